This is an optimization exercise on Yosys and OpenROAD, whose aim is small area, a short achievable clock period and few clock cycles per item, not a production implementation.
RTL that was checked went through simulation tests only; none was proved equivalent to the original.
The runs stand in the order in which they began. Some may have run side by side, so a run need not build on the results above it, and the first need not be the original design.
The series may have gaps, and a smaller design here may also do less where the tests do not look.
For runs 3 to 6, only the layout was checked, not whether the RTL still works.
No activity file was given, so power comes from the tool's default toggle rates.

File: flow/design.v
package scb_pkg;
    localparam int RING_DEPTH = 256;
    localparam int PTR_W      = $clog2(RING_DEPTH);
    localparam int KEY_COUNT  = 128;
    localparam int KEY_W      = $clog2(KEY_COUNT);
    localparam int CODE_W     = 8;
    localparam int KIDX_W     = 7;
    localparam int REQ_W      = 3;
    localparam int TABLE_LEN  = 84;
    localparam int S_TDATA_W  = 16;
    localparam int M_TDATA_W  = 16;
    localparam logic [6:0] CODE_LSHIFT = 7'h2A;
    localparam logic [6:0] CODE_RSHIFT = 7'h36;
    localparam logic [6:0] CODE_ALT    = 7'h38;
    localparam logic [REQ_W-1:0] REQ_SCAN  = 3'd0;
    localparam logic [REQ_W-1:0] REQ_READ  = 3'd1;
    localparam logic [REQ_W-1:0] REQ_ALT   = 3'd2;
    localparam logic [REQ_W-1:0] REQ_CLEAR = 3'd3;
    localparam logic [REQ_W-1:0] REQ_QUERY = 3'd4;
    localparam logic [2:0] ST_IDLE  = 3'b001;
    localparam logic [2:0] ST_EXEC  = 3'b010;
    localparam logic [2:0] ST_FETCH = 3'b100;
    localparam int RES_W          = 12;
    localparam int RES_CHAR_VALID = 8;
    localparam int RES_ALT_SEEN   = 9;
    localparam int RES_KEY_DOWN   = 10;
    localparam int RES_SNAPSHOT   = 11;
    function automatic logic [7:0] lower_char(input logic [6:0] key);
        case (key)
            7'h01: lower_char = 8'h1B;
            7'h02: lower_char = 8'h31;
            7'h03: lower_char = 8'h32;
            7'h04: lower_char = 8'h33;
            7'h05: lower_char = 8'h34;
            7'h06: lower_char = 8'h35;
            7'h07: lower_char = 8'h36;
            7'h08: lower_char = 8'h37;
            7'h09: lower_char = 8'h38;
            7'h0A: lower_char = 8'h39;
            7'h0B: lower_char = 8'h30;
            7'h0C: lower_char = 8'h2D;
            7'h0D: lower_char = 8'h3D;
            7'h0E: lower_char = 8'h08;
            7'h0F: lower_char = 8'h09;
            7'h10: lower_char = 8'h71;
            7'h11: lower_char = 8'h77;
            7'h12: lower_char = 8'h65;
            7'h13: lower_char = 8'h72;
            7'h14: lower_char = 8'h74;
            7'h15: lower_char = 8'h79;
            7'h16: lower_char = 8'h75;
            7'h17: lower_char = 8'h69;
            7'h18: lower_char = 8'h6F;
            7'h19: lower_char = 8'h70;
            7'h1A: lower_char = 8'h5B;
            7'h1B: lower_char = 8'h5D;
            7'h1C: lower_char = 8'h0A;
            7'h1E: lower_char = 8'h61;
            7'h1F: lower_char = 8'h73;
            7'h20: lower_char = 8'h64;
            7'h21: lower_char = 8'h66;
            7'h22: lower_char = 8'h67;
            7'h23: lower_char = 8'h68;
            7'h24: lower_char = 8'h6A;
            7'h25: lower_char = 8'h6B;
            7'h26: lower_char = 8'h6C;
            7'h27: lower_char = 8'h3B;
            7'h28: lower_char = 8'h27;
            7'h29: lower_char = 8'h60;
            7'h2B: lower_char = 8'h5C;
            7'h2C: lower_char = 8'h7A;
            7'h2D: lower_char = 8'h78;
            7'h2E: lower_char = 8'h63;
            7'h2F: lower_char = 8'h76;
            7'h30: lower_char = 8'h62;
            7'h31: lower_char = 8'h6E;
            7'h32: lower_char = 8'h6D;
            7'h33: lower_char = 8'h2C;
            7'h34: lower_char = 8'h2E;
            7'h35: lower_char = 8'h2F;
            7'h37: lower_char = 8'h2A;
            7'h39: lower_char = 8'h20;
            7'h48: lower_char = 8'h26;
            7'h4A: lower_char = 8'h2D;
            7'h4B: lower_char = 8'h25;
            7'h4D: lower_char = 8'h27;
            7'h4E: lower_char = 8'h2B;
            7'h50: lower_char = 8'h28;
            default: lower_char = 8'h00;
        endcase
    endfunction
    function automatic logic [7:0] upper_char(input logic [6:0] key);
        case (key)
            7'h01: upper_char = 8'h1B;
            7'h02: upper_char = 8'h21;
            7'h03: upper_char = 8'h40;
            7'h04: upper_char = 8'h23;
            7'h05: upper_char = 8'h24;
            7'h06: upper_char = 8'h25;
            7'h07: upper_char = 8'h5E;
            7'h08: upper_char = 8'h26;
            7'h09: upper_char = 8'h2A;
            7'h0A: upper_char = 8'h28;
            7'h0B: upper_char = 8'h29;
            7'h0C: upper_char = 8'h5F;
            7'h0D: upper_char = 8'h2B;
            7'h0E: upper_char = 8'h08;
            7'h0F: upper_char = 8'h09;
            7'h10: upper_char = 8'h51;
            7'h11: upper_char = 8'h57;
            7'h12: upper_char = 8'h45;
            7'h13: upper_char = 8'h52;
            7'h14: upper_char = 8'h54;
            7'h15: upper_char = 8'h59;
            7'h16: upper_char = 8'h55;
            7'h17: upper_char = 8'h49;
            7'h18: upper_char = 8'h4F;
            7'h19: upper_char = 8'h50;
            7'h1A: upper_char = 8'h7B;
            7'h1B: upper_char = 8'h7D;
            7'h1C: upper_char = 8'h0A;
            7'h1E: upper_char = 8'h41;
            7'h1F: upper_char = 8'h53;
            7'h20: upper_char = 8'h44;
            7'h21: upper_char = 8'h46;
            7'h22: upper_char = 8'h47;
            7'h23: upper_char = 8'h48;
            7'h24: upper_char = 8'h4A;
            7'h25: upper_char = 8'h4B;
            7'h26: upper_char = 8'h4C;
            7'h27: upper_char = 8'h3A;
            7'h28: upper_char = 8'h22;
            7'h29: upper_char = 8'h7E;
            7'h2B: upper_char = 8'h7C;
            7'h2C: upper_char = 8'h5A;
            7'h2D: upper_char = 8'h58;
            7'h2E: upper_char = 8'h43;
            7'h2F: upper_char = 8'h56;
            7'h30: upper_char = 8'h42;
            7'h31: upper_char = 8'h4E;
            7'h32: upper_char = 8'h4D;
            7'h33: upper_char = 8'h3C;
            7'h34: upper_char = 8'h3E;
            7'h35: upper_char = 8'h3F;
            7'h37: upper_char = 8'h2A;
            7'h39: upper_char = 8'h20;
            7'h4A: upper_char = 8'h2D;
            7'h4E: upper_char = 8'h2B;
            default: upper_char = 8'h00;
        endcase
    endfunction
    function automatic logic [7:0] char_lookup(input logic [6:0] key, input logic shift);
        char_lookup = shift ? upper_char(key) : lower_char(key);
    endfunction
    function automatic logic [PTR_W-1:0] ptr_next(input logic [PTR_W-1:0] p);
        if (p == PTR_W'(RING_DEPTH - 1)) begin
            ptr_next = '0;
        end else begin
            ptr_next = p + PTR_W'(1);
        end
    endfunction
endpackage
import scb_pkg::*;
module scb_ctrl (
    input  logic    aclk,
    input  logic    aresetn,
    input  logic    s_tvalid,
    output logic    s_tready,
    input  logic    m_tready,
    output logic    m_tvalid,
    input  logic    status_is_read,
    output logic    cmd_capture,
    output logic    cmd_commit_op,
    output logic    cmd_commit_read
);
    logic   [2:0] state_reg, state_next;
    logic   out_valid_reg, out_valid_next;
    logic   out_free;
    assign out_free = !out_valid_reg || m_tready;
    assign s_tready = (state_reg == ST_IDLE);
    assign m_tvalid = out_valid_reg;
    always_comb begin
        state_next = state_reg;
        cmd_capture     = 1'b0;
        cmd_commit_op   = 1'b0;
        cmd_commit_read = 1'b0;
        unique case (state_reg)
            ST_IDLE: begin
                if (s_tvalid) begin
                    cmd_capture = 1'b1;
                    state_next  = ST_EXEC;
                end
            end
            ST_EXEC: begin
                if (status_is_read) begin
                    state_next = ST_FETCH;
                end else if (out_free) begin
                    cmd_commit_op = 1'b1;
                    state_next    = ST_IDLE;
                end
            end
            ST_FETCH: begin
                if (out_free) begin
                    cmd_commit_read = 1'b1;
                    state_next      = ST_IDLE;
                end
            end
            default: state_next = ST_IDLE;
        endcase
    end
    always_comb begin
        if (cmd_commit_op || cmd_commit_read) begin
            out_valid_next = 1'b1;
        end else if (m_tready) begin
            out_valid_next = 1'b0;
        end else begin
            out_valid_next = out_valid_reg;
        end
    end
    always_ff @(posedge aclk) begin
        if (!aresetn) begin
            state_reg     <= ST_IDLE;
            out_valid_reg <= 1'b0;
        end else begin
            state_reg     <= state_next;
            out_valid_reg <= out_valid_next;
        end
    end
endmodule
import scb_pkg::*;
module scb_dp (
    input  logic                  aclk,
    input  logic                  aresetn,
    input  logic [REQ_W-1:0]      req_in,
    input  logic [CODE_W-1:0]     code_in,
    input  logic [KIDX_W-1:0]     kidx_in,
    input  logic                  cmd_capture,
    input  logic                  cmd_commit_op,
    input  logic                  cmd_commit_read,
    output logic                  status_is_read,
    output logic [M_TDATA_W-1:0]  result_data
);
    logic [REQ_W-1:0]  req_reg;
    logic [CODE_W-1:0] code_reg;
    logic [KIDX_W-1:0] kidx_reg;
    logic                 shift_reg, shift_next;
    logic                 alt_reg, alt_next;
    logic [PTR_W-1:0]     wptr_reg, wptr_next;
    logic [PTR_W-1:0]     rptr_reg, rptr_next;
    logic [KEY_COUNT-1:0] keymap_reg, keymap_next;
    logic [7:0] ring [0:RING_DEPTH-1];
    logic [7:0] rd_data_reg;
    logic       ring_we;
    logic [7:0] push_char;
    logic [RES_W-1:0] out_reg, out_next;
    logic [6:0]       key;
    logic             is_break;
    logic             shift_code;
    logic [PTR_W-1:0] wptr_inc;
    assign key        = code_reg[6:0];
    assign is_break   = code_reg[7];
    assign shift_code = (key == CODE_LSHIFT) || (key == CODE_RSHIFT);
    assign wptr_inc   = scb_pkg::ptr_next(wptr_reg);
    assign push_char  = scb_pkg::char_lookup(key, shift_reg);
    assign status_is_read = (req_reg == REQ_READ);
    assign result_data    = M_TDATA_W'(out_reg);
    always_comb begin
        shift_next  = shift_reg;
        alt_next    = alt_reg;
        wptr_next   = wptr_reg;
        rptr_next   = rptr_reg;
        keymap_next = keymap_reg;
        out_next    = out_reg;
        ring_we     = 1'b0;
        if (cmd_commit_op) begin
            out_next = '0;
            case (req_reg)
                REQ_SCAN: begin
                    keymap_next[KEY_W'(key)] = !is_break;
                    if (is_break) begin
                        if (shift_code) begin
                            shift_next = 1'b0;
                        end
                    end else if (shift_code) begin
                        shift_next = 1'b1;
                    end else if (key == CODE_ALT) begin
                        alt_next                = 1'b1;
                        out_next[RES_SNAPSHOT] = 1'b1;
                    end else begin
                        ring_we   = 1'b1;
                        wptr_next = wptr_inc;
                        if (wptr_inc == rptr_reg) begin
                            rptr_next = scb_pkg::ptr_next(rptr_reg);
                        end
                    end
                end
                REQ_ALT: begin
                    out_next[RES_ALT_SEEN] = alt_reg;
                    alt_next          = 1'b0;
                end
                REQ_CLEAR: begin
                    wptr_next = '0;
                    rptr_next = '0;
                end
                REQ_QUERY: begin
                    out_next[RES_KEY_DOWN] = keymap_reg[KEY_W'(kidx_reg)];
                end
                default: ;
            endcase
        end else if (cmd_commit_read) begin
            out_next = '0;
            if (rptr_reg != wptr_reg) begin
                out_next[7:0] = rd_data_reg;
                out_next[RES_CHAR_VALID] = 1'b1;
                rptr_next           = scb_pkg::ptr_next(rptr_reg);
            end
        end
    end
    always_ff @(posedge aclk) begin
        if (cmd_capture) begin
            req_reg  <= req_in;
            code_reg <= code_in;
            kidx_reg <= kidx_in;
        end
        out_reg <= out_next;
    end
    always_ff @(posedge aclk) begin
        if (ring_we) begin
            ring[wptr_reg] <= push_char;
        end
        rd_data_reg <= ring[rptr_reg];
    end
    always_ff @(posedge aclk) begin
        if (!aresetn) begin
            shift_reg  <= 1'b0;
            alt_reg    <= 1'b0;
            wptr_reg   <= '0;
            rptr_reg   <= '0;
            keymap_reg <= '0;
        end else begin
            shift_reg  <= shift_next;
            alt_reg    <= alt_next;
            wptr_reg   <= wptr_next;
            rptr_reg   <= rptr_next;
            keymap_reg <= keymap_next;
        end
    end
endmodule
import scb_pkg::*;
module scancode_to_char_buffer (
    input  logic                 aclk,
    input  logic                 aresetn,
    input  logic                 s_tvalid,
    output logic                 s_tready,
    input  logic [S_TDATA_W-1:0] s_tdata,
    input  logic [REQ_W-1:0]     s_tuser,
    output logic                 m_tvalid,
    input  logic                 m_tready,
    output logic [M_TDATA_W-1:0] m_tdata
);
    logic cmd_capture;
    logic cmd_commit_op;
    logic cmd_commit_read;
    logic status_is_read;
    scb_ctrl u_ctrl (
        .aclk     (aclk),
        .aresetn  (aresetn),
        .s_tvalid (s_tvalid),
        .s_tready (s_tready),
        .m_tready (m_tready),
        .m_tvalid (m_tvalid),
        .status_is_read  (status_is_read),
        .cmd_capture     (cmd_capture),
        .cmd_commit_op   (cmd_commit_op),
        .cmd_commit_read (cmd_commit_read)
    );
    scb_dp u_dp (
        .aclk        (aclk),
        .aresetn     (aresetn),
        .req_in      (s_tuser),
        .code_in     (s_tdata[CODE_W-1:0]),
        .kidx_in     (s_tdata[CODE_W +: KIDX_W]),
        .cmd_capture     (cmd_capture),
        .cmd_commit_op   (cmd_commit_op),
        .cmd_commit_read (cmd_commit_read),
        .status_is_read  (status_is_read),
        .result_data (m_tdata)
    );
endmodule
File: flow/run.sh
#!/bin/bash
# synth_recipe.tcl (not shown) runs the flow's synth.tcl, then flattens the netlist and writes it again
# the make line also repeats each setting of config.mk as NAME=value (left out here)
make -C /OpenROAD-flow-scripts/flow DESIGN_CONFIG=/design/flow/config.mk WORK_HOME=/design/flow/orfs CLKGATE_MAP_FILE= SYNTH_SCRIPT=/design/flow/synth_recipe.tcl finish
File: flow/config.mk
export PLATFORM = sky130hd
export DESIGN_NAME = scancode_to_char_buffer
export DESIGN_NICKNAME = scancode_to_char_buffer
export VERILOG_FILES = /design/flow/design.v
export SDC_FILE = /design/flow/constraint.sdc
export NUM_CORES = 4
export LEC_CHECK = 0
export CAP_MARGIN = 20
export CORE_MARGIN = 2
export CORE_UTILIZATION = 40
export SLEW_MARGIN = 20
File: flow/constraint.sdc
create_clock -name core_clock -period 4.5 [get_ports {aclk}]
set_input_delay 0.9000 -clock core_clock [delete_from_list [all_inputs] [get_ports {aclk}]]
set_output_delay 0.9000 -clock core_clock [all_outputs]
set_load 0.01 [all_outputs]
==> results of run 1 <==
[per-layer routing]
| metal | GRT usage, % | vias up |
|---|---|---|
| met2 | 31.4 | 1666 |
| met3 | 3.01 | 302 |
| met4 | 5.93 | 0 |
| met1 | 27.5 | 22900 |
| met5 | 0 | - |
| li1 | - | 19000 |
[Yosys cell counts (all sizes together), types with 28 or more instances]
library cell     n  area share, %
a211oi          52           0.49
a21oi          110           0.69
a221oi          37           0.40
a311oi          30           0.33
a31oi           35           0.27
buf            178            1.3
clkbuf         144           0.67
dfxtp          179            4.5
edfxtp        1813             68
mux2            32           0.45
mux2i          235            2.9
mux4           441             12
nand2          159           0.74
nand3           60           0.37
nor2           401            1.9
nor3            76           0.49
nor4            28           0.23
o21ai          109           0.68
o221ai          46           0.50
o22ai           40           0.31
[cell usage in the layout (no fill, tap or decap), types with 41 or more instances in the layout]
master     Yosys  final
o221ai_1      46     46
dfxtp_1      179    174
mux2i_1      235    233
edfxtp_1    1813   1813
nor3_1        74     74
o21ai_0      106    105
clkinv_2       0     42
buf_4         32    463
nor2_1       395    393
nand2_1      159    149
mux4_2       441    441
a21oi_1      109    109
a211oi_1      52     52
clkbuf_16      0    207
clkinv_1       2     41
nand3_1       60     56
[final timing paths]
path,start,to,slack (ns),cells past startpoint
max reg2reg,u_dp.rptr_reg[1]$_SDFFE_PN0P_,u_dp.rd_data_reg[4]$_DFF_P_,0.42,9
min,u_dp.rd_data_reg[3]$_DFF_P_,u_dp.out_reg[3]$_SDFFE_PP0P_,0.44,1
max,u_dp.rptr_reg[1]$_SDFFE_PN0P_,u_dp.rd_data_reg[4]$_DFF_P_,0.42,9
min reg2reg,u_dp.rd_data_reg[3]$_DFF_P_,u_dp.out_reg[3]$_SDFFE_PP0P_,0.44,1
[layout make-up]
class	count	area [sq um]	share of cell area, %
Inverter	28	110	0.118
Tap cell	2656	3320	3.55
Antenna cell	1	2.50	0.00268
Sequential cell	1992	58000	62.0
Multi-Input combinational cell	2153	20900	22.4
Clock inverter	133	1470	1.57
Timing Repair Buffer	523	4340	4.64
Clock buffer	237	5340	5.71
[cells by family (layout without fill, tap and decap cells)]
| kind of cell | count (synthesis) | count (layout) |
|---|---|---|
| xor gates and xnor gates | 18 | 18 |
| and+or+nand+nor | 837 | 837 |
| adders and majority gates | 17 | 17 |
| other | 1 | 6 |
| buffers and inverters | 350 | 921 |
| DFF | 1992 | 1992 |
| AOI/OAI and AO/OA | 568 | 568 |
| muxes | 708 | 708 |
[power groups by stage]
| stage | combinational, mW | sequential, mW | clock, mW |
|---|---|---|---|
| floorplan | 0.855 | 21.4 | 0 |
| global placement | 1.65 | 21.3 | 0 |
| detailed placement | 1.72 | 21.3 | 0 |
| CTS | 1.72 | 20.9 | 17.3 |
| global route | 1.86 | 20.9 | 18.0 |
| finish | 1.72 | 21.0 | 17.0 |
==> impl_metrics.json, run 1 <==
{
  "status": "timing/DRC/antenna clean",
  "dr_total_vias": 43900,
  "critPathBufInv": 2,
  "antenna_found_initial": 3,
  "synth-seq-cells": 1992,
  "worstPathRequired_ns": 5.31,
  "finalSetupViolCount": 0,
  "min_period_over_period_pct": 90.7,
  "synth_comb_area_leader": "multiplexers",
  "final_core_util_pct": 46.8,
  "irDropWorstVdd_mv": 0.384,
  "cell_internal_pwr_mw": 30.9,
  "largest_reg_flops": 1792,
  "dr_wl_met3_mm": 13.9,
  "cts_tree": "built",
  "gp_congestion": 0.861,
  "met2WireLength_mm": 96.9,
  "die_width_um": 452,
  "cts.clk_slew.worst_paths_ns": 0.06,
  "fmax_mhz": 245,
  "clockBufferDepth": 3,
  "slew_viol_final": 0,
  "synth_mux_area_share_pct": 15.7,
  "max_slew_margin_pct": 20.8,
  "rsz0062_at_grt": "false",
  "max_stage_delay_ns": 0.95,
  "cts_made_buffers": 199,
  "grt_pass1_wl_mm": 297,
  "hold_path.class": "flop to flop",
  "ant_nets": 0,
  "clock_sinks": 1992,
  "cp_slowest_cell": "a2111oi_0",
  "grt_max_degree": 154,
  "synth_compound_area_share_pct": 4.85,
  "grt_usage_pct": 19.5,
  "die-area_sq_mm": 0.205,
  "nFillCells": 16800,
  "pin_count": 41,
  "post_drt_wl_per_cell_um": 26.0,
  "powerDensity_mw_per_mm2": 424,
  "grt_pass1_vias": 44000,
  "postCtsSetupRepairBufs": 0,
  "clk-insertion-delay-late_ns": 0.88,
  "syn_area_per_cell_sq_um": 17.9,
  "synth_xor_area_share_pct": 0.196,
  "yosys.area_share.simple_pct": 4.69,
  "ys_types": 77,
  "finalWorstSetupSlack_ns": 0.420,
  "drt-total-wl_mm": 201,
  "die_h_um": 452,
  "skew_ns": 0.0890,
  "finalSetupTns_ns": 0,
  "via_per_inst": 5.68,
  "hold_viol": 0,
  "worst_setup_path_end_kind": "flop",
  "highest_layer": "met4",
  "areaGrowthSynthToFinish_pct": 16.3,
  "core-area_sq_mm": 0.200,
  "fin_crit_ns": 4.08,
  "synth_seq_area_share_pct": 72.2,
  "initial_core_util_pct": 40.2,
  "path_class": "flop to flop",
  "start_kind": "flop",
  "drc": 0,
  "path_cells": "buf_4, mux2i_1, a221oi_1, o21ai_0, a32o_1, a2111oi_0, a311oi_1, a211oi_1, buf_4",
  "drt-pass1-iter-count": 6,
  "cp.arrival_ns": 4.89,
  "syn_inst": 4491,
  "met1Wirelength_mm": 84.5,
  "pwr-share-comb_pct": 4.3,
  "cts_resized": 0,
  "clockRootBuffer": "clkbuf_16",
  "critPathMaxFanout": 35,
  "power_leakage_nw": 29.4,
  "drt_first_iter_violations": 4690,
  "dp.cells": 7351,
  "pwr-share-seq_pct": 52.9,
  "drive_gt1_share_pct": 26.1,
  "htreeDepth": 4,
  "nets": 4937,
  "synthArstFlopShare_pct": 0,
  "drv_cap": 0,
  "syn_area_sq_mm": 0.0804,
  "pwr-share-clk_pct": 42.8,
  "p_sw_mw": 8.74,
  "path_delay_family": "compound AO/OA/AOI/OAI gates",
  "grt-ovfl-total": 0,
  "synth_ff_type": "edfxtp_1",
  "rows": 164,
  "yosys.area_share.adder_pct": 0.265,
  "port_buffers": 34,
  "whs_ns": 0.444,
  "layout.cells.non_filler": 7723,
  "place_ws_ns": 0.409,
  "cp_common_cell": "buf_4",
  "synth_edf_count": 1813,
  "ctsHoldBuffers": 0,
  "postLayoutCellArea_sq_mm": 0.0935,
  "swShare_pct": 22.0,
  "dp_hpwl_mm": 123,
  "total_power_mw": 39.6,
  "place_area_sq_mm": 0.0867,
  "yosysWarnings": 2,
  "worstMarginPinSlew_ns": 1.19
}
Testbench counts, summed over its fixed seeds: cycles 37,500, items 16,000.
==> inputs of run 2 (changes only) <==
==> flow/design.v (replaced) <==
package scb_pkg;
    localparam logic [6:0] CODE_LSHIFT = 7'h2A;
    localparam logic [6:0] CODE_RSHIFT = 7'h36;
    localparam logic [6:0] CODE_ALT    = 7'h38;
    localparam logic [2:0] REQ_SCAN  = 3'd0;
    localparam logic [2:0] REQ_READ  = 3'd1;
    localparam logic [2:0] REQ_ALT   = 3'd2;
    localparam logic [2:0] REQ_CLEAR = 3'd3;
    localparam logic [2:0] REQ_QUERY = 3'd4;
    function automatic logic [6:0] char_lookup(input logic [6:0] key, input logic shift);
        case ({shift, key})
            8'h01: char_lookup = 7'h1B;
            8'h02: char_lookup = 7'h31;
            8'h03: char_lookup = 7'h32;
            8'h04: char_lookup = 7'h33;
            8'h05: char_lookup = 7'h34;
            8'h06: char_lookup = 7'h35;
            8'h07: char_lookup = 7'h36;
            8'h08: char_lookup = 7'h37;
            8'h09: char_lookup = 7'h38;
            8'h0A: char_lookup = 7'h39;
            8'h0B: char_lookup = 7'h30;
            8'h0C: char_lookup = 7'h2D;
            8'h0D: char_lookup = 7'h3D;
            8'h0E: char_lookup = 7'h08;
            8'h0F: char_lookup = 7'h09;
            8'h10: char_lookup = 7'h71;
            8'h11: char_lookup = 7'h77;
            8'h12: char_lookup = 7'h65;
            8'h13: char_lookup = 7'h72;
            8'h14: char_lookup = 7'h74;
            8'h15: char_lookup = 7'h79;
            8'h16: char_lookup = 7'h75;
            8'h17: char_lookup = 7'h69;
            8'h18: char_lookup = 7'h6F;
            8'h19: char_lookup = 7'h70;
            8'h1A: char_lookup = 7'h5B;
            8'h1B: char_lookup = 7'h5D;
            8'h1C: char_lookup = 7'h0A;
            8'h1E: char_lookup = 7'h61;
            8'h1F: char_lookup = 7'h73;
            8'h20: char_lookup = 7'h64;
            8'h21: char_lookup = 7'h66;
            8'h22: char_lookup = 7'h67;
            8'h23: char_lookup = 7'h68;
            8'h24: char_lookup = 7'h6A;
            8'h25: char_lookup = 7'h6B;
            8'h26: char_lookup = 7'h6C;
            8'h27: char_lookup = 7'h3B;
            8'h28: char_lookup = 7'h27;
            8'h29: char_lookup = 7'h60;
            8'h2B: char_lookup = 7'h5C;
            8'h2C: char_lookup = 7'h7A;
            8'h2D: char_lookup = 7'h78;
            8'h2E: char_lookup = 7'h63;
            8'h2F: char_lookup = 7'h76;
            8'h30: char_lookup = 7'h62;
            8'h31: char_lookup = 7'h6E;
            8'h32: char_lookup = 7'h6D;
            8'h33: char_lookup = 7'h2C;
            8'h34: char_lookup = 7'h2E;
            8'h35: char_lookup = 7'h2F;
            8'h37: char_lookup = 7'h2A;
            8'h39: char_lookup = 7'h20;
            8'h48: char_lookup = 7'h26;
            8'h4A: char_lookup = 7'h2D;
            8'h4B: char_lookup = 7'h25;
            8'h4D: char_lookup = 7'h27;
            8'h4E: char_lookup = 7'h2B;
            8'h50: char_lookup = 7'h28;
            8'h81: char_lookup = 7'h1B;
            8'h82: char_lookup = 7'h21;
            8'h83: char_lookup = 7'h40;
            8'h84: char_lookup = 7'h23;
            8'h85: char_lookup = 7'h24;
            8'h86: char_lookup = 7'h25;
            8'h87: char_lookup = 7'h5E;
            8'h88: char_lookup = 7'h26;
            8'h89: char_lookup = 7'h2A;
            8'h8A: char_lookup = 7'h28;
            8'h8B: char_lookup = 7'h29;
            8'h8C: char_lookup = 7'h5F;
            8'h8D: char_lookup = 7'h2B;
            8'h8E: char_lookup = 7'h08;
            8'h8F: char_lookup = 7'h09;
            8'h90: char_lookup = 7'h51;
            8'h91: char_lookup = 7'h57;
            8'h92: char_lookup = 7'h45;
            8'h93: char_lookup = 7'h52;
            8'h94: char_lookup = 7'h54;
            8'h95: char_lookup = 7'h59;
            8'h96: char_lookup = 7'h55;
            8'h97: char_lookup = 7'h49;
            8'h98: char_lookup = 7'h4F;
            8'h99: char_lookup = 7'h50;
            8'h9A: char_lookup = 7'h7B;
            8'h9B: char_lookup = 7'h7D;
            8'h9C: char_lookup = 7'h0A;
            8'h9E: char_lookup = 7'h41;
            8'h9F: char_lookup = 7'h53;
            8'hA0: char_lookup = 7'h44;
            8'hA1: char_lookup = 7'h46;
            8'hA2: char_lookup = 7'h47;
            8'hA3: char_lookup = 7'h48;
            8'hA4: char_lookup = 7'h4A;
            8'hA5: char_lookup = 7'h4B;
            8'hA6: char_lookup = 7'h4C;
            8'hA7: char_lookup = 7'h3A;
            8'hA8: char_lookup = 7'h22;
            8'hA9: char_lookup = 7'h7E;
            8'hAB: char_lookup = 7'h7C;
            8'hAC: char_lookup = 7'h5A;
            8'hAD: char_lookup = 7'h58;
            8'hAE: char_lookup = 7'h43;
            8'hAF: char_lookup = 7'h56;
            8'hB0: char_lookup = 7'h42;
            8'hB1: char_lookup = 7'h4E;
            8'hB2: char_lookup = 7'h4D;
            8'hB3: char_lookup = 7'h3C;
            8'hB4: char_lookup = 7'h3E;
            8'hB5: char_lookup = 7'h3F;
            8'hB7: char_lookup = 7'h2A;
            8'hB9: char_lookup = 7'h20;
            8'hCA: char_lookup = 7'h2D;
            8'hCE: char_lookup = 7'h2B;
            default: char_lookup = 7'h00;
        endcase
    endfunction
endpackage
import scb_pkg::*;
module scancode_to_char_buffer (
    input  logic        aclk,
    input  logic        aresetn,
    input  logic        s_tvalid,
    output logic        s_tready,
    input  logic [15:0] s_tdata,
    input  logic [2:0]  s_tuser,
    output logic        m_tvalid,
    input  logic        m_tready,
    output logic [15:0] m_tdata
);
    logic       q_valid;
    logic [2:0] q_kind;
    logic [7:0] q_code;
    logic [6:0] q_kidx;
    logic         shift_reg, alt_reg;
    logic [127:0] keymap;
    logic [7:0]   wptr, rptr;
    logic [6:0]   ring [0:255];
    logic [6:0]   head;
    logic        out_valid, skid_valid;
    logic [10:0] out_data, skid_data;
    logic e_fire;
    assign e_fire   = q_valid && !skid_valid;
    assign s_tready = !q_valid || !skid_valid;
    logic [6:0] key;
    logic       brk, is_shift, is_alt;
    logic       k_scan, k_read, k_alt, k_clear, k_query;
    assign key      = q_code[6:0];
    assign brk      = q_code[7];
    assign is_shift = (key == CODE_LSHIFT) || (key == CODE_RSHIFT);
    assign is_alt   = (key == CODE_ALT);
    assign k_scan   = (q_kind == REQ_SCAN);
    assign k_read   = (q_kind == REQ_READ);
    assign k_alt    = (q_kind == REQ_ALT);
    assign k_clear  = (q_kind == REQ_CLEAR);
    assign k_query  = (q_kind == REQ_QUERY);
    logic       empty, full;
    logic [7:0] wptr_inc, rptr_inc;
    logic       wr, rd, adv;
    logic [6:0] wchar;
    assign empty    = (rptr == wptr);
    assign wptr_inc = wptr + 8'd1;
    assign rptr_inc = rptr + 8'd1;
    assign full     = (wptr_inc == rptr);
    assign wr       = e_fire && k_scan && !brk && !is_shift && !is_alt;
    assign rd       = e_fire && k_read && !empty;
    assign adv      = rd || (wr && full);
    assign wchar    = scb_pkg::char_lookup(key, shift_reg);
    logic [10:0] res;
    always_comb begin
        res = '0;
        if (k_read && !empty) begin
            res[6:0] = head;
            res[7]   = 1'b1;
        end
        res[8]  = k_alt && alt_reg;
        res[9]  = k_query && keymap[q_kidx];
        res[10] = k_scan && !brk && is_alt;
    end
    always_ff @(posedge aclk) begin
        if (s_tready) begin
            q_kind <= s_tuser;
            q_code <= s_tdata[7:0];
            q_kidx <= s_tdata[14:8];
        end
        if (wr) ring[wptr] <= wchar;
        if (adv) head <= ring[rptr_inc];
        else if (wr && empty) head <= wchar;
        if (skid_valid) begin
            if (m_tready) out_data <= skid_data;
        end else if (!out_valid || m_tready) begin
            out_data <= res;
        end
        if (!skid_valid) skid_data <= res;
    end
    always_ff @(posedge aclk) begin
        if (!aresetn) begin
            q_valid    <= 1'b0;
            shift_reg  <= 1'b0;
            alt_reg    <= 1'b0;
            keymap     <= '0;
            wptr       <= '0;
            rptr       <= '0;
            out_valid  <= 1'b0;
            skid_valid <= 1'b0;
        end else begin
            if (s_tready) q_valid <= s_tvalid;
            if (e_fire) begin
                if (k_scan) begin
                    keymap[key] <= !brk;
                    if (is_shift) shift_reg <= !brk;
                    if (is_alt && !brk) alt_reg <= 1'b1;
                end
                if (k_alt) alt_reg <= 1'b0;
            end
            if (e_fire && k_clear) begin
                wptr <= '0;
                rptr <= '0;
            end else begin
                if (wr) wptr <= wptr_inc;
                if (adv) rptr <= rptr_inc;
            end
            if (skid_valid) begin
                if (m_tready) skid_valid <= 1'b0;
            end else if (!out_valid || m_tready) begin
                out_valid <= e_fire;
            end else if (e_fire) begin
                skid_valid <= 1'b1;
            end
        end
    end
    assign m_tvalid = out_valid;
    assign m_tdata  = {4'b0, out_data[10:7], 1'b0, out_data[6:0]};
endmodule
==> run 2 against run 1 <==
- final cell count grew 1.7%
- clock-buffer cell count grew 25
- power shrank 3.5%
- setup slack lost 0.067 ns
- first-iteration DRC count grew 9.0%
- sequential share of layout area grew 0.16 points
- die area grew 0.23%
- highest routed layer is now met5
- core utilization is essentially flat
- area after synthesis grew 0.23%
- via count grew 2.9%
- clock skew shrank 0.046 ns
- synthesized cell count grew 3.9%
==> impl_metrics.json, run 2 <==
{
  "die_h_um": 453,
  "dr_total_vias": 45200,
  "hold_path.class": "flop to flop",
  "drt-pass1-iter-count": 7,
  "nets": 5072,
  "rows": 164,
  "yosys-top-cells-area": "edfxtp_1 (69%), mux4_2 (13%), dfxtp_1 (3.7%), nand2_1 (2.1%), nor2_1 (2.1%)",
  "max_stage_delay_ns": 0.58,
  "n_antenna_cell": 0,
  "synth_edf_count": 1839,
  "synth_top_cell_by_area": "edfxtp_1",
  "whs_ns": 0.474,
  "highest_layer": "met5",
  "mostFrequentLayoutCell": "edfxtp_1",
  "hold_viol": 0,
  "syn_inst": 4668,
  "worst_setup_path_end_kind": "flop",
  "die_width_um": 453,
  "cts_tree": "built",
  "yosysWarnings": 1,
  "grt_usage_pct": 20.5,
  "synth_seq_area_share_pct": 72.2,
  "synth_most_common_cell": "edfxtp_1",
  "nFillCells": 16900,
  "syn_area_per_cell_sq_um": 17.3,
  "clockBufferDepth": 3,
  "skew_ns": 0.0434,
  "cts_made_buffers": 204,
  "dr_wl_met3_mm": 17.0,
  "slew_viol_final": 0,
  "clk-insertion-delay-late_ns": 0.85,
  "worstPathRequired_ns": 5.06,
  "pwr-share-seq_pct": 53.4,
  "path_cells": "ha_4, nand3_1, buf_4, xnor2_2, buf_4, nand2_1, buf_4, o211ai_1, o22ai_1, a311oi_1, a211oi_1",
  "drv_cap": 0,
  "rr_worst_depth": 11,
  "synthArstFlopShare_pct": 0,
  "pin_count": 41,
  "irDropWorstVdd_mv": 0.396,
  "hold_path_depth": 2,
  "synth_ff_type": "edfxtp_1",
  "drt_first_iter_violations": 5113,
  "largest_reg_flops": 1792,
  "gp_congestion": 0.867,
  "grt-ovfl-total": 0,
  "critPathMaxFanout": 10,
  "power_leakage_nw": 29.1,
  "port_buffers": 34,
  "path_depth": 11,
  "drc": 0,
  "ys_types": 83,
  "clock_sinks": 1988,
  "cts.clk_slew.worst_paths_ns": 0.07,
  "syn_area_sq_mm": 0.0806,
  "fin_crit_ns": 4.15,
  "powerDensity_mw_per_mm2": 409,
  "antenna_found_initial": 3,
  "drive_gt1_share_pct": 24.3,
  "min_period_over_period_pct": 92.2,
  "critPathBufInv": 3,
  "final_core_util_pct": 46.8,
  "cp_common_cell": "buf_4",
  "cts_resized": 0,
  "cp_slowest_cell": "o211ai_1",
  "top_register": "ring",
  "fmax_mhz": 241,
  "met2WireLength_mm": 98.1,
  "via_per_inst": 5.75,
  "pwr-share-comb_pct": 2.7,
  "cp.arrival_ns": 4.71,
  "start_kind": "flop",
  "die-area_sq_mm": 0.205,
  "total_power_mw": 38.3,
  "areaGrowthSynthToFinish_pct": 16.1,
  "ctsHoldBuffers": 0,
  "worstMarginPinSlew_ns": 1.11,
  "finalSetupViolCount": 0,
  "final_cell_mix": "edfxtp_1 (1839), nand2_1 (459), mux4_2 (456)",
  "rsz0062_at_grt": "false",
  "initial_core_util_pct": 40.3,
  "swShare_pct": 20.8,
  "synth-seq-cells": 1988,
  "path_delay_family": "compound AO/OA/AOI/OAI gates",
  "p_sw_mw": 7.94,
  "synth_top_area_share_pct": 68.5,
  "met1Wirelength_mm": 90.4,
  "post_drt_wl_per_cell_um": 26.9,
  "yosys-top-cells-count": "edfxtp_1 (1839), nand2_1 (459), mux4_2 (456), nor2_1 (450), dfxtp_1 (149)",
  "htreeDepth": 4,
  "core-area_sq_mm": 0.200,
  "pwr-share-clk_pct": 43.9,
  "max_slew_margin_pct": 24.2,
  "grt_pass1_vias": 44700,
  "cell_internal_pwr_mw": 30.3,
  "grt_max_degree": 138,
  "drt-total-wl_mm": 212,
  "clockRootBuffer": "clkbuf_16",
  "ant_nets": 0,
  "path_class": "flop to flop",
  "dp_hpwl_mm": 132,
  "status": "timing/DRC/antenna clean",
  "postCtsSetupRepairBufs": 0,
  "grt_pass1_wl_mm": 309
}
==> run 2: worst register-to-register path, stage by stage (launching register included) <==
cell and delay, ns:
dfxtp_1 0.53, ha_4 0.29, nand3_1 0.17, buf_4 0.22, xnor2_2 0.30, buf_4 0.35, nand2_1 0.12, buf_4 0.22
o211ai_1 0.58, o22ai_1 0.32, a311oi_1 0.57, a211oi_1 0.20
==> run 2: routing by layer <==
metal	track usage, %	up-vias
met4	6.16	2
met5	0	-
li1	-	19300
met2	31.4	1831
met1	29.5	23700
met3	4.11	340
==> run 2: area by class of cell <==
class                      count  area, sq um  share of cell area (%)
clock buffer                 262         5470                    5.84
clock inverter               116         1160                    1.24
inverter                      26          104                   0.111
multi-input combinational   2346        21200                    22.7
sequential                  1988        58200                    62.2
tap                         2656         3320                    3.55
timing repair buffer         463         4110                    4.39
==> run 2: power by group through the flow <==
stage | logic (mW) | registers [mW] | clock network, mW
3_3_place_gp | 0.989 | 20.8 | 0
2_1_floorplan | 0.504 | 20.9 | 0
5_1_grt | 1.10 | 20.4 | 17.8
6_report | 1.02 | 20.4 | 16.8
3_5_place_dp | 1.03 | 20.8 | 0
4_1_cts | 1.03 | 20.4 | 17.1
==> run 2: kinds of logic (layout without fill, tap and decap cells) <==
family          Yosys count  in the layout  synth area share, %
flops                  1988           1988                 72.2
simple gates           1241           1241                 6.79
mux                     583            583                 14.4
compound gates          463            463                 4.10
buf+inv                 338            867                 1.84
xor+xnor                 34             34                0.379
fa+ha+maj                20             20                0.310
other cells               1              5              0.00465
==> run 2: path summary, 6_finish.rpt <==
| path | from | to | slack [ns] |
|---|---|---|---|
| setup / recovery | rptr[1]$_SDFFE_PP0N_ | head[3]$_DFFE_PP_ | 0.35 |
| hold / removal | keymap[44]$_SDFFE_PN0N_ | keymap[44]$_SDFFE_PN0N_ | 0.47 |
| setup reg to reg | rptr[1]$_SDFFE_PP0N_ | head[3]$_DFFE_PP_ | 0.35 |
| hold reg to reg | keymap[44]$_SDFFE_PN0N_ | keymap[44]$_SDFFE_PN0N_ | 0.47 |
==> run 2: stage by stage <==
stage / instances / setup slack (ns) / area, sq um / setup TNS (ns)
after floorplan: 4672 / -2.98 / 80700 / -3592.59
after detailed placement: 7479 / 0.527 / 86900 / 0
after global placement: 7479 / 0.554 / 86900 / 0
after global routing: 7857 / 0.415 / 93600 / 0
final: 7857 / 0.353 / 93600 / 0
after CTS: 7857 / 0.526 / 93600 / 0
Testbench counts for the RTL of run 2, summed over its fixed seeds: cycles 16,016, items 16,000.
==> inputs of run 3 (changes only) <==
--- a/flow/design.v
+++ b/flow/design.v
@@ -139,64 +139,63 @@
     input  logic        m_tready,
     output logic [15:0] m_tdata
 );
-    logic       q_valid;
-    logic [2:0] q_kind;
-    logic [7:0] q_code;
-    logic [6:0] q_kidx;
     logic         shift_reg, alt_reg;
     logic [127:0] keymap;
     logic [7:0]   wptr, rptr;
+    logic [5:0]   gnext;             
     logic [6:0]   ring [0:255];
-    logic [6:0]   head;
+    logic [6:0]   grp_cur [0:3];
+    logic [6:0]   grp_nxt [0:3];
     logic        out_valid, skid_valid;
     logic [10:0] out_data, skid_data;
-    logic e_fire;
-    assign e_fire   = q_valid && !skid_valid;
-    assign s_tready = !q_valid || !skid_valid;
+    logic fire;
+    assign s_tready = !skid_valid;
+    assign fire     = s_tvalid && !skid_valid;
     logic [6:0] key;
     logic       brk, is_shift, is_alt;
     logic       k_scan, k_read, k_alt, k_clear, k_query;
-    assign key      = q_code[6:0];
-    assign brk      = q_code[7];
+    assign key      = s_tdata[6:0];
+    assign brk      = s_tdata[7];
     assign is_shift = (key == CODE_LSHIFT) || (key == CODE_RSHIFT);
     assign is_alt   = (key == CODE_ALT);
-    assign k_scan   = (q_kind == REQ_SCAN);
-    assign k_read   = (q_kind == REQ_READ);
-    assign k_alt    = (q_kind == REQ_ALT);
-    assign k_clear  = (q_kind == REQ_CLEAR);
-    assign k_query  = (q_kind == REQ_QUERY);
+    assign k_scan   = (s_tuser == REQ_SCAN);
+    assign k_read   = (s_tuser == REQ_READ);
+    assign k_alt    = (s_tuser == REQ_ALT);
+    assign k_clear  = (s_tuser == REQ_CLEAR);
+    assign k_query  = (s_tuser == REQ_QUERY);
     logic       empty, full;
     logic [7:0] wptr_inc, rptr_inc;
-    logic       wr, rd, adv;
+    logic       wr, rd, adv, gcross, clr;
     logic [6:0] wchar;
     assign empty    = (rptr == wptr);
     assign wptr_inc = wptr + 8'd1;
     assign rptr_inc = rptr + 8'd1;
     assign full     = (wptr_inc == rptr);
-    assign wr       = e_fire && k_scan && !brk && !is_shift && !is_alt;
-    assign rd       = e_fire && k_read && !empty;
+    assign wr       = fire && k_scan && !brk && !is_shift && !is_alt;
+    assign rd       = fire && k_read && !empty;
     assign adv      = rd || (wr && full);
+    assign gcross   = adv && (rptr[1:0] == 2'd3);
+    assign clr      = fire && k_clear;
     assign wchar    = scb_pkg::char_lookup(key, shift_reg);
     logic [10:0] res;
     always_comb begin
         res = '0;
         if (k_read && !empty) begin
-            res[6:0] = head;
+            res[6:0] = grp_cur[rptr[1:0]];
             res[7]   = 1'b1;
         end
         res[8]  = k_alt && alt_reg;
-        res[9]  = k_query && keymap[q_kidx];
+        res[9]  = k_query && keymap[s_tdata[14:8]];
         res[10] = k_scan && !brk && is_alt;
     end
     always_ff @(posedge aclk) begin
-        if (s_tready) begin
-            q_kind <= s_tuser;
-            q_code <= s_tdata[7:0];
-            q_kidx <= s_tdata[14:8];
-        end
         if (wr) ring[wptr] <= wchar;
-        if (adv) head <= ring[rptr_inc];
-        else if (wr && empty) head <= wchar;
+        for (int s = 0; s < 4; s++) begin
+            if (wr && wptr == {gnext, 2'(s)}) grp_nxt[s] <= wchar;
+            else grp_nxt[s] <= ring[{gnext, 2'(s)}];
+            if (gcross) grp_cur[s] <= grp_nxt[s];
+            else if (wr && wptr == {rptr[7:2], 2'(s)}) grp_cur[s] <= wchar;
+        end
         if (skid_valid) begin
             if (m_tready) out_data <= skid_data;
         end else if (!out_valid || m_tready) begin
@@ -206,36 +205,35 @@
     end
     always_ff @(posedge aclk) begin
         if (!aresetn) begin
-            q_valid    <= 1'b0;
             shift_reg  <= 1'b0;
             alt_reg    <= 1'b0;
             keymap     <= '0;
             wptr       <= '0;
             rptr       <= '0;
+            gnext      <= 6'd1;
             out_valid  <= 1'b0;
             skid_valid <= 1'b0;
         end else begin
-            if (s_tready) q_valid <= s_tvalid;
-            if (e_fire) begin
-                if (k_scan) begin
-                    keymap[key] <= !brk;
-                    if (is_shift) shift_reg <= !brk;
-                    if (is_alt && !brk) alt_reg <= 1'b1;
-                end
-                if (k_alt) alt_reg <= 1'b0;
+            if (fire && k_scan) begin
+                keymap[key] <= !brk;
+                if (is_shift) shift_reg <= !brk;
+                if (is_alt && !brk) alt_reg <= 1'b1;
             end
-            if (e_fire && k_clear) begin
-                wptr <= '0;
-                rptr <= '0;
+            if (fire && k_alt) alt_reg <= 1'b0;
+            if (clr) begin
+                wptr  <= '0;
+                rptr  <= '0;
+                gnext <= 6'd1;
             end else begin
                 if (wr) wptr <= wptr_inc;
                 if (adv) rptr <= rptr_inc;
+                if (gcross) gnext <= gnext + 6'd1;
             end
             if (skid_valid) begin
                 if (m_tready) skid_valid <= 1'b0;
             end else if (!out_valid || m_tready) begin
-                out_valid <= e_fire;
-            end else if (e_fire) begin
+                out_valid <= fire;
+            end else if (fire) begin
                 skid_valid <= 1'b1;
             end
         end
--- a/flow/config.mk
+++ b/flow/config.mk
@@ -8,4 +8,6 @@
 export CAP_MARGIN = 20
 export CORE_MARGIN = 2
 export CORE_UTILIZATION = 40
+export SETUP_SLACK_MARGIN = 1.8
 export SLEW_MARGIN = 20
+export TNS_END_PERCENT = 10
==> run 3 against run 2 <==
- still clean on timing, DRC and antenna
- power is 1.9% lower
- area after synthesis decreased by 0.40%
- setup slack better by 1.2 ns
- sequential share of layout area fell by 1.8 points
- combinational power up 11%
- die area is 0.39% lower
- critical path type unchanged
==> impl_metrics.json, run 3 <==
{
  "status": "timing/DRC/antenna clean",
  "clock_sinks": 2002,
  "path_delay_family": "multiplexers",
  "dp_hpwl_mm": 116,
  "clockBufferDepth": 3,
  "critPathMaxFanout": 7,
  "synth_compound_area_share_pct": 3.23,
  "regArea_sq_mm": 0.0586,
  "syn_area_sq_mm": 0.0803,
  "synth_mux_area_share_pct": 17.5,
  "ys_types": 76,
  "grt-ovfl-total": 0,
  "grt_pass1_vias": 42900,
  "start_kind": "flop",
  "cts.clk_slew.worst_paths_ns": 0.06,
  "nFillCells": 16100,
  "top_register": "ring",
  "cts_made_buffers": 201,
  "dp.cells": 7062,
  "path_depth": 11,
  "ant_nets": 0,
  "synth_comb_area_leader": "multiplexers",
  "layout.cells.non_filler": 7579,
  "synth_seq_area_share_pct": 72.9,
  "nets": 4812,
  "synth_top_cell_by_area": "edfxtp_1",
  "multi_input_area_sq_mm": 0.0215,
  "largest_reg_flops": 1792,
  "yosys-top-cells-count": "edfxtp_1 (1842), mux4_2 (593), nor2_1 (489), clkbuf_1 (198), nand2_1 (168)",
  "grt_max_degree": 142,
  "total_power_mw": 37.5,
  "finalSetupViolCount": 0,
  "final_core_util_pct": 48.5,
  "cp_common_cell": "buf_12",
  "min_period_over_period_pct": 66.5,
  "htreeDepth": 4,
  "die-area_sq_mm": 0.204,
  "core-area_sq_mm": 0.200,
  "drc": 0,
  "cp.arrival_ns": 3.59,
  "clk-insertion-delay-late_ns": 0.85,
  "yosysWarnings": 3,
  "max_stage_delay_ns": 0.57,
  "synth_ff_type": "edfxtp_1",
  "synth_edf_count": 1842,
  "drv_cap": 0,
  "fmax_mhz": 334,
  "drt-pass1-iter-count": 8,
  "finalSetupTns_ns": 0,
  "final_cell_mix": "edfxtp_1 (1842), mux4_2 (593), buf_4 (458)",
  "cts_tree": "built",
  "grt_pass1_wl_mm": 298,
  "powerDensity_mw_per_mm2": 387,
  "initial_core_util_pct": 40.2,
  "drive_gt1_share_pct": 34.0,
  "yosys.area_share.simple_pct": 4.19,
  "path_class": "flop to flop",
  "hold_path.class": "flop to flop",
  "syn_inst": 4188,
  "fin_crit_ns": 2.99,
  "die_width_um": 452,
  "synthArstFlopShare_pct": 0,
  "port_buffers": 34,
  "power_leakage_nw": 30.6,
  "path_cells": "buf_12, buf_12, buf_16, buf_12, buf_16, mux4_2, mux4_2, mux2i_4, nor2_1, a21oi_2, o21bai_1",
  "slew_viol_final": 0,
  "drt_first_iter_violations": 4655,
  "hold_viol": 0,
  "rr_worst_depth": 11,
  "drt-total-wl_mm": 206,
  "synth-seq-cells": 2002,
  "rows": 164,
  "max_slew_margin_pct": 21.0,
  "yosys.area_share.adder_pct": 0.374,
  "worstMarginPinSlew_ns": 1.18,
  "clockRootBuffer": "clkbuf_16",
  "antenna_found_initial": 4,
  "hold_path_depth": 0,
  "die_h_um": 452,
  "worstPathRequired_ns": 5.10,
  "areaGrowthSynthToFinish_pct": 20.7,
  "worst_setup_path_end_kind": "flop",
  "post_drt_wl_per_cell_um": 27.2,
  "irDropWorstVdd_mv": 0.375,
  "syn_area_per_cell_sq_um": 19.2,
  "mostFrequentLayoutCell": "edfxtp_1",
  "critPathBufInv": 5,
  "via_per_inst": 5.68,
  "synth_top_area_share_pct": 68.9,
  "dr_total_vias": 43000,
  "synth_most_common_cell": "edfxtp_1",
  "grt_usage_pct": 19.8,
  "pin_count": 41,
  "synth_xor_area_share_pct": 0.284,
  "gp_congestion": 0.852,
  "skew_ns": 0.0454,
  "yosys-top-cells-area": "edfxtp_1 (69%), mux4_2 (17%), dfxtp_1 (4.0%), nor2_1 (2.3%), clkbuf_1 (0.93%)",
  "cp_slowest_cell": "mux4_2",
  "rsz0062_at_grt": "true",
  "whs_ns": 0.363
}
[run 3: cell types whose count changed after synthesis, sizes merged, moves of 14 or more]
cell | before | now
nand2 | 459 | 168
mux4 | 456 | 593
buf | 172 | 82
nand3 | 116 | 34
mux2i | 106 | 36
clkbuf | 140 | 198
nand4 | 58 | 7
a22oi | 138 | 97
nor2 | 454 | 489
nor3 | 44 | 14
a32oi | 20 | 1
o21bai | 2 | 16
[run 3: layer usage]
layer  GRT usage, %  vias up  share of wire (%)
met3           2.97      293                6.8
li1               -    18300                  -
met5              0        -             0.0063
met1           28.1    22800                 42
met4           5.52        2                2.5
met2           31.9     1649                 48
[run 3: cell families after synthesis]
kind of cell,Yosys count
muxes,662
DFF,2002
other,1
buffers and inverters,300
xor gates and xnor gates,26
adders and majority gates,24
and+or+nand+nor,797
AOI/OAI and AO/OA,376
[run 3: worst paths after layout]
| path | start | endpoint | slack (ns) |
|---|---|---|---|
| hold reg to reg | gnext[5]$_SDFFE_PP0P_ | flop | 0.36 |
| setup reg to reg | flop | grp_cur[1][0]$_DFFE_PP_ | 1.51 |
| setup / recovery | flop | grp_cur[1][0]$_DFFE_PP_ | 1.51 |
| hold / removal | gnext[5]$_SDFFE_PP0P_ | flop | 0.36 |
[run 3: timing repair]
item / in CTS / in global routing
setup buffers: 79 / 21
pin swaps: 23 / 9
hold buffers: 0 / 0
resized for setup: 255 / 61
endpoints found under the setup margin: 3793 / 3572
gates cloned: 38 / 17
[run 3: cell type report]
type / instances / area share [%]
antenna: 2 / 0.00516
multi-input combinational: 1892 / 22.2
inverter: 20 / 0.103
clock inverter: 102 / 0.913
sequential: 2002 / 60.4
clock buffer: 257 / 5.45
tap: 2656 / 3.43
timing repair buffer: 648 / 7.45
[run 3: where the power goes]
group | total, mW | switching, mW | internal, mW
logic | 1.13 | 0.847 | 0.287
clock network | 15.9 | 6.97 | 8.90
registers | 20.5 | 0.0119 | 20.5
total | 37.5 | 7.83 | 29.7
[run 3: stage by stage]
| stage | setup WS, ns | cell area [sq um] |
|---|---|---|
| final | 1.51 | 96900 |
| after detailed placement | 0.141 | 87100 |
| after global routing | 1.46 | 96900 |
| after floorplan | -1.94 | 80500 |
| after CTS | 1.52 | 96100 |
| after global placement | 0.189 | 87100 |
==> inputs of run 4 (changes only) <==
--- a/flow/config.mk
+++ b/flow/config.mk
@@ -8,6 +8,4 @@
 export CAP_MARGIN = 20
 export CORE_MARGIN = 2
 export CORE_UTILIZATION = 40
-export SETUP_SLACK_MARGIN = 1.8
 export SLEW_MARGIN = 20
-export TNS_END_PERCENT = 10
==> run 4 against run 3 <==
- still clean on timing, DRC and antenna
- area after synthesis unchanged
- fmax decreased by 19%
- via count decreased by 3.6%
- combinational power decreased by 13%
- clock-buffer cell count unchanged
- clock power about the same
- core utilization decreased by 1.8 points
- design area decreased by 3.8%
- sequential power about the same
- power decreased by 0.47%
- hold slack got worse by 0.0059 ns
==> impl_metrics.json, run 4 <==
{
  "finalWorstSetupSlack_ns": 0.819,
  "powerDensity_mw_per_mm2": 400,
  "place_ws_ns": 0.141,
  "port_buffers": 34,
  "synth-seq-cells": 2002,
  "drt_first_iter_violations": 4070,
  "yosys-top-cells-count": "edfxtp_1 (1842), mux4_2 (593), nor2_1 (489), clkbuf_1 (198), nand2_1 (168)",
  "cp.arrival_ns": 4.25,
  "drt-pass1-iter-count": 6,
  "ys_types": 76,
  "synth_seq_area_share_pct": 72.9,
  "synth_edf_count": 1842,
  "power_leakage_nw": 28.9,
  "drc": 0,
  "htreeDepth": 4,
  "start_kind": "flop",
  "clk-insertion-delay-late_ns": 0.84,
  "grt_pass1_wl_mm": 285,
  "nets": 4656,
  "worst_setup_path_end_kind": "flop",
  "synth_most_common_cell": "edfxtp_1",
  "irDropWorstVdd_mv": 0.370,
  "pin_count": 41,
  "worstMarginPinSlew_ns": 1.14,
  "via_per_inst": 5.59,
  "synthArstFlopShare_pct": 0,
  "rsz0062_at_grt": "false",
  "synth_top_area_share_pct": 68.9,
  "critPathBufInv": 0,
  "clock_sinks": 2002,
  "yosysWarnings": 3,
  "areaGrowthSynthToFinish_pct": 16.2,
  "ant_nets": 0,
  "clockRootBuffer": "clkbuf_16",
  "drt-total-wl_mm": 192,
  "grt_pass1_vias": 41900,
  "cell_internal_pwr_mw": 29.6,
  "postCtsSetupRepairBufs": 0,
  "slew_viol_final": 0,
  "drive_gt1_share_pct": 29.2,
  "fin_crit_ns": 3.68,
  "path_delay_family": "simple AND/OR/NAND/NOR gates",
  "fmax_mhz": 272,
  "grt_max_degree": 177,
  "critPathMaxFanout": 28,
  "path_cells": "ha_1, nand3_1, xor2_1, nand3_1, or4_4, o32a_4, o21ai_0, o21ai_0",
  "antenna_found_initial": 3,
  "ctsHoldBuffers": 0,
  "r2r_slack_ns": 0.82,
  "swShare_pct": 20.7,
  "gp_congestion": 0.852,
  "die-area_sq_mm": 0.204,
  "syn_area_per_cell_sq_um": 19.2,
  "final_cell_mix": "edfxtp_1 (1842), mux4_2 (593), nor2_1 (488)",
  "synth_ff_type": "edfxtp_1",
  "cts_tree": "built",
  "die_h_um": 452,
  "initial_core_util_pct": 40.2,
  "dp.cells": 7062,
  "dp_hpwl_mm": 116,
  "syn_inst": 4188,
  "synth_top_cell_by_area": "edfxtp_1",
  "die_width_um": 452,
  "layout.cells.non_filler": 7422,
  "cts.clk_slew.worst_paths_ns": 0.06,
  "mostFrequentLayoutCell": "edfxtp_1",
  "core-area_sq_mm": 0.200,
  "max_stage_delay_ns": 0.56,
  "yosys-top-cells-area": "edfxtp_1 (69%), mux4_2 (17%), dfxtp_1 (4.0%), nor2_1 (2.3%), clkbuf_1 (0.93%)",
  "rows": 164,
  "cts_made_buffers": 201,
  "drv_cap": 0,
  "finalSetupViolCount": 0,
  "path_class": "flop to flop",
  "worstPathRequired_ns": 5.07,
  "post_drt_wl_per_cell_um": 25.8,
  "syn_area_sq_mm": 0.0803,
  "p_sw_mw": 7.72,
  "grt-ovfl-total": 0,
  "pwr-share-seq_pct": 54.9,
  "top_register": "ring",
  "status": "timing/DRC/antenna clean",
  "pwr-share-clk_pct": 42.4,
  "skew_ns": 0.0454,
  "grt_usage_pct": 18.8,
  "min_period_over_period_pct": 81.8,
  "largest_reg_flops": 1792,
  "hold_viol": 0,
  "nFillCells": 16500,
  "clockBufferDepth": 3,
  "pwr-share-comb_pct": 2.6,
  "dr_total_vias": 41500,
  "cts_resized": 0,
  "hold_path.class": "flop to flop",
  "max_slew_margin_pct": 23.9,
  "cp_slowest_cell": "or4_4"
}
## run 4: cell count changes in the layout (fill, tap and decap cells not counted), sizes merged
cell / previous run / this run
diode: 2 / 1
inv: 25 / 27
clkbuf: 272 / 257
clkinvlp: 8 / 6
bufbuf: 7 / 0
clkdlybuf4s15: 3 / 0
buf: 597 / 463
dlygate4sd2: 6 / 0
dlymetal6s2s: 1 / 0
clkdlybuf4s50: 19 / 31
o32a: 3 / 1
## run 4: cells by family after synthesis
family / count (synthesis) / share of synthesized area [%]
flops: 2002 / 72.9
other cells: 1 / 0.00467
fa+ha+maj: 24 / 0.374
xor+xnor: 26 / 0.284
compound gates: 376 / 3.23
simple gates: 797 / 4.19
buf+inv: 300 / 1.47
mux: 662 / 17.5
## run 4: final timing paths
check,start,end,depth (start not counted)
setup reg to reg,wptr[1]$_SDFFE_PP0P_,grp_cur[0][3]$_DFFE_PP_,8
hold reg to reg,gnext[5]$_SDFFE_PP0P_,flop,0
hold / removal,gnext[5]$_SDFFE_PP0P_,flop,0
setup / recovery,wptr[1]$_SDFFE_PP0P_,grp_cur[0][3]$_DFFE_PP_,8
## run 4: per-layer routing
layer  global-route usage [%]  part of all wire (%)  up-vias
li1                         -                     -    17900
met1                     26.8                    43    21900
met2                     30.1                    48     1379
met3                     3.00                   6.0      260
met4                     5.01                   2.3        2
met5                        0                0.0068        -
## run 4: layout make-up
class | instances | area, sq um | share of cell area (%)
clock buffers | 257 | 5280 | 5.66
well taps | 2656 | 3320 | 3.56
flip-flops and latches | 2002 | 58500 | 62.8
repair buffers | 494 | 4390 | 4.71
inverters | 20 | 92.6 | 0.0993
multi-input cells | 1890 | 20800 | 22.3
clock inverters | 102 | 885 | 0.948
diodes | 1 | 2.50 | 0.00268
## run 4: through the flow
step	utilization, %	area, sq um	hold WS, ns	setup TNS [ns]	power (mW)
after floorplan	-	80500	0.339	-1745.59	21.5
after global placement	43.6	87100	0.341	0	21.9
after detailed placement	43.6	87100	0.342	0	21.9
after CTS	46.7	93300	0.356	0	37.7
after global routing	46.7	93300	0.373	0	38.5
final	46.7	93300	0.357	0	37.3
## run 4: power groups by stage
stage               clock, mW  combinational (mW)  sequential (mW)
CTS                      16.2                1.00             20.5
global placement            0               0.967             20.9
floorplan                   0               0.488             21.0
global route             16.9                1.07             20.5
detailed placement          0                1.00             20.9
finish                   15.8               0.987             20.5
==> inputs of run 5 (changes only) <==
--- a/flow/design.v
+++ b/flow/design.v
@@ -143,13 +143,14 @@
     logic [127:0] keymap;
     logic [7:0]   wptr, rptr;
     logic [5:0]   gnext;             
-    logic [6:0]   ring [0:255];
+    logic [7:0]   gnext_lo, gnext_hi;  
+    logic [255:0][6:0] ring;
     logic [6:0]   grp_cur [0:3];
     logic [6:0]   grp_nxt [0:3];
-    logic        out_valid, skid_valid;
+    logic        out_valid, skid_valid, s_rdy;
     logic [10:0] out_data, skid_data;
     logic fire;
-    assign s_tready = !skid_valid;
+    assign s_tready = s_rdy;         
     assign fire     = s_tvalid && !skid_valid;
     logic [6:0] key;
     logic       brk, is_shift, is_alt;
@@ -188,13 +189,24 @@
         res[9]  = k_query && keymap[s_tdata[14:8]];
         res[10] = k_scan && !brk && is_alt;
     end
+    logic [63:0][27:0] groups;
+    logic [3:0][6:0]   nxt_rd;
+    assign groups = ring;
+    always_comb begin
+        nxt_rd = '0;
+        for (int j = 0; j < 64; j++) begin
+            nxt_rd = nxt_rd | (groups[j] & {28{gnext_hi[j / 8] && gnext_lo[j % 8]}});
+        end
+    end
     always_ff @(posedge aclk) begin
-        if (wr) ring[wptr] <= wchar;
+        for (int i = 0; i < 256; i++) begin
+            if (wptr == 8'(i)) ring[i] <= wchar;
+        end
         for (int s = 0; s < 4; s++) begin
-            if (wr && wptr == {gnext, 2'(s)}) grp_nxt[s] <= wchar;
-            else grp_nxt[s] <= ring[{gnext, 2'(s)}];
+            if (wptr == {gnext, 2'(s)}) grp_nxt[s] <= wchar;
+            else grp_nxt[s] <= nxt_rd[s];
             if (gcross) grp_cur[s] <= grp_nxt[s];
-            else if (wr && wptr == {rptr[7:2], 2'(s)}) grp_cur[s] <= wchar;
+            else if (wptr == {rptr[7:2], 2'(s)}) grp_cur[s] <= wchar;
         end
         if (skid_valid) begin
             if (m_tready) out_data <= skid_data;
@@ -211,8 +223,11 @@
             wptr       <= '0;
             rptr       <= '0;
             gnext      <= 6'd1;
+            gnext_lo   <= 8'd2;
+            gnext_hi   <= 8'd1;
             out_valid  <= 1'b0;
             skid_valid <= 1'b0;
+            s_rdy      <= 1'b1;
         end else begin
             if (fire && k_scan) begin
                 keymap[key] <= !brk;
@@ -223,18 +238,28 @@
             if (clr) begin
                 wptr  <= '0;
                 rptr  <= '0;
-                gnext <= 6'd1;
+                gnext    <= 6'd1;
+                gnext_lo <= 8'd2;
+                gnext_hi <= 8'd1;
             end else begin
                 if (wr) wptr <= wptr_inc;
                 if (adv) rptr <= rptr_inc;
-                if (gcross) gnext <= gnext + 6'd1;
+                if (gcross) begin
+                    gnext    <= gnext + 6'd1;
+                    gnext_lo <= {gnext_lo[6:0], gnext_lo[7]};
+                    if (gnext_lo[7]) gnext_hi <= {gnext_hi[6:0], gnext_hi[7]};
+                end
             end
             if (skid_valid) begin
-                if (m_tready) skid_valid <= 1'b0;
+                if (m_tready) begin
+                    skid_valid <= 1'b0;
+                    s_rdy      <= 1'b1;
+                end
             end else if (!out_valid || m_tready) begin
                 out_valid <= fire;
             end else if (fire) begin
                 skid_valid <= 1'b1;
+                s_rdy      <= 1'b0;
             end
         end
     end
==> flow/flow/run.sh (new file) <==
#!/bin/bash
# The standard layout, with the port buffers made as sky130_fd_sc_hd__buf_4
# instead of the default delay cell, which the footprint-matched resizer
# cannot swap for a faster buffer afterwards; the resizer may also change
# a cell for one of another footprint. Make's full output goes to
# flow_make.log; each ORFS step keeps its own log under orfs/logs/.
set -euo pipefail
export BUFFER_PORTS_ARGS="-buffer_cell sky130_fd_sc_hd__buf_4"
bash standard.sh "BUFFER_PORTS_ARGS=$BUFFER_PORTS_ARGS" MATCH_CELL_FOOTPRINT=0 finish > flow_make.log 2>&1
==> flow/standard.sh (new file) <==
#!/bin/bash
# synth_recipe.tcl (not shown) runs the flow's synth.tcl, then flattens the netlist and writes it again
# the make line also repeats each setting of config.mk as NAME=value (left out here)
make -C /OpenROAD-flow-scripts/flow DESIGN_CONFIG=/design/flow/config.mk WORK_HOME=/design/flow/orfs CLKGATE_MAP_FILE= SYNTH_SCRIPT=/design/flow/synth_recipe.tcl "${@:-finish}"
--- a/flow/config.mk
+++ b/flow/config.mk
@@ -8,4 +8,6 @@
 export CAP_MARGIN = 20
 export CORE_MARGIN = 2
 export CORE_UTILIZATION = 40
+export SETUP_SLACK_MARGIN = 2.2
 export SLEW_MARGIN = 20
+export TNS_END_PERCENT = 10
removed: flow/run.sh
==> run 5 against run 4 <==
- global-route usage up 13 points
- flip-flop and latch count up 39
- core utilization up 2.5 points
- fmax up 26%
- via count up 34%
- critical path type unchanged
==> impl_metrics.json, run 5 <==
{
  "yosysWarnings": 3,
  "path_class": "flop to flop",
  "place_ws_ns": 0.380,
  "cp_slowest_cell": "dfxtp_2",
  "pin_count": 41,
  "path_cells": "nor2b_1, nand2_1, buf_4, nor2_2, buf_4",
  "cts.clk_slew.worst_paths_ns": 0.06,
  "drc": 0,
  "pwr-share-comb_pct": 3.5,
  "die_h_um": 446,
  "fin_crit_ns": 2.92,
  "clockBufferDepth": 3,
  "max_stage_delay_ns": 0.53,
  "swShare_pct": 21.3,
  "status": "timing/DRC/antenna clean",
  "max_slew_margin_pct": 26.1,
  "synth_ff_type": "edfxtp_1",
  "synth_most_common_cell": "edfxtp_1",
  "yosys-top-cells-area": "edfxtp_1 (71%), dfxtp_1 (5.1%), a221oi_1 (3.3%), a22o_1 (3.3%), a22oi_1 (3.0%)",
  "drt-total-wl_mm": 320,
  "min_period_over_period_pct": 64.8,
  "met1Wirelength_mm": 110,
  "grt_pass1_wl_mm": 427,
  "pwr-share-seq_pct": 53.5,
  "cp.arrival_ns": 3.46,
  "finalWorstSetupSlack_ns": 1.58,
  "largest_reg_flops": 1792,
  "clk-insertion-delay-late_ns": 0.89,
  "drt_first_iter_violations": 10700,
  "hold_path.class": "input port to flop",
  "whs_ns": 0.197,
  "synth-seq-cells": 2041,
  "worstPathRequired_ns": 5.05,
  "initial_core_util_pct": 40.1,
  "synth_edf_count": 1842,
  "irDropWorstVdd_mv": 0.430,
  "drive_gt1_share_pct": 25.3,
  "yosys-top-cells-count": "edfxtp_1 (1842), nor2_1 (356), a22oi_1 (313), a221oi_1 (295), a22o_1 (294)",
  "synth_top_area_share_pct": 70.9,
  "met2WireLength_mm": 135,
  "post_drt_wl_per_cell_um": 38.6,
  "skew_ns": 0.0612,
  "cell_internal_pwr_mw": 30.7,
  "htreeDepth": 4,
  "ctsHoldBuffers": 0,
  "fmax_mhz": 343,
  "grt-ovfl-total": 0,
  "worst_setup_path_end_kind": "flop",
  "synthArstFlopShare_pct": 0,
  "nFillCells": 16000,
  "drt-pass1-iter-count": 9,
  "rsz0062_at_grt": "true",
  "areaGrowthSynthToFinish_pct": 22.7,
  "ant_nets": 0,
  "finalSetupTns_ns": 0,
  "top_register": "ring",
  "synth_top_cell_by_area": "edfxtp_1",
  "syn_area_per_cell_sq_um": 15.7,
  "pwr-share-clk_pct": 43.0,
  "drv_cap": 0,
  "hold_viol": 0,
  "synth_seq_area_share_pct": 76.0,
  "via_per_inst": 6.69,
  "die_width_um": 446,
  "cp_common_cell": "buf_4",
  "power_leakage_nw": 31.7,
  "antenna_found_initial": 22,
  "dr_total_vias": 55500,
  "ys_types": 74,
  "grt_max_degree": 143,
  "critPathMaxFanout": 12,
  "rows": 162,
  "dp_hpwl_mm": 193,
  "powerDensity_mw_per_mm2": 408,
  "p_sw_mw": 8.33,
  "port_buffers": 34,
  "cts_made_buffers": 198,
  "slew_viol_final": 0,
  "final_cell_mix": "edfxtp_1 (1842), buf_4 (612), a22oi_1 (313)",
  "worstMarginPinSlew_ns": 1.10,
  "mostFrequentLayoutCell": "edfxtp_1",
  "nets": 5619,
  "core-area_sq_mm": 0.194,
  "critPathBufInv": 2,
  "grt_usage_pct": 31.4,
  "start_kind": "flop",
  "finalSetupViolCount": 0,
  "gp_congestion": 0.937,
  "die-area_sq_mm": 0.199,
  "syn_area_sq_mm": 0.0780,
  "total_power_mw": 39.0,
  "clockRootBuffer": "clkbuf_16",
  "dr_wl_met3_mm": 51.6,
  "cts_tree": "built",
  "grt_pass1_vias": 50800,
  "highest_layer": "met5",
  "clock_sinks": 2041,
  "path_delay_family": "simple AND/OR/NAND/NOR gates",
  "syn_inst": 4953
}
==> run 5: cell count changes in the layout (fill, tap and decap cells not counted), moves of 187 or more <==
cell | before | now
buf_4 | 411 | 612
nor2_1 | 488 | 301
mux4_2 | 593 | 25
a221oi_1 | 4 | 233
a22o_1 | 2 | 294
a22oi_1 | 96 | 313
==> run 5: worst reg2reg max path, cell delays in order (launching register included) <==
cell and delay (ns):
dfxtp_2 0.53, nor2b_1 0.53, nand2_1 0.41, buf_4 0.40, nor2_2 0.48, buf_4 0.27
==> run 5: per-stage QoR <==
stage | utilization (%) | cell area, sq um | std cells
global placement | 43.2 | 84000 | 7625
global route | 49.2 | 95700 | 8286
CTS | 48.8 | 94900 | 8256
detailed placement | 43.2 | 84000 | 7626
finish | 49.2 | 95700 | 8299
floorplan | - | 78200 | 4957
==> run 5: timing repair <==
item,CTS,global route
endpoints found under the setup margin,3629,2865
pin swaps,75,32
setup buffers,225,24
gates cloned,33,6
resized for setup,407,121
==> run 5: final timing paths <==
check	cells past startpoint	start	end	slack [ns]
setup / recovery	5	wptr[5]$_SDFFE_PP0P_	ring[699]$_DFFE_PN_	1.58
hold / removal	2	m_tready	skid_valid$_SDFF_PN0_	0.20
setup reg to reg	5	wptr[5]$_SDFFE_PP0P_	ring[699]$_DFFE_PN_	1.58
hold reg to reg	2	keymap[18]$_SDFFE_PN0P_	keymap[18]$_SDFFE_PN0P_	0.48
==> run 5: cell type report <==
cell class | count | area [sq um] | share of cell area [%]
Timing Repair Buffer | 753 | 7240 | 7.56
Inverter | 28 | 143 | 0.149
Sequential cell | 2041 | 59400 | 62.0
Antenna cell | 13 | 32.5 | 0.0340
Clock inverter | 117 | 1200 | 1.26
Clock buffer | 255 | 5280 | 5.52
Multi-Input combinational cell | 2550 | 19300 | 20.1
Tap cell | 2542 | 3180 | 3.32
==> run 5: power by group through the flow <==
stage                     sequential [mW]  combinational, mW  clock (mW)
final                                20.9               1.35        16.8
after global routing                 20.9               1.41        17.5
after CTS                            20.9               1.26        16.8
after detailed placement             21.3               1.00           0
after global placement               21.3              0.974           0
after floorplan                      21.4              0.509           0
==> run 5: cell families (layout without fill, tap and decap cells) <==
logic type | after synthesis | count (layout) | share of synthesized area [%]
simple gates | 1035 | 1041 | 6.43
flops | 2041 | 2041 | 76.0
other cells | 1 | 18 | 0.00481
buf+inv | 374 | 1153 | 1.85
mux | 61 | 61 | 1.19
compound gates | 1382 | 1384 | 13.7
xor+xnor | 35 | 35 | 0.411
fa+ha+maj | 24 | 24 | 0.385
==> run 5: routing by layer <==
| metal | global-route usage, % | vias to the layer above |
|---|---|---|
| met2 | 45.3 | 5059 |
| met5 | 0 | - |
| met3 | 11.6 | 1166 |
| met1 | 40.7 | 27900 |
| li1 | - | 21300 |
| met4 | 17.9 | 32 |
==> inputs of run 6 (changes only) <==
==> flow/flow/run.sh (replaced) <==
#!/bin/bash
# The standard layout, with the port buffers made as sky130_fd_sc_hd__buf_4
# instead of the default delay cell, which the footprint-matched resizer
# cannot swap for a faster buffer afterwards. Make's full output goes to
# flow_make.log; each ORFS step keeps its own log under orfs/logs/.
set -euo pipefail
export BUFFER_PORTS_ARGS="-buffer_cell sky130_fd_sc_hd__buf_4"
bash standard.sh "BUFFER_PORTS_ARGS=$BUFFER_PORTS_ARGS" finish > flow_make.log 2>&1
==> run 6 against run 5 <==
- still clean
- via count grew 2.3%
- global-route usage grew 0.41 points
- sequential power is essentially flat
- die area is the same
- core utilization grew 1.4 points
- synthesized cell count is the same
- register-to-register slack gained 0.08 ns
- clock-buffer cell count grew 8
- fmax grew 2.9%
- flip-flop and latch count is the same
- clock skew shrank 0.010 ns
- largest cell class unchanged
- highest routed layer unchanged
==> impl_metrics.json, run 6 <==
{
  "start_kind": "flop",
  "postLayoutCellArea_sq_mm": 0.0984,
  "clock_sinks": 2041,
  "r2r-end": "grp_nxt[1][5]$_DFF_P_",
  "initial_core_util_pct": 40.1,
  "syn_area_per_cell_sq_um": 15.7,
  "syn_area_sq_mm": 0.0780,
  "die_width_um": 446,
  "hold_path.class": "input port to flop",
  "htreeDepth": 4,
  "areaGrowthSynthToFinish_pct": 26.1,
  "top_register": "ring",
  "drt-total-wl_mm": 331,
  "clk-insertion-delay-late_ns": 0.89,
  "skew_ns": 0.0507,
  "cts_made_buffers": 198,
  "powerDensity_mw_per_mm2": 398,
  "dp_hpwl_mm": 189,
  "synth_top_area_share_pct": 70.9,
  "path_cells": "buf_6, and2_4, buf_4, a221oi_1, nand4_1, nor4_4, a21oi_1",
  "syn_inst": 4953,
  "ctsHoldBuffers": 0,
  "nets": 5728,
  "place_area_sq_mm": 0.0840,
  "max_slew_margin_pct": 23.1,
  "synth_ff_type": "edfxtp_1",
  "worstPathRequired_ns": 5.22,
  "drv_cap": 0,
  "synth_top_cell_by_area": "edfxtp_1",
  "grt-ovfl-total": 0,
  "ys_types": 74,
  "fin_crit_ns": 2.83,
  "post_drt_wl_per_cell_um": 39.4,
  "grt_max_degree": 145,
  "rsz0062_at_grt": "true",
  "path_delay_family": "simple AND/OR/NAND/NOR gates",
  "r2r_slack_ns": 1.67,
  "finalSetupViolCount": 0,
  "power_leakage_nw": 32.6,
  "synth_most_common_cell": "edfxtp_1",
  "grt_usage_pct": 31.8,
  "drc": 0,
  "clockBufferDepth": 3,
  "total_power_mw": 39.1,
  "min_period_over_period_pct": 63.0,
  "synth_edf_count": 1842,
  "grt_pass1_wl_mm": 432,
  "drt_first_iter_violations": 11300,
  "drt-pass1-iter-count": 9,
  "status": "timing/DRC/antenna clean",
  "grt_pass1_vias": 51500,
  "rr_worst_depth": 7,
  "largest_reg_flops": 1792,
  "irDropWorstVdd_mv": 0.428,
  "hold_path_depth": 2,
  "startpoint": "gnext_lo[7]$_SDFFE_PP0P_",
  "cts.clk_slew.worst_paths_ns": 0.06,
  "drive_gt1_share_pct": 27.6,
  "path_class": "flop to flop",
  "finalWorstSetupSlack_ns": 1.67,
  "die_h_um": 446,
  "mostFrequentLayoutCell": "edfxtp_1",
  "yosysWarnings": 3,
  "worstMarginPinSlew_ns": 1.15,
  "ant_nets": 0,
  "dp.cells": 7613,
  "r2r_start": "gnext_lo[7]$_SDFFE_PP0P_",
  "dr_total_vias": 56800,
  "nFillCells": 15500,
  "yosys-top-cells-area": "edfxtp_1 (71%), dfxtp_1 (5.1%), a221oi_1 (3.3%), a22o_1 (3.3%), a22oi_1 (3.0%)",
  "min_to": "skid_valid$_SDFF_PN0_",
  "antenna_found_initial": 24,
  "via_per_inst": 6.76,
  "worst_setup_path_end_kind": "flop",
  "final_cell_mix": "edfxtp_1 (1842), buf_4 (615), a22oi_1 (310)",
  "yosys-top-cells-count": "edfxtp_1 (1842), nor2_1 (356), a22oi_1 (313), a221oi_1 (295), a22o_1 (294)",
  "port_buffers": 34,
  "layout.cells.non_filler": 8398,
  "fmax_mhz": 353,
  "die-area_sq_mm": 0.199,
  "rows": 162,
  "cp.arrival_ns": 3.56,
  "cp_slowest_cell": "nor4_4",
  "hold_viol": 0,
  "max_stage_delay_ns": 0.68,
  "core-area_sq_mm": 0.194,
  "slew_viol_final": 0,
  "synthArstFlopShare_pct": 0,
  "clockRootBuffer": "clkbuf_16",
  "synth-seq-cells": 2041,
  "critPathBufInv": 2,
  "cts_tree": "built",
  "pin_count": 41,
  "place_ws_ns": 0.304,
  "critPathMaxFanout": 14,
  "synth_seq_area_share_pct": 76.0,
  "hold_path_startpoint": "m_tready",
  "gp_congestion": 0.936
}
==> run 6: kinds of logic after synthesis <==
logic type      Yosys count  synth area share [%]
flops                  2041                  76.0
compound gates         1382                  13.7
simple gates           1035                  6.43
buf+inv                 374                  1.85
mux                      61                  1.19
xor+xnor                 35                 0.411
fa+ha+maj                24                 0.385
other cells               1               0.00481
==> run 6: power breakdown <==
group | internal, mW | total (mW) | switching, mW
combinational | 0.628 | 1.72 | 1.09
sequential | 20.9 | 20.9 | 0.00907
clock | 9.14 | 16.5 | 7.41
total | 30.6 | 39.1 | 8.51
==> run 6: worst max-delay path by stage <==
stage | endpoint | slack [ns] | depth (start not counted)
after detailed placement | grp_cur[3][0]$_DFFE_PP_ | 0.30 | 8
after global placement | grp_cur[3][5]$_DFFE_PP_ | 0.37 | 8
final | grp_nxt[1][5]$_DFF_P_ | 1.67 | 7
after global routing | gnext_lo[7]$_SDFFE_PP0P_ | 1.66 | 10
after CTS | ring[742]$_DFFE_PN_ | 1.76 | 5
after floorplan | ring[1002]$_DFFE_PN_ | -1.92 | 9
==> run 6: timing repair <==
action | CTS | global route
gates cloned | 39 | 25
setup buffers | 278 | 68
endpoints found under the setup margin | 3708 | 2857
resized for setup | 556 | 216
pin swaps | 121 | 43
==> run 6: area by class of cell <==
class                      instances  area, sq um  share of cell area (%)
sequential                      2041        59400                    60.4
tap                             2542         3180                    3.23
timing repair buffer             856         9170                    9.32
clock buffer                     263         5320                    5.41
multi-input combinational       2556        20200                    20.5
inverter                          28          141                   0.144
clock inverter                   100          990                    1.01
antenna                           12         30.0                  0.0305
==> run 6: worst register-to-register path: stages, from the launching register on <==
cell,delay (ns)
dfxtp_4,0.40
buf_6,0.15
and2_4,0.17
buf_4,0.24
a221oi_1,0.48
nand4_1,0.36
nor4_4,0.68
a21oi_1,0.18
==> run 6: through the flow <==
| step | TNS [ns] | hold WS, ns | util, % |
|---|---|---|---|
| 3_5_place_dp | 0 | 0.474 | 43.2 |
| 5_1_grt | 0 | 0.205 | 50.6 |
| 4_1_cts | 0 | 0.186 | 49.5 |
| 3_3_place_gp | 0 | 0.466 | 43.2 |
| 6_report | 0 | 0.215 | 50.6 |
| 2_1_floorplan | -1937.23 | 0.452 | - |
==> run 6: metal layers <==
metal / vias up / wire length (um) / share of wire (%) / GRT usage [%]
li1: 21600 / - / - / -
met1: 28500 / 111000 / 34 / 40.7
met2: 5332 / 138000 / 42 / 46.0
met3: 1350 / 52700 / 16 / 10.8
met4: 34 / 28500 / 8.6 / 20.9
met5: - / 333 / 0.10 / 0.220
==> inputs of run 7 (changes only) <==
--- a/flow/design.v
+++ b/flow/design.v
@@ -143,15 +143,18 @@
     logic [127:0] keymap;
     logic [7:0]   wptr, rptr;
     logic [5:0]   gnext;             
+    logic [15:0]  wptr_lo, wptr_hi;  
     logic [7:0]   gnext_lo, gnext_hi;  
     logic [255:0][6:0] ring;
     logic [6:0]   grp_cur [0:3];
     logic [6:0]   grp_nxt [0:3];
-    logic        out_valid, skid_valid, s_rdy;
-    logic [10:0] out_data, skid_data;
+    logic        out_valid, skid_valid, s1_valid, s_rdy;
+    logic [10:0] out_data, skid_data, s1_res;
+    logic [7:0]  s1_kp;
+    logic [2:0]  s1_khi;
     logic fire;
-    assign s_tready = s_rdy;         
-    assign fire     = s_tvalid && !skid_valid;
+    assign s_tready = s_rdy;
+    assign fire     = s_tvalid && s_rdy;
     logic [6:0] key;
     logic       brk, is_shift, is_alt;
     logic       k_scan, k_read, k_alt, k_clear, k_query;
@@ -168,16 +171,20 @@
     logic [7:0] wptr_inc, rptr_inc;
     logic       wr, rd, adv, gcross, clr;
     logic [6:0] wchar;
-    assign empty    = (rptr == wptr);
     assign wptr_inc = wptr + 8'd1;
     assign rptr_inc = rptr + 8'd1;
-    assign full     = (wptr_inc == rptr);
     assign wr       = fire && k_scan && !brk && !is_shift && !is_alt;
     assign rd       = fire && k_read && !empty;
     assign adv      = rd || (wr && full);
     assign gcross   = adv && (rptr[1:0] == 2'd3);
     assign clr      = fire && k_clear;
     assign wchar    = scb_pkg::char_lookup(key, shift_reg);
+    logic [7:0] kp;
+    always_comb begin
+        for (int h = 0; h < 8; h++) begin
+            kp[h] = k_query && keymap[{3'(h), s_tdata[11:8]}];
+        end
+    end
     logic [10:0] res;
     always_comb begin
         res = '0;
@@ -186,9 +193,22 @@
             res[7]   = 1'b1;
         end
         res[8]  = k_alt && alt_reg;
-        res[9]  = k_query && keymap[s_tdata[14:8]];
         res[10] = k_scan && !brk && is_alt;
     end
+    logic [10:0] fin;
+    always_comb begin
+        fin    = s1_res;
+        fin[9] = s1_kp[s1_khi];
+    end
+    logic pop, out_free, s1_to_out, s1_to_skid;
+    logic out_valid_n, skid_valid_n, s1_valid_n;
+    assign pop        = out_valid && m_tready;
+    assign out_free   = !out_valid || pop;
+    assign s1_to_out  = s1_valid && out_free && !skid_valid;
+    assign s1_to_skid = s1_valid && (out_free ? skid_valid : !skid_valid);
+    assign out_valid_n  = out_free ? (skid_valid || s1_valid) : 1'b1;
+    assign skid_valid_n = out_free ? (skid_valid && s1_valid) : (skid_valid || s1_valid);
+    assign s1_valid_n   = fire || (s1_valid && !s1_to_out && !s1_to_skid);
     logic [63:0][27:0] groups;
     logic [3:0][6:0]   nxt_rd;
     assign groups = ring;
@@ -200,7 +220,7 @@
     end
     always_ff @(posedge aclk) begin
         for (int i = 0; i < 256; i++) begin
-            if (wptr == 8'(i)) ring[i] <= wchar;
+            if (wptr_hi[i / 16] && wptr_lo[i % 16]) ring[i] <= wchar;
         end
         for (int s = 0; s < 4; s++) begin
             if (wptr == {gnext, 2'(s)}) grp_nxt[s] <= wchar;
@@ -208,12 +228,13 @@
             if (gcross) grp_cur[s] <= grp_nxt[s];
             else if (wptr == {rptr[7:2], 2'(s)}) grp_cur[s] <= wchar;
         end
-        if (skid_valid) begin
-            if (m_tready) out_data <= skid_data;
-        end else if (!out_valid || m_tready) begin
-            out_data <= res;
-        end
-        if (!skid_valid) skid_data <= res;
+        if (out_free) out_data <= skid_valid ? skid_data : fin;
+        if (s1_to_skid) skid_data <= fin;
+        if (s_rdy) begin
+            s1_res <= res;
+            s1_kp  <= kp;
+            s1_khi <= s_tdata[14:12];
+        end
     end
     always_ff @(posedge aclk) begin
         if (!aresetn) begin
@@ -221,12 +242,17 @@
             alt_reg    <= 1'b0;
             keymap     <= '0;
             wptr       <= '0;
+            wptr_lo    <= 16'd1;
+            wptr_hi    <= 16'd1;
             rptr       <= '0;
+            empty      <= 1'b1;
+            full       <= 1'b0;
             gnext      <= 6'd1;
             gnext_lo   <= 8'd2;
             gnext_hi   <= 8'd1;
             out_valid  <= 1'b0;
             skid_valid <= 1'b0;
+            s1_valid   <= 1'b0;
             s_rdy      <= 1'b1;
         end else begin
             if (fire && k_scan) begin
@@ -236,13 +262,29 @@
             end
             if (fire && k_alt) alt_reg <= 1'b0;
             if (clr) begin
-                wptr  <= '0;
-                rptr  <= '0;
+                empty <= 1'b1;
+                full  <= 1'b0;
+            end else if (wr) begin
+                empty <= 1'b0;
+                if (!full) full <= (wptr_inc + 8'd1 == rptr);
+            end else if (rd) begin
+                empty <= (rptr_inc == wptr);
+                full  <= 1'b0;
+            end
+            if (clr) begin
+                wptr     <= '0;
+                wptr_lo  <= 16'd1;
+                wptr_hi  <= 16'd1;
+                rptr     <= '0;
                 gnext    <= 6'd1;
                 gnext_lo <= 8'd2;
                 gnext_hi <= 8'd1;
             end else begin
-                if (wr) wptr <= wptr_inc;
+                if (wr) begin
+                    wptr    <= wptr_inc;
+                    wptr_lo <= {wptr_lo[14:0], wptr_lo[15]};
+                    if (wptr_lo[15]) wptr_hi <= {wptr_hi[14:0], wptr_hi[15]};
+                end
                 if (adv) rptr <= rptr_inc;
                 if (gcross) begin
                     gnext    <= gnext + 6'd1;
@@ -250,17 +292,10 @@
                     if (gnext_lo[7]) gnext_hi <= {gnext_hi[6:0], gnext_hi[7]};
                 end
             end
-            if (skid_valid) begin
-                if (m_tready) begin
-                    skid_valid <= 1'b0;
-                    s_rdy      <= 1'b1;
-                end
-            end else if (!out_valid || m_tready) begin
-                out_valid <= fire;
-            end else if (fire) begin
-                skid_valid <= 1'b1;
-                s_rdy      <= 1'b0;
-            end
+            out_valid  <= out_valid_n;
+            skid_valid <= skid_valid_n;
+            s1_valid   <= s1_valid_n;
+            s_rdy      <= !(out_valid_n && skid_valid_n && s1_valid_n);
         end
     end
     assign m_tvalid = out_valid;
==> flow/flow/run.sh (replaced) <==
#!/bin/bash
# The standard layout, with the port buffers made as sky130_fd_sc_hd__buf_4
# instead of the default delay cell, which the footprint-matched resizer
# cannot swap for a faster buffer afterwards; the resizer may also change
# a cell for one of another footprint. Make's full output goes to
# flow_make.log; each ORFS step keeps its own log under orfs/logs/.
set -euo pipefail
export BUFFER_PORTS_ARGS="-buffer_cell sky130_fd_sc_hd__buf_4"
bash standard.sh "BUFFER_PORTS_ARGS=$BUFFER_PORTS_ARGS" MATCH_CELL_FOOTPRINT=0 finish > flow_make.log 2>&1
--- a/flow/config.mk
+++ b/flow/config.mk
@@ -8,6 +8,8 @@
 export CAP_MARGIN = 20
 export CORE_MARGIN = 2
 export CORE_UTILIZATION = 40
+export CTS_CLUSTER_DIAMETER = 120
+export CTS_CLUSTER_SIZE = 24
 export SETUP_SLACK_MARGIN = 2.2
 export SLEW_MARGIN = 20
 export TNS_END_PERCENT = 10
==> run 7 against run 6 <==
- setup slack got worse by 0.078 ns
- flip-flop and latch count rose by 56
- fmax fell by 2.7%
- area after synthesis rose by 4.8%
- combinational power fell by 9%
- clock power fell by 36%
- highest routed layer unchanged
- via count fell by 1.4%
- core utilization fell by 3.9 points
- clock-buffer cell count fell by 106
- non-clock buffer count fell by 325
- critical path depth rose by 1
- global-route usage fell by 3.9 points
==> impl_metrics.json, run 7 <==
{
  "pwr-share-clk_pct": 31.4,
  "ant_nets": 0,
  "via_per_inst": 6.67,
  "yosys-top-cells-count": "edfxtp_1 (1863), a22oi_1 (599), a21oi_1 (316), and2_1 (273), clkbuf_1 (272)",
  "initial_core_util_pct": 40.3,
  "skew_ns": 0.0424,
  "rows": 165,
  "synth_edf_count": 1863,
  "synth_top_area_share_pct": 68.4,
  "swShare_pct": 21.7,
  "cts.clk_slew.worst_paths_ns": 0.11,
  "gp_congestion": 0.934,
  "p_sw_mw": 7.24,
  "synthArstFlopShare_pct": 0,
  "slew_viol_final": 0,
  "htreeDepth": 3,
  "total_power_mw": 33.4,
  "clock_sinks": 2097,
  "nets": 5707,
  "drt_first_iter_violations": 10300,
  "die_width_um": 456,
  "min_period_over_period_pct": 64.7,
  "grt_usage_pct": 27.9,
  "regArea_sq_mm": 0.0607,
  "synth_top_cell_by_area": "edfxtp_1",
  "dp_hpwl_mm": 177,
  "synth_ff_type": "edfxtp_1",
  "drc": 0,
  "multi_input_area_sq_mm": 0.0207,
  "synth_seq_area_share_pct": 74.2,
  "drive_gt1_share_pct": 16.6,
  "cp.arrival_ns": 3.61,
  "drt-total-wl_mm": 306,
  "status": "timing/DRC/antenna clean",
  "fmax_mhz": 343,
  "syn_area_per_cell_sq_um": 15.1,
  "post_drt_wl_per_cell_um": 36.5,
  "die-area_sq_mm": 0.208,
  "pwr-share-comb_pct": 4.7,
  "yosysWarnings": 3,
  "top_register": "ring",
  "drt-pass1-iter-count": 9,
  "grt_max_degree": 94,
  "pwr-share-seq_pct": 63.9,
  "max_slew_margin_pct": 13.0,
  "dp.cells": 7962,
  "yosys-top-cells-area": "edfxtp_1 (68%), dfxtp_1 (5.7%), a22oi_1 (5.5%), and2_1 (2.1%), a21oi_1 (1.9%)",
  "clk-insertion-delay-late_ns": 0.80,
  "ys_types": 85,
  "power_leakage_nw": 30.1,
  "final_cell_mix": "edfxtp_1 (1863), a22oi_1 (578), a21oi_1 (300)",
  "mostFrequentLayoutCell": "edfxtp_1",
  "finalSetupViolCount": 0,
  "synth_most_common_cell": "edfxtp_1",
  "nFillCells": 17400,
  "core-area_sq_mm": 0.203,
  "die_h_um": 456,
  "powerDensity_mw_per_mm2": 353,
  "hold_viol": 0,
  "clockBufferDepth": 3,
  "layout.cells.non_filler": 8396,
  "cell_internal_pwr_mw": 26.2,
  "start_kind": "flop",
  "cts_tree": "built",
  "worst_setup_path_end_kind": "flop",
  "drv_cap": 0,
  "worstMarginPinSlew_ns": 1.30,
  "pin_count": 41,
  "hold_path.class": "input port to flop",
  "grt_pass1_wl_mm": 415,
  "areaGrowthSynthToFinish_pct": 15.7,
  "postLayoutCellArea_sq_mm": 0.0946,
  "place_area_sq_mm": 0.0864,
  "port_buffers": 34,
  "irDropWorstVdd_mv": 0.315,
  "dr_total_vias": 56000,
  "grt_pass1_vias": 51500,
  "fin_crit_ns": 2.91,
  "syn_area_sq_mm": 0.0817,
  "critPathMaxFanout": 25,
  "final_core_util_pct": 46.7,
  "syn_inst": 5429,
  "synth-seq-cells": 2097,
  "worstPathRequired_ns": 5.20,
  "grt-ovfl-total": 0,
  "largest_reg_flops": 1792,
  "cts_made_buffers": 98,
  "path_class": "flop to flop",
  "antenna_found_initial": 17,
  "rsz0062_at_grt": "true",
  "clockRootBuffer": "clkbuf_16"
}
[run 7: cell count changes after synthesis, moves of 74 or more]
cell	before	now
a221oi_1	295	17
a22o_1	294	37
a222oi_1	7	95
nand3_1	83	202
and2_1	90	273
nor2_1	356	222
nand4_1	131	57
o22ai_1	5	103
a21oi_1	58	316
a22oi_1	313	599
a21boi_0	113	0
[run 7: worst max-delay path, stage by stage, from the launching register on]
cell and delay [ns]:
dfxtp_4 0.44, buf_4 0.20, buf_12 0.18, a222oi_1 0.70, o22ai_1 0.21, nor2_2 0.19
nand4_1 0.25, nand3b_1 0.31, mux2_2 0.32
[run 7: final cells by class]
class / count / area share, %
flip-flops and latches: 2097 / 64.2
multi-input cells: 2891 / 21.9
repair buffers: 531 / 7.13
well taps: 2672 / 3.53
clock buffers: 157 / 2.93
inverters: 38 / 0.271
clock inverters: 8 / 0.116
repair inverters: 1 / 0.00926
diodes: 1 / 0.00265
[run 7: final timing paths]
| path | startpoint | to | slack [ns] | depth (start not counted) |
|---|---|---|---|---|
| setup reg to reg | gnext_lo[2]$_SDFFE_PP0P_ | grp_nxt[1][4]$_DFF_P_ | 1.59 | 8 |
| hold / removal | s_tdata[13] | s1_khi[1]$_DFFE_PP_ | 0.31 | 1 |
| hold reg to reg | s1_res[10]$_DFFE_PP_ | skid_data[10]$_DFFE_PP_ | 0.46 | 0 |
| setup / recovery | gnext_lo[2]$_SDFFE_PP0P_ | grp_nxt[1][4]$_DFF_P_ | 1.59 | 8 |
[run 7: cell families (layout without fill, tap and decap cells)]
kind of cell / Yosys count / in the layout / share of synthesized area, %
flops: 2097 / 2097 / 74.2
other cells: 1 / 6 / 0.00459
buf+inv: 449 / 735 / 2.14
simple gates: 1163 / 1163 / 7.43
fa+ha+maj: 27 / 27 / 0.410
xor+xnor: 55 / 55 / 0.589
compound gates: 1526 / 1530 / 13.2
mux: 111 / 111 / 2.09
[run 7: metrics by stage]
step | hold slack [ns] | setup TNS (ns) | setup slack, ns
after global routing | 0.278 | 0 | 1.68
after CTS | 0.260 | 0 | 1.71
final | 0.313 | 0 | 1.59
after detailed placement | 0.434 | 0 | 0.418
after floorplan | 0.422 | -2805.48 | -2.07
after global placement | 0.433 | 0 | 0.431
[run 7: layer usage]
layer	wire (um)	vias up	part of all wire, %	track usage (%)
li1	-	22200	-	-
met1	113000	28500	37	38.6
met2	134000	4497	44	42.0
met3	41800	763	14	6.24
met4	17700	6	5.8	12.8
met5	34	-	0.011	0
[run 7: repair_timing]
action / 4_1_cts / 5_1_grt
pin swaps: 49 / 50
setup endpoints to repair: 2064 / 1996
setup buffers: 120 / 78
gates cloned: 45 / 25
hold buffers: 0 / 0
hold endpoints to repair: 0 / 0
gates resized for setup: 222 / 199
[run 7: power groups by stage]
stage | sequential, mW | combinational, mW | clock (mW)
finish | 21.3 | 1.57 | 10.5
global route | 21.4 | 1.61 | 11.0
CTS | 21.3 | 1.33 | 10.5
detailed placement | 21.8 | 1.07 | 0
global placement | 21.8 | 1.04 | 0
floorplan | 21.9 | 0.506 | 0
Testbench counts for the RTL of run 7, summed over its fixed seeds: cycles 16,016, items 16,000.
==> inputs of run 8 (changes only) <==
--- a/flow/design.v
+++ b/flow/design.v
@@ -143,7 +143,10 @@
     logic [127:0] keymap;
     logic [7:0]   wptr, rptr;
     logic [5:0]   gnext;             
-    logic [15:0]  wptr_lo, wptr_hi;  
+    logic [6:0]   wchar_q;
+    logic [7:0]   wd;
+    logic [15:0]  wd_lo, wd_hi;
+    logic         pend_head;         
     logic [7:0]   gnext_lo, gnext_hi;  
     logic [255:0][6:0] ring;
     logic [6:0]   grp_cur [0:3];
@@ -189,7 +192,7 @@
     always_comb begin
         res = '0;
         if (k_read && !empty) begin
-            res[6:0] = grp_cur[rptr[1:0]];
+            res[6:0] = pend_head ? wchar_q : grp_cur[rptr[1:0]];
             res[7]   = 1'b1;
         end
         res[8]  = k_alt && alt_reg;
@@ -220,13 +223,23 @@
     end
     always_ff @(posedge aclk) begin
         for (int i = 0; i < 256; i++) begin
-            if (wptr_hi[i / 16] && wptr_lo[i % 16]) ring[i] <= wchar;
+            if (wd_hi[i / 16] && wd_lo[i % 16]) ring[i] <= wchar_q;
         end
         for (int s = 0; s < 4; s++) begin
-            if (wptr == {gnext, 2'(s)}) grp_nxt[s] <= wchar;
+            if (wd == {gnext, 2'(s)}) grp_nxt[s] <= wchar_q;
             else grp_nxt[s] <= nxt_rd[s];
-            if (gcross) grp_cur[s] <= grp_nxt[s];
-            else if (wptr == {rptr[7:2], 2'(s)}) grp_cur[s] <= wchar;
+            if (gcross) begin
+                if (wd == {gnext, 2'(s)}) grp_cur[s] <= wchar_q;
+                else grp_cur[s] <= grp_nxt[s];
+            end else if (wd == {rptr[7:2], 2'(s)}) begin
+                grp_cur[s] <= wchar_q;
+            end
+        end
+        wchar_q <= wchar;
+        wd      <= wptr;
+        for (int i = 0; i < 16; i++) begin
+            wd_lo[i] <= (wptr[3:0] == 4'(i));
+            wd_hi[i] <= (wptr[7:4] == 4'(i));
         end
         if (out_free) out_data <= skid_valid ? skid_data : fin;
         if (s1_to_skid) skid_data <= fin;
@@ -242,8 +255,7 @@
             alt_reg    <= 1'b0;
             keymap     <= '0;
             wptr       <= '0;
-            wptr_lo    <= 16'd1;
-            wptr_hi    <= 16'd1;
+            pend_head  <= 1'b0;
             rptr       <= '0;
             empty      <= 1'b1;
             full       <= 1'b0;
@@ -261,6 +273,7 @@
                 if (is_alt && !brk) alt_reg <= 1'b1;
             end
             if (fire && k_alt) alt_reg <= 1'b0;
+            pend_head <= wr && empty;
             if (clr) begin
                 empty <= 1'b1;
                 full  <= 1'b0;
@@ -273,18 +286,12 @@
             end
             if (clr) begin
                 wptr     <= '0;
-                wptr_lo  <= 16'd1;
-                wptr_hi  <= 16'd1;
                 rptr     <= '0;
                 gnext    <= 6'd1;
                 gnext_lo <= 8'd2;
                 gnext_hi <= 8'd1;
             end else begin
-                if (wr) begin
-                    wptr    <= wptr_inc;
-                    wptr_lo <= {wptr_lo[14:0], wptr_lo[15]};
-                    if (wptr_lo[15]) wptr_hi <= {wptr_hi[14:0], wptr_hi[15]};
-                end
+                if (wr) wptr <= wptr_inc;
                 if (adv) rptr <= rptr_inc;
                 if (gcross) begin
                     gnext    <= gnext + 6'd1;
==> run 8 against run 7 <==
- still clean
- sequential power hardly changed
- clock power barely moved
- global-route usage down 1.3 points
- via count fell by 3.0%
- final cell count shrank 2.7%
- register-to-register slack better by 0.21 ns
- design area down 2.5%
- first-iteration DRC count shrank 4.1%
- flip-flop and latch count grew 16
- hold slack got worse by 0.010 ns
- critical endpoint is now grp_nxt[2][5]$_DFF_P_
- highest routed layer unchanged
==> impl_metrics.json, run 8 <==
{
  "powerDensity_mw_per_mm2": 359,
  "clockRootBuffer": "clkbuf_16",
  "critPathMaxFanout": 25,
  "synth_most_common_cell": "edfxtp_1",
  "grt_max_degree": 133,
  "drt-total-wl_mm": 294,
  "layout.cells.non_filler": 8170,
  "cts_made_buffers": 99,
  "port_buffers": 34,
  "synth-seq-cells": 2113,
  "pin_count": 41,
  "min_to": "s1_khi[2]$_DFFE_PP_",
  "r2r_slack_ns": 1.79,
  "syn_inst": 5365,
  "synth_ff_type": "edfxtp_1",
  "top_register": "ring",
  "slew_viol_final": 0,
  "nFillCells": 17900,
  "hold_viol": 0,
  "pwr-share-seq_pct": 65.4,
  "r2r_start": "gnext_lo[3]$_SDFFE_PP0P_",
  "cell_internal_pwr_mw": 26.0,
  "die_h_um": 457,
  "syn_area_per_cell_sq_um": 15.3,
  "synthArstFlopShare_pct": 0,
  "grt_pass1_wl_mm": 399,
  "hold_path_startpoint": "s_tdata[14]",
  "swShare_pct": 21.5,
  "status": "timing/DRC/antenna clean",
  "min_period_over_period_pct": 60.1,
  "grt_pass1_vias": 50500,
  "total_power_mw": 33.1,
  "yosys-top-cells-count": "edfxtp_1 (1863), a22oi_1 (496), clkbuf_1 (288), and2_1 (281), dfxtp_1 (250)",
  "rows": 166,
  "pwr-share-comb_pct": 2.7,
  "max_stage_delay_ns": 0.66,
  "synth_top_cell_by_area": "edfxtp_1",
  "drt-pass1-iter-count": 10,
  "place_ws_ns": 0.407,
  "drive_gt1_share_pct": 15.0,
  "cts.clk_slew.worst_paths_ns": 0.10,
  "drc": 0,
  "clock_sinks": 2113,
  "path_class": "flop to flop",
  "largest_reg_flops": 1792,
  "yosys-top-cells-area": "edfxtp_1 (68%), dfxtp_1 (6.1%), a22oi_1 (4.5%), and2_1 (2.1%), a222oi_1 (1.5%)",
  "final_cell_mix": "edfxtp_1 (1863), a22oi_1 (478), and2_1 (272)",
  "drt_first_iter_violations": 9899,
  "ant_nets": 0,
  "gp_congestion": 0.908,
  "worstMarginPinSlew_ns": 1.24,
  "core-area_sq_mm": 0.204,
  "path_cells": "buf_8, buf_4, a222oi_1, nor2_1, nor3_1, a41oi_4",
  "finalSetupViolCount": 0,
  "clk-insertion-delay-late_ns": 0.80,
  "start_kind": "flop",
  "cp.arrival_ns": 3.28,
  "ctsHoldBuffers": 0,
  "die_width_um": 457,
  "initial_core_util_pct": 40.2,
  "synth_seq_area_share_pct": 74.2,
  "syn_area_sq_mm": 0.0821,
  "ys_types": 85,
  "regArea_sq_mm": 0.0610,
  "fmax_mhz": 369,
  "rr_worst_depth": 6,
  "drv_cap": 0,
  "dp.cells": 7841,
  "synth_edf_count": 1863,
  "p_sw_mw": 7.12,
  "antenna_found_initial": 19,
  "areaGrowthSynthToFinish_pct": 12.4,
  "die-area_sq_mm": 0.209,
  "power_leakage_nw": 28.9,
  "r2r-end": "grp_nxt[2][5]$_DFF_P_",
  "finalWorstSetupSlack_ns": 1.79,
  "irDropWorstVdd_mv": 0.329,
  "via_per_inst": 6.64,
  "multi_input_area_sq_mm": 0.0207,
  "cp_slowest_cell": "nor3_1",
  "worstPathRequired_ns": 5.07,
  "post_drt_wl_per_cell_um": 35.9,
  "htreeDepth": 3,
  "synth_top_area_share_pct": 68.1,
  "dr_total_vias": 54300,
  "nets": 5447,
  "fin_crit_ns": 2.71,
  "grt_usage_pct": 26.6,
  "finalSetupTns_ns": 0,
  "pwr-share-clk_pct": 31.9,
  "cts_tree": "built",
  "worst_setup_path_end_kind": "flop",
  "hold_path_depth": 1,
  "yosysWarnings": 3,
  "dp_hpwl_mm": 171,
  "rsz0062_at_grt": "true",
  "clockBufferDepth": 3,
  "grt-ovfl-total": 0,
  "max_slew_margin_pct": 17.0,
  "skew_ns": 0.0642,
  "hold_path.class": "input port to flop",
  "mostFrequentLayoutCell": "edfxtp_1"
}
[run 8: cell count changes after synthesis, sizes merged, moves of 16 or more]
cell,delta
a222oi,+26
a311oi,-23
a21oi,-78
a32o,+66
mux2i,-24
a22o,+77
clkbuf,+21
a22oi,-103
a32oi,+27
dfxtp,+16
nand3,-71
o22ai,-20
[run 8: routing by layer]
metal	vias to the layer above	global-route usage [%]	wire length [um]
li1	21600	-	-
met1	27800	37.3	111000
met2	4189	40.2	130000
met3	650	5.92	37900
met4	8	10.9	14600
met5	-	0	64
[run 8: cell type report]
class                           instances  area share, %
Timing Repair Buffer                  361           4.39
Clock inverter                          7          0.122
Inverter                               32          0.217
Tap cell                             2688           3.65
Antenna cell                           16         0.0434
Clock buffer                          161           2.98
Sequential cell                      2113           66.2
Multi-Input combinational cell       2792           22.4
[run 8: timing repair]
action,4_1_cts,5_1_grt
pin swaps,39,72
gates resized for setup,184,169
gates cloned,3,16
endpoints found under the setup margin,247,249
setup buffers,71,55
[run 8: critical path: cells and delay by family (launching register included)]
family	cells	cell delay [ns]
buf+inv	2	0.46
flops	1	0.44
compound gates	2	0.79
simple gates	2	0.74
[run 8: cells by family after synthesis]
| logic type | synth area share, % |
|---|---|
| flops | 74.2 |
| simple gates | 7.19 |
| compound gates | 13.5 |
| other cells | 0.00457 |
| buf+inv | 2.22 |
| mux | 1.81 |
| fa+ha+maj | 0.393 |
| xor+xnor | 0.683 |
[run 8: metrics by stage]
| step | area [sq um] | hold slack, ns | utilization (%) |
|---|---|---|---|
| 2_1_floorplan | 82300 | 0.329 | - |
| 3_3_place_gp | 85900 | 0.434 | 42.0 |
| 3_5_place_dp | 85900 | 0.438 | 42.0 |
| 4_1_cts | 90500 | 0.260 | 44.3 |
| 5_1_grt | 92200 | 0.264 | 45.1 |
| 6_report | 92300 | 0.303 | 45.1 |
[run 8: power by group through the flow]
stage          clock network [mW]  registers, mW  logic (mW)
2_1_floorplan                   0           22.2       0.293
3_3_place_gp                    0           22.1       0.816
3_5_place_dp                    0           22.1       0.838
4_1_cts                      10.5           21.6       0.858
5_1_grt                      11.2           21.6       0.956
6_report                     10.5           21.6       0.908
[run 8: how the worst max path moves through the flow]
stage	startpoint	end	slack [ns]	cells after the start
after floorplan	s_tdata[1]	keymap[61]$_SDFFE_PN0P_	1.49	11
after global placement	s_tdata[0]	keymap[117]$_SDFFE_PN0P_	0.48	9
after detailed placement	s_tdata[0]	keymap[117]$_SDFFE_PN0P_	0.41	9
after CTS	gnext_lo[3]$_SDFFE_PP0P_	grp_nxt[0][6]$_DFF_P_	1.89	7
after global routing	gnext_lo[2]$_SDFFE_PP0P_	grp_nxt[2][5]$_DFF_P_	1.88	7
final	gnext_lo[3]$_SDFFE_PP0P_	grp_nxt[2][5]$_DFF_P_	1.79	6
Testbench counts for the RTL of run 8, summed over its fixed seeds: cycles 16,016, items 16,000.
==> inputs of run 9 (changes only) <==
--- a/flow/config.mk
+++ b/flow/config.mk
@@ -7,7 +7,7 @@
 export LEC_CHECK = 0
 export CAP_MARGIN = 20
 export CORE_MARGIN = 2
-export CORE_UTILIZATION = 40
+export CORE_UTILIZATION = 60
 export CTS_CLUSTER_DIAMETER = 120
 export CTS_CLUSTER_SIZE = 24
 export SETUP_SLACK_MARGIN = 2.2
==> run 9 against run 8 <==
- setup slack improved by 0.16 ns
- non-clock buffer count up 56
- fmax increased by 6.3%
- core utilization increased by 23 points
- clock skew down 0.028 ns
- hold slack improved by 0.029 ns
- clock-buffer cell count down 5
- first-iteration DRC count grew 3.8%
- design area shrank 0.55%
==> impl_metrics.json, run 9 <==
{
  "synth_comb_area_leader": "compound AO/OA/AOI/OAI gates",
  "yosys.area_share.simple_pct": 7.19,
  "startpoint": "gnext_lo[2]$_SDFFE_PP0P_",
  "top_register": "ring",
  "synth-seq-cells": 2113,
  "synth_top_area_share_pct": 68.1,
  "syn_area_per_cell_sq_um": 15.3,
  "syn_area_sq_mm": 0.0821,
  "yosys-top-cells-area": "edfxtp_1 (68%), dfxtp_1 (6.1%), a22oi_1 (4.5%), and2_1 (2.1%), a222oi_1 (1.5%)",
  "areaGrowthSynthToFinish_pct": 11.7,
  "syn_inst": 5365,
  "drt_first_iter_violations": 10300,
  "cell_internal_pwr_mw": 25.9,
  "grt_usage_pct": 40.3,
  "mostFrequentLayoutCell": "edfxtp_1",
  "hold_path_depth": 1,
  "path_cells": "buf_12, a22oi_1, o22ai_2, a221oi_2, or4b_4, nor4_4, a21oi_2",
  "path_class": "flop to flop",
  "min_to": "s1_khi[1]$_DFFE_PP_",
  "clock_sinks": 2113,
  "r2r_slack_ns": 1.95,
  "grt_max_degree": 124,
  "hold_path.class": "input port to flop",
  "cp_slowest_cell": "or4b_4",
  "grt_pass1_wl_mm": 396,
  "rr_worst_depth": 7,
  "max_slew_margin_pct": 12.2,
  "synth_mux_area_share_pct": 1.81,
  "drv_cap": 0,
  "cp.arrival_ns": 3.20,
  "grt_pass1_vias": 50500,
  "final_cell_mix": "edfxtp_1 (1863), a22oi_1 (472), buf_4 (281)",
  "slew_viol_final": 0,
  "drt-pass1-iter-count": 7,
  "synth_edf_count": 1863,
  "skew_ns": 0.0365,
  "max_stage_delay_ns": 0.54,
  "hold_path_startpoint": "s_tdata[13]",
  "path_delay_family": "simple AND/OR/NAND/NOR gates",
  "drive_gt1_share_pct": 16.2,
  "core-area_sq_mm": 0.136,
  "clockRootBuffer": "clkbuf_16",
  "synthArstFlopShare_pct": 0,
  "yosys.area_share.adder_pct": 0.393,
  "hold_viol": 0,
  "finalSetupTns_ns": 0,
  "ctsHoldBuffers": 0,
  "fin_crit_ns": 2.55,
  "critPathMaxFanout": 17,
  "htreeDepth": 3,
  "synth_top_cell_by_area": "edfxtp_1",
  "yosys-top-cells-count": "edfxtp_1 (1863), a22oi_1 (496), clkbuf_1 (288), and2_1 (281), dfxtp_1 (250)",
  "r2r-end": "grp_nxt[2][2]$_DFF_P_",
  "rows": 135,
  "critPathBufInv": 1,
  "die-area_sq_mm": 0.140,
  "pin_count": 41,
  "die_h_um": 374,
  "dp_hpwl_mm": 170,
  "rsz0062_at_grt": "true",
  "clockBufferDepth": 3,
  "dr_total_vias": 55200,
  "die_width_um": 374,
  "powerDensity_mw_per_mm2": 358,
  "cts_made_buffers": 98,
  "port_buffers": 34,
  "nets": 5502,
  "synth_compound_area_share_pct": 13.5,
  "via_per_inst": 7.55,
  "ant_nets": 0,
  "post_drt_wl_per_cell_um": 40.1,
  "start_kind": "flop",
  "final_core_util_pct": 67.7,
  "nFillCells": 9352,
  "yosysWarnings": 3,
  "clk-insertion-delay-late_ns": 0.77,
  "worst_setup_path_end_kind": "flop",
  "finalSetupViolCount": 0,
  "cts.clk_slew.worst_paths_ns": 0.10,
  "power_leakage_nw": 29.2,
  "min_period_over_period_pct": 56.6,
  "grt-ovfl-total": 0,
  "ys_types": 85,
  "r2r_start": "gnext_lo[2]$_SDFFE_PP0P_",
  "synth_most_common_cell": "edfxtp_1",
  "gp_congestion": 0.929,
  "drt-total-wl_mm": 293,
  "status": "timing/DRC/antenna clean",
  "initial_core_util_pct": 60.5,
  "worstMarginPinSlew_ns": 1.31,
  "drc": 0,
  "pwr-share-seq_pct": 65.8,
  "irDropWorstVdd_mv": 0.395,
  "pwr-share-clk_pct": 31.4,
  "worstPathRequired_ns": 5.16,
  "largest_reg_flops": 1792,
  "synth_xor_area_share_pct": 0.683,
  "p_sw_mw": 6.93,
  "synth_ff_type": "edfxtp_1",
  "synth_seq_area_share_pct": 74.2,
  "pwr-share-comb_pct": 2.8,
  "fmax_mhz": 393,
  "swShare_pct": 21.1,
  "antenna_found_initial": 10,
  "cts_tree": "built"
}
## run 9: cell types whose count changed in the layout (fill, tap and decap cells not counted), moves of 6 or more
cell	change
a22oi_1	-6
a22oi_2	+6
buf_4	+37
buf_8	+6
ha_1	-6
inv_6	-6
## run 9: power groups by stage
stage | Clock, mW | Sequential [mW] | Combinational [mW]
4_1_cts | 10.2 | 21.6 | 0.871
3_3_place_gp | 0 | 22.1 | 0.819
5_1_grt | 10.8 | 21.6 | 0.967
2_1_floorplan | 0 | 22.2 | 0.293
3_5_place_dp | 0 | 22.1 | 0.839
6_report | 10.3 | 21.6 | 0.922
## run 9: area by class of cell
| type | count | area, sq um | area share [%] |
|---|---|---|---|
| sequential | 2113 | 61100 | 66.5 |
| multi-input combinational | 2792 | 20800 | 22.6 |
| timing repair buffer | 417 | 4650 | 5.07 |
| clock buffer | 156 | 2730 | 2.98 |
| tap | 1781 | 2230 | 2.43 |
| inverter | 32 | 188 | 0.205 |
| clock inverter | 5 | 88.8 | 0.0968 |
| antenna | 21 | 52.6 | 0.0573 |
## run 9: how the worst max path moves through the flow
stage | end | slack (ns) | cells past startpoint
2_1_floorplan | keymap[61]$_SDFFE_PN0P_ | 1.49 | 11
3_3_place_gp | keymap[57]$_SDFFE_PN0P_ | 0.66 | 10
3_5_place_dp | keymap[53]$_SDFFE_PN0P_ | 0.64 | 10
4_1_cts | grp_nxt[2][3]$_DFF_P_ | 2.02 | 8
5_1_grt | grp_nxt[2][2]$_DFF_P_ | 1.98 | 7
6_report | grp_nxt[2][2]$_DFF_P_ | 1.95 | 7
## run 9: per-layer routing
metal | routed length (um) | part of all wire, % | GRT usage [%]
met5 | 74 | 0.025 | 0
met1 | 105000 | 36 | 56.8
met2 | 130000 | 44 | 60.3
met3 | 42000 | 14 | 9.66
met4 | 15900 | 5.4 | 17.4
## run 9: worst reg2reg max path: stages, from the launching register on
cell      delay, ns
dfxtp_4        0.45
buf_12         0.22
a22oi_1        0.26
o22ai_2        0.14
a221oi_2       0.36
or4b_4         0.54
nor4_4         0.38
a21oi_2        0.09
## run 9: cell families after synthesis
kind of cell	after synthesis
muxes	91
DFF	2113
other	1
and+or+nand+nor	1119
adders and majority gates	26
xor gates and xnor gates	64
AOI/OAI and AO/OA	1485
buffers and inverters	466
## run 9: repair_timing
action | CTS | global route
resized for setup | 264 | 136
endpoints found under the setup margin | 232 | 225
pin swaps | 82 | 79
gates cloned | 7 | 16
setup buffers | 104 | 70
## run 9: stage by stage
stage	hold WS, ns	worst slack, ns	power (mW)	area, sq um	instances
2_1_floorplan	0.329	1.49	22.5	82300	5369
3_3_place_gp	0.431	0.662	22.9	84800	6938
3_5_place_dp	0.434	0.643	22.9	84800	6938
4_1_cts	0.301	2.02	32.7	90100	7210
5_1_grt	0.302	1.98	33.4	91700	7301
6_report	0.332	1.95	32.9	91800	7317
==> inputs of run 10 (changes only) <==
--- a/flow/design.v
+++ b/flow/design.v
@@ -147,7 +147,10 @@
     logic [7:0]   wd;
     logic [15:0]  wd_lo, wd_hi;
     logic         pend_head;         
-    logic [7:0]   gnext_lo, gnext_hi;  
+    logic [63:0]  gsel;              
+    logic [7:0]   cnt;               
+    logic         kw_en, kw_val;
+    logic [6:0]   kw_key;
     logic [255:0][6:0] ring;
     logic [6:0]   grp_cur [0:3];
     logic [6:0]   grp_nxt [0:3];
@@ -185,7 +188,8 @@
     logic [7:0] kp;
     always_comb begin
         for (int h = 0; h < 8; h++) begin
-            kp[h] = k_query && keymap[{3'(h), s_tdata[11:8]}];
+            if (kw_en && kw_key == {3'(h), s_tdata[11:8]}) kp[h] = k_query && kw_val;
+            else kp[h] = k_query && keymap[{3'(h), s_tdata[11:8]}];
         end
     end
     logic [10:0] res;
@@ -218,7 +222,7 @@
     always_comb begin
         nxt_rd = '0;
         for (int j = 0; j < 64; j++) begin
-            nxt_rd = nxt_rd | (groups[j] & {28{gnext_hi[j / 8] && gnext_lo[j % 8]}});
+            nxt_rd = nxt_rd | (groups[j] & {28{gsel[j]}});
         end
     end
     always_ff @(posedge aclk) begin
@@ -236,6 +240,8 @@
             end
         end
         wchar_q <= wchar;
+        kw_key  <= key;
+        kw_val  <= !brk;
         wd      <= wptr;
         for (int i = 0; i < 16; i++) begin
             wd_lo[i] <= (wptr[3:0] == 4'(i));
@@ -260,43 +266,48 @@
             empty      <= 1'b1;
             full       <= 1'b0;
             gnext      <= 6'd1;
-            gnext_lo   <= 8'd2;
-            gnext_hi   <= 8'd1;
+            gsel       <= 64'd2;
+            cnt        <= '0;
+            kw_en      <= 1'b0;
             out_valid  <= 1'b0;
             skid_valid <= 1'b0;
             s1_valid   <= 1'b0;
             s_rdy      <= 1'b1;
         end else begin
             if (fire && k_scan) begin
-                keymap[key] <= !brk;
                 if (is_shift) shift_reg <= !brk;
                 if (is_alt && !brk) alt_reg <= 1'b1;
             end
             if (fire && k_alt) alt_reg <= 1'b0;
+            kw_en <= fire && k_scan;
+            if (kw_en) keymap[kw_key] <= kw_val;
             pend_head <= wr && empty;
             if (clr) begin
                 empty <= 1'b1;
                 full  <= 1'b0;
+                cnt   <= '0;
             end else if (wr) begin
                 empty <= 1'b0;
-                if (!full) full <= (wptr_inc + 8'd1 == rptr);
+                if (!full) begin
+                    full <= (cnt == 8'd254);
+                    cnt  <= cnt + 8'd1;
+                end
             end else if (rd) begin
-                empty <= (rptr_inc == wptr);
+                empty <= (cnt == 8'd1);
                 full  <= 1'b0;
+                cnt   <= cnt - 8'd1;
             end
             if (clr) begin
                 wptr     <= '0;
                 rptr     <= '0;
                 gnext    <= 6'd1;
-                gnext_lo <= 8'd2;
-                gnext_hi <= 8'd1;
+                gsel     <= 64'd2;
             end else begin
                 if (wr) wptr <= wptr_inc;
                 if (adv) rptr <= rptr_inc;
                 if (gcross) begin
                     gnext    <= gnext + 6'd1;
-                    gnext_lo <= {gnext_lo[6:0], gnext_lo[7]};
-                    if (gnext_lo[7]) gnext_hi <= {gnext_hi[6:0], gnext_hi[7]};
+                    gsel     <= {gsel[62:0], gsel[63]};
                 end
             end
             out_valid  <= out_valid_n;
--- a/flow/config.mk
+++ b/flow/config.mk
@@ -7,7 +7,7 @@
 export LEC_CHECK = 0
 export CAP_MARGIN = 20
 export CORE_MARGIN = 2
-export CORE_UTILIZATION = 60
+export CORE_UTILIZATION = 70
 export CTS_CLUSTER_DIAMETER = 120
 export CTS_CLUSTER_SIZE = 24
 export SETUP_SLACK_MARGIN = 2.2
==> run 10 against run 9 <==
- still clean on timing, DRC and antenna
- non-clock buffer count fell by 153
- clock power barely moved
- global-route usage rose by 8.3 points
- clock skew barely moved
- first-iteration DRC count rose by 13%
- core utilization rose by 9.0 points
- largest cell class unchanged
- largest power group unchanged
==> impl_metrics.json, run 10 <==
{
  "finalSetupViolCount": 0,
  "skew_ns": 0.0365,
  "status": "timing/DRC/antenna clean",
  "yosysWarnings": 3,
  "syn_area_per_cell_sq_um": 15.7,
  "clockBufferDepth": 3,
  "worstPathRequired_ns": 5.08,
  "post_drt_wl_per_cell_um": 43.2,
  "port_buffers": 34,
  "gp_congestion": 1.02,
  "cp.arrival_ns": 3.32,
  "worstMarginPinSlew_ns": 1.31,
  "max_slew_margin_pct": 12.7,
  "top_register": "ring",
  "grt_max_degree": 116,
  "worst_setup_path_end_kind": "flop",
  "multi_input_area_sq_mm": 0.0193,
  "die-area_sq_mm": 0.120,
  "synth-seq-cells": 2178,
  "clk-insertion-delay-late_ns": 0.77,
  "htreeDepth": 3,
  "drv_cap": 0,
  "synth_top_area_share_pct": 68.0,
  "hold_path.class": "input port to flop",
  "synthArstFlopShare_pct": 0,
  "grt_usage_pct": 48.5,
  "grt-ovfl-total": 0,
  "clock_sinks": 2178,
  "power_leakage_nw": 29.5,
  "via_per_inst": 8.04,
  "hold_viol": 0,
  "nets": 5285,
  "initial_core_util_pct": 70.7,
  "final_cell_mix": "edfxtp_1 (1863), a22oi_1 (494), and2_1 (282)",
  "syn_area_sq_mm": 0.0823,
  "cts_made_buffers": 100,
  "synth_top_cell_by_area": "edfxtp_1",
  "grt_pass1_vias": 50700,
  "die_h_um": 347,
  "path_class": "flop to flop",
  "antenna_found_initial": 24,
  "drt_first_iter_violations": 11600,
  "nFillCells": 6804,
  "rsz0062_at_grt": "true",
  "dp_hpwl_mm": 186,
  "pin_count": 41,
  "syn_inst": 5246,
  "drive_gt1_share_pct": 12.3,
  "powerDensity_mw_per_mm2": 377,
  "synth_ff_type": "edfxtp_1",
  "min_period_over_period_pct": 60.9,
  "synth_most_common_cell": "edfxtp_1",
  "regArea_sq_mm": 0.0625,
  "dr_total_vias": 55100,
  "slew_viol_final": 0,
  "cts_tree": "built",
  "cts.clk_slew.worst_paths_ns": 0.10,
  "grt_pass1_wl_mm": 399,
  "ctsHoldBuffers": 0,
  "synth_edf_count": 1863,
  "irDropWorstVdd_mv": 0.561,
  "yosys-top-cells-count": "edfxtp_1 (1863), a22oi_1 (497), dfxtp_1 (315), clkbuf_1 (287), and2_1 (286)",
  "place_ws_ns": 0.483,
  "fin_crit_ns": 2.74,
  "drt-total-wl_mm": 296,
  "mostFrequentLayoutCell": "edfxtp_1",
  "die_width_um": 347,
  "core-area_sq_mm": 0.116,
  "finalWorstSetupSlack_ns": 1.76,
  "ant_nets": 0,
  "ys_types": 69,
  "fmax_mhz": 365,
  "drc": 0,
  "clockRootBuffer": "clkbuf_16",
  "critPathMaxFanout": 13,
  "start_kind": "flop",
  "synth_seq_area_share_pct": 75.7,
  "drt-pass1-iter-count": 7,
  "rows": 125,
  "whs_ns": 0.302,
  "yosys-top-cells-area": "edfxtp_1 (68%), dfxtp_1 (7.7%), a22oi_1 (4.5%), a221oi_1 (2.3%), a22o_1 (2.3%)",
  "postLayoutCellArea_sq_mm": 0.0892,
  "largest_reg_flops": 1792,
  "place_area_sq_mm": 0.0845,
  "areaGrowthSynthToFinish_pct": 8.47,
  "finalSetupTns_ns": 0
}
[run 10: cell count changes in the layout (fill, tap and decap cells not counted), moves of 71 or more]
cell	before	now
o22ai_1	78	6
a222oi_1	121	7
o211ai_1	17	99
nor2_1	205	124
a21oi_1	224	103
a22o_1	114	212
nand4_1	54	128
a221oi_1	23	189
a32o_1	71	0
[run 10: logic make-up after synthesis]
| logic type | Yosys count | synth area share (%) |
|---|---|---|
| AOI/OAI and AO/OA | 1401 | 12.8 |
| and+or+nand+nor | 1082 | 6.88 |
| buffers and inverters | 412 | 1.97 |
| DFF | 2178 | 75.7 |
| adders and majority gates | 28 | 0.423 |
| other | 1 | 0.00456 |
| xor gates and xnor gates | 45 | 0.479 |
| muxes | 99 | 1.80 |
[run 10: timing repair]
action / in CTS / in global routing
gates cloned: 5 / 5
pin swaps: 7 / 18
endpoints found under the hold margin: 0 / 0
setup endpoints to repair: 308 / 348
gates resized for setup: 120 / 139
setup buffers: 18 / 30
[run 10: report_power, final]
part | internal [mW] | switching, mW | total [mW]
Combinational | 0.213 | 0.701 | 0.914
Clock | 4.28 | 6.16 | 10.4
Sequential | 22.1 | 0.177 | 22.3
Total | 26.6 | 7.04 | 33.6
[run 10: per-stage QoR]
step | cells | util (%) | power [mW]
4_1_cts | 6798 | 75.8 | 33.4
5_1_grt | 6839 | 76.6 | 34.1
3_3_place_gp | 6599 | 72.7 | 23.5
6_report | 6857 | 76.7 | 33.6
3_5_place_dp | 6599 | 72.7 | 23.5
2_1_floorplan | 5250 | - | 23.1
[run 10: critical path: stages (launching register included)]
cell and delay, ns:
dfxtp_2 0.53, buf_6 0.32, a221oi_2 0.58, nand4_1 0.15, nor3_1 0.67, a31oi_1 0.31
[run 10: final cells by class]
type	count	share of cell area, %
diodes	24	0.0673
clock buffers	171	3.13
clock inverters	5	0.0785
inverters	30	0.143
multi-input cells	2661	21.6
flip-flops and latches	2178	70.0
well taps	1524	2.14
repair buffers	264	2.82
[run 10: layer usage]
layer	vias to the layer above	global-route usage, %	routed length, um
li1	21000	-	-
met1	26800	63.6	93700
met2	5912	68.0	123000
met3	1366	21.6	56000
met4	38	27.0	23300
met5	-	1.44	505
[run 10: worst paths after layout]
path,slack (ns),depth (start not counted),startpoint,end
setup / recovery,1.76,5,gsel[3]$_SDFFE_PP0P_,grp_nxt[2][4]$_DFF_P_
hold / removal,0.30,1,s_tdata[14],s1_khi[2]$_DFFE_PP_
setup reg to reg,1.76,5,gsel[3]$_SDFFE_PP0P_,grp_nxt[2][4]$_DFF_P_
hold reg to reg,0.43,0,wptr[0]$_SDFFE_PP0P_,wd[0]$_DFF_P_
Testbench counts for the RTL of run 10, summed over its fixed seeds: cycles 16,016, items 16,000.
==> inputs of run 11 (changes only) <==
--- a/flow/config.mk
+++ b/flow/config.mk
@@ -7,7 +7,7 @@
 export LEC_CHECK = 0
 export CAP_MARGIN = 20
 export CORE_MARGIN = 2
-export CORE_UTILIZATION = 70
+export CORE_UTILIZATION = 60
 export CTS_CLUSTER_DIAMETER = 120
 export CTS_CLUSTER_SIZE = 24
 export SETUP_SLACK_MARGIN = 2.2
==> run 11 against run 10 <==
- still clean
- routed wire length grew 3.9%
- non-clock buffer count stayed put
- core utilization down 11 points
- critical path depth increased by 1
- largest cell class unchanged
- largest power group unchanged
==> impl_metrics.json, run 11 <==
{
  "status": "timing/DRC/antenna clean",
  "cts.clk_slew.worst_paths_ns": 0.10,
  "grt_usage_pct": 43.2,
  "synth_top_area_share_pct": 68.0,
  "yosys-top-cells-count": "edfxtp_1 (1863), a22oi_1 (497), dfxtp_1 (315), clkbuf_1 (287), and2_1 (286)",
  "grt_pass1_wl_mm": 413,
  "cts_made_buffers": 100,
  "synth_edf_count": 1863,
  "synth_top_cell_by_area": "edfxtp_1",
  "start_kind": "flop",
  "mostFrequentLayoutCell": "edfxtp_1",
  "initial_core_util_pct": 60.6,
  "drt_first_iter_violations": 10900,
  "grt_pass1_vias": 49500,
  "grt_max_degree": 127,
  "largest_reg_flops": 1792,
  "rows": 135,
  "pwr-share-seq_pct": 65.9,
  "port_buffers": 34,
  "htreeDepth": 3,
  "path_class": "flop to flop",
  "syn_inst": 5246,
  "synth_ff_type": "edfxtp_1",
  "grt-ovfl-total": 0,
  "max_slew_margin_pct": 12.0,
  "r2r_start": "gsel[16]$_SDFFE_PP0P_",
  "skew_ns": 0.0345,
  "via_per_inst": 7.66,
  "ant_nets": 0,
  "gp_congestion": 0.961,
  "post_drt_wl_per_cell_um": 43.2,
  "fin_crit_ns": 2.67,
  "dp_hpwl_mm": 193,
  "max_stage_delay_ns": 0.56,
  "clockBufferDepth": 3,
  "core-area_sq_mm": 0.136,
  "fmax_mhz": 375,
  "dr_total_vias": 54500,
  "yosys-top-cells-area": "edfxtp_1 (68%), dfxtp_1 (7.7%), a22oi_1 (4.5%), a221oi_1 (2.3%), a22o_1 (2.3%)",
  "ys_types": 69,
  "cts_tree": "built",
  "rsz0062_at_grt": "true",
  "swShare_pct": 21.2,
  "critPathBufInv": 1,
  "cell_internal_pwr_mw": 26.6,
  "path_cells": "buf_4, a22o_1, a221oi_1, nand4_1, nor3_1, a31oi_1",
  "clk-insertion-delay-late_ns": 0.78,
  "synth_seq_area_share_pct": 75.7,
  "pwr-share-comb_pct": 2.7,
  "cp.arrival_ns": 3.25,
  "worst_setup_path_end_kind": "flop",
  "syn_area_per_cell_sq_um": 15.7,
  "r2r_slack_ns": 1.83,
  "finalSetupViolCount": 0,
  "synth-seq-cells": 2178,
  "nets": 5286,
  "drt-total-wl_mm": 307,
  "yosysWarnings": 3,
  "syn_area_sq_mm": 0.0823,
  "drv_cap": 0,
  "min_period_over_period_pct": 59.2,
  "ctsHoldBuffers": 0,
  "areaGrowthSynthToFinish_pct": 8.54,
  "hold_viol": 0,
  "powerDensity_mw_per_mm2": 378,
  "cp_slowest_cell": "dfxtp_4",
  "pin_count": 41,
  "die_width_um": 374,
  "final_core_util_pct": 65.7,
  "hold_path_startpoint": "s_tdata[3]",
  "top_register": "ring",
  "synth_most_common_cell": "edfxtp_1",
  "drive_gt1_share_pct": 11.9,
  "irDropWorstVdd_mv": 0.414,
  "clockRootBuffer": "clkbuf_16",
  "hold_path.class": "input port to flop",
  "slew_viol_final": 0,
  "drt-pass1-iter-count": 9,
  "die_h_um": 374,
  "die-area_sq_mm": 0.140,
  "path_delay_family": "compound AO/OA/AOI/OAI gates",
  "antenna_found_initial": 20,
  "nFillCells": 9596,
  "drc": 0,
  "worstMarginPinSlew_ns": 1.32,
  "final_cell_mix": "edfxtp_1 (1863), a22oi_1 (495), and2_1 (282)",
  "power_leakage_nw": 29.4,
  "finalSetupTns_ns": 0,
  "startpoint": "gsel[16]$_SDFFE_PP0P_",
  "critPathMaxFanout": 24,
  "pwr-share-clk_pct": 31.4,
  "clock_sinks": 2178,
  "synthArstFlopShare_pct": 0,
  "worstPathRequired_ns": 5.08,
  "p_sw_mw": 7.16
}
## run 11: path summary, 6_finish.rpt
| path | endpoint | depth (start not counted) |
|---|---|---|
| worst min register to register | wd[1]$_DFF_P_ | 0 |
| worst min-delay path | kw_key[3]$_DFF_P_ | 1 |
| worst max-delay path | grp_nxt[1][1]$_DFF_P_ | 6 |
| worst max register to register | grp_nxt[1][1]$_DFF_P_ | 6 |
## run 11: layout make-up
cell class	count	area, sq um	area share (%)
Sequential cell	2178	62500	70.0
Multi-Input combinational cell	2662	19200	21.5
Clock buffer	169	2830	3.16
Timing Repair Buffer	264	2360	2.64
Tap cell	1781	2230	2.50
Inverter	30	124	0.139
Clock inverter	5	53.8	0.0603
Antenna cell	18	45.0	0.0505
## run 11: per-layer routing
layer / up-vias / track usage, % / wire length, um
met5: - / 0.103 / 111
met4: 18 / 20.8 / 18200
met3: 902 / 14.0 / 47900
met2: 4867 / 62.1 / 132000
met1: 27700 / 59.9 / 109000
li1: 21000 / - / -
## run 11: cell families (layout without fill, tap and decap cells)
kind of cell             after synthesis  after routing  share of synthesized area [%]
AO/OA/AOI/OAI                       1401           1401                           12.8
multiplexers                          99             99                           1.80
adder cells (fa/ha/maj)               28             28                          0.423
AND/OR/NAND/NOR                     1082           1084                           6.88
XOR/XNOR                              45             45                          0.479
flip-flops                          2178           2178                           75.7
buffers and inverters                412            468                           1.97
other                                  1             23                        0.00456
## run 11: power by group through the flow
stage	Sequential [mW]	Combinational, mW	Clock, mW
2_1_floorplan	22.8	0.297	0
3_3_place_gp	22.7	0.811	0
3_5_place_dp	22.7	0.834	0
4_1_cts	22.2	0.869	10.5
5_1_grt	22.2	0.964	11.1
6_report	22.2	0.918	10.6
## run 11: stage by stage
| stage | instance area (sq um) | hold slack [ns] | setup WS [ns] | total power [mW] | std cells |
|---|---|---|---|---|---|
| after CTS | 88400 | 0.265 | 1.87 | 33.6 | 7057 |
| after global placement | 84900 | 0.424 | 0.584 | 23.5 | 6862 |
| after floorplan | 82300 | 0.329 | 1.22 | 23.1 | 5250 |
| after detailed placement | 84900 | 0.429 | 0.568 | 23.5 | 6862 |
| final | 89300 | 0.295 | 1.83 | 33.8 | 7107 |
| after global routing | 89200 | 0.278 | 1.92 | 34.3 | 7091 |
## run 11: what timing repair did
action                     in CTS  in global routing
setup buffers                  18                 26
cloned                          3                  5
gates resized for setup        97                109
pin swaps                       8                  9
setup endpoints to repair     328                329
==> inputs of run 12 (changes only) <==
--- a/flow/design.v
+++ b/flow/design.v
@@ -182,7 +182,8 @@
     assign wr       = fire && k_scan && !brk && !is_shift && !is_alt;
     assign rd       = fire && k_read && !empty;
     assign adv      = rd || (wr && full);
-    assign gcross   = adv && (rptr[1:0] == 2'd3);
+    logic       rl_ne, rl_full;
+    assign gcross   = (rd && rl_ne) || (wr && rl_full);
     assign clr      = fire && k_clear;
     assign wchar    = scb_pkg::char_lookup(key, shift_reg);
     logic [7:0] kp;
@@ -273,6 +274,8 @@
             skid_valid <= 1'b0;
             s1_valid   <= 1'b0;
             s_rdy      <= 1'b1;
+            rl_ne      <= 1'b0;
+            rl_full    <= 1'b0;
         end else begin
             if (fire && k_scan) begin
                 if (is_shift) shift_reg <= !brk;
@@ -283,6 +286,15 @@
             if (kw_en) keymap[kw_key] <= kw_val;
             pend_head <= wr && empty;
             if (clr) begin
+                rl_ne   <= 1'b0;
+                rl_full <= 1'b0;
+            end else begin
+                rl_ne   <= (adv ? (rptr[1:0] == 2'd2) : (rptr[1:0] == 2'd3))
+                           && !(rd ? (cnt == 8'd1) : (empty && !wr));
+                rl_full <= (adv ? (rptr[1:0] == 2'd2) : (rptr[1:0] == 2'd3))
+                           && (wr ? (full || cnt == 8'd254) : (full && !rd));
+            end
+            if (clr) begin
                 empty <= 1'b1;
                 full  <= 1'b0;
                 cnt   <= '0;
==> run 12 against run 11 <==
- still clean
- via count increased by 0.75%
- global-route usage decreased by 0.21 points
- sequential share of layout area decreased by 1.5 points
- routed wire length increased by 0.29%
- sequential power about the same
- clock skew increased by 0.014 ns
- core utilization increased by 0.79 points
- area after synthesis increased by 0.74%
- register-to-register slack improved by 0.06 ns
- non-clock buffer count increased by 86
- hold slack got worse by 0.014 ns
- final cell count increased by 1.2%
- largest power group unchanged
- highest routed layer unchanged
==> impl_metrics.json, run 12 <==
{
  "cp_slowest_cell": "dfxtp_1",
  "drc": 0,
  "drt-pass1-iter-count": 8,
  "die_h_um": 376,
  "synth_edf_count": 1863,
  "rsz0062_at_grt": "true",
  "ctsHoldBuffers": 0,
  "grt_pass1_wl_mm": 412,
  "hold_viol": 0,
  "rr_worst_depth": 2,
  "pin_count": 41,
  "finalSetupTns_ns": 0,
  "dp.cells": 6867,
  "grt_usage_pct": 43.0,
  "top_register": "ring",
  "largest_reg_flops": 1792,
  "fmax_mhz": 384,
  "dp_hpwl_mm": 188,
  "grt-ovfl-total": 0,
  "clk-insertion-delay-late_ns": 0.80,
  "drive_gt1_share_pct": 15.3,
  "nFillCells": 9502,
  "clockRootBuffer": "clkbuf_16",
  "grt_pass1_vias": 49600,
  "max_stage_delay_ns": 1.16,
  "r2r_start": "wd_hi[10]$_DFF_P_",
  "layout.cells.non_filler": 7195,
  "synth-seq-cells": 2180,
  "grt_max_degree": 156,
  "cp.arrival_ns": 3.01,
  "worstMarginPinSlew_ns": 1.25,
  "ys_types": 90,
  "via_per_inst": 7.63,
  "skew_ns": 0.0484,
  "min_period_over_period_pct": 57.9,
  "cts.clk_slew.worst_paths_ns": 0.11,
  "drt-total-wl_mm": 308,
  "die_width_um": 376,
  "yosysWarnings": 3,
  "cts_made_buffers": 100,
  "fin_crit_ns": 2.61,
  "yosys-top-cells-count": "edfxtp_1 (1863), a22oi_1 (433), dfxtp_1 (317), clkbuf_1 (282), and2_1 (273)",
  "clock_sinks": 2180,
  "slew_viol_final": 0,
  "critPathMaxFanout": 12,
  "path_cells": "buf_4, and2_1",
  "syn_inst": 5259,
  "powerDensity_mw_per_mm2": 370,
  "hold_path_startpoint": "s_tdata[14]",
  "synthArstFlopShare_pct": 0,
  "dr_total_vias": 54900,
  "drv_cap": 0,
  "nets": 5382,
  "min_to": "s1_khi[2]$_DFFE_PP_",
  "gp_congestion": 0.946,
  "post_drt_wl_per_cell_um": 42.8,
  "die-area_sq_mm": 0.141,
  "status": "timing/DRC/antenna clean",
  "core-area_sq_mm": 0.137,
  "htreeDepth": 3,
  "worstPathRequired_ns": 4.91,
  "max_slew_margin_pct": 16.9,
  "start_kind": "flop",
  "power_leakage_nw": 29.1,
  "synth_seq_area_share_pct": 75.2,
  "antenna_found_initial": 20,
  "synth_ff_type": "edfxtp_1",
  "syn_area_per_cell_sq_um": 15.8,
  "clockBufferDepth": 3,
  "synth_most_common_cell": "edfxtp_1",
  "final_cell_mix": "edfxtp_1 (1863), a22oi_1 (432), buf_4 (286)",
  "initial_core_util_pct": 60.3,
  "r2r_slack_ns": 1.89,
  "drt_first_iter_violations": 10300,
  "path_class": "flop to flop",
  "ant_nets": 0,
  "rows": 136,
  "syn_area_sq_mm": 0.0829,
  "port_buffers": 34,
  "finalWorstSetupSlack_ns": 1.89,
  "yosys-top-cells-area": "edfxtp_1 (68%), dfxtp_1 (7.7%), a22oi_1 (3.9%), a221oi_1 (2.5%), a22o_1 (2.5%)",
  "hold_path_depth": 1,
  "total_power_mw": 33.8,
  "finalSetupViolCount": 0,
  "r2r-end": "ring[1169]$_DFFE_PP_",
  "synth_top_area_share_pct": 67.5,
  "irDropWorstVdd_mv": 0.445,
  "place_ws_ns": 0.920,
  "cts_tree": "built",
  "mostFrequentLayoutCell": "edfxtp_1",
  "synth_top_cell_by_area": "edfxtp_1",
  "areaGrowthSynthToFinish_pct": 10.3,
  "hold_path.class": "input port to flop",
  "final_core_util_pct": 66.5,
  "worst_setup_path_end_kind": "flop"
}
==> run 12: cell count changes in the layout (fill, tap and decap cells not counted), sizes merged, moves of 23 or more <==
| cell | previous run | this run |
|---|---|---|
| a22oi | 497 | 433 |
| o211ai | 99 | 51 |
| xor2 | 31 | 8 |
| a22o | 212 | 240 |
| nand2 | 252 | 222 |
| buf | 259 | 346 |
| o21ai | 139 | 114 |
| o31ai | 25 | 49 |
| a221oi | 212 | 242 |
| a21boi | 0 | 37 |
| clkbuf | 174 | 149 |
==> run 12: area by class of cell <==
type / count / area [sq um] / area share [%]
diodes: 17 / 42.5 / 0.0466
clock buffers: 145 / 2690 / 2.95
clock inverters: 6 / 139 / 0.152
inverters: 27 / 118 / 0.129
multi-input cells: 2676 / 20300 / 22.2
flip-flops and latches: 2180 / 62500 / 68.5
well taps: 1794 / 2240 / 2.46
repair buffers: 350 / 3280 / 3.59
==> run 12: report_power, final <==
| part | internal, mW | switching, mW | leakage, nW |
|---|---|---|---|
| clock network | 4.27 | 6.29 | 1.36 |
| registers | 22.1 | 0.154 | 19.8 |
| logic | 0.241 | 0.769 | 7.95 |
| total | 26.6 | 7.21 | 29.1 |
==> run 12: worst max-delay path by stage <==
stage                                   from                 endpoint  slack (ns)  cells past startpoint
final                      wd_hi[10]$_DFF_P_     ring[1169]$_DFFE_PP_        1.89                      2
after global routing       kw_key[0]$_DFF_P_  keymap[90]$_SDFFE_PN0P_        2.00                      8
after CTS                 empty$_SDFFE_PP1P_  grp_cur[3][6]$_DFFE_PP_        2.05                      6
after detailed placement          s_tdata[1]     gsel[4]$_SDFFE_PP0N_        0.92                      9
after global placement            s_tdata[3]  grp_cur[3][4]$_DFFE_PP_        0.96                      6
after floorplan                   s_tdata[1]  grp_cur[0][0]$_DFFE_PP_        1.72                     10
==> run 12: kinds of logic (layout without fill, tap and decap cells) <==
group	count (synthesis)	in the layout	share of synthesized area, %
DFF	2180	2180	75.2
AOI/OAI and AO/OA	1433	1434	13.3
buffers and inverters	410	528	1.94
and+or+nand+nor	1063	1063	6.84
muxes	117	117	2.03
xor gates and xnor gates	30	32	0.317
other	1	22	0.00453
adders and majority gates	25	25	0.374
==> run 12: what timing repair did <==
item / CTS / global route
pin swaps: 34 / 47
cloned: 1 / 6
gates resized for setup: 198 / 110
endpoints found under the setup margin: 311 / 331
setup buffers: 85 / 68
==> run 12: layer usage <==
| layer | global-route usage, % | vias to the layer above | share of wire [%] |
|---|---|---|---|
| li1 | - | 21400 | - |
| met1 | 59.9 | 27800 | 35 |
| met2 | 62.4 | 4803 | 43 |
| met3 | 12.9 | 909 | 15 |
| met4 | 20.3 | 20 | 6.0 |
| met5 | 0 | - | 0.035 |
==> run 12: critical path: cells and delay by family, from the launching register on <==
kind / cells / cell delay (ns)
buffers and inverters: 1 / 0.34
flip-flops: 1 / 1.16
AND/OR/NAND/NOR: 1 / 0.74
==> run 12: metrics by stage <==
stage               hold WS [ns]  instance area (sq um)
global route               0.260                  91300
finish                     0.281                  91400
CTS                        0.249                  90100
detailed placement         0.438                  85600
floorplan                  0.329                  83100
global placement           0.428                  85500
Testbench counts for the RTL of run 12, summed over its fixed seeds: cycles 16,016, items 16,000.
==> inputs of run 13 (changes only) <==
--- a/flow/config.mk
+++ b/flow/config.mk
@@ -12,4 +12,4 @@
 export CTS_CLUSTER_SIZE = 24
 export SETUP_SLACK_MARGIN = 2.2
 export SLEW_MARGIN = 20
-export TNS_END_PERCENT = 10
+export TNS_END_PERCENT = 30
==> run 13 against run 12 <==
- clock-buffer cell count is the same
- critical endpoint unchanged
- setup slack got worse by 0.013 ns
- flip-flop and latch count is the same
- design area grew 0.54%
==> impl_metrics.json, run 13 <==
{
  "cts_made_buffers": 100,
  "max_stage_delay_ns": 1.17,
  "path_delay_family": "flip-flops",
  "drt_first_iter_violations": 10400,
  "largest_reg_flops": 1792,
  "power_leakage_nw": 29.3,
  "grt_pass1_wl_mm": 413,
  "min_period_over_period_pct": 58.2,
  "antenna_found_initial": 17,
  "clk-insertion-delay-late_ns": 0.80,
  "die_width_um": 376,
  "cts.clk_slew.worst_paths_ns": 0.11,
  "ys_types": 90,
  "dp_hpwl_mm": 188,
  "die_h_um": 376,
  "hold_viol": 0,
  "syn_area_per_cell_sq_um": 15.8,
  "port_buffers": 34,
  "critPathBufInv": 1,
  "yosys-top-cells-area": "edfxtp_1 (68%), dfxtp_1 (7.7%), a22oi_1 (3.9%), a221oi_1 (2.5%), a22o_1 (2.5%)",
  "grt_usage_pct": 43.1,
  "synth-seq-cells": 2180,
  "htreeDepth": 3,
  "hold_path.class": "input port to flop",
  "via_per_inst": 7.62,
  "post_drt_wl_per_cell_um": 42.8,
  "rsz0062_at_grt": "true",
  "synth_seq_area_share_pct": 75.2,
  "final_cell_mix": "edfxtp_1 (1863), a22oi_1 (432), buf_4 (294)",
  "mostFrequentLayoutCell": "edfxtp_1",
  "slew_viol_final": 0,
  "clockRootBuffer": "clkbuf_16",
  "regArea_sq_mm": 0.0626,
  "die-area_sq_mm": 0.141,
  "rows": 136,
  "drt-total-wl_mm": 309,
  "synth_most_common_cell": "edfxtp_1",
  "powerDensity_mw_per_mm2": 368,
  "pin_count": 41,
  "top_register": "ring",
  "ant_nets": 0,
  "areaGrowthSynthToFinish_pct": 10.9,
  "yosysWarnings": 3,
  "drv_cap": 0,
  "drc": 0,
  "yosys-top-cells-count": "edfxtp_1 (1863), a22oi_1 (433), dfxtp_1 (317), clkbuf_1 (282), and2_1 (273)",
  "synth_ff_type": "edfxtp_1",
  "fmax_mhz": 382,
  "drive_gt1_share_pct": 16.0,
  "max_slew_margin_pct": 15.6,
  "syn_area_sq_mm": 0.0829,
  "layout.cells.non_filler": 7211,
  "synth_top_cell_by_area": "edfxtp_1",
  "syn_inst": 5259,
  "gp_congestion": 0.946,
  "cp.arrival_ns": 3.03,
  "fin_crit_ns": 2.62,
  "final_core_util_pct": 66.9,
  "grt_pass1_vias": 49600,
  "whs_ns": 0.285,
  "path_class": "flop to flop",
  "skew_ns": 0.0481,
  "status": "timing/DRC/antenna clean",
  "worstMarginPinSlew_ns": 1.26,
  "critPathMaxFanout": 12,
  "clockBufferDepth": 3,
  "finalSetupTns_ns": 0,
  "core-area_sq_mm": 0.137,
  "irDropWorstVdd_mv": 0.451,
  "synth_top_area_share_pct": 67.5,
  "clock_sinks": 2180,
  "grt_max_degree": 156,
  "drt-pass1-iter-count": 6,
  "worstPathRequired_ns": 4.91,
  "finalSetupViolCount": 0,
  "synth_edf_count": 1863,
  "worst_setup_path_end_kind": "flop",
  "start_kind": "flop",
  "nets": 5403,
  "synthArstFlopShare_pct": 0,
  "grt-ovfl-total": 0,
  "initial_core_util_pct": 60.3,
  "cp_slowest_cell": "dfxtp_1",
  "dr_total_vias": 54900,
  "cts_tree": "built",
  "dp.cells": 6867,
  "nFillCells": 9462,
  "path_cells": "buf_4, and2_1",
  "multi_input_area_sq_mm": 0.0205
}
==> run 13: logic make-up after synthesis <==
kind of cell | after synthesis | synth area share, %
buf+inv | 410 | 1.94
flops | 2180 | 75.2
xor+xnor | 30 | 0.317
simple gates | 1063 | 6.84
compound gates | 1433 | 13.3
fa+ha+maj | 25 | 0.374
mux | 117 | 2.03
other cells | 1 | 0.00453
==> run 13: power breakdown <==
group / leakage [nW] / internal, mW / total [mW] / switching [mW]
Combinational: 8.17 / 0.239 / 1.00 / 0.764
Sequential: 19.8 / 22.1 / 22.3 / 0.158
Clock: 1.36 / 4.27 / 10.6 / 6.30
Total: 29.3 / 26.6 / 33.8 / 7.23
==> run 13: repair_timing <==
action                                  in CTS  in global routing
pin swaps                                   39                 41
hold buffers                                 0                  0
endpoints found under the setup margin     311                328
setup buffers                               99                 73
gates resized for setup                    238                114
cloned                                       3                  6
==> run 13: through the flow <==
stage / worst slack, ns / total power, mW / cell area, sq um
final: 1.88 / 33.8 / 91900
after global routing: 2.02 / 34.4 / 91800
after floorplan: 1.72 / 23.2 / 83100
after global placement: 0.964 / 23.6 / 85500
after detailed placement: 0.920 / 23.6 / 85600
after CTS: 2.05 / 33.7 / 90400
==> run 13: final timing paths <==
path	startpoint	to	slack, ns	cells after the start
setup / recovery	wd_hi[10]$_DFF_P_	ring[1169]$_DFFE_PP_	1.88	2
hold / removal	s_tdata[14]	s1_khi[2]$_DFFE_PP_	0.28	1
setup reg to reg	wd_hi[10]$_DFF_P_	ring[1169]$_DFFE_PP_	1.88	2
hold reg to reg	wptr[1]$_SDFFE_PP0P_	wd[1]$_DFF_P_	0.45	0
==> run 13: final cells by class <==
class / count / share of cell area, %
sequential: 2180 / 68.1
tap: 1794 / 2.44
antenna: 12 / 0.0327
timing repair buffer: 371 / 3.88
clock inverter: 6 / 0.151
clock buffer: 145 / 2.93
multi-input combinational: 2676 / 22.3
inverter: 27 / 0.128
==> run 13: worst register-to-register path: cells and delay by family (launching register included) <==
family	cells	cell delay, ns
buffers and inverters	1	0.35
flip-flops	1	1.17
AND/OR/NAND/NOR	1	0.74
==> run 13: metal layers <==
| layer | vias to the layer above | track usage [%] | wire length [um] |
|---|---|---|---|
| li1 | 21400 | - | - |
| met1 | 27800 | 60.1 | 109000 |
| met2 | 4855 | 62.4 | 133000 |
| met3 | 885 | 13.1 | 48000 |
| met4 | 20 | 20.3 | 18300 |
| met5 | - | 0 | 135 |
==> inputs of run 14 (changes only) <==
==> flow/design.v: back to that of run 8 <==
==> run 14 against run 13 <==
- still clean
- final cell count grew 1.8%
- design area grew 0.61%
- global-route usage shrank 2.4 points
- critical path depth grew 6
- critical path type unchanged
==> impl_metrics.json, run 14 <==
{
  "status": "timing/DRC/antenna clean",
  "critPathMaxFanout": 10,
  "post_drt_wl_per_cell_um": 40.1,
  "gp_congestion": 0.929,
  "cp_slowest_cell": "dfxtp_4",
  "multi_input_area_sq_mm": 0.0210,
  "critPathBufInv": 2,
  "mostFrequentLayoutCell": "edfxtp_1",
  "finalWorstSetupSlack_ns": 1.93,
  "htreeDepth": 3,
  "drt-pass1-iter-count": 10,
  "largest_reg_flops": 1792,
  "synth_most_common_cell": "edfxtp_1",
  "hold_path.class": "input port to flop",
  "drc": 0,
  "regArea_sq_mm": 0.0611,
  "syn_area_per_cell_sq_um": 15.3,
  "drt_first_iter_violations": 10300,
  "ctsHoldBuffers": 0,
  "fmax_mhz": 388,
  "worst_setup_path_end_kind": "flop",
  "min_period_over_period_pct": 57.2,
  "ys_types": 85,
  "top_register": "ring",
  "ant_nets": 0,
  "die_h_um": 374,
  "rr_worst_depth": 8,
  "crit_path_end": "grp_nxt[1][2]$_DFF_P_",
  "synth_edf_count": 1863,
  "synth-seq-cells": 2113,
  "grt_usage_pct": 40.6,
  "worstPathRequired_ns": 5.16,
  "final_cell_mix": "edfxtp_1 (1863), a22oi_1 (468), buf_4 (290)",
  "startpoint": "gnext_hi[6]$_SDFFE_PP0P_",
  "die-area_sq_mm": 0.140,
  "dr_total_vias": 55500,
  "grt-ovfl-total": 0,
  "syn_inst": 5365,
  "drt-total-wl_mm": 294,
  "drive_gt1_share_pct": 17.1,
  "port_buffers": 34,
  "drv_cap": 0,
  "path_depth": 8,
  "path_delay_family": "simple AND/OR/NAND/NOR gates",
  "syn_area_sq_mm": 0.0821,
  "clockRootBuffer": "clkbuf_16",
  "finalSetupTns_ns": 0,
  "synth_top_area_share_pct": 68.1,
  "synthArstFlopShare_pct": 0,
  "path_cells": "buf_8, buf_4, a22o_1, nand2_1, o21ai_0, nor4_2, nand4_1, mux2_4",
  "power_leakage_nw": 29.4,
  "core-area_sq_mm": 0.136,
  "path_class": "flop to flop",
  "powerDensity_mw_per_mm2": 356,
  "grt_max_degree": 124,
  "rows": 135,
  "grt_pass1_wl_mm": 399,
  "irDropWorstVdd_mv": 0.396,
  "die_width_um": 374,
  "hold_path_depth": 1,
  "clockBufferDepth": 3,
  "r2r-end": "grp_nxt[1][2]$_DFF_P_",
  "skew_ns": 0.0400,
  "dp_hpwl_mm": 170,
  "finalSetupViolCount": 0,
  "place_ws_ns": 0.643,
  "r2r_slack_ns": 1.93,
  "cts_tree": "built",
  "nets": 5535,
  "r2r_start": "gnext_hi[6]$_SDFFE_PP0P_",
  "cp.arrival_ns": 3.24,
  "yosysWarnings": 3,
  "grt_pass1_vias": 50700,
  "slew_viol_final": 0,
  "areaGrowthSynthToFinish_pct": 12.5,
  "clk-insertion-delay-late_ns": 0.78,
  "clock_sinks": 2113,
  "via_per_inst": 7.56,
  "rsz0062_at_grt": "true",
  "pin_count": 41,
  "fin_crit_ns": 2.57,
  "synth_seq_area_share_pct": 74.2,
  "max_stage_delay_ns": 0.49,
  "start_kind": "flop",
  "worstMarginPinSlew_ns": 1.31,
  "synth_top_cell_by_area": "edfxtp_1",
  "cts_made_buffers": 98,
  "yosys-top-cells-count": "edfxtp_1 (1863), a22oi_1 (496), clkbuf_1 (288), and2_1 (281), dfxtp_1 (250)",
  "max_slew_margin_pct": 12.6,
  "nFillCells": 9240,
  "hold_viol": 0,
  "cts.clk_slew.worst_paths_ns": 0.10,
  "synth_ff_type": "edfxtp_1",
  "antenna_found_initial": 10,
  "yosys-top-cells-area": "edfxtp_1 (68%), dfxtp_1 (6.1%), a22oi_1 (4.5%), and2_1 (2.1%), a222oi_1 (1.5%)",
  "initial_core_util_pct": 60.5
}
## run 14: changes by cell type after synthesis, sizes merged, moves of 37 or more
cell	change
nor2	+116
a32oi	+58
o22ai	+73
a22o	-126
a32o	+70
buf	+40
a22oi	+63
a221oi	-212
a222oi	+114
a21oi	+111
nand4	-77
o31ai	-37
dfxtp	-67
## run 14: how the worst min path moves through the flow
stage	from	end	slack, ns
4_1_cts	s_tdata[13]	s1_khi[1]$_DFFE_PP_	0.30
3_5_place_dp	s1_res[0]$_SDFFCE_PN0P_	skid_data[0]$_DFFE_PP_	0.43
3_3_place_gp	s1_res[10]$_DFFE_PP_	skid_data[10]$_DFFE_PP_	0.43
6_report	s_tdata[13]	s1_khi[1]$_DFFE_PP_	0.33
5_1_grt	s_tdata[13]	s1_khi[1]$_DFFE_PP_	0.30
2_1_floorplan	wptr[2]$_SDFFE_PP0P_	wd[2]$_DFF_P_	0.33
## run 14: stage by stage
stage                     cell area, sq um  utilization [%]  hold WS (ns)  power (mW)  instances
after floorplan                      82300                -         0.329        22.5       5369
after global placement               84800             62.5         0.431        22.9       6938
after detailed placement             84800             62.5         0.434        22.9       6938
after CTS                            90600             66.8         0.301        32.7       7234
after global routing                 92400             68.1         0.301        33.5       7329
final                                92400             68.1         0.331        32.9       7342
## run 14: cell families after synthesis
kind of cell    count (synthesis)  share of synthesized area, %
fa+ha+maj                      26                         0.393
other cells                     1                       0.00457
mux                            91                          1.81
compound gates               1485                          13.5
xor+xnor                       64                         0.683
buf+inv                       466                          2.22
simple gates                 1119                          7.19
flops                        2113                          74.2
## run 14: where the power goes
part	switching (mW)	leakage [nW]	internal, mW
combinational	0.702	8.15	0.218
sequential	0.145	19.9	21.5
clock	6.10	1.35	4.23
## run 14: area by class of cell
class	count	area share, %
inverter	32	0.210
antenna	13	0.0352
tap	1781	2.41
sequential	2113	66.1
multi-input combinational	2792	22.7
timing repair buffer	450	5.56
clock buffer	156	2.96
clock inverter	5	0.0961
## run 14: routing by layer
layer	global-route usage [%]	share of wire (%)
met1	57.1	36
met2	60.8	44
met3	9.98	14
met4	18.0	5.7
met5	0	0.0051
## run 14: timing repair
| item | 4_1_cts | 5_1_grt |
|---|---|---|
| cloned | 12 | 12 |
| setup endpoints to repair | 232 | 231 |
| gates resized for setup | 299 | 170 |
| setup buffers | 123 | 82 |
| pin swaps | 98 | 93 |
| hold endpoints to repair | 0 | 0 |
Testbench counts for the RTL of run 14, summed over its fixed seeds: cycles 16,016, items 16,000.

[re-timing with driven ports]
In the flow no input, the clock included, has a driving cell. The finished layouts below were timed again as built, in two steps. Step 1, drivers: a clkbuf_16 drives aclk and a buf_2 each remaining input, both assumed. Step 2, shift: input delay + t, output delay - t, t = (earliest + latest rising clock arrival at the registers) / 2. This alone moves slack from input paths to output paths. Three values: ideal ports, drivers, drivers and shift; two values: the first two.
run	t (ns)	slack for setup (ns)	slew at the worst register clock pin (ns)
run 1	0.922	0.420 / 0.420 / 0.374	0.07 / 0.07
run 2	0.913	0.353 / 0.353 / 0.353	0.07 / 0.07
run 3	0.911	1.507 / 1.488 / 0.688	0.07 / 0.07
run 4	0.903	0.819 / 0.819 / 0.015	0.07 / 0.07
run 5	0.947	1.583 / 1.583 / 0.859	0.07 / 0.07
run 6	0.956	1.666 / 1.666 / 0.837	0.07 / 0.07
run 7	0.859	1.588 / 1.588 / 0.758	0.11 / 0.11
run 8	0.865	1.793 / 1.793 / 1.093	0.11 / 0.11
run 9	0.835	1.953 / 1.953 / 1.217	0.11 / 0.11
run 10	0.841	1.759 / 1.759 / 1.066	0.11 / 0.11
run 11	0.853	1.835 / 1.835 / 1.170	0.11 / 0.11
run 12	0.861	1.893 / 1.893 / 1.265	0.11 / 0.11
run 13	0.859	1.880 / 1.880 / 1.339	0.11 / 0.11
run 14	0.843	1.926 / 1.926 / 1.251	0.11 / 0.11
After both steps every run listed still meets setup and hold. The setup slack of run 7, which loses most, moves by 0.000 ns with the drivers and by -0.830 ns with both steps.
